Background: an optimization exercise with open tools, aiming at small area and a short achievable clock period. Do not read the settings as production practice. Where RTL was checked, it was by simulation tests only, not by an equivalence proof against the original. The runs stand in the order in which they began. Some may have run side by side, so a run need not build on the results above it, and the first need not be the original design. Some runs may be left out. An edit can pass the tests and still lose a function that they never use. The RTL of run 2 was laid out without a check of its function. Power is estimated from default activity; no workload was simulated.

===== flow/config.mk =====
export PLATFORM = sky130hd
export DESIGN_NAME = sorted_priority_queue_unit
export DESIGN_NICKNAME = sorted_priority_queue_unit
export VERILOG_FILES = /design/flow/design.v
export SDC_FILE = /design/flow/constraint.sdc
export NUM_CORES = 4
export LEC_CHECK = 0
export CAP_MARGIN = 20
export CORE_MARGIN = 2
export CORE_UTILIZATION = 40
export SLEW_MARGIN = 20

===== flow/constraint.sdc =====
create_clock -name core_clock -period 3.6 [get_ports {clk_i}]
set_input_delay 0.7200 -clock core_clock [delete_from_list [all_inputs] [get_ports {clk_i}]]
set_output_delay 0.7200 -clock core_clock [all_outputs]
set_load 0.01 [all_outputs]

===== flow/design.v =====
`default_nettype none
package spq_pkg;
  localparam logic FUNC_ENQ = 1'b0;
  localparam logic FUNC_DEQ = 1'b1;
  localparam logic [1:0] STATUS_OK        = 2'd0;
  localparam logic [1:0] STATUS_DEQ_EMPTY = 2'd1;
  localparam logic [1:0] STATUS_ENQ_FULL  = 2'd2;
  localparam int unsigned PRIO_W  = 16;
  localparam int unsigned TAG_W   = 16;
  localparam int unsigned FILL_W  = 5;
  typedef struct packed {
    logic enq;
    logic deq;
  } spq_ctrl_t;
endpackage
`default_nettype wire
`default_nettype none
module spq_cell
(
  input  wire logic              clk_i,
  input  wire spq_pkg::spq_ctrl_t         ctrl_i,
  input  wire logic              occ_i,
  input  wire logic [spq_pkg::PRIO_W-1:0] new_prio_i,
  input  wire logic [spq_pkg::TAG_W-1:0]  new_tag_i,
  input  wire logic              left_ins_i,
  input  wire logic [spq_pkg::PRIO_W-1:0] left_prio_i,
  input  wire logic [spq_pkg::TAG_W-1:0]  left_tag_i,
  input  wire logic [spq_pkg::PRIO_W-1:0] right_prio_i,
  input  wire logic [spq_pkg::TAG_W-1:0]  right_tag_i,
  output logic                   ins_o,
  output logic [spq_pkg::PRIO_W-1:0]      prio_o,
  output logic [spq_pkg::TAG_W-1:0]       tag_o
);
  logic [spq_pkg::PRIO_W-1:0] prio_q, prio_d;
  logic [spq_pkg::TAG_W-1:0]  tag_q, tag_d;
  assign ins_o = !occ_i || (prio_q < new_prio_i);
  always_comb begin
    prio_d = prio_q;
    tag_d  = tag_q;
    if (ctrl_i.enq) begin
      if (left_ins_i) begin
        prio_d = left_prio_i;
        tag_d  = left_tag_i;
      end else if (ins_o) begin
        prio_d = new_prio_i;
        tag_d  = new_tag_i;
      end
    end else if (ctrl_i.deq) begin
      prio_d = right_prio_i;
      tag_d  = right_tag_i;
    end
  end
  always_ff @(posedge clk_i) begin
    prio_q <= prio_d;
    tag_q  <= tag_d;
  end
  assign prio_o = prio_q;
  assign tag_o  = tag_q;
endmodule
`default_nettype wire
`default_nettype none
module sorted_priority_queue_unit
#(
  parameter int unsigned DEPTH = 16
) (
  input  wire logic              clk_i,
  input  wire logic              rst_ni,
  input  wire logic              req_valid_i,
  output logic                   req_stall_o,
  input  wire logic              func_i,
  input  wire logic [spq_pkg::PRIO_W-1:0] priority_req_i,
  input  wire logic [spq_pkg::TAG_W-1:0]  item_tag_i,
  output logic                   rsp_valid_o,
  input  wire logic              rsp_stall_i,
  output logic                   out_valid_o,
  output logic [spq_pkg::PRIO_W-1:0]      out_priority_o,
  output logic [spq_pkg::TAG_W-1:0]       out_tag_o,
  output logic [1:0]             status_o,
  output logic [spq_pkg::FILL_W-1:0]      fill_count_o,
  output logic                   is_empty_o
);
  localparam int unsigned CNT_W = $clog2(DEPTH + 1);
  logic [CNT_W-1:0] count_q, count_d;
  logic             accept, full, empty, is_deq;
  spq_pkg::spq_ctrl_t        ctrl;
  logic [spq_pkg::PRIO_W-1:0] cell_prio [DEPTH];
  logic [spq_pkg::TAG_W-1:0]  cell_tag  [DEPTH];
  logic [DEPTH-1:0]  cell_ins;
  logic                   rsp_valid_q;
  logic                   res_valid_q;
  logic [spq_pkg::PRIO_W-1:0]      res_prio_q;
  logic [spq_pkg::TAG_W-1:0]       res_tag_q;
  logic [1:0]             res_status_q, res_status_d;
  logic [spq_pkg::FILL_W-1:0]      res_fill_q;
  logic                   res_empty_q;
  logic [CNT_W+spq_pkg::FILL_W-1:0] fill_ext;
  assign req_stall_o = rsp_valid_q && rsp_stall_i;
  assign accept      = req_valid_i && !req_stall_o;
  assign is_deq      = (func_i == spq_pkg::FUNC_DEQ);
  assign full        = (count_q == CNT_W'(DEPTH));
  assign empty       = (count_q == '0);
  assign ctrl.enq    = accept && !is_deq && !full;
  assign ctrl.deq    = accept && is_deq && !empty;
  for (genvar i = 0; i < DEPTH; i++) begin : g_cell
    logic              left_ins;
    logic [spq_pkg::PRIO_W-1:0] left_prio, right_prio;
    logic [spq_pkg::TAG_W-1:0]  left_tag, right_tag;
    if (i == 0) begin : g_head
      assign left_ins  = 1'b0;
      assign left_prio = '0;
      assign left_tag  = '0;
    end else begin : g_body
      assign left_ins  = cell_ins[i-1];
      assign left_prio = cell_prio[i-1];
      assign left_tag  = cell_tag[i-1];
    end
    if (i == DEPTH - 1) begin : g_tail
      assign right_prio = '0;
      assign right_tag  = '0;
    end else begin : g_inner
      assign right_prio = cell_prio[i+1];
      assign right_tag  = cell_tag[i+1];
    end
    spq_cell u_cell (
      .clk_i        (clk_i),
      .ctrl_i       (ctrl),
      .occ_i        (CNT_W'(i) < count_q),
      .new_prio_i   (priority_req_i),
      .new_tag_i    (item_tag_i),
      .left_ins_i   (left_ins),
      .left_prio_i  (left_prio),
      .left_tag_i   (left_tag),
      .right_prio_i (right_prio),
      .right_tag_i  (right_tag),
      .ins_o        (cell_ins[i]),
      .prio_o       (cell_prio[i]),
      .tag_o        (cell_tag[i])
    );
  end
  always_comb begin
    count_d = count_q;
    if (ctrl.enq) begin
      count_d = count_q + 1'b1;
    end else if (ctrl.deq) begin
      count_d = count_q - 1'b1;
    end
  end
  always_ff @(posedge clk_i or negedge rst_ni) begin
    if (!rst_ni) begin
      count_q <= '0;
    end else begin
      count_q <= count_d;
    end
  end
  always_comb begin
    res_status_d = spq_pkg::STATUS_OK;
    if (accept && !is_deq && full) begin
      res_status_d = spq_pkg::STATUS_ENQ_FULL;
    end else if (accept && is_deq && empty) begin
      res_status_d = spq_pkg::STATUS_DEQ_EMPTY;
    end
  end
  assign fill_ext = {{spq_pkg::FILL_W{1'b0}}, count_d};
  always_ff @(posedge clk_i or negedge rst_ni) begin
    if (!rst_ni) begin
      rsp_valid_q <= 1'b0;
    end else if (accept) begin
      rsp_valid_q <= 1'b1;
    end else if (!rsp_stall_i) begin
      rsp_valid_q <= 1'b0;
    end
  end
  always_ff @(posedge clk_i) begin
    if (accept) begin
      res_valid_q  <= ctrl.deq;
      res_prio_q   <= ctrl.deq ? cell_prio[0] : '0;
      res_tag_q    <= ctrl.deq ? cell_tag[0] : '0;
      res_status_q <= res_status_d;
      res_fill_q   <= fill_ext[spq_pkg::FILL_W-1:0];
      res_empty_q  <= (count_d == '0);
    end
  end
  assign rsp_valid_o    = rsp_valid_q;
  assign out_valid_o    = res_valid_q;
  assign out_priority_o = res_prio_q;
  assign out_tag_o      = res_tag_q;
  assign status_o       = res_status_q;
  assign fill_count_o   = res_fill_q;
  assign is_empty_o     = res_empty_q;
endmodule
`default_nettype wire

===== flow/run.sh =====
#!/bin/bash
# synth_recipe.tcl (not shown) runs the flow's synth.tcl, then flattens the netlist and writes it again
# the make line also repeats each setting of config.mk as NAME=value (left out here)
make -C /OpenROAD-flow-scripts/flow DESIGN_CONFIG=/design/flow/config.mk WORK_HOME=/design/flow/orfs CLKGATE_MAP_FILE= SYNTH_SCRIPT=/design/flow/synth_recipe.tcl finish

==> results of run 1 <==
-- worst max-delay path: cells and delay by family --
| family | cells | cell delay, ns |
|---|---|---|
| AO/OA/AOI/OAI | 5 | 0.87 |
| adder cells (fa/ha/maj) | 1 | 0.30 |
| buffers and inverters | 7 | 1.73 |
-- layout by cell type, fill, tap and decap left out, types with 17 or more instances in the layout --
master,n
edfxtp_1,553
nand2_1,526
mux2i_1,240
ha_1,223
o21ai_0,215
buf_4,181
a21oi_1,173
o211ai_1,146
nand4_1,113
nand3_1,91
buf_12,88
clkdlybuf4s50_1,79
nor2_1,77
o21a_1,71
o31a_1,66
clkbuf_16,61
nand2b_1,60
nor3_1,60
and3_1,47
and2_1,37
o2111ai_1,34
a21o_1,28
inv_1,26
ha_4,20
clkbuf_1,19
or3_1,17
a211o_1,17
-- flip-flops by register name, summed over array words and instances (netlist names) --
| signal | cells |
|---|---|
| res_status_q | 2 |
| g_cell.u_cell.prio_q | 256 |
| res_valid_q | 1 |
| res_fill_q | 5 |
| g_cell.u_cell.tag_q | 256 |
| count_q | 5 |
| res_prio_q | 16 |
| res_empty_q | 1 |
| res_tag_q | 16 |
| rsp_valid_q | 1 |
-- area by class of cell --
class | instances | area, um2 | area share
multi-input cells | 2422 | 16900 | 0.410
clock inverters | 32 | 349 | 0.00848
inverters | 37 | 180 | 0.00438
repair buffers | 348 | 3910 | 0.0950
well taps | 1144 | 1430 | 0.0348
flip-flops and latches | 559 | 16800 | 0.407
clock buffers | 83 | 1640 | 0.0398
-- per-layer routing --
layer	routed length (um)	up-vias	GRT usage
li1	-	12800	-
met2	50500	732	0.395
met1	44800	13400	0.302
met4	2820	2	0.0612
met3	4400	152	0.0215
met5	13	-	0
-- cell families (layout without fill, tap and decap cells) --
kind of cell | Yosys count | count (layout)
simple gates | 1069 | 1069
compound gates | 865 | 865
buf+inv | 329 | 500
fa+ha+maj | 244 | 244
flops | 559 | 559
mux | 240 | 240
xor+xnor | 4 | 4
-- power breakdown --
group          switching [mW]  internal [mW]  total, mW
clock                    2.79           3.62       6.41
combinational            4.92           3.43       8.35
sequential              0.854           8.61       9.46
-- worst paths after layout --
check / from / to / slack (ns) / cells after the start
min in group core_clock: g_cell[1].u_cell.tag_q[2] / g_cell[0].u_cell.tag_q[2] / 0.54 / 2
setup reg to reg: count_q[4] / g_cell[15].u_cell.tag_q[12] / 0.63 / 7
max in group asynchronous: rst_ni / count_q[3] / 3.06 / 1
setup / recovery: priority_req_i[7] / g_cell[11].u_cell.prio_q[3] / 0.29 / 13
hold / removal: rst_ni / count_q[1] / 0.30 / 1
hold reg to reg: g_cell[1].u_cell.tag_q[2] / g_cell[0].u_cell.tag_q[2] / 0.54 / 2
-- cell usage after synthesis (28+ instances only) --
cell       count  area share
o21ai_0      221       0.032
ha_1         244       0.089
mux2i_1      240       0.070
nand4_1      113       0.021
o21a_1        72       0.016
nand2b_1      61       0.011
nand3_1       91       0.013
o2111ai_1     34      0.0087
nand2_1      526       0.057
edfxtp_1     553        0.48
inv_1         37      0.0040
nor3_1        61      0.0089
a21o_1        28      0.0061
and2_1        38      0.0069
clkbuf_1     164       0.018
buf_2         94       0.014
and3_1        47      0.0086
o211ai_1     146       0.032
a21oi_1      179       0.026
o31a_1        66       0.017
nor2_1        80      0.0087
-- stage by stage --
stage,power (mW),setup slack [ns],utilization
final,24.2,0.294,0.483
after global placement,17.7,-0.374,0.460
after global routing,25.5,0.175,0.483
after CTS,24.3,0.328,0.483
after floorplan,14.6,-0.0595,-
after detailed placement,17.9,-0.342,0.460
==> results.tsv, run 1 <==
stage	metric	value	unit
status	outcome	complete, no violations	
worst_setup_path	max_stage_delay	0.56	ns
logic_synthesis	synthesis.nets	3591	
logic_synthesis	ys_types	60	
timing	min_period_over_period	0.918	
logic_synthesis	synth_compound_area_frac	0.165	
cts	post_cts_buffers	0	
logic_synthesis	synth-main-ff-cell	edfxtp_1	
cts	ctsHtreeMaxLevel	2	
logic_synthesis	synth_fa_ha_area_frac	0.0888	
timing	holdWs	0.302	ns
worst_setup_path	critPathCaptureType	flop	
place	dp_cells	4510	
route	drt_iter0_drc	2274	
finish	fillers	7971	
place	numPortBuffers	79	
cts	cts_num_sinks	559	
worst_setup_path	cpMostUsedCell	buf_4	
route	wl	103000	um
cts	cts_tree	built	
floorplanning	die_area	88300	um2
timing	hold_violations	0	
route	wl_per_cell	22.2	um
global_route	track_usage	0.227	
logic_synthesis	synth_xor_area_frac	0.00102	
timing	setup_viol	0	
floorplanning	core	85100	um2
floorplanning	start_util	0.404	
finish	synthToLayoutAreaGrowth	19.7	%
finish	insertedDiodeCount	0	
pwr	power_density	588	nW/um2
route	drc	0	
worst_setup_path	worst-endpoint-arrival	3.65	ns
finish	finalNetCount	3710	
global_route	grt_pass1_vias	27100	
logic_synthesis	muxShareOfSynthArea	0.0699	
floorplanning	dieWidth	297	um
worst_setup_path	crit_path_start_kind	primary input	
global_route	gr-total-overflow	0	
logic_synthesis	synthesis.area	34400	um2
route	vias	27100	
pwr	leakagePower	15.7	nW
timing	fmax	302	MHz
min_path	holdCritPathClass	in -> async	
finish	instances_no_fill	4625	
logic_synthesis	netlist_instances	3310	
global_route	grt_max_degree	131	
run	maxCapViolations	0	
floorplanning	io_pins	80	
logic_synthesis	ys_ff_latch	559	
timing	fin_skew	0.0363	ns
cts	cts_buffer_depth	3	
logic_synthesis	yosys_warnings	4	
floorplanning	rows	107	
logic_synthesis	yosys.area_share.simple	0.146	
route	drt_pre_antenna_iters	5	
worst_setup_path	crit_required	3.94	ns
cts	clkTransAtPathRegs	0.06	ns
global_route	grt_pass1_wl	160000	um
cts	cts_hold_buf	0	
place	dpl.hpwl	74900	um
finish	drive_gt1_frac	0.125	
logic_synthesis	synth_edf_count	553	
timing	rsz0062_at_grt	no	
place	dpl_cell_area	39200	um2
finish	postLayoutCellArea	41200	um2
global_route	antenna_found_initial	1	
cts	cts_resized	0	
logic_synthesis	synth-async-reset-ratio	0.0107	
worst_setup_path	critPathKind	in -> reg	
route	ant_nets	0	
route	vias_per_cell	5.85	
place	place.gp.congestion	0.876	
worst_setup_path	path_cells	clkdlybuf4s50_1 -> clkinvlp_4 -> buf_4 -> buf_4 -> ha_1 -> a21oi_1 -> o21ai_0 -> a21oi_1 -> buf_4 -> o221ai_4 -> buf_12 -> a31oi_4 -> buf_12	
cts	clockRootBuffer	clkbuf_16	
timing	fin_crit	3.31	ns
worst_setup_path	slowest_stage	clkdlybuf4s50_1	
logic_synthesis	synth_area_per_cell	10.4	um2
pwr	ir_worst_vdd	0.000344	V
timing	drv_slew	0	
timing	tightest_slew	1.02	ns
cts	cts_buffers	61	
logic_synthesis	synth_seq_area_share	0.487	
timing	relSlewSlack	0.318	
cts	clock_latency	0.67	ns
worst_setup_path	worstPathMaxFanout	16	
timing	tns	0	ns
logic_synthesis	synth_comb_area_leader	compound AO/OA/AOI/OAI gates	
floorplanning	die_height	297	um
==> inputs of run 2 (changes only) <==
==> flow/design.v (replaced) <==
`default_nettype none
package spq_pkg;
  localparam logic FUNC_ENQ = 1'b0;
  localparam logic FUNC_DEQ = 1'b1;
  localparam logic [1:0] STATUS_OK        = 2'd0;
  localparam logic [1:0] STATUS_DEQ_EMPTY = 2'd1;
  localparam logic [1:0] STATUS_ENQ_FULL  = 2'd2;
  localparam int unsigned PRIO_W  = 16;
  localparam int unsigned TAG_W   = 16;
  localparam int unsigned FILL_W  = 5;
  typedef struct packed {
    logic enq;
    logic deq;
  } spq_ctrl_t;
endpackage
`default_nettype wire
`default_nettype none
module spq_cell
(
  input  wire logic                        clk_i,
  input  wire logic                        sel_keep_i,
  input  wire logic                        sel_left_i,
  input  wire logic                        sel_right_i,
  input  wire logic                        sel_new_i,
  input  wire logic                        occ_i,
  input  wire logic [spq_pkg::PRIO_W-1:0]  new_prio_i,
  input  wire logic [spq_pkg::TAG_W-1:0]   new_tag_i,
  input  wire logic [spq_pkg::PRIO_W-1:0]  left_prio_i,
  input  wire logic [spq_pkg::TAG_W-1:0]   left_tag_i,
  input  wire logic [spq_pkg::PRIO_W-1:0]  right_prio_i,
  input  wire logic [spq_pkg::TAG_W-1:0]   right_tag_i,
  output logic                             ins_o,
  output logic [spq_pkg::PRIO_W-1:0]       prio_o,
  output logic [spq_pkg::TAG_W-1:0]        tag_o
);
  logic [spq_pkg::PRIO_W-1:0] prio_q;
  logic [spq_pkg::TAG_W-1:0]  tag_q;
  assign ins_o = !occ_i || (prio_q < new_prio_i);
  always_ff @(posedge clk_i) begin
    prio_q <= ({spq_pkg::PRIO_W{sel_keep_i}}  & prio_q)
            | ({spq_pkg::PRIO_W{sel_left_i}}  & left_prio_i)
            | ({spq_pkg::PRIO_W{sel_right_i}} & right_prio_i)
            | ({spq_pkg::PRIO_W{sel_new_i}}   & new_prio_i);
    tag_q  <= ({spq_pkg::TAG_W{sel_keep_i}}   & tag_q)
            | ({spq_pkg::TAG_W{sel_left_i}}   & left_tag_i)
            | ({spq_pkg::TAG_W{sel_right_i}}  & right_tag_i)
            | ({spq_pkg::TAG_W{sel_new_i}}    & new_tag_i);
  end
  assign prio_o = prio_q;
  assign tag_o  = tag_q;
endmodule
`default_nettype wire
`default_nettype none
module sorted_priority_queue_unit
#(
  parameter int unsigned DEPTH = 16
) (
  input  wire logic              clk_i,
  input  wire logic              rst_ni,
  input  wire logic              req_valid_i,
  output logic                   req_stall_o,
  input  wire logic              func_i,
  input  wire logic [spq_pkg::PRIO_W-1:0] priority_req_i,
  input  wire logic [spq_pkg::TAG_W-1:0]  item_tag_i,
  output logic                   rsp_valid_o,
  input  wire logic              rsp_stall_i,
  output logic                   out_valid_o,
  output logic [spq_pkg::PRIO_W-1:0]      out_priority_o,
  output logic [spq_pkg::TAG_W-1:0]       out_tag_o,
  output logic [1:0]             status_o,
  output logic [spq_pkg::FILL_W-1:0]      fill_count_o,
  output logic                   is_empty_o
);
  localparam int unsigned CNT_W = $clog2(DEPTH + 1);
  logic [CNT_W-1:0] count_q, count_d;
  logic             accept, full, empty, enq, deq, deq_ok;
  logic                       pend_q;
  logic [spq_pkg::PRIO_W-1:0] pend_prio_q;
  logic [spq_pkg::TAG_W-1:0]  pend_tag_q;
  logic [DEPTH-1:0] occ_q, occ_d;
  logic [spq_pkg::PRIO_W-1:0] cell_prio [DEPTH];
  logic [spq_pkg::TAG_W-1:0]  cell_tag  [DEPTH];
  logic [DEPTH+1:0]  ins_x;    
  logic                   rsp_valid_q;
  logic                   res_valid_q;
  logic [spq_pkg::PRIO_W-1:0]      res_prio_q;
  logic [spq_pkg::TAG_W-1:0]       res_tag_q;
  logic [1:0]             res_status_q, res_status_d;
  logic [spq_pkg::FILL_W-1:0]      res_fill_q;
  logic                   res_empty_q;
  logic                   head_pend;
  logic [spq_pkg::PRIO_W-1:0]      head_prio;
  logic [spq_pkg::TAG_W-1:0]       head_tag;
  assign req_stall_o = rsp_valid_q && rsp_stall_i;
  assign accept      = req_valid_i && !req_stall_o;
  assign enq         = accept && (func_i == spq_pkg::FUNC_ENQ);
  assign deq         = accept && (func_i == spq_pkg::FUNC_DEQ);
  assign full        = count_q[CNT_W-1];
  assign empty       = (count_q == '0);
  assign deq_ok      = deq && !empty;
  assign ins_x[0]       = 1'b0;
  assign ins_x[DEPTH+1] = 1'b1;
  for (genvar i = 0; i < DEPTH; i++) begin : g_cell
    logic sk_n, sl_n, sn_n, sk_d, sr_d, sn_d;
    logic [spq_pkg::PRIO_W-1:0] left_prio, right_prio;
    logic [spq_pkg::TAG_W-1:0]  left_tag, right_tag;
    logic ins_l, ins_c, ins_r;
    assign ins_l = ins_x[i];
    assign ins_c = ins_x[i+1];
    assign ins_r = ins_x[i+2];
    assign sk_n = !(pend_q && ins_c);
    assign sl_n = pend_q && ins_l;
    assign sn_n = pend_q && ins_c && !ins_l;
    assign sk_d = pend_q && ins_c;
    assign sr_d = !(pend_q && ins_r);
    assign sn_d = pend_q && ins_r && !ins_c;
    if (i == 0) begin : g_head
      assign left_prio = '0;
      assign left_tag  = '0;
    end else begin : g_body
      assign left_prio = cell_prio[i-1];
      assign left_tag  = cell_tag[i-1];
    end
    if (i == DEPTH - 1) begin : g_tail
      assign right_prio = '0;
      assign right_tag  = '0;
    end else begin : g_inner
      assign right_prio = cell_prio[i+1];
      assign right_tag  = cell_tag[i+1];
    end
    spq_cell u_cell (
      .clk_i        (clk_i),
      .sel_keep_i   (deq ? sk_d : sk_n),
      .sel_left_i   (deq ? 1'b0 : sl_n),
      .sel_right_i  (deq ? sr_d : 1'b0),
      .sel_new_i    (deq ? sn_d : sn_n),
      .occ_i        (occ_q[i]),
      .new_prio_i   (pend_prio_q),
      .new_tag_i    (pend_tag_q),
      .left_prio_i  (left_prio),
      .left_tag_i   (left_tag),
      .right_prio_i (right_prio),
      .right_tag_i  (right_tag),
      .ins_o        (ins_x[i+1]),
      .prio_o       (cell_prio[i]),
      .tag_o        (cell_tag[i])
    );
  end
  always_comb begin
    occ_d = occ_q;
    if (pend_q && !deq) begin
      occ_d = {occ_q[DEPTH-2:0], 1'b1};
    end else if (!pend_q && deq) begin
      occ_d = {1'b0, occ_q[DEPTH-1:1]};
    end
  end
  always_ff @(posedge clk_i or negedge rst_ni) begin
    if (!rst_ni) begin
      occ_q  <= '0;
      pend_q <= 1'b0;
    end else begin
      occ_q  <= occ_d;
      pend_q <= enq && !full;
    end
  end
  always_ff @(posedge clk_i) begin
    pend_prio_q <= priority_req_i;
    pend_tag_q  <= item_tag_i;
  end
  always_comb begin
    count_d = count_q;
    if (enq && !full) begin
      count_d = count_q + 1'b1;
    end else if (deq_ok) begin
      count_d = count_q - 1'b1;
    end
  end
  always_ff @(posedge clk_i or negedge rst_ni) begin
    if (!rst_ni) begin
      count_q <= '0;
    end else begin
      count_q <= count_d;
    end
  end
  always_comb begin
    res_status_d = spq_pkg::STATUS_OK;
    if (enq && full) begin
      res_status_d = spq_pkg::STATUS_ENQ_FULL;
    end else if (deq && empty) begin
      res_status_d = spq_pkg::STATUS_DEQ_EMPTY;
    end
  end
  assign head_pend = pend_q && ins_x[1];
  assign head_prio = head_pend ? pend_prio_q : cell_prio[0];
  assign head_tag  = head_pend ? pend_tag_q  : cell_tag[0];
  always_ff @(posedge clk_i or negedge rst_ni) begin
    if (!rst_ni) begin
      rsp_valid_q <= 1'b0;
    end else if (accept) begin
      rsp_valid_q <= 1'b1;
    end else if (!rsp_stall_i) begin
      rsp_valid_q <= 1'b0;
    end
  end
  always_ff @(posedge clk_i) begin
    if (accept) begin
      res_valid_q  <= deq_ok;
      res_prio_q   <= deq_ok ? head_prio : '0;
      res_tag_q    <= deq_ok ? head_tag : '0;
      res_status_q <= res_status_d;
      res_fill_q   <= count_d;
      res_empty_q  <= (count_d == '0);
    end
  end
  assign rsp_valid_o    = rsp_valid_q;
  assign out_valid_o    = res_valid_q;
  assign out_priority_o = res_prio_q;
  assign out_tag_o      = res_tag_q;
  assign status_o       = res_status_q;
  assign fill_count_o   = res_fill_q;
  assign is_empty_o     = res_empty_q;
endmodule
`default_nettype wire
==> run 2 against run 1 <==
  * Worst hold slack improved by 0.15 ns
  * Total power rose by 0.13%
  * Combinational power fell by 31%
  * Non-clock buffer count fell by 148
  * Critical path depth fell by 3
  * Clock skew fell by 0.0039 ns
  * Sequential share of layout area fell by 3.1 points
  * Critical path type is now reg -> reg
  * Core utilization fell by 1.9 points
  * Highest routed layer is now met4
  * Largest cell class unchanged
==> results.tsv, run 2 <==
stage	metric	value	unit
status	outcome	complete, no violations	
logic_synthesis	synthesis.area	29400	um2
timing	hold_violations	0	
global_route	grt_use_met3	0.0278	
cts	ctsHtreeMaxLevel	2	
worst_setup_path	critPathKind	reg -> reg	
route	drt_pre_antenna_iters	10	
cts	clockRootBuffer	clkbuf_16	
finish	synthToLayoutAreaGrowth	14.9	%
timing	min_period_over_period	0.961	
cts	cts_resized	0	
pwr	p_int	16.1	mW
floorplanning	start_util	0.404	
logic_synthesis	synth_area_per_cell	9.72	um2
global_route	grt_pass1_wl	147000	um
global_route	track_usage	0.241	
route	vias	26100	
finish	postLayoutCellArea	33800	um2
timing	fin_skew	0.0324	ns
floorplanning	die_height	275	um
cts	clkTransAtPathRegs	0.07	ns
worst_setup_path	crit_required	4.14	ns
worst_setup_path	worstPathMaxFanout	24	
worst_setup_path	slowest_stage	a2111oi_0	
logic_synthesis	synthesis.nets	3308	
timing	setup_viol	0	
cts	cts_buffer_depth	3	
timing	tightest_slew	1.10	ns
timing	drv_slew	0	
pwr	swShare	0.335	
global_route	grt_pass1_vias	26100	
route	vias_per_cell	6.47	
cts	cts_buffers	61	
pwr	p_seq_frac	0.490	
timing	fmax	289	MHz
finish	instances_no_fill	4035	
global_route	antenna_found_initial	0	
floorplanning	core	72800	um2
worst_setup_path	critPathBufInv	2	
global_route	busiest_layer	met2	
place	dpl.hpwl	69800	um
global_route	gr-total-overflow	0	
floorplanning	die_area	75700	um2
logic_synthesis	yosys-top-cells-area	dfxtp_1 37%, ha_1 10%, a221o_1 5.5%	
logic_synthesis	yosysTopAreaCell	dfxtp_1	
floorplanning	dieWidth	275	um
place	numPortBuffers	79	
min_path	holdCritPathClass	in -> async	
logic_synthesis	synth-async-reset-ratio	0.0378	
timing	holdWs	0.456	ns
route	wl_per_cell	23.3	um
logic_synthesis	ys_types	59	
logic_synthesis	synth_most_common_cell	dfxtp_1	
logic_synthesis	synth_commonest_cells	544 x dfxtp_1, 336 x nand2_1, 284 x o21ai_0, 245 x ha_1, 217 x clkbuf_1	
cts	cts_hold_buf	0	
finish	drive_gt1_frac	0.0858	
timing	rsz0062_at_grt	yes	
worst_setup_path	crit_path_start_kind	flop	
cts	cts_num_sinks	608	
pwr	power.switching	8.12	mW
route	drt_iter0_drc	3331	
pwr	ir_worst_vdd	0.000449	V
logic_synthesis	synth_seq_area_share	0.432	
logic_synthesis	netlist.area_leader.share	0.370	
worst_setup_path	cpMostUsedCell	ha_1	
finish	fillers	6744	
global_route	gr-usage-met1	0.316	
pwr	clkPwrFrac	0.274	
pwr	combPwrFrac	0.236	
timing	fin_crit	3.46	ns
route	ant_nets	0	
pwr	power_density	718	nW/um2
cts	post_cts_buffers	0	
worst_setup_path	critPathCaptureType	flop	
pwr	leakagePower	12.6	nW
worst_setup_path	critPathTopFamily	compound AO/OA/AOI/OAI gates	
logic_synthesis	ys_ff_latch	608	
worst_setup_path	worst-endpoint-arrival	4.00	ns
place	dpl_cell_area	31700	um2
route	drc	0	
place	dp_cells	3923	
global_route	grt_max_degree	43	
timing	relSlewSlack	0.268	
logic_synthesis	synth_edf_count	41	
logic_synthesis	synth-main-ff-cell	dfxtp_1	
worst_setup_path	path_cells	inv_1 -> ha_1 -> a2111oi_0 -> nor3_1 -> o21ai_1 -> nand3_1 -> ha_1 -> buf_12 -> a22o_1 -> a221o_1	
place	place.gp.congestion	0.889	
global_route	use_met2	0.406	
finish	largestRegisters	g_cell.u_cell.prio_q: 256 flops, g_cell.u_cell.tag_q: 256 flops	
finish	layout_common_cells	544 x dfxtp_1, 336 x nand2_1, 284 x o21ai_0, 245 x ha_1, 162 x a221o_1	
floorplanning	rows	99	
worst_setup_path	max_stage_delay	0.49	ns
logic_synthesis	netlist_instances	3026	
cts	clock_latency	0.65	ns
run	maxCapViolations	0	
finish	finalNetCount	3310	
cts	cts_tree	built	
logic_synthesis	yosys_warnings	4	
route	wl	93900	um
floorplanning	io_pins	80	
finish	final_common_cell	dfxtp_1	
finish	insertedDiodeCount	0	
## run 2: cells by family (layout without fill, tap and decap cells)
| kind of cell | count (synthesis) | in the layout | share of synthesized area |
|---|---|---|---|
| compound gates | 1338 | 1338 | 0.342 |
| flops | 608 | 608 | 0.432 |
| simple gates | 521 | 521 | 0.0761 |
| buf+inv | 293 | 343 | 0.0386 |
| fa+ha+maj | 245 | 245 | 0.104 |
| mux | 16 | 16 | 0.00549 |
| xor+xnor | 5 | 5 | 0.00149 |
## run 2: metrics by stage
stage	utilization	setup WS (ns)	power [mW]	setup TNS (ns)
after floorplan	-	0.0426	15.4	0
after global placement	0.435	-0.0859	17.3	-0.644
after detailed placement	0.435	0.0756	17.6	0
after CTS	0.463	0.126	24.3	0
after global routing	0.464	-0.0184	25.8	-0.191
final	0.464	0.140	24.3	0
## run 2: final timing paths
kind / slack [ns] / start / cells past startpoint / end
max in group asynchronous: 2.86 / rst_ni / 2 / occ_q[12]
min in group core_clock: 0.50 / g_cell[15].u_cell.tag_q[10] / 2 / g_cell[15].u_cell.tag_q[10]
worst min-delay path: 0.46 / rst_ni / 2 / pend_q
worst max register to register: 0.14 / pend_prio_q[1] / 10 / g_cell[14].u_cell.tag_q[11]
worst max-delay path: 0.14 / pend_prio_q[1] / 10 / g_cell[14].u_cell.tag_q[11]
worst min register to register: 0.50 / g_cell[15].u_cell.tag_q[10] / 2 / g_cell[15].u_cell.tag_q[10]
## run 2: power by group through the flow
stage,Clock [mW],Combinational [mW],Sequential [mW]
floorplan,0,4.42,11.0
global placement,0,5.35,11.9
detailed placement,0,5.66,11.9
CTS,6.74,5.71,11.8
global route,7.03,6.58,12.1
finish,6.64,5.73,11.9
## run 2: worst register-to-register path: cells and delay by family (launching register included)
kind,cells,cell delay (ns)
AO/OA/AOI/OAI,4,1.40
adder cells (fa/ha/maj),2,0.71
buffers and inverters,2,0.59
flip-flops,1,0.32
AND/OR/NAND/NOR,2,0.32
## run 2: area by class of cell
type	count	area [um2]	area share
clock buffers	90	1770	0.0523
flip-flops and latches	608	12700	0.376
clock inverters	21	308	0.00911
well taps	959	1200	0.0355
multi-input cells	2125	15800	0.468
repair buffers	200	1890	0.0560
inverters	32	124	0.00366
## run 2: layer usage
metal / up-vias / share of wire
li1: 12100 / -
met1: 12800 / 0.43
met2: 932 / 0.48
met3: 186 / 0.056
met4: 0 / 0.035
met5: - / 0
==> inputs of run 3 (changes only) <==
--- a/flow/design.v
+++ b/flow/design.v
@@ -22,20 +22,43 @@
   input  wire logic                        sel_left_i,
   input  wire logic                        sel_right_i,
   input  wire logic                        sel_new_i,
-  input  wire logic                        occ_i,
   input  wire logic [spq_pkg::PRIO_W-1:0]  new_prio_i,
   input  wire logic [spq_pkg::TAG_W-1:0]   new_tag_i,
   input  wire logic [spq_pkg::PRIO_W-1:0]  left_prio_i,
   input  wire logic [spq_pkg::TAG_W-1:0]   left_tag_i,
   input  wire logic [spq_pkg::PRIO_W-1:0]  right_prio_i,
   input  wire logic [spq_pkg::TAG_W-1:0]   right_tag_i,
-  output logic                             ins_o,
+  input  wire logic [spq_pkg::PRIO_W-1:0]  req_prio_i,
+  input  wire logic                        new_lt_i,
+  input  wire logic                        left_lt_i,
+  input  wire logic                        right_lt_i,
+  output logic                             lt_req_o,
+  output logic                             lt_o,
   output logic [spq_pkg::PRIO_W-1:0]       prio_o,
   output logic [spq_pkg::TAG_W-1:0]        tag_o
 );
   logic [spq_pkg::PRIO_W-1:0] prio_q;
   logic [spq_pkg::TAG_W-1:0]  tag_q;
-  assign ins_o = !occ_i || (prio_q < new_prio_i);
+  logic                       lt_q;
+  logic [15:0] lt0, eq0;
+  logic [7:0]  lt1, eq1;
+  logic [3:0]  lt2, eq2;
+  logic [1:0]  lt3, eq3;
+  assign lt0 = ~prio_q & req_prio_i;
+  assign eq0 = ~(prio_q ^ req_prio_i);
+  for (genvar b = 0; b < 8; b++) begin : g_l1
+    assign lt1[b] = lt0[2*b+1] | (eq0[2*b+1] & lt0[2*b]);
+    assign eq1[b] = eq0[2*b+1] & eq0[2*b];
+  end
+  for (genvar b = 0; b < 4; b++) begin : g_l2
+    assign lt2[b] = lt1[2*b+1] | (eq1[2*b+1] & lt1[2*b]);
+    assign eq2[b] = eq1[2*b+1] & eq1[2*b];
+  end
+  for (genvar b = 0; b < 2; b++) begin : g_l3
+    assign lt3[b] = lt2[2*b+1] | (eq2[2*b+1] & lt2[2*b]);
+    assign eq3[b] = eq2[2*b+1] & eq2[2*b];
+  end
+  assign lt_req_o = lt3[1] | (eq3[1] & lt3[0]);
   always_ff @(posedge clk_i) begin
     prio_q <= ({spq_pkg::PRIO_W{sel_keep_i}}  & prio_q)
             | ({spq_pkg::PRIO_W{sel_left_i}}  & left_prio_i)
@@ -45,7 +68,12 @@
             | ({spq_pkg::TAG_W{sel_left_i}}   & left_tag_i)
             | ({spq_pkg::TAG_W{sel_right_i}}  & right_tag_i)
             | ({spq_pkg::TAG_W{sel_new_i}}    & new_tag_i);
-  end
+    lt_q   <= (sel_keep_i  & lt_req_o)
+            | (sel_left_i  & left_lt_i)
+            | (sel_right_i & right_lt_i)
+            | (sel_new_i   & new_lt_i);
+  end
+  assign lt_o   = lt_q;
   assign prio_o = prio_q;
   assign tag_o  = tag_q;
 endmodule
@@ -73,14 +101,16 @@
 );
   localparam int unsigned CNT_W = $clog2(DEPTH + 1);
   logic [CNT_W-1:0] count_q, count_d;
-  logic             accept, full, empty, enq, deq, deq_ok;
-  logic                       pend_q;
+  logic             accept, full, empty, enq, deq, enq_ok, deq_ok;
+  logic                       pend_enq_q, pend_deq_q;
   logic [spq_pkg::PRIO_W-1:0] pend_prio_q;
   logic [spq_pkg::TAG_W-1:0]  pend_tag_q;
   logic [DEPTH-1:0] occ_q, occ_d;
   logic [spq_pkg::PRIO_W-1:0] cell_prio [DEPTH];
   logic [spq_pkg::TAG_W-1:0]  cell_tag  [DEPTH];
-  logic [DEPTH+1:0]  ins_x;    
+  logic [DEPTH+1:0]  ins_x;     
+  logic [DEPTH+1:0]  lt_req_x;  
+  logic              pend_lt_req;
   logic                   rsp_valid_q;
   logic                   res_valid_q;
   logic [spq_pkg::PRIO_W-1:0]      res_prio_q;
@@ -88,7 +118,6 @@
   logic [1:0]             res_status_q, res_status_d;
   logic [spq_pkg::FILL_W-1:0]      res_fill_q;
   logic                   res_empty_q;
-  logic                   head_pend;
   logic [spq_pkg::PRIO_W-1:0]      head_prio;
   logic [spq_pkg::TAG_W-1:0]       head_tag;
   assign req_stall_o = rsp_valid_q && rsp_stall_i;
@@ -97,23 +126,20 @@
   assign deq         = accept && (func_i == spq_pkg::FUNC_DEQ);
   assign full        = count_q[CNT_W-1];
   assign empty       = (count_q == '0);
+  assign enq_ok      = enq && !full;
   assign deq_ok      = deq && !empty;
-  assign ins_x[0]       = 1'b0;
-  assign ins_x[DEPTH+1] = 1'b1;
+  assign ins_x[0]          = 1'b0;
+  assign ins_x[DEPTH+1]    = 1'b1;
+  assign lt_req_x[0]       = 1'b0;
+  assign lt_req_x[DEPTH+1] = 1'b0;
+  assign pend_lt_req       = (pend_prio_q < priority_req_i);
   for (genvar i = 0; i < DEPTH; i++) begin : g_cell
-    logic sk_n, sl_n, sn_n, sk_d, sr_d, sn_d;
     logic [spq_pkg::PRIO_W-1:0] left_prio, right_prio;
     logic [spq_pkg::TAG_W-1:0]  left_tag, right_tag;
-    logic ins_l, ins_c, ins_r;
+    logic ins_l, ins_c, lt_c;
+    assign ins_x[i+1] = !occ_q[i] || lt_c;
     assign ins_l = ins_x[i];
     assign ins_c = ins_x[i+1];
-    assign ins_r = ins_x[i+2];
-    assign sk_n = !(pend_q && ins_c);
-    assign sl_n = pend_q && ins_l;
-    assign sn_n = pend_q && ins_c && !ins_l;
-    assign sk_d = pend_q && ins_c;
-    assign sr_d = !(pend_q && ins_r);
-    assign sn_d = pend_q && ins_r && !ins_c;
     if (i == 0) begin : g_head
       assign left_prio = '0;
       assign left_tag  = '0;
@@ -130,37 +156,43 @@
     end
     spq_cell u_cell (
       .clk_i        (clk_i),
-      .sel_keep_i   (deq ? sk_d : sk_n),
-      .sel_left_i   (deq ? 1'b0 : sl_n),
-      .sel_right_i  (deq ? sr_d : 1'b0),
-      .sel_new_i    (deq ? sn_d : sn_n),
-      .occ_i        (occ_q[i]),
+      .sel_keep_i   (!(pend_enq_q && ins_c) && !pend_deq_q),
+      .sel_left_i   (pend_enq_q && ins_l),
+      .sel_right_i  (pend_deq_q),
+      .sel_new_i    (pend_enq_q && ins_c && !ins_l),
       .new_prio_i   (pend_prio_q),
       .new_tag_i    (pend_tag_q),
       .left_prio_i  (left_prio),
       .left_tag_i   (left_tag),
       .right_prio_i (right_prio),
       .right_tag_i  (right_tag),
-      .ins_o        (ins_x[i+1]),
+      .req_prio_i   (priority_req_i),
+      .new_lt_i     (pend_lt_req),
+      .left_lt_i    (lt_req_x[i]),
+      .right_lt_i   (lt_req_x[i+2]),
+      .lt_req_o     (lt_req_x[i+1]),
+      .lt_o         (lt_c),
       .prio_o       (cell_prio[i]),
       .tag_o        (cell_tag[i])
     );
   end
   always_comb begin
     occ_d = occ_q;
-    if (pend_q && !deq) begin
+    if (pend_enq_q) begin
       occ_d = {occ_q[DEPTH-2:0], 1'b1};
-    end else if (!pend_q && deq) begin
+    end else if (pend_deq_q) begin
       occ_d = {1'b0, occ_q[DEPTH-1:1]};
     end
   end
   always_ff @(posedge clk_i or negedge rst_ni) begin
     if (!rst_ni) begin
-      occ_q  <= '0;
-      pend_q <= 1'b0;
+      occ_q      <= '0;
+      pend_enq_q <= 1'b0;
+      pend_deq_q <= 1'b0;
     end else begin
-      occ_q  <= occ_d;
-      pend_q <= enq && !full;
+      occ_q      <= occ_d;
+      pend_enq_q <= enq_ok;
+      pend_deq_q <= deq_ok;
     end
   end
   always_ff @(posedge clk_i) begin
@@ -169,7 +201,7 @@
   end
   always_comb begin
     count_d = count_q;
-    if (enq && !full) begin
+    if (enq_ok) begin
       count_d = count_q + 1'b1;
     end else if (deq_ok) begin
       count_d = count_q - 1'b1;
@@ -190,9 +222,18 @@
       res_status_d = spq_pkg::STATUS_DEQ_EMPTY;
     end
   end
-  assign head_pend = pend_q && ins_x[1];
-  assign head_prio = head_pend ? pend_prio_q : cell_prio[0];
-  assign head_tag  = head_pend ? pend_tag_q  : cell_tag[0];
+  always_comb begin
+    if (pend_deq_q) begin
+      head_prio = cell_prio[1];
+      head_tag  = cell_tag[1];
+    end else if (pend_enq_q && ins_x[1]) begin
+      head_prio = pend_prio_q;
+      head_tag  = pend_tag_q;
+    end else begin
+      head_prio = cell_prio[0];
+      head_tag  = cell_tag[0];
+    end
+  end
   always_ff @(posedge clk_i or negedge rst_ni) begin
     if (!rst_ni) begin
       rsp_valid_q <= 1'b0;
--- a/flow/config.mk
+++ b/flow/config.mk
@@ -8,4 +8,5 @@
 export CAP_MARGIN = 20
 export CORE_MARGIN = 2
 export CORE_UTILIZATION = 40
+export SETUP_SLACK_MARGIN = 1.7
 export SLEW_MARGIN = 20
==> run 3 against run 2 <==
  * Clock skew fell by 0.0074 ns
  * Synthesized area rose by 6.1%
  * Combinational power fell by 7.2%
  * Worst hold slack got worse by 0.096 ns
  * Clock power rose by 13%
  * Cell area rose by 12%
  * Sequential share of layout area fell by 2.9 points
  * Sequential cell count rose by 17
  * Total power fell by 7.1%
  * Still clean on timing, DRC and antenna
  * Synthesized cell count rose by 22%
  * Critical endpoint is now g_cell[5].u_cell.lt_q
  * Count of clock-buffer cells in the layout rose by 16
==> results.tsv, run 3 <==
stage	metric	value	unit
pwr	p_seq_frac	0.431	
logic_synthesis	synth_seq_area_share	0.418	
cts	cts_buffer_depth	3	
timing	relSlewSlack	0.420	
finish	largestRegisters	g_cell.u_cell.prio_q: 256 flops, g_cell.u_cell.tag_q: 256 flops	
logic_synthesis	synth-main-ff-cell	dfxtp_1	
finish	drive_gt1_frac	0.161	
global_route	busiest_layer	met2	
logic_synthesis	ys_ff_latch	625	
logic_synthesis	synth_most_common_cell	nand2_1	
logic_synthesis	synth_commonest_cells	1107 x nand2_1, 560 x dfxtp_1, 480 x a222oi_1, 312 x inv_1, 258 x ha_1	
global_route	grt_pass1_vias	27400	
timing	rsz0062_at_grt	yes	
floorplanning	core	77300	um2
route	wl	102000	um
route	vias	28600	
global_route	antenna_found_initial	1	
cts	ctsHtreeMaxLevel	3	
status	outcome	complete, no violations	
global_route	gr-total-overflow	0	
route	drc	0	
pwr	power_density	595	nW/um2
pwr	total_power	22.5	mW
pwr	leakagePower	16.2	nW
logic_synthesis	netlist.area_leader.share	0.359	
run	maxCapViolations	0	
finish	finalNetCount	4038	
worst_setup_path	critPathKind	in -> reg	
global_route	grt_use_met3	0.0282	
global_route	grt_max_degree	177	
min_path	hp-start	priority_req_i[11]	
finish	final_common_cell	nand2_1	
place	dpl.hpwl	66800	um
route	vias_per_cell	5.92	
logic_synthesis	netlist_instances	3682	
cts	clkTransAtPathRegs	0.06	ns
timing	fin_skew	0.0250	ns
global_route	grt_pass1_wl	159000	um
global_route	gr-usage-met1	0.326	
pwr	combPwrFrac	0.236	
floorplanning	dieWidth	283	um
worst_setup_path	worst_r2r_startpoint	g_cell[3].u_cell.prio_q[10]	
worst_setup_path	crit_required	4.12	ns
pwr	clkPwrFrac	0.333	
global_route	track_usage	0.243	
logic_synthesis	synth_area_per_cell	8.48	um2
worst_setup_path	worst-endpoint-arrival	2.58	ns
pwr	ir_worst_vdd	0.000389	V
logic_synthesis	yosysTopAreaCell	dfxtp_1	
logic_synthesis	synthesis.area	31200	um2
min_path	holdCritPathClass	in -> reg	
finish	insertedDiodeCount	0	
cts	cts_tree	built	
logic_synthesis	yosys-top-cells-area	dfxtp_1 36%, a222oi_1 15%, nand2_1 13%	
cts	clock_latency	0.64	ns
floorplanning	start_util	0.404	
floorplanning	die_area	80300	um2
place	numPortBuffers	79	
floorplanning	rows	102	
cts	cts_num_sinks	625	
finish	layout_common_cells	1106 x nand2_1, 521 x dfxtp_1, 480 x a222oi_1, 299 x inv_1, 220 x ha_1	
timing	tightest_slew	0.869	ns
timing	hold_violations	0	
worst_setup_path	crit_start	priority_req_i[9]	
timing	tns	0	ns
timing	drv_slew	0	
timing	fin_crit	2.06	ns
worst_setup_path	worstPathMaxFanout	7	
finish	synthToLayoutAreaGrowth	21.2	%
global_route	use_met2	0.412	
logic_synthesis	synth-async-reset-ratio	0.0384	
cts	cts_buffers	72	
pwr	swShare	0.341	
worst_setup_path	critPathCaptureType	flop	
finish	finalCoreUtilization	0.489	
pwr	power.switching	7.67	mW
timing	min_period_over_period	0.573	
route	drt_pre_antenna_iters	13	
cts	clockRootBuffer	clkbuf_16	
logic_synthesis	synthesis.nets	3977	
timing	fmax	485	MHz
timing	setup_viol	0	
pwr	p_int	14.9	mW
place	place.gp.congestion	0.861	
worst_setup_path	crit_path_start_kind	primary input	
route	ant_nets	0	
logic_synthesis	yosys_warnings	4	
floorplanning	io_pins	80	
route	wl_per_cell	21.1	um
finish	fillers	7345	
logic_synthesis	ys_types	66	
floorplanning	die_height	283	um
logic_synthesis	synth_edf_count	41	
route	drt_iter0_drc	4132	
-- run 3: power by group through the flow --
stage | logic, mW | registers (mW) | clock network, mW
detailed placement | 4.65 | 9.83 | 0
floorplan | 3.42 | 9.28 | 0
finish | 5.32 | 9.71 | 7.49
CTS | 5.05 | 9.67 | 7.63
global placement | 4.56 | 9.82 | 0
global route | 6.00 | 9.87 | 7.93
-- run 3: worst paths after layout --
kind,to,cells after the start,slack [ns]
setup / recovery,g_cell[5].u_cell.lt_q,9,1.54
hold / removal,pend_prio_q[11],2,0.36
setup reg to reg,g_cell[4].u_cell.lt_q,7,1.55
hold reg to reg,g_cell[14].u_cell.tag_q[4],2,0.46
max in group asynchronous,pend_enq_q,2,2.76
min in group asynchronous,rsp_valid_q,2,0.49
-- run 3: area by class of cell --
class | instances | area [um2] | share of cell area
Multi-Input combinational cell | 2444 | 17000 | 0.450
Sequential cell | 625 | 13100 | 0.346
Timing Repair Buffer | 284 | 2730 | 0.0723
Clock buffer | 106 | 2070 | 0.0547
Tap cell | 1040 | 1300 | 0.0344
Inverter | 313 | 1210 | 0.0321
Clock inverter | 25 | 367 | 0.00969
Timing Repair inverter | 3 | 36.3 | 0.000959
-- run 3: worst max-delay path, stage by stage --
cell,delay (ns)
buf_2,0.11
buf_12,0.14
buf_12,0.14
ha_4,0.24
nand4_1,0.20
nor2_1,0.08
a221o_1,0.38
o21a_1,0.18
a2111o_1,0.37
-- run 3: metrics by stage --
stage | setup WS [ns] | hold slack (ns) | cell area (um2) | instances
after floorplan | 1.12 | 0.424 | 31600 | 3682
after global placement | 0.370 | 0.446 | 33600 | 4614
after detailed placement | 0.371 | 0.454 | 33600 | 4614
after CTS | 1.55 | 0.345 | 37200 | 4824
after global routing | 1.47 | 0.346 | 37800 | 4840
final | 1.54 | 0.360 | 37800 | 4840
-- run 3: cells by family after synthesis --
| group | count (synthesis) | synth area share |
|---|---|---|
| compound gates | 819 | 0.222 |
| xor+xnor | 2 | 0.000561 |
| fa+ha+maj | 258 | 0.103 |
| buf+inv | 615 | 0.0746 |
| flops | 625 | 0.418 |
| mux | 14 | 0.00449 |
| simple gates | 1349 | 0.177 |
-- run 3: what timing repair did --
action	CTS	global route
resized for setup	409	138
gates cloned	12	4
hold endpoints to repair	0	0
hold buffers	0	0
pin swaps	46	44
endpoints found under the setup margin	616	345
setup buffers	67	12
-- run 3: routing by layer --
metal  wire length, um  vias to the layer above
met4              2730                        0
met1             44100                    13800
li1                  -                    13700
met2             49000                     1019
met3              6490                      147
met5                 0                        -
==> inputs of run 4 (changes only) <==
--- a/flow/design.v
+++ b/flow/design.v
@@ -22,11 +22,11 @@
   input  wire logic                        sel_left_i,
   input  wire logic                        sel_right_i,
   input  wire logic                        sel_new_i,
-  input  wire logic [spq_pkg::PRIO_W-1:0]  new_prio_i,
+  input  wire logic [spq_pkg::PRIO_W-1:0]  new_prio_n_i,
   input  wire logic [spq_pkg::TAG_W-1:0]   new_tag_i,
-  input  wire logic [spq_pkg::PRIO_W-1:0]  left_prio_i,
+  input  wire logic [spq_pkg::PRIO_W-1:0]  left_prio_n_i,
   input  wire logic [spq_pkg::TAG_W-1:0]   left_tag_i,
-  input  wire logic [spq_pkg::PRIO_W-1:0]  right_prio_i,
+  input  wire logic [spq_pkg::PRIO_W-1:0]  right_prio_n_i,
   input  wire logic [spq_pkg::TAG_W-1:0]   right_tag_i,
   input  wire logic [spq_pkg::PRIO_W-1:0]  req_prio_i,
   input  wire logic                        new_lt_i,
@@ -34,18 +34,20 @@
   input  wire logic                        right_lt_i,
   output logic                             lt_req_o,
   output logic                             lt_o,
-  output logic [spq_pkg::PRIO_W-1:0]       prio_o,
+  output logic [spq_pkg::PRIO_W-1:0]       prio_n_o,
+  output logic [spq_pkg::PRIO_W-1:0]       prio_n_d_o,    
+  output logic [spq_pkg::TAG_W-1:0]        tag_d_o,
   output logic [spq_pkg::TAG_W-1:0]        tag_o
 );
-  logic [spq_pkg::PRIO_W-1:0] prio_q;
+  logic [spq_pkg::PRIO_W-1:0] prio_n_q;    
   logic [spq_pkg::TAG_W-1:0]  tag_q;
   logic                       lt_q;
   logic [15:0] lt0, eq0;
   logic [7:0]  lt1, eq1;
   logic [3:0]  lt2, eq2;
   logic [1:0]  lt3, eq3;
-  assign lt0 = ~prio_q & req_prio_i;
-  assign eq0 = ~(prio_q ^ req_prio_i);
+  assign lt0 = prio_n_q & req_prio_i;
+  assign eq0 = prio_n_q ^ req_prio_i;
   for (genvar b = 0; b < 8; b++) begin : g_l1
     assign lt1[b] = lt0[2*b+1] | (eq0[2*b+1] & lt0[2*b]);
     assign eq1[b] = eq0[2*b+1] & eq0[2*b];
@@ -59,22 +61,24 @@
     assign eq3[b] = eq2[2*b+1] & eq2[2*b];
   end
   assign lt_req_o = lt3[1] | (eq3[1] & lt3[0]);
+  assign prio_n_d_o = ({spq_pkg::PRIO_W{sel_keep_i}}  & prio_n_q)
+                    | ({spq_pkg::PRIO_W{sel_left_i}}  & left_prio_n_i)
+                    | ({spq_pkg::PRIO_W{sel_right_i}} & right_prio_n_i)
+                    | ({spq_pkg::PRIO_W{sel_new_i}}   & new_prio_n_i);
+  assign tag_d_o = ({spq_pkg::TAG_W{sel_keep_i}}   & tag_q)
+                 | ({spq_pkg::TAG_W{sel_left_i}}   & left_tag_i)
+                 | ({spq_pkg::TAG_W{sel_right_i}}  & right_tag_i)
+                 | ({spq_pkg::TAG_W{sel_new_i}}    & new_tag_i);
   always_ff @(posedge clk_i) begin
-    prio_q <= ({spq_pkg::PRIO_W{sel_keep_i}}  & prio_q)
-            | ({spq_pkg::PRIO_W{sel_left_i}}  & left_prio_i)
-            | ({spq_pkg::PRIO_W{sel_right_i}} & right_prio_i)
-            | ({spq_pkg::PRIO_W{sel_new_i}}   & new_prio_i);
-    tag_q  <= ({spq_pkg::TAG_W{sel_keep_i}}   & tag_q)
-            | ({spq_pkg::TAG_W{sel_left_i}}   & left_tag_i)
-            | ({spq_pkg::TAG_W{sel_right_i}}  & right_tag_i)
-            | ({spq_pkg::TAG_W{sel_new_i}}    & new_tag_i);
+    prio_n_q <= prio_n_d_o;
+    tag_q    <= tag_d_o;
     lt_q   <= (sel_keep_i  & lt_req_o)
             | (sel_left_i  & left_lt_i)
             | (sel_right_i & right_lt_i)
             | (sel_new_i   & new_lt_i);
   end
   assign lt_o   = lt_q;
-  assign prio_o = prio_q;
+  assign prio_n_o = prio_n_q;
   assign tag_o  = tag_q;
 endmodule
 `default_nettype wire
@@ -102,24 +106,24 @@
   localparam int unsigned CNT_W = $clog2(DEPTH + 1);
   logic [CNT_W-1:0] count_q, count_d;
   logic             accept, full, empty, enq, deq, enq_ok, deq_ok;
-  logic                       pend_enq_q, pend_deq_q;
+  logic                       pend_enq_q, pend_deq_q, apply_deq;
   logic [spq_pkg::PRIO_W-1:0] pend_prio_q;
   logic [spq_pkg::TAG_W-1:0]  pend_tag_q;
   logic [DEPTH-1:0] occ_q, occ_d;
-  logic [spq_pkg::PRIO_W-1:0] cell_prio [DEPTH];
+  logic [spq_pkg::PRIO_W-1:0] cell_prio_n [DEPTH];    
   logic [spq_pkg::TAG_W-1:0]  cell_tag  [DEPTH];
   logic [DEPTH+1:0]  ins_x;     
   logic [DEPTH+1:0]  lt_req_x;  
   logic              pend_lt_req;
   logic                   rsp_valid_q;
   logic                   res_valid_q;
-  logic [spq_pkg::PRIO_W-1:0]      res_prio_q;
-  logic [spq_pkg::TAG_W-1:0]       res_tag_q;
   logic [1:0]             res_status_q, res_status_d;
   logic [spq_pkg::FILL_W-1:0]      res_fill_q;
   logic                   res_empty_q;
-  logic [spq_pkg::PRIO_W-1:0]      head_prio;
-  logic [spq_pkg::TAG_W-1:0]       head_tag;
+  logic [spq_pkg::PRIO_W-1:0]      res_prio_q;
+  logic [spq_pkg::TAG_W-1:0]       res_tag_q;
+  logic [spq_pkg::PRIO_W-1:0]      cell_prio_n_d [DEPTH];    
+  logic [spq_pkg::TAG_W-1:0]       cell_tag_d    [DEPTH];
   assign req_stall_o = rsp_valid_q && rsp_stall_i;
   assign accept      = req_valid_i && !req_stall_o;
   assign enq         = accept && (func_i == spq_pkg::FUNC_ENQ);
@@ -128,43 +132,44 @@
   assign empty       = (count_q == '0);
   assign enq_ok      = enq && !full;
   assign deq_ok      = deq && !empty;
+  assign apply_deq   = pend_deq_q;
   assign ins_x[0]          = 1'b0;
   assign ins_x[DEPTH+1]    = 1'b1;
   assign lt_req_x[0]       = 1'b0;
   assign lt_req_x[DEPTH+1] = 1'b0;
   assign pend_lt_req       = (pend_prio_q < priority_req_i);
   for (genvar i = 0; i < DEPTH; i++) begin : g_cell
-    logic [spq_pkg::PRIO_W-1:0] left_prio, right_prio;
+    logic [spq_pkg::PRIO_W-1:0] left_prio_n, right_prio_n;
     logic [spq_pkg::TAG_W-1:0]  left_tag, right_tag;
     logic ins_l, ins_c, lt_c;
     assign ins_x[i+1] = !occ_q[i] || lt_c;
     assign ins_l = ins_x[i];
     assign ins_c = ins_x[i+1];
     if (i == 0) begin : g_head
-      assign left_prio = '0;
+      assign left_prio_n = '1;
       assign left_tag  = '0;
     end else begin : g_body
-      assign left_prio = cell_prio[i-1];
+      assign left_prio_n = cell_prio_n[i-1];
       assign left_tag  = cell_tag[i-1];
     end
     if (i == DEPTH - 1) begin : g_tail
-      assign right_prio = '0;
+      assign right_prio_n = '1;
       assign right_tag  = '0;
     end else begin : g_inner
-      assign right_prio = cell_prio[i+1];
+      assign right_prio_n = cell_prio_n[i+1];
       assign right_tag  = cell_tag[i+1];
     end
     spq_cell u_cell (
       .clk_i        (clk_i),
-      .sel_keep_i   (!(pend_enq_q && ins_c) && !pend_deq_q),
+      .sel_keep_i   (!(pend_enq_q && ins_c) && !apply_deq),
       .sel_left_i   (pend_enq_q && ins_l),
-      .sel_right_i  (pend_deq_q),
+      .sel_right_i  (apply_deq),
       .sel_new_i    (pend_enq_q && ins_c && !ins_l),
-      .new_prio_i   (pend_prio_q),
+      .new_prio_n_i (~pend_prio_q),
       .new_tag_i    (pend_tag_q),
-      .left_prio_i  (left_prio),
+      .left_prio_n_i (left_prio_n),
       .left_tag_i   (left_tag),
-      .right_prio_i (right_prio),
+      .right_prio_n_i (right_prio_n),
       .right_tag_i  (right_tag),
       .req_prio_i   (priority_req_i),
       .new_lt_i     (pend_lt_req),
@@ -172,7 +177,9 @@
       .right_lt_i   (lt_req_x[i+2]),
       .lt_req_o     (lt_req_x[i+1]),
       .lt_o         (lt_c),
-      .prio_o       (cell_prio[i]),
+      .prio_n_o     (cell_prio_n[i]),
+      .prio_n_d_o   (cell_prio_n_d[i]),
+      .tag_d_o      (cell_tag_d[i]),
       .tag_o        (cell_tag[i])
     );
   end
@@ -180,7 +187,7 @@
     occ_d = occ_q;
     if (pend_enq_q) begin
       occ_d = {occ_q[DEPTH-2:0], 1'b1};
-    end else if (pend_deq_q) begin
+    end else if (apply_deq) begin
       occ_d = {1'b0, occ_q[DEPTH-1:1]};
     end
   end
@@ -222,18 +229,6 @@
       res_status_d = spq_pkg::STATUS_DEQ_EMPTY;
     end
   end
-  always_comb begin
-    if (pend_deq_q) begin
-      head_prio = cell_prio[1];
-      head_tag  = cell_tag[1];
-    end else if (pend_enq_q && ins_x[1]) begin
-      head_prio = pend_prio_q;
-      head_tag  = pend_tag_q;
-    end else begin
-      head_prio = cell_prio[0];
-      head_tag  = cell_tag[0];
-    end
-  end
   always_ff @(posedge clk_i or negedge rst_ni) begin
     if (!rst_ni) begin
       rsp_valid_q <= 1'b0;
@@ -246,8 +241,8 @@
   always_ff @(posedge clk_i) begin
     if (accept) begin
       res_valid_q  <= deq_ok;
-      res_prio_q   <= deq_ok ? head_prio : '0;
-      res_tag_q    <= deq_ok ? head_tag : '0;
+      res_prio_q   <= deq_ok ? ~cell_prio_n_d[0] : '0;
+      res_tag_q    <= deq_ok ? cell_tag_d[0] : '0;
       res_status_q <= res_status_d;
       res_fill_q   <= count_d;
       res_empty_q  <= (count_d == '0);
==> run 4 against run 3 <==
  * Highest routed layer unchanged
  * Die area decreased by 4.6%
  * Sequential power increased by 24%
  * Combinational power increased by 55%
==> results.tsv, run 4 <==
stage	metric	value	unit
status	outcome	complete, no violations	
finish	layout_common_cells	718 x nand2_1, 547 x dfxtp_1, 321 x a222oi_1, 161 x ha_1, 155 x o21ai_0	
pwr	power_density	740	nW/um2
timing	hold_violations	0	
finish	final_common_cell	nand2_1	
floorplanning	dieWidth	277	um
finish	insertedDiodeCount	0	
min_path	holdCritPathClass	in -> reg	
cts	clockRootBuffer	clkbuf_16	
worst_setup_path	crit_required	4.09	ns
floorplanning	rows	100	
route	vias	27500	
pwr	p_int	17.7	mW
worst_setup_path	critPathKind	in -> reg	
timing	setup_viol	0	
route	wl	99400	um
global_route	track_usage	0.244	
min_path	hold_path_end	pend_prio_q[12]	
logic_synthesis	synthesis.nets	3540	
global_route	antenna_found_initial	0	
cts	clock_latency	0.63	ns
worst_setup_path	worst-endpoint-arrival	2.59	ns
route	drt_pre_antenna_iters	10	
floorplanning	die_height	277	um
place	dpl.hpwl	65400	um
cts	cts_tree	built	
timing	relSlewSlack	0.413	
run	maxCapViolations	0	
route	vias_per_cell	6.30	
global_route	grt_max_degree	170	
global_route	grt_pass1_wl	153000	um
floorplanning	core	74100	um2
logic_synthesis	ys_ff_latch	625	
timing	fmax	476	MHz
logic_synthesis	yosys_warnings	6	
cts	clkTransAtPathRegs	0.06	ns
cts	cts_hold_buf	0	
worst_setup_path	timing.rr.end	res_empty_q	
logic_synthesis	yosys-top-cells-area	dfxtp_1 38%, ha_1 11%, a222oi_1 11%	
worst_setup_path	critPathCaptureType	flop	
finish	multi_input_area	17400	um2
finish	synthToLayoutAreaGrowth	26.3	%
worst_setup_path	r2r_setup_slack	1.52	ns
global_route	grt_pass1_vias	26900	
pwr	p_seq_frac	0.431	
cts	cts_buffer_depth	3	
finish	final-seq-area	13100	um2
worst_setup_path	crit_path_start_kind	primary input	
logic_synthesis	synthesis.area	29800	um2
timing	tightest_slew	0.881	ns
route	ant_nets	0	
logic_synthesis	synth-async-reset-ratio	0.0384	
logic_synthesis	netlist_instances	3245	
timing	tns	0	ns
logic_synthesis	synth_area_per_cell	9.17	um2
pwr	leakagePower	15.1	nW
logic_synthesis	synth_seq_area_share	0.438	
pwr	clkPwrFrac	0.272	
floorplanning	die_area	76600	um2
finish	drive_gt1_frac	0.198	
min_path	min_path_cells	2	
floorplanning	io_pins	80	
logic_synthesis	yosysTopAreaCell	dfxtp_1	
route	wl_per_cell	22.7	um
logic_synthesis	synth-main-ff-cell	dfxtp_1	
cts	cts_num_sinks	625	
finish	largestRegisters	g_cell.u_cell.prio_n_q: 256 flops, g_cell.u_cell.tag_q: 256 flops	
pwr	combPwrFrac	0.297	
logic_synthesis	synth_edf_count	41	
global_route	gr-total-overflow	0	
finish	fillers	6671	
worst_setup_path	worst_r2r_startpoint	count_q[1]	
worst_setup_path	r2r_cells	8	
route	drt_iter0_drc	3632	
pwr	ir_worst_vdd	0.000424	V
pwr	power.switching	10.1	mW
logic_synthesis	synth_most_common_cell	nand2_1	
timing	fin_skew	0.0281	ns
logic_synthesis	netlist.area_leader.share	0.377	
min_path	hp-start	priority_req_i[12]	
logic_synthesis	synth_commonest_cells	729 x nand2_1, 560 x dfxtp_1, 321 x a222oi_1, 258 x ha_1, 247 x clkbuf_1	
finish	finalCoreUtilization	0.507	
route	drc	0	
cts	ctsHtreeMaxLevel	3	
timing	rsz0062_at_grt	yes	
finish	finalNetCount	3637	
timing	drv_slew	0	
pwr	swShare	0.364	
logic_synthesis	ys_types	59	
place	place.gp.congestion	0.876	
place	numPortBuffers	79	
timing	min_period_over_period	0.584	
floorplanning	start_util	0.402	
cts	cts_buffers	71	
timing	fin_crit	2.10	ns
worst_setup_path	worstPathMaxFanout	4	
## run 4: what timing repair did
action,in CTS,in global routing
setup buffers,89,20
resized for setup,452,109
gates cloned,12,7
setup endpoints to repair,451,333
pin swaps,100,82
## run 4: layout make-up
class	count	share of cell area
timing repair inverter	1	0.000166
inverter	42	0.00509
multi-input combinational	2298	0.463
clock buffer	104	0.0569
tap	969	0.0323
clock inverter	28	0.00812
sequential	625	0.348
timing repair buffer	303	0.0870
## run 4: critical path, stage by stage
cell,delay [ns]
buf_6,0.10
buf_12,0.14
ha_4,0.25
a211oi_4,0.32
a2111oi_4,0.12
a2111oi_2,0.26
o41ai_2,0.09
buf_4,0.15
a222oi_1,0.32
o21ai_1,0.11
## run 4: kinds of logic after synthesis
group | count (synthesis) | synth area share
compound gates | 1016 | 0.266
buf+inv | 323 | 0.0414
flops | 625 | 0.438
simple gates | 1005 | 0.140
mux | 15 | 0.00504
xor+xnor | 3 | 0.000883
fa+ha+maj | 258 | 0.108
## run 4: metal layers
layer	track usage	vias to the layer above	routed length (um)
li1	-	12800	-
met1	0.331	13400	44100
met2	0.391	1169	45000
met3	0.0288	226	6480
met4	0.105	0	3840
met5	0	-	0
## run 4: worst max path at each step
stage | startpoint | end | slack [ns] | cells after the start
after floorplan | rsp_stall_i | res_empty_q | 1.06 | 9
after global placement | priority_req_i[2] | g_cell[14].u_cell.lt_q | 0.34 | 9
after CTS | g_cell[3].u_cell.prio_n_q[2] | g_cell[4].u_cell.lt_q | 1.40 | 8
after global routing | count_q[1] | res_empty_q | 1.44 | 8
final | priority_req_i[2] | g_cell[4].u_cell.lt_q | 1.50 | 10
after detailed placement | priority_req_i[2] | g_cell[0].u_cell.lt_q | 0.32 | 9
## run 4: power by group through the flow
stage | sequential, mW | combinational (mW) | clock (mW)
finish | 12.0 | 8.25 | 7.57
global route | 12.2 | 9.22 | 7.95
CTS | 11.9 | 7.75 | 7.67
detailed placement | 12.0 | 6.98 | 0
global placement | 11.9 | 6.60 | 0
floorplan | 10.9 | 5.27 | 0
## run 4: through the flow
step	instance area (um2)	power (mW)	instances	worst slack (ns)	hold WS [ns]
after floorplan	30600	16.2	3245	1.06	0.424
after global placement	32400	18.5	4110	0.336	0.442
after detailed placement	32400	18.9	4110	0.320	0.453
after CTS	36800	27.3	4343	1.40	0.423
after global routing	37600	29.4	4370	1.44	0.421
final	37600	27.8	4370	1.50	0.439
==> inputs of run 5 (changes only) <==
--- a/flow/config.mk
+++ b/flow/config.mk
@@ -8,5 +8,8 @@
 export CAP_MARGIN = 20
 export CORE_MARGIN = 2
 export CORE_UTILIZATION = 40
-export SETUP_SLACK_MARGIN = 1.7
+export CTS_BUF_LIST = sky130_fd_sc_hd__clkbuf_16
+export CTS_CLUSTER_DIAMETER = 60
+export CTS_CLUSTER_SIZE = 24
+export SETUP_SLACK_MARGIN = 1.55
 export SLEW_MARGIN = 20
==> run 5 against run 4 <==
  * Sequential power is essentially flat
  * Synthesized area unchanged
  * Worst hold slack got worse by 0.069 ns
  * Die area unchanged
  * Count of clock-buffer cells in the layout is 57 lower
  * Global-route usage is 0.29 points lower
  * Critical endpoint is now res_empty_q
  * Highest routed layer unchanged
==> results.tsv, run 5 <==
stage	metric	value	unit
place	dpl_cell_area	32100	um2
cts	cts_buffer_depth	3	
logic_synthesis	netlist.area_leader.share	0.377	
timing	tightest_slew	1.04	ns
logic_synthesis	ys_ff_latch	625	
cts	clock_latency	0.62	ns
cts	cts_tree	built	
timing	drv_slew	0	
floorplanning	start_util	0.402	
worst_setup_path	critPathKind	reg -> reg	
cts	clkTransAtPathRegs	0.09	ns
cts	cts_num_sinks	625	
global_route	gr-usage-met1	0.331	
min_path	holdCritPathClass	in -> reg	
status	outcome	complete, no violations	
logic_synthesis	synth_area_per_cell	9.17	um2
worst_setup_path	crit_start	count_q[0]	
global_route	grt_max_degree	180	
global_route	busiest_layer	met2	
place	dpl.hpwl	65100	um
floorplanning	die_height	277	um
logic_synthesis	yosysTopAreaCell	dfxtp_1	
route	drc	0	
floorplanning	rows	100	
global_route	gr-total-overflow	0	
route	vias_per_cell	6.30	
timing	min_period_over_period	0.599	
logic_synthesis	yosys-top-cells-area	dfxtp_1 38%, ha_1 11%, a222oi_1 11%	
floorplanning	die_area	76600	um2
logic_synthesis	synth_edf_count	41	
timing	hold_violations	0	
finish	synthToLayoutAreaGrowth	20.0	%
timing	relSlewSlack	0.301	
finish	finalNetCount	3592	
route	drt_iter0_drc	3586	
global_route	grt_use_met3	0.0295	
finish	postLayoutCellArea	35700	um2
route	vias	27100	
timing	fin_crit	2.16	ns
worst_setup_path	crit_path_start_kind	flop	
logic_synthesis	synth-main-ff-cell	dfxtp_1	
route	wl_per_cell	22.4	um
route	ant_nets	0	
timing	tns	0	ns
global_route	antenna_found_initial	1	
timing	rsz0062_at_grt	yes	
logic_synthesis	synthesis.nets	3540	
cts	clockRootBuffer	clkbuf_16	
route	wl	96500	um
logic_synthesis	synth_seq_area_share	0.438	
cts	ctsHtreeMaxLevel	2	
global_route	grt_pass1_wl	151000	um
pwr	ir_worst_vdd	0.000386	V
finish	layout_common_cells	721 x nand2_1, 556 x dfxtp_1, 321 x a222oi_1, 205 x ha_1, 162 x o21ai_0	
timing	setup_viol	0	
floorplanning	dieWidth	277	um
worst_setup_path	worst-endpoint-arrival	2.60	ns
logic_synthesis	ys_types	59	
worst_setup_path	worstPathMaxFanout	6	
global_route	grt_pass1_vias	26600	
run	maxCapViolations	0	
logic_synthesis	synth_most_common_cell	nand2_1	
worst_setup_path	crit_required	4.04	ns
route	drt_pre_antenna_iters	11	
floorplanning	core	74100	um2
logic_synthesis	synth_commonest_cells	729 x nand2_1, 560 x dfxtp_1, 321 x a222oi_1, 258 x ha_1, 247 x clkbuf_1	
min_path	hp-start	priority_req_i[2]	
cts	cts_hold_buf	0	
cts	cts_buffers	46	
finish	largestRegisters	g_cell.u_cell.prio_n_q: 256 flops, g_cell.u_cell.tag_q: 256 flops	
pwr	leakagePower	14.4	nW
logic_synthesis	synthesis.area	29800	um2
logic_synthesis	yosys_warnings	6	
worst_setup_path	critPathCaptureType	flop	
logic_synthesis	synth-async-reset-ratio	0.0384	
global_route	track_usage	0.241	
floorplanning	io_pins	80	
finish	drive_gt1_frac	0.151	
finish	final_common_cell	nand2_1	
place	place.gp.congestion	0.892	
timing	fin_skew	0.0342	ns
timing	fmax	464	MHz
place	numPortBuffers	79	
logic_synthesis	netlist_instances	3245	
pwr	power_density	707	nW/um2
worst_setup_path	worst_r2r_startpoint	count_q[0]	
global_route	use_met2	0.387	
==> run 5: cell families (layout without fill, tap and decap cells) <==
group | Yosys count | count (layout) | synth area share
muxes | 15 | 15 | 0.00504
adders and majority gates | 258 | 258 | 0.108
DFF | 625 | 625 | 0.438
other | 0 | 1 | 0
and+or+nand+nor | 1005 | 1006 | 0.140
buffers and inverters | 323 | 409 | 0.0414
AOI/OAI and AO/OA | 1016 | 1017 | 0.266
xor gates and xnor gates | 3 | 3 | 0.000883
==> run 5: report_power, final <==
part           internal, mW  switching, mW  leakage [nW]  total, mW
Sequential             9.27           2.59          5.32       11.9
Combinational          3.68           4.14          8.36       7.83
Clock                  2.57           2.99         0.766       5.56
==> run 5: metal layers <==
| layer | vias to the layer above | part of all wire |
|---|---|---|
| met5 | - | 0 |
| met4 | 0 | 0.036 |
| met3 | 199 | 0.069 |
| met2 | 1109 | 0.45 |
| met1 | 13200 | 0.44 |
| li1 | 12600 | - |
==> run 5: metrics by stage <==
stage                     std cells  utilization  power [mW]  worst slack, ns  hold WS, ns
after floorplan                3245            -        16.1             1.06        0.424
after global placement         4109        0.434        18.3            0.264        0.443
after detailed placement       4109        0.434        18.8            0.264        0.448
after CTS                      4280        0.474        24.8             1.41        0.344
after global routing           4302        0.482        26.9             1.37        0.359
final                          4303        0.482        25.2             1.44        0.370
==> run 5: path summary, 6_finish.rpt <==
check / slack [ns] / to / cells after the start
setup / recovery: 1.44 / res_empty_q / 8
hold / removal: 0.37 / pend_prio_q[2] / 2
setup reg to reg: 1.44 / res_empty_q / 8
hold reg to reg: 0.47 / g_cell[0].u_cell.tag_q[1] / 2
max in group asynchronous: 2.83 / occ_q[14] / 2
min in group asynchronous: 0.47 / rsp_valid_q / 2
==> run 5: final cells by class <==
type	instances	area, um2
clock buffer	47	1180
timing repair inverter	1	8.76
antenna	1	2.50
fill	6871	38400
tap	969	1210
clock inverter	37	389
multi-input combinational	2299	16700
sequential	625	13100
timing repair buffer	282	2920
inverter	42	196
==> run 5: worst max-delay path, stage by stage, from the launching register on <==
cell,delay (ns)
dfrtp_1,0.39
inv_2,0.12
ha_4,0.15
or4b_4,0.48
nand3_4,0.18
nor4_4,0.06
a41oi_2,0.20
xnor2_2,0.13
nor4b_2,0.28
==> run 5: repair_timing <==
action,CTS,global route
pin swaps,66,55
gates cloned,8,4
setup endpoints to repair,316,158
gates resized for setup,276,88
setup buffers,79,17
==> inputs of run 6 (changes only) <==
--- a/flow/design.v
+++ b/flow/design.v
@@ -15,71 +15,73 @@
 endpackage
 `default_nettype wire
 `default_nettype none
-module spq_cell
-(
-  input  wire logic                        clk_i,
-  input  wire logic                        sel_keep_i,
-  input  wire logic                        sel_left_i,
-  input  wire logic                        sel_right_i,
-  input  wire logic                        sel_new_i,
-  input  wire logic [spq_pkg::PRIO_W-1:0]  new_prio_n_i,
-  input  wire logic [spq_pkg::TAG_W-1:0]   new_tag_i,
-  input  wire logic [spq_pkg::PRIO_W-1:0]  left_prio_n_i,
-  input  wire logic [spq_pkg::TAG_W-1:0]   left_tag_i,
-  input  wire logic [spq_pkg::PRIO_W-1:0]  right_prio_n_i,
-  input  wire logic [spq_pkg::TAG_W-1:0]   right_tag_i,
-  input  wire logic [spq_pkg::PRIO_W-1:0]  req_prio_i,
-  input  wire logic                        new_lt_i,
-  input  wire logic                        left_lt_i,
-  input  wire logic                        right_lt_i,
-  output logic                             lt_req_o,
-  output logic                             lt_o,
-  output logic [spq_pkg::PRIO_W-1:0]       prio_n_o,
-  output logic [spq_pkg::PRIO_W-1:0]       prio_n_d_o,    
-  output logic [spq_pkg::TAG_W-1:0]        tag_d_o,
-  output logic [spq_pkg::TAG_W-1:0]        tag_o
-);
-  logic [spq_pkg::PRIO_W-1:0] prio_n_q;    
-  logic [spq_pkg::TAG_W-1:0]  tag_q;
-  logic                       lt_q;
-  logic [15:0] lt0, eq0;
-  logic [7:0]  lt1, eq1;
-  logic [3:0]  lt2, eq2;
-  logic [1:0]  lt3, eq3;
-  assign lt0 = prio_n_q & req_prio_i;
-  assign eq0 = prio_n_q ^ req_prio_i;
-  for (genvar b = 0; b < 8; b++) begin : g_l1
-    assign lt1[b] = lt0[2*b+1] | (eq0[2*b+1] & lt0[2*b]);
-    assign eq1[b] = eq0[2*b+1] & eq0[2*b];
-  end
-  for (genvar b = 0; b < 4; b++) begin : g_l2
-    assign lt2[b] = lt1[2*b+1] | (eq1[2*b+1] & lt1[2*b]);
-    assign eq2[b] = eq1[2*b+1] & eq1[2*b];
-  end
-  for (genvar b = 0; b < 2; b++) begin : g_l3
-    assign lt3[b] = lt2[2*b+1] | (eq2[2*b+1] & lt2[2*b]);
-    assign eq3[b] = eq2[2*b+1] & eq2[2*b];
-  end
-  assign lt_req_o = lt3[1] | (eq3[1] & lt3[0]);
-  assign prio_n_d_o = ({spq_pkg::PRIO_W{sel_keep_i}}  & prio_n_q)
-                    | ({spq_pkg::PRIO_W{sel_left_i}}  & left_prio_n_i)
-                    | ({spq_pkg::PRIO_W{sel_right_i}} & right_prio_n_i)
-                    | ({spq_pkg::PRIO_W{sel_new_i}}   & new_prio_n_i);
-  assign tag_d_o = ({spq_pkg::TAG_W{sel_keep_i}}   & tag_q)
-                 | ({spq_pkg::TAG_W{sel_left_i}}   & left_tag_i)
-                 | ({spq_pkg::TAG_W{sel_right_i}}  & right_tag_i)
-                 | ({spq_pkg::TAG_W{sel_new_i}}    & new_tag_i);
-  always_ff @(posedge clk_i) begin
-    prio_n_q <= prio_n_d_o;
-    tag_q    <= tag_d_o;
-    lt_q   <= (sel_keep_i  & lt_req_o)
-            | (sel_left_i  & left_lt_i)
-            | (sel_right_i & right_lt_i)
-            | (sel_new_i   & new_lt_i);
-  end
-  assign lt_o   = lt_q;
-  assign prio_n_o = prio_n_q;
-  assign tag_o  = tag_q;
+module spq_cmp16
+(
+  input  wire logic [15:0] a_n_i,
+  input  wire logic [15:0] b_i,
+  output logic             lt_o
+);
+  logic [15:0] lt0_n, gt0;
+  logic [7:0]  lt1, gt1_n;
+  logic [3:0]  lt2_n, gt2;
+  logic [1:0]  lt3, gt3_n;
+  logic        lt4_n, gt4;
+  for (genvar k = 0; k < 16; k++) begin : g_l0
+    spq_cmp_leaf u_leaf (.a_n_i(a_n_i[k]), .b_i(b_i[k]), .lt_n_o(lt0_n[k]), .gt_o(gt0[k]));
+  end
+  for (genvar k = 0; k < 8; k++) begin : g_l1
+    spq_cmp_pos u_node (.lt_n_hi_i(lt0_n[2*k+1]), .gt_hi_i(gt0[2*k+1]),
+                        .lt_n_lo_i(lt0_n[2*k]),   .gt_lo_i(gt0[2*k]),
+                        .lt_o(lt1[k]), .gt_n_o(gt1_n[k]));
+  end
+  for (genvar k = 0; k < 4; k++) begin : g_l2
+    spq_cmp_neg u_node (.lt_hi_i(lt1[2*k+1]), .gt_n_hi_i(gt1_n[2*k+1]),
+                        .lt_lo_i(lt1[2*k]),   .gt_n_lo_i(gt1_n[2*k]),
+                        .lt_n_o(lt2_n[k]), .gt_o(gt2[k]));
+  end
+  for (genvar k = 0; k < 2; k++) begin : g_l3
+    spq_cmp_pos u_node (.lt_n_hi_i(lt2_n[2*k+1]), .gt_hi_i(gt2[2*k+1]),
+                        .lt_n_lo_i(lt2_n[2*k]),   .gt_lo_i(gt2[2*k]),
+                        .lt_o(lt3[k]), .gt_n_o(gt3_n[k]));
+  end
+  spq_cmp_neg u_root (.lt_hi_i(lt3[1]), .gt_n_hi_i(gt3_n[1]),
+                      .lt_lo_i(lt3[0]), .gt_n_lo_i(gt3_n[0]),
+                      .lt_n_o(lt4_n), .gt_o(gt4));
+  assign lt_o = !lt4_n;
+endmodule
+module spq_cmp_leaf
+(
+  input  wire logic a_n_i,
+  input  wire logic b_i,
+  output logic      lt_n_o,
+  output logic      gt_o
+);
+  assign lt_n_o = !(a_n_i && b_i);
+  assign gt_o   = !(a_n_i || b_i);
+endmodule
+module spq_cmp_pos
+(
+  input  wire logic lt_n_hi_i,
+  input  wire logic gt_hi_i,
+  input  wire logic lt_n_lo_i,
+  input  wire logic gt_lo_i,
+  output logic      lt_o,
+  output logic      gt_n_o
+);
+  assign lt_o   = !(lt_n_hi_i && (gt_hi_i || lt_n_lo_i));
+  assign gt_n_o = !(gt_hi_i || (lt_n_hi_i && gt_lo_i));
+endmodule
+module spq_cmp_neg
+(
+  input  wire logic lt_hi_i,
+  input  wire logic gt_n_hi_i,
+  input  wire logic lt_lo_i,
+  input  wire logic gt_n_lo_i,
+  output logic      lt_n_o,
+  output logic      gt_o
+);
+  assign lt_n_o = !(lt_hi_i || (gt_n_hi_i && lt_lo_i));
+  assign gt_o   = !(gt_n_hi_i && (lt_hi_i || gt_n_lo_i));
 endmodule
 `default_nettype wire
 `default_nettype none
@@ -137,7 +139,11 @@
   assign ins_x[DEPTH+1]    = 1'b1;
   assign lt_req_x[0]       = 1'b0;
   assign lt_req_x[DEPTH+1] = 1'b0;
-  assign pend_lt_req       = (pend_prio_q < priority_req_i);
+  spq_cmp16 u_pend_cmp (
+    .a_n_i (~pend_prio_q),
+    .b_i   (priority_req_i),
+    .lt_o  (pend_lt_req)
+  );
   for (genvar i = 0; i < DEPTH; i++) begin : g_cell
     logic [spq_pkg::PRIO_W-1:0] left_prio_n, right_prio_n;
     logic [spq_pkg::TAG_W-1:0]  left_tag, right_tag;
@@ -159,29 +165,38 @@
       assign right_prio_n = cell_prio_n[i+1];
       assign right_tag  = cell_tag[i+1];
     end
-    spq_cell u_cell (
-      .clk_i        (clk_i),
-      .sel_keep_i   (!(pend_enq_q && ins_c) && !apply_deq),
-      .sel_left_i   (pend_enq_q && ins_l),
-      .sel_right_i  (apply_deq),
-      .sel_new_i    (pend_enq_q && ins_c && !ins_l),
-      .new_prio_n_i (~pend_prio_q),
-      .new_tag_i    (pend_tag_q),
-      .left_prio_n_i (left_prio_n),
-      .left_tag_i   (left_tag),
-      .right_prio_n_i (right_prio_n),
-      .right_tag_i  (right_tag),
-      .req_prio_i   (priority_req_i),
-      .new_lt_i     (pend_lt_req),
-      .left_lt_i    (lt_req_x[i]),
-      .right_lt_i   (lt_req_x[i+2]),
-      .lt_req_o     (lt_req_x[i+1]),
-      .lt_o         (lt_c),
-      .prio_n_o     (cell_prio_n[i]),
-      .prio_n_d_o   (cell_prio_n_d[i]),
-      .tag_d_o      (cell_tag_d[i]),
-      .tag_o        (cell_tag[i])
+    logic                       sel_keep, sel_left, sel_right, sel_new;
+    logic [spq_pkg::PRIO_W-1:0] prio_n_q;
+    logic [spq_pkg::TAG_W-1:0]  tag_q;
+    logic                       lt_q;
+    assign sel_keep  = !(pend_enq_q && ins_c) && !apply_deq;
+    assign sel_left  = pend_enq_q && ins_l;
+    assign sel_right = apply_deq;
+    assign sel_new   = pend_enq_q && ins_c && !ins_l;
+    assign cell_prio_n_d[i] = ({spq_pkg::PRIO_W{sel_keep}}  & prio_n_q)
+                            | ({spq_pkg::PRIO_W{sel_left}}  & left_prio_n)
+                            | ({spq_pkg::PRIO_W{sel_right}} & right_prio_n)
+                            | ({spq_pkg::PRIO_W{sel_new}}   & ~pend_prio_q);
+    assign cell_tag_d[i]    = ({spq_pkg::TAG_W{sel_keep}}   & tag_q)
+                            | ({spq_pkg::TAG_W{sel_left}}   & left_tag)
+                            | ({spq_pkg::TAG_W{sel_right}}  & right_tag)
+                            | ({spq_pkg::TAG_W{sel_new}}    & pend_tag_q);
+    spq_cmp16 u_cmp (
+      .a_n_i (prio_n_q),
+      .b_i   (priority_req_i),
+      .lt_o  (lt_req_x[i+1])
     );
+    always_ff @(posedge clk_i) begin
+      prio_n_q <= cell_prio_n_d[i];
+      tag_q    <= cell_tag_d[i];
+      lt_q     <= (sel_keep  & lt_req_x[i+1])
+                | (sel_left  & lt_req_x[i])
+                | (sel_right & lt_req_x[i+2])
+                | (sel_new   & pend_lt_req);
+    end
+    assign lt_c           = lt_q;
+    assign cell_prio_n[i] = prio_n_q;
+    assign cell_tag[i]    = tag_q;
   end
   always_comb begin
     occ_d = occ_q;
@@ -206,12 +221,19 @@
     pend_prio_q <= priority_req_i;
     pend_tag_q  <= item_tag_i;
   end
+  logic [CNT_W-1:0] count_inc, count_dec;
+  logic             empty_d;
+  assign count_inc = count_q + 1'b1;
+  assign count_dec = count_q - 1'b1;
   always_comb begin
     count_d = count_q;
+    empty_d = empty;
     if (enq_ok) begin
-      count_d = count_q + 1'b1;
+      count_d = count_inc;
+      empty_d = 1'b0;
     end else if (deq_ok) begin
-      count_d = count_q - 1'b1;
+      count_d = count_dec;
+      empty_d = (count_q == CNT_W'(1));
     end
   end
   always_ff @(posedge clk_i or negedge rst_ni) begin
@@ -245,7 +267,7 @@
       res_tag_q    <= deq_ok ? cell_tag_d[0] : '0;
       res_status_q <= res_status_d;
       res_fill_q   <= count_d;
-      res_empty_q  <= (count_d == '0);
+      res_empty_q  <= empty_d;
     end
   end
   assign rsp_valid_o    = rsp_valid_q;
--- a/flow/config.mk
+++ b/flow/config.mk
@@ -11,5 +11,8 @@
 export CTS_BUF_LIST = sky130_fd_sc_hd__clkbuf_16
 export CTS_CLUSTER_DIAMETER = 60
 export CTS_CLUSTER_SIZE = 24
-export SETUP_SLACK_MARGIN = 1.55
+export PLACE_DENSITY = 0.75
+export SETUP_SLACK_MARGIN = 1.75
 export SLEW_MARGIN = 20
+export SYNTH_HIERARCHICAL = 1
+export SYNTH_MINIMUM_KEEP_SIZE = 0
==> run 6 against run 5 <==
  * Still clean on timing, DRC and antenna
  * Count of clock-buffer cells in the layout stayed put
  * Clock power is 1% higher
  * Via count is 4.3% higher
  * Sequential power hardly changed
  * Sequential share of layout area hardly changed
  * Critical path depth is 7 lower
  * Core utilization is 1.2 points lower
  * Worst hold slack worse by 0.025 ns
  * Combinational power is 3.7% higher
  * Sequential cell count stayed put
  * Register-to-register slack better by 0.20 ns
  * Critical path type is now reg -> out
  * Highest routed layer unchanged
==> results.tsv, run 6 <==
stage	metric	value	unit
cts	cts_tree	built	
timing	hold_violations	0	
finish	drive_gt1_frac	0.224	
route	drt_iter0_drc	3278	
logic_synthesis	yosys_warnings	11	
pwr	leakagePower	12.7	nW
cts	cts_num_sinks	625	
worst_setup_path	critPathTopFamily	flip-flops	
worst_setup_path	crit_required	2.88	ns
floorplanning	core	75900	um2
global_route	grt_pass1_wl	156000	um
finish	final_common_cell	nand2_1	
timing	fin_crit	2.03	ns
global_route	grt_pass1_vias	26700	
finish	finalNetCount	3495	
finish	layout_common_cells	576 x nand2_1, 550 x dfxtp_1, 252 x a221o_1, 242 x o211ai_1, 230 x a21oi_2	
status	outcome	complete, no violations	
cts	cts_buffers	45	
cts	cts_buffer_depth	3	
timing	fin_skew	0.0227	ns
logic_synthesis	synth_area_per_cell	8.90	um2
cts	clkTransAtPathRegs	0.10	ns
route	drc	0	
cts	ctsHtreeMaxLevel	2	
floorplanning	die_area	78900	um2
worst_setup_path	slowest_stage	edfxtp_1	
place	place.gp.congestion	0.852	
timing	setup_viol	0	
route	drt_pre_antenna_iters	8	
logic_synthesis	synthesis.area	30700	um2
floorplanning	dieWidth	281	um
worst_setup_path	critPathBufInv	1	
global_route	gr-total-overflow	0	
global_route	busiest_layer	met2	
pwr	power_density	724	nW/um2
finish	synthToLayoutAreaGrowth	16.4	%
place	numPortBuffers	79	
global_route	gr-usage-met1	0.335	
logic_synthesis	netlist_instances	3446	
pwr	ir_worst_vdd	0.000467	V
min_path	holdCritPathClass	in -> reg	
floorplanning	start_util	0.404	
global_route	grt_max_degree	73	
floorplanning	io_pins	80	
worst_setup_path	critPathCaptureType	primary output	
timing	holdWs	0.344	ns
timing	drv_slew	0	
global_route	grt_use_met3	0.0269	
route	wl_per_cell	22.2	um
timing	tightest_slew	0.899	ns
route	wl	101000	um
finish	largestRegisters	g_cell.prio_n_q: 256 flops, g_cell.tag_q: 256 flops	
global_route	use_met2	0.401	
worst_setup_path	path_cells	buf_2	
timing	fmax	493	MHz
floorplanning	die_height	281	um
route	vias_per_cell	6.26	
worst_setup_path	max_stage_delay	0.49	ns
worst_setup_path	worstPathMaxFanout	1	
worst_setup_path	worst-endpoint-arrival	1.31	ns
global_route	antenna_found_initial	1	
route	ant_nets	0	
timing	min_period_over_period	0.564	
timing	rsz0062_at_grt	yes	
cts	clockRootBuffer	clkbuf_16	
floorplanning	rows	101	
worst_setup_path	crit_path_start_kind	flop	
timing	relSlewSlack	0.400	
cts	cts_hold_buf	0	
finish	insertedDiodeCount	0	
global_route	track_usage	0.246	
cts	clock_latency	0.63	ns
run	maxCapViolations	0	
route	vias	28300	
place	dpl.hpwl	63500	um
timing	tns	0	ns
worst_setup_path	critPathKind	reg -> out	
logic_synthesis	synthesis.nets	3487	
## run 6: changes by cell type in the layout (fill, tap and decap cells not counted), sizes merged, moves of 35 or more
cell | previous run | this run
a21oi | 90 | 253
o211ai | 148 | 242
nand4 | 37 | 2
nand2 | 729 | 583
a222oi | 321 | 34
a22o | 1 | 221
a221o | 35 | 253
a22oi | 142 | 226
ha | 258 | 4
nor2 | 114 | 291
o21ai | 187 | 236
## run 6: path summary, 6_finish.rpt
kind / startpoint / endpoint / slack [ns] / depth (start not counted)
max: res_tag_q[12] / out_tag_o[12] / 1.57 / 1
min: priority_req_i[13] / pend_prio_q[13] / 0.34 / 1
max reg2reg: count_q[1] / res_fill_q[2] / 1.64 / 8
min reg2reg: g_cell[1].tag_q[12] / g_cell[1].tag_q[12] / 0.47 / 2
max in group asynchronous: rst_ni / pend_enq_q / 2.70 / 2
min in group asynchronous: rst_ni / occ_q[13] / 0.52 / 2
## run 6: stage by stage
stage	util	setup slack, ns	cells	area (um2)	power (mW)
final	0.470	1.57	4520	35700	25.8
after global routing	0.470	1.55	4520	35700	27.2
after CTS	0.464	1.53	4501	35200	25.5
after detailed placement	0.428	0.646	4358	32500	19.5
after global placement	0.428	0.626	4358	32500	19.2
after floorplan	-	1.19	3446	31300	17.1
## run 6: timing repair
item                       4_1_cts  5_1_grt
setup buffers                   40       16
gates resized for setup        402       89
hold endpoints to repair         0        0
setup endpoints to repair      608      215
pin swaps                       29       36
gates cloned                    20        3
## run 6: area by class of cell
type	count	area, um2
Fill cell	7011	40300
Sequential cell	625	13100
Clock buffer	47	1180
Timing Repair inverter	1	16.3
Timing Repair Buffer	252	2720
Inverter	55	224
Multi-Input combinational cell	2474	16800
Clock inverter	36	418
Tap cell	1030	1290
## run 6: routing by layer
metal  routed length, um  part of all wire
met5                   0                 0
met4                3790             0.038
met3                7400             0.074
met2               46700              0.46
met1               42600              0.42
## run 6: where the power goes
part	switching [mW]	total, mW	internal (mW)
Combinational	4.57	8.12	3.55
Sequential	2.78	12.1	9.28
Clock	2.91	5.64	2.73
==> inputs of run 7 (changes only) <==
--- a/flow/design.v
+++ b/flow/design.v
@@ -107,6 +107,7 @@
 );
   localparam int unsigned CNT_W = $clog2(DEPTH + 1);
   logic [CNT_W-1:0] count_q, count_d;
+  logic             empty_q;    
   logic             accept, full, empty, enq, deq, enq_ok, deq_ok;
   logic                       pend_enq_q, pend_deq_q, apply_deq;
   logic [spq_pkg::PRIO_W-1:0] pend_prio_q;
@@ -131,7 +132,7 @@
   assign enq         = accept && (func_i == spq_pkg::FUNC_ENQ);
   assign deq         = accept && (func_i == spq_pkg::FUNC_DEQ);
   assign full        = count_q[CNT_W-1];
-  assign empty       = (count_q == '0);
+  assign empty       = empty_q;
   assign enq_ok      = enq && !full;
   assign deq_ok      = deq && !empty;
   assign apply_deq   = pend_deq_q;
@@ -239,8 +240,10 @@
   always_ff @(posedge clk_i or negedge rst_ni) begin
     if (!rst_ni) begin
       count_q <= '0;
+      empty_q <= 1'b1;
     end else begin
       count_q <= count_d;
+      empty_q <= empty_d;
     end
   end
   always_comb begin
==> run 7 against run 6 <==
  * Maximum frequency up 1.9%
  * Total power down 5.9%
  * Clock power down 13%
  * Worst hold slack better by 0.043 ns
  * Non-clock buffer count down 65
  * Die area down 0.71%
  * First-iteration DRC count down 20%
  * Combinational power down 7.9%
  * Sequential share of layout area up 1.5 points
  * Core utilization down 1.5 points
  * Via count down 3.6%
  * Routed wire length down 12%
  * Critical path type is now in -> reg
  * Largest cell class unchanged
==> results.tsv, run 7 <==
stage	metric	value	unit
cts	cts_hold_buf	0	
route	drc	0	
cts	cts_tree	built	
floorplanning	start_util	0.402	
pwr	ir_worst_vdd	0.000371	V
timing	tightest_slew	0.783	ns
finish	finalNetCount	3437	
status	outcome	complete, no violations	
place	dpl_cell_area	32300	um2
timing	holdWs	0.387	ns
place	dpl.hpwl	58700	um
worst_setup_path	critPathTopFamily	compound AO/OA/AOI/OAI gates	
cts	cts_buffer_depth	3	
worst_setup_path	slowest_stage	bufbuf_16	
floorplanning	rows	101	
worst_setup_path	max_stage_delay	0.29	ns
timing	fmax	502	MHz
logic_synthesis	synth_area_per_cell	8.79	um2
timing	setup_viol	0	
finish	finalCoreUtilization	0.455	
finish	insertedDiodeCount	0	
route	drt_iter0_drc	2617	
global_route	gr-usage-met1	0.305	
route	ant_nets	0	
worst_setup_path	worst-endpoint-arrival	2.49	ns
place	dp_cells	4300	
finish	instances_no_fill	4406	
finish	largestRegisters	g_cell.prio_n_q: 256 flops, g_cell.tag_q: 256 flops	
run	maxCapViolations	0	
global_route	track_usage	0.218	
logic_synthesis	yosys_warnings	11	
route	drt_pre_antenna_iters	6	
pwr	leakagePower	12.1	nW
worst_setup_path	path_cells	buf_2 -> bufbuf_16 -> nor2_1 -> a21oi_2 -> a21oi_2 -> o21ai_1 -> a21oi_2 -> inv_1 -> a22o_1 -> a221o_1	
worst_setup_path	critPathCaptureType	flop	
route	vias_per_cell	6.19	
finish	final-seq-area	13100	um2
finish	multi_input_area	16600	um2
timing	relSlewSlack	0.477	
floorplanning	die_area	78300	um2
floorplanning	io_pins	80	
global_route	busiest_layer	met2	
timing	drv_slew	0	
floorplanning	core	75700	um2
timing	tns	0	ns
pwr	power_density	706	nW/um2
logic_synthesis	netlist_instances	3461	
cts	ctsHtreeMaxLevel	2	
finish	final_common_cell	nand2_1	
worst_setup_path	crit_required	4.10	ns
route	vias	27300	
global_route	grt_pass1_wl	142000	um
global_route	grt_pass1_vias	25700	
cts	cts_num_sinks	626	
floorplanning	dieWidth	280	um
cts	clkTransAtPathRegs	0.09	ns
finish	drive_gt1_frac	0.189	
timing	fin_crit	1.99	ns
finish	layout_common_cells	602 x nand2_1, 553 x dfxtp_1, 253 x a221o_1, 244 x a22oi_1, 235 x a21oi_2	
global_route	grt_max_degree	119	
cts	clockRootBuffer	clkbuf_16	
finish	postLayoutCellArea	34400	um2
logic_synthesis	synthesis.area	30400	um2
timing	hold_violations	0	
global_route	use_met2	0.353	
finish	synthToLayoutAreaGrowth	13.1	%
route	wl_per_cell	20.0	um
worst_setup_path	cpMostUsedCell	a21oi_2	
cts	cts_buffers	39	
worst_setup_path	worstPathMaxFanout	9	
worst_setup_path	crit_path_start_kind	primary input	
logic_synthesis	synthesis.nets	3501	
route	wl	88200	um
timing	min_period_over_period	0.553	
cts	clock_latency	0.60	ns
worst_setup_path	critPathKind	in -> reg	
timing	rsz0062_at_grt	yes	
global_route	gr-total-overflow	0	
place	numPortBuffers	79	
timing	fin_skew	0.0283	ns
worst_setup_path	critPathBufInv	3	
global_route	grt_use_met3	0.0235	
place	place.gp.congestion	0.835	
global_route	antenna_found_initial	1	
finish	fillers	7052	
floorplanning	die_height	280	um
min_path	holdCritPathClass	in -> reg	
-- run 7: cell type report --
cell class | instances | share of cell area
clock buffer | 39 | 0.0284
clock inverter | 33 | 0.00920
inverter | 40 | 0.00520
multi-input combinational | 2501 | 0.483
sequential | 626 | 0.381
tap | 978 | 0.0356
timing repair buffer | 187 | 0.0580
timing repair inverter | 2 | 0.000509
-- run 7: path summary, 6_finish.rpt --
check / from / end / slack, ns / cells past startpoint
max: priority_req_i[14] / g_cell[2].lt_q / 1.61 / 10
min: priority_req_i[15] / pend_prio_q[15] / 0.39 / 1
max reg2reg: pend_prio_q[12] / g_cell[1].lt_q / 1.65 / 10
min reg2reg: g_cell[1].tag_q[2] / g_cell[1].tag_q[2] / 0.46 / 2
max in group asynchronous: rst_ni / empty_q / 2.79 / 2
min in group asynchronous: rst_ni / count_q[1] / 0.50 / 2
-- run 7: timing repair --
action,CTS,global route
pin swaps,10,10
cloned,17,1
gates resized for setup,341,25
setup buffers,13,3
endpoints found under the setup margin,610,117
-- run 7: per-stage QoR --
stage          power (mW)  setup WS, ns
2_1_floorplan        16.9          1.61
3_3_place_gp         18.7         0.494
3_5_place_dp         19.1         0.457
4_1_cts              24.2          1.59
5_1_grt              25.7          1.54
6_report             24.3          1.61
-- run 7: per-layer routing --
layer / part of all wire / vias to the layer above / routed length (um)
met5: 0 / - / 0
li1: - / 12900 / -
met2: 0.46 / 958 / 40600
met3: 0.061 / 135 / 5340
met1: 0.45 / 13200 / 40000
met4: 0.026 / 0 / 2270
-- run 7: report_power, final --
group | total, mW | internal, mW | switching (mW) | leakage [nW]
clock network | 4.91 | 2.29 | 2.62 | 0.657
logic | 7.48 | 3.31 | 4.17 | 6.15
registers | 11.9 | 9.27 | 2.63 | 5.33
==> inputs of run 8 (changes only) <==
--- a/flow/config.mk
+++ b/flow/config.mk
@@ -12,7 +12,7 @@
 export CTS_CLUSTER_DIAMETER = 60
 export CTS_CLUSTER_SIZE = 24
 export PLACE_DENSITY = 0.75
-export SETUP_SLACK_MARGIN = 1.75
+export SETUP_SLACK_MARGIN = 1.9
 export SLEW_MARGIN = 20
 export SYNTH_HIERARCHICAL = 1
 export SYNTH_MINIMUM_KEEP_SIZE = 0
==> run 8 against run 7 <==
  * Total power up 5.7%
  * Cell area grew 5.6%
  * Non-clock buffer count up 85
  * Sequential cell count did not move
  * Final cell count grew 2.1%
  * Combinational power is about 10% higher
  * Die area is the same
  * Critical path type is now reg -> reg
  * Sequential share of layout area is 2.0 points lower
  * Synthesized cell count did not move
  * Worst hold slack got worse by 0.023 ns
  * Largest power group unchanged
  * Critical endpoint is now g_cell[1].lt_q
  * Global-route usage rose by 0.57 points
==> results.tsv, run 8 <==
stage	metric	value	unit
timing	hold_violations	0	
pwr	power_density	707	nW/um2
logic_synthesis	synth_area_per_cell	8.79	um2
worst_setup_path	crit_required	4.11	ns
finish	final_common_cell	nand2_1	
status	outcome	complete, no violations	
pwr	swShare	0.390	
pwr	p_seq_frac	0.467	
global_route	grt_pass1_wl	145000	um
timing	fin_crit	2.02	ns
floorplanning	io_pins	80	
floorplanning	rows	101	
pwr	leakagePower	13.0	nW
global_route	antenna_found_initial	0	
cts	ctsHtreeMaxLevel	2	
run	maxCapViolations	0	
route	drc	0	
place	place.gp.congestion	0.840	
route	vias	28200	
cts	clockRootBuffer	clkbuf_16	
worst_setup_path	critPathKind	reg -> reg	
floorplanning	dieWidth	280	um
finish	multi_input_area	16800	um2
finish	final-seq-area	13100	um2
timing	fmax	495	MHz
pwr	power.switching	10.0	mW
timing	fin_skew	0.0422	ns
finish	drive_gt1_frac	0.223	
timing	tns	0	ns
logic_synthesis	synthesis.area	30400	um2
logic_synthesis	yosys_warnings	11	
finish	synthToLayoutAreaGrowth	19.3	%
timing	setup_viol	0	
finish	layout_common_cells	597 x nand2_1, 557 x dfxtp_1, 253 x a221o_1, 232 x a22oi_1, 232 x o211ai_1	
route	wl	95500	um
worst_setup_path	crit_path_start_kind	flop	
cts	cts_num_sinks	626	
timing	relSlewSlack	0.491	
route	drt_iter0_drc	3154	
worst_setup_path	critPathCaptureType	flop	
cts	clkTransAtPathRegs	0.09	ns
min_path	holdCritPathClass	in -> reg	
finish	finalNetCount	3525	
cts	clock_latency	0.63	ns
timing	drv_slew	0	
floorplanning	core	75700	um2
worst_setup_path	worstPathMaxFanout	16	
place	dpl.hpwl	58500	um
timing	min_period_over_period	0.561	
floorplanning	start_util	0.402	
global_route	track_usage	0.224	
cts	cts_buffers	43	
global_route	gr-total-overflow	0	
global_route	grt_pass1_vias	26000	
global_route	grt_max_degree	73	
pwr	total_power	25.7	mW
timing	rsz0062_at_grt	yes	
pwr	combPwrFrac	0.322	
route	wl_per_cell	21.2	um
place	numPortBuffers	79	
floorplanning	die_height	280	um
finish	fillers	6733	
floorplanning	die_area	78300	um2
finish	insertedDiodeCount	0	
cts	cts_tree	built	
pwr	ir_worst_vdd	0.000368	V
pwr	p_int	15.6	mW
worst_setup_path	worst-endpoint-arrival	2.53	ns
route	ant_nets	0	
logic_synthesis	netlist_instances	3461	
pwr	clkPwrFrac	0.211	
route	drt_pre_antenna_iters	6	
logic_synthesis	synthesis.nets	3501	
timing	tightest_slew	0.763	ns
route	vias_per_cell	6.28	
cts	cts_buffer_depth	3	
finish	largestRegisters	g_cell.prio_n_q: 256 flops, g_cell.tag_q: 256 flops	
-- run 8: cell count changes in the layout (fill, tap and decap cells not counted), sizes merged --
| cell | change |
|---|---|
| clkdlybuf4s50 | -1 |
| nor2 | -1 |
| bufinv | -2 |
| clkbuf | +26 |
| bufbuf | -1 |
| inv | -5 |
| a21oi | +1 |
| clkinv | +4 |
| clkinvlp | +2 |
| buf | +67 |
| dlymetal6s2s | +1 |
-- run 8: worst paths after layout --
path,slack (ns),depth (start not counted),start,end
worst max-delay path,1.58,11,pend_prio_q[3],g_cell[1].lt_q
worst min-delay path,0.36,1,priority_req_i[7],pend_prio_q[7]
worst max register to register,1.58,11,pend_prio_q[3],g_cell[1].lt_q
worst min register to register,0.46,2,g_cell[1].tag_q[13],g_cell[1].tag_q[13]
max in group asynchronous,2.78,2,rst_ni,empty_q
min in group asynchronous,0.48,2,rst_ni,occ_q[2]
-- run 8: timing repair --
| action | CTS | global route |
|---|---|---|
| cloned | 24 | 21 |
| setup buffers | 40 | 22 |
| gates resized for setup | 393 | 86 |
| endpoints found under the setup margin | 613 | 382 |
| hold buffers | 0 | 0 |
| pin swaps | 57 | 47 |
-- run 8: cell type report --
class                   count  area share
repair inverters            1    0.000310
repair buffers            272      0.0960
clock buffers              46      0.0317
multi-input cells        2501       0.463
flip-flops and latches    626       0.360
clock inverters            33     0.00971
inverters                  40     0.00530
well taps                 978      0.0337
-- run 8: through the flow --
step | worst slack [ns] | instances | util | hold WS [ns] | area [um2]
after CTS | 1.63 | 4454 | 0.466 | 0.337 | 35300
after floorplan | 1.61 | 3461 | - | 0.424 | 31000
after detailed placement | 0.478 | 4311 | 0.428 | 0.449 | 32400
final | 1.58 | 4497 | 0.480 | 0.364 | 36300
after global routing | 1.55 | 4497 | 0.480 | 0.343 | 36300
after global placement | 0.546 | 4311 | 0.428 | 0.442 | 32400
-- run 8: layer usage --
metal  vias up  track usage  wire, um
met3       200       0.0278      7270
met4         0       0.0743      3320
met5         -            0         0
li1      13100            -         -
met1     13700        0.308     41300
met2      1165        0.364     43600
-- run 8: critical path, stage by stage, from the launching register on --
cell and delay (ns):
dfxtp_2 0.33, buf_6 0.11, inv_1 0.06, nor2_2 0.13, o21ai_1 0.09, a21oi_2 0.17
o21ai_2 0.11, a21oi_4 0.23, clkinvlp_4 0.14, buf_12 0.16, a222oi_1 0.28, nand2_1 0.08
-- run 8: power groups by stage --
stage                     clock [mW]  sequential [mW]  combinational (mW)
final                           5.42             12.0                8.26
after global routing            5.72             12.3                9.02
after CTS                       5.47             11.8                7.73
after detailed placement           0             12.0                7.11
after global placement             0             11.9                6.86
after floorplan                    0             11.1                5.80
==> inputs of run 9 (changes only) <==
--- a/flow/design.v
+++ b/flow/design.v
@@ -19,7 +19,7 @@
 (
   input  wire logic [15:0] a_n_i,
   input  wire logic [15:0] b_i,
-  output logic             lt_o
+  output logic             lt_n_o    
 );
   logic [15:0] lt0_n, gt0;
   logic [7:0]  lt1, gt1_n;
@@ -47,7 +47,7 @@
   spq_cmp_neg u_root (.lt_hi_i(lt3[1]), .gt_n_hi_i(gt3_n[1]),
                       .lt_lo_i(lt3[0]), .gt_n_lo_i(gt3_n[0]),
                       .lt_n_o(lt4_n), .gt_o(gt4));
-  assign lt_o = !lt4_n;
+  assign lt_n_o = lt4_n;
 endmodule
 module spq_cmp_leaf
 (
@@ -116,8 +116,8 @@
   logic [spq_pkg::PRIO_W-1:0] cell_prio_n [DEPTH];    
   logic [spq_pkg::TAG_W-1:0]  cell_tag  [DEPTH];
   logic [DEPTH+1:0]  ins_x;     
-  logic [DEPTH+1:0]  lt_req_x;  
-  logic              pend_lt_req;
+  logic [DEPTH+1:0]  ge_req_x;  
+  logic [1:0]        pend_ge_req;  
   logic                   rsp_valid_q;
   logic                   res_valid_q;
   logic [1:0]             res_status_q, res_status_d;
@@ -138,13 +138,15 @@
   assign apply_deq   = pend_deq_q;
   assign ins_x[0]          = 1'b0;
   assign ins_x[DEPTH+1]    = 1'b1;
-  assign lt_req_x[0]       = 1'b0;
-  assign lt_req_x[DEPTH+1] = 1'b0;
-  spq_cmp16 u_pend_cmp (
-    .a_n_i (~pend_prio_q),
-    .b_i   (priority_req_i),
-    .lt_o  (pend_lt_req)
-  );
+  assign ge_req_x[0]       = 1'b1;
+  assign ge_req_x[DEPTH+1] = 1'b1;
+  for (genvar c = 0; c < 2; c++) begin : g_pend_cmp
+    spq_cmp16 u_pend_cmp (
+      .a_n_i  (~pend_prio_q),
+      .b_i    (priority_req_i),
+      .lt_n_o (pend_ge_req[c])
+    );
+  end
   for (genvar i = 0; i < DEPTH; i++) begin : g_cell
     logic [spq_pkg::PRIO_W-1:0] left_prio_n, right_prio_n;
     logic [spq_pkg::TAG_W-1:0]  left_tag, right_tag;
@@ -185,15 +187,15 @@
     spq_cmp16 u_cmp (
       .a_n_i (prio_n_q),
       .b_i   (priority_req_i),
-      .lt_o  (lt_req_x[i+1])
+      .lt_n_o (ge_req_x[i+1])
     );
     always_ff @(posedge clk_i) begin
       prio_n_q <= cell_prio_n_d[i];
       tag_q    <= cell_tag_d[i];
-      lt_q     <= (sel_keep  & lt_req_x[i+1])
-                | (sel_left  & lt_req_x[i])
-                | (sel_right & lt_req_x[i+2])
-                | (sel_new   & pend_lt_req);
+      lt_q     <= (sel_keep  & !ge_req_x[i+1])
+                | (sel_left  & !ge_req_x[i])
+                | (sel_right & !ge_req_x[i+2])
+                | (sel_new   & !pend_ge_req[i / (DEPTH / 2)]);
     end
     assign lt_c           = lt_q;
     assign cell_prio_n[i] = prio_n_q;
==> flow/flow/run.sh (new file) <==
#!/bin/bash
# Own layout flow: the standard flow (standard.sh, all steps from the
# standard synthesis to the final layout), with one change: the port buffers
# that placement inserts on every input and output are plain buffers
# (sky130_fd_sc_hd__buf_4) rather than the delay cells buffer_ports picks by
# default, so that timing repair can size them like any other buffer.
# The whole output of the flow is kept in standard.log; ORFS keeps each
# tool's log under orfs/logs/.
set -euo pipefail
export BUFFER_PORTS_ARGS="-buffer_cell sky130_fd_sc_hd__buf_4"
bash standard.sh > standard.log 2>&1
==> flow/standard.sh (new file) <==
#!/bin/bash
# synth_recipe.tcl (not shown) runs the flow's synth.tcl, then flattens the netlist and writes it again
# the make line also repeats each setting of config.mk as NAME=value (left out here)
make -C /OpenROAD-flow-scripts/flow DESIGN_CONFIG=/design/flow/config.mk WORK_HOME=/design/flow/orfs CLKGATE_MAP_FILE= SYNTH_SCRIPT=/design/flow/synth_recipe.tcl "${@:-finish}"
removed: flow/run.sh
==> run 9 against run 8 <==
  * Sequential share of layout area decreased by 2.6 points
  * Routed wire length is 20% higher
  * Clock skew increased by 0.013 ns
  * Total power up 7.3%
  * Non-clock buffer count is 42 higher
  * First-iteration DRC count up 38%
  * Critical path type unchanged
  * Still clean
  * Synthesized cell count up 1.2%
  * Clock power about the same
  * Maximum frequency rose by 0.56%
  * Largest power group unchanged
  * Final cell count up 3.8%
==> results.tsv, run 9 <==
stage	metric	value	unit
status	outcome	complete, no violations	
worst_setup_path	worstPathMaxFanout	7	
route	wl	114000	um
worst_setup_path	max_stage_delay	0.45	ns
cts	cts_buffers	42	
timing	rsz0062_at_grt	yes	
place	post-place-ws	1.01	ns
worst_setup_path	worst-endpoint-arrival	2.41	ns
timing	relSlewSlack	0.451	
timing	min_period_over_period	0.558	
cts	cts_buffer_depth	3	
timing	fin_skew	0.0548	ns
worst_setup_path	crit_required	4.00	ns
floorplanning	core	76300	um2
route	drt_pre_antenna_iters	7	
timing	tns	0	ns
timing	fmax	498	MHz
route	vias	31200	
cts	cts_tree	built	
global_route	grt_max_degree	75	
cts	ctsHtreeMaxLevel	2	
worst_setup_path	critPathKind	reg -> reg	
worst_setup_path	critPathTopFamily	compound AO/OA/AOI/OAI gates	
logic_synthesis	yosys_warnings	11	
floorplanning	start_util	0.405	
worst_setup_path	critPathBufInv	3	
floorplanning	io_pins	80	
floorplanning	dieWidth	282	um
timing	fin_crit	2.01	ns
timing	hold_violations	0	
cts	clockRootBuffer	clkbuf_16	
route	ant_nets	0	
cts	clock_latency	0.65	ns
route	drc	0	
global_route	antenna_found_initial	1	
global_route	gr-total-overflow	0	
timing	holdWs	0.173	ns
worst_setup_path	cpMostUsedCell	buf_6	
global_route	grt_pass1_vias	27800	
pwr	power_density	701	nW/um2
route	drt_iter0_drc	4359	
global_route	grt_pass1_wl	158000	um
cts	cts_num_sinks	626	
global_route	track_usage	0.244	
pwr	leakagePower	13.7	nW
floorplanning	die_height	282	um
logic_synthesis	synthesis.area	30900	um2
pwr	ir_worst_vdd	0.000579	V
logic_synthesis	synthesis.nets	3541	
worst_setup_path	critPathCaptureType	flop	
place	dpl.hpwl	60800	um
place	numPortBuffers	79	
floorplanning	die_area	79600	um2
finish	finalNetCount	3645	
min_path	holdCritPathClass	in -> reg	
place	dpl_cell_area	32300	um2
run	maxCapViolations	0	
worst_setup_path	path_cells	nand2b_4 -> a21oi_4 -> buf_6 -> buf_6 -> buf_16 -> a221o_1 -> and2_1	
finish	drive_gt1_frac	0.324	
timing	setup_viol	0	
logic_synthesis	synth_area_per_cell	8.84	um2
timing	setup_slack	1.59	ns
route	wl_per_cell	24.5	um
worst_setup_path	crit_path_start_kind	flop	
floorplanning	rows	101	
cts	clkTransAtPathRegs	0.11	ns
logic_synthesis	netlist_instances	3501	
finish	layout_common_cells	524 x dfxtp_1, 511 x nand2_1, 267 x a221o_1, 231 x o211ai_1, 225 x a22o_1	
timing	drv_slew	0	
finish	synthToLayoutAreaGrowth	27.0	%
worst_setup_path	slowest_stage	dfxtp_1	
route	vias_per_cell	6.68	
place	place.gp.congestion	0.849	
finish	largestRegisters	g_cell.prio_n_q: 256 flops, g_cell.tag_q: 256 flops	
timing	tightest_slew	0.822	ns
finish	final_common_cell	dfxtp_1	
finish	postLayoutCellArea	39300	um2
==> run 9: path summary, 6_finish.rpt <==
path | start | endpoint | slack [ns] | depth (start not counted)
min in group asynchronous | rst_ni | occ_q[1] | 0.55 | 2
setup / recovery | g_cell[0].lt_q | res_tag_q[5] | 1.59 | 7
hold / removal | item_tag_i[7] | pend_tag_q[7] | 0.17 | 1
max in group asynchronous | rst_ni | occ_q[14] | 2.70 | 2
setup reg to reg | g_cell[0].lt_q | res_tag_q[5] | 1.59 | 7
hold reg to reg | g_cell[14].tag_q[5] | g_cell[15].tag_q[5] | 0.46 | 2
==> run 9: timing repair <==
action                                  CTS  global route
hold buffers                              1             0
hold endpoints to repair                  6             0
gates resized for setup                 275           538
endpoints found under the setup margin  612           572
gates cloned                             50            48
pin swaps                               126           456
setup buffers                            56            46
==> run 9: routing by layer <==
metal,wire (um),track usage,up-vias
li1,-,-,13500
met1,44900,0.338,15100
met2,51000,0.394,2185
met3,14100,0.0332,404
met4,4370,0.0726,0
met5,0,0,-
==> run 9: report_power, final <==
| group | leakage, nW | total (mW) | switching, mW | internal (mW) |
|---|---|---|---|---|
| sequential | 5.33 | 12.3 | 2.99 | 9.29 |
| clock | 0.730 | 5.42 | 2.97 | 2.46 |
| combinational | 7.65 | 9.84 | 5.40 | 4.44 |
==> run 9: area by class of cell <==
class / instances / area [um2]
Sequential cell: 626 / 13100
Tap cell: 1030 / 1290
Clock buffer: 42 / 1050
Multi-Input combinational cell: 2581 / 18700
Timing Repair inverter: 2 / 23.8
Inverter: 38 / 191
Fill cell: 6434 / 37000
Antenna cell: 1 / 2.50
Timing Repair Buffer: 314 / 4440
Clock inverter: 35 / 423
==> run 9: stage by stage <==
step                instances  power (mW)   util
finish                   4669        27.5  0.515
global route             4668        28.7  0.515
CTS                      4574        25.4  0.473
detailed placement       4390        19.1  0.424
global placement         4390        18.9  0.424
floorplan                3501        17.0      -
==> inputs of run 10 (changes only) <==
==> flow/run.sh (new file) <==
#!/bin/bash
# synth_recipe.tcl (not shown) runs the flow's synth.tcl, then flattens the netlist and writes it again
# the make line also repeats each setting of config.mk as NAME=value (left out here)
make -C /OpenROAD-flow-scripts/flow DESIGN_CONFIG=/design/flow/config.mk WORK_HOME=/design/flow/orfs CLKGATE_MAP_FILE= SYNTH_SCRIPT=/design/flow/synth_recipe.tcl finish
--- a/flow/config.mk
+++ b/flow/config.mk
@@ -12,7 +12,7 @@
 export CTS_CLUSTER_DIAMETER = 60
 export CTS_CLUSTER_SIZE = 24
 export PLACE_DENSITY = 0.75
-export SETUP_SLACK_MARGIN = 1.9
+export SETUP_SLACK_MARGIN = 1.75
 export SLEW_MARGIN = 20
 export SYNTH_HIERARCHICAL = 1
 export SYNTH_MINIMUM_KEEP_SIZE = 0
removed: flow/flow/run.sh
removed: flow/standard.sh
==> run 10 against run 9 <==
  * Non-clock buffer count shrank 99
  * Final cell count is 2.7% lower
  * Total power down 11%
  * Via count fell by 9.8%
  * Sequential share of layout area is 3.8 points higher
  * Cell area down 10%
  * Global-route usage shrank 2.4 points
  * Core utilization fell by 5.4 points
  * Sequential power is 4% lower
  * Worst setup slack gained 0.052 ns
  * Register-to-register slack improved by 0.099 ns
  * Critical path type is now reg -> out
==> results.tsv, run 10 <==
stage	metric	value	unit
timing	fin_crit	1.96	ns
route	wl_per_cell	20.2	um
timing	rsz0062_at_grt	yes	
floorplanning	core	76300	um2
global_route	track_usage	0.220	
route	vias	28100	
finish	largestRegisters	g_cell.prio_n_q: 256 flops, g_cell.tag_q: 256 flops	
pwr	power_density	698	nW/um2
cts	cts_hold_buf	0	
place	dpl.hpwl	58800	um
route	drc	0	
floorplanning	rows	101	
finish	insertedDiodeCount	0	
global_route	grt_pass1_wl	145000	um
worst_setup_path	crit_required	2.88	ns
worst_setup_path	max_stage_delay	0.45	ns
cts	cts_num_sinks	626	
worst_setup_path	worst-endpoint-arrival	1.24	ns
place	dp_cells	4405	
global_route	grt_max_degree	90	
pwr	leakagePower	12.4	nW
timing	min_period_over_period	0.544	
worst_setup_path	critPathTopFamily	flip-flops	
worst_setup_path	r2r_setup_slack	1.69	ns
floorplanning	die_height	282	um
global_route	antenna_found_initial	0	
worst_setup_path	timing.rr.end	g_cell[13].lt_q	
place	place.gp.congestion	0.853	
timing	setup_viol	0	
cts	cts_buffers	42	
finish	finalNetCount	3519	
floorplanning	dieWidth	282	um
logic_synthesis	yosys_warnings	11	
worst_setup_path	crit_path_start_kind	flop	
worst_setup_path	worstPathMaxFanout	1	
logic_synthesis	synthesis.area	30900	um2
route	vias_per_cell	6.19	
logic_synthesis	netlist_instances	3501	
timing	tightest_slew	0.764	ns
min_path	holdCritPathClass	in -> reg	
cts	cts_tree	built	
worst_setup_path	worst_r2r_startpoint	pend_prio_q[15]	
logic_synthesis	synthesis.nets	3541	
place	post-place-ws	0.571	ns
timing	tns	0	ns
min_path	hold_path_end	pend_prio_q[4]	
min_path	hp-start	priority_req_i[4]	
cts	clkTransAtPathRegs	0.09	ns
timing	setup_slack	1.64	ns
timing	fmax	511	MHz
cts	cts_buffer_depth	3	
pwr	ir_worst_vdd	0.000689	V
cts	clock_latency	0.62	ns
run	maxCapViolations	0	
route	wl	91500	um
route	drt_pre_antenna_iters	6	
worst_setup_path	critPathCaptureType	primary output	
worst_setup_path	critPathKind	reg -> out	
cts	ctsHtreeMaxLevel	2	
finish	synthToLayoutAreaGrowth	13.6	%
finish	instances_no_fill	4542	
timing	fin_skew	0.0277	ns
floorplanning	start_util	0.405	
timing	hold_violations	0	
worst_setup_path	slowest_stage	edfxtp_1	
cts	clockRootBuffer	clkbuf_16	
floorplanning	io_pins	80	
timing	relSlewSlack	0.490	
worst_setup_path	r2r_cells	9	
min_path	min_path_cells	1	
worst_setup_path	critPathBufInv	1	
global_route	gr-total-overflow	0	
route	drt_iter0_drc	3270	
place	numPortBuffers	79	
floorplanning	die_area	79600	um2
route	ant_nets	0	
timing	drv_slew	0	
finish	drive_gt1_frac	0.197	
global_route	grt_pass1_vias	26200	
finish	layout_common_cells	579 x nand2_1, 558 x dfxtp_1, 267 x a221o_1, 253 x nor2_1, 243 x a22oi_1	
logic_synthesis	synth_area_per_cell	8.84	um2
worst_setup_path	path_cells	buf_2	
finish	finalCoreUtilization	0.461	
status	outcome	complete, no violations	
finish	final_common_cell	nand2_1	
## run 10: metrics by stage
stage	hold slack (ns)	total power, mW	cell area (um2)
after floorplan	0.424	16.8	31000
after global routing	0.452	26.0	35200
after detailed placement	0.459	18.9	32400
after global placement	0.448	18.5	32400
final	0.455	24.5	35200
after CTS	0.423	24.2	34800
## run 10: metal layers
layer / wire length [um] / share of wire / global-route usage / vias to the layer above
met2: 41000 / 0.45 / 0.354 / 1259
met5: 0 / 0 / 0 / -
met4: 2810 / 0.031 / 0.0700 / 0
li1: - / - / - / 13200
met3: 6620 / 0.072 / 0.0272 / 171
met1: 41100 / 0.45 / 0.308 / 13500
## run 10: final cells by class
type / instances / area [um2]
inverters: 38 / 180
multi-input cells: 2555 / 17000
clock inverters: 35 / 264
repair buffers: 215 / 2330
flip-flops and latches: 626 / 13100
clock buffers: 42 / 1050
fillers: 7245 / 41200
well taps: 1030 / 1290
repair inverters: 1 / 8.76
## run 10: worst register-to-register path, stage by stage, from the launching register on
cell and delay [ns]:
dfxtp_2 0.34, buf_12 0.10, clkinvlp_4 0.15, nand2_2 0.12
a21oi_2 0.08, a21oi_2 0.22, o21ai_2 0.14, a21oi_2 0.22
inv_2 0.11, a221o_1 0.32
## run 10: how the worst max path moves through the flow
stage / startpoint / endpoint / slack (ns) / depth (start not counted)
finish: res_tag_q[4] / out_tag_o[4] / 1.64 / 1
global route: rsp_valid_q / req_stall_o / 1.61 / 3
CTS: rsp_valid_q / req_stall_o / 1.60 / 3
detailed placement: priority_req_i[0] / g_cell[6].lt_q / 0.57 / 9
global placement: priority_req_i[0] / g_cell[6].lt_q / 0.60 / 9
floorplan: priority_req_i[15] / g_cell[8].lt_q / 1.75 / 7
## run 10: timing repair
action,in CTS,in global routing
pin swaps,40,23
gates cloned,19,8
endpoints found under the hold margin,0,0
gates resized for setup,412,79
setup buffers,21,12
setup endpoints to repair,605,392
## run 10: report_power, final
part / switching (mW) / leakage [nW] / internal (mW)
Sequential: 2.58 / 5.33 / 9.27
Combinational: 4.31 / 6.35 / 3.41
Clock: 2.73 / 0.685 / 2.24
==> inputs of run 11 (changes only) <==
--- a/flow/config.mk
+++ b/flow/config.mk
@@ -11,7 +11,7 @@
 export CTS_BUF_LIST = sky130_fd_sc_hd__clkbuf_16
 export CTS_CLUSTER_DIAMETER = 60
 export CTS_CLUSTER_SIZE = 24
-export PLACE_DENSITY = 0.75
+export PLACE_DENSITY = 0.85
 export SETUP_SLACK_MARGIN = 1.75
 export SLEW_MARGIN = 20
 export SYNTH_HIERARCHICAL = 1
==> run 11 against run 10 <==
  * Still clean
  * Die area unchanged
  * Sequential cell count unchanged
  * Non-clock buffer count up 17
  * Total power up 2.9%
  * Sequential share of layout area down 0.71 points
  * Sequential power about the same
  * Clock skew up 0.0025 ns
  * Routed wire length up 5.4%
  * Combinational power up 4.7%
  * Synthesized cell count unchanged
  * Core utilization up 0.95 points
  * Largest cell class unchanged
==> results.tsv, run 11 <==
stage	metric	value	unit
status	outcome	complete, no violations	
timing	hold_violations	0	
worst_setup_path	worst-endpoint-arrival	1.23	ns
pwr	p_int	15.3	mW
route	vias	29300	
logic_synthesis	synthesis.nets	3541	
cts	cts_buffer_depth	3	
worst_setup_path	crit_path_start_kind	flop	
route	wl	96500	um
pwr	power_density	703	nW/um2
timing	tightest_slew	0.811	ns
finish	fillers	6840	
pwr	p_seq_frac	0.475	
finish	instances_no_fill	4552	
worst_setup_path	critPathCaptureType	primary output	
timing	fin_skew	0.0302	ns
floorplanning	io_pins	80	
global_route	antenna_found_initial	1	
global_route	use_met2	0.367	
finish	multi_input_area	17300	um2
worst_setup_path	slowest_stage	dfrtp_1	
global_route	grt_pass1_vias	27500	
place	numPortBuffers	79	
global_route	busiest_layer	met2	
logic_synthesis	netlist_instances	3501	
timing	fmax	512	MHz
cts	clkTransAtPathRegs	0.08	ns
floorplanning	rows	101	
finish	layout_common_cells	567 x nand2_1, 550 x dfxtp_1, 267 x a221o_1, 240 x a22oi_1, 231 x o211ai_1	
worst_setup_path	critPathKind	reg -> out	
route	vias_per_cell	6.45	
route	ant_nets	0	
finish	synthToLayoutAreaGrowth	16.0	%
timing	drv_slew	0	
pwr	power.switching	9.95	mW
place	dpl_cell_area	32400	um2
pwr	swShare	0.394	
cts	cts_buffers	40	
cts	cts_num_sinks	626	
finish	insertedDiodeCount	0	
floorplanning	start_util	0.405	
timing	fin_crit	1.95	ns
finish	largestRegisters	g_cell.prio_n_q: 256 flops, g_cell.tag_q: 256 flops	
floorplanning	die_area	79600	um2
route	drc	0	
min_path	holdCritPathClass	in -> reg	
pwr	ir_worst_vdd	0.000444	V
cts	cts_tree	built	
pwr	total_power	25.2	mW
finish	final_common_cell	nand2_1	
worst_setup_path	path_cells	nand2_2 -> inv_2 -> buf_6	
finish	finalNetCount	3532	
timing	setup_viol	0	
timing	relSlewSlack	0.459	
timing	holdWs	0.369	ns
place	dp_cells	4408	
timing	rsz0062_at_grt	yes	
floorplanning	dieWidth	282	um
timing	tns	0	ns
pwr	combPwrFrac	0.320	
worst_setup_path	max_stage_delay	0.40	ns
global_route	gr-usage-met1	0.299	
place	dpl.hpwl	59500	um
global_route	track_usage	0.226	
logic_synthesis	synth_area_per_cell	8.84	um2
finish	drive_gt1_frac	0.227	
finish	postLayoutCellArea	35900	um2
cts	clock_latency	0.61	ns
route	wl_per_cell	21.2	um
global_route	gr-total-overflow	0	
worst_setup_path	worstPathMaxFanout	3	
route	drt_iter0_drc	4334	
floorplanning	core	76300	um2
pwr	leakagePower	12.6	nW
cts	ctsHtreeMaxLevel	2	
cts	cts_hold_buf	0	
run	maxCapViolations	0	
global_route	grt_pass1_wl	149000	um
floorplanning	die_height	282	um
route	drt_pre_antenna_iters	6	
timing	min_period_over_period	0.542	
pwr	clkPwrFrac	0.205	
finish	final-seq-area	13100	um2
global_route	grt_max_degree	121	
place	place.gp.congestion	0.891	
logic_synthesis	yosys_warnings	11	
cts	clockRootBuffer	clkbuf_16	
global_route	grt_use_met3	0.0358	
logic_synthesis	synthesis.area	30900	um2
worst_setup_path	crit_required	2.88	ns
run 11: area by class of cell:
cell class | count | area share
repair inverters | 2 | 0.000488
clock buffers | 45 | 0.0314
multi-input cells | 2552 | 0.483
repair buffers | 232 | 0.0722
clock inverters | 27 | 0.00739
inverters | 38 | 0.00509
flip-flops and latches | 626 | 0.365
well taps | 1030 | 0.0359
run 11: worst paths after layout:
| check | startpoint | endpoint | slack, ns | cells after the start |
|---|---|---|---|---|
| setup / recovery | rsp_valid_q | req_stall_o | 1.65 | 3 |
| min in group asynchronous | rst_ni | occ_q[0] | 0.48 | 2 |
| hold reg to reg | g_cell[14].tag_q[4] | g_cell[15].tag_q[4] | 0.46 | 2 |
| hold / removal | priority_req_i[2] | pend_prio_q[2] | 0.37 | 1 |
| setup reg to reg | pend_enq_q | res_tag_q[4] | 1.75 | 6 |
| max in group asynchronous | rst_ni | empty_q | 2.79 | 2 |
run 11: power groups by stage:
stage          combinational [mW]  clock, mW  sequential, mW
2_1_floorplan                5.80          0            11.0
5_1_grt                      8.74       5.44            12.3
4_1_cts                      7.54       5.18            11.8
3_5_place_dp                 7.05          0            11.9
6_report                     8.08       5.17            12.0
3_3_place_gp                 6.74          0            11.8
run 11: stage by stage:
step	util	setup slack, ns
after global routing	0.470	1.59
after detailed placement	0.425	0.499
after floorplan	-	1.75
after global placement	0.425	0.526
final	0.470	1.65
after CTS	0.460	1.60
run 11: layer usage:
layer / wire length [um] / share of wire / vias up
met5: 18 / 0.00019 / -
met4: 4290 / 0.044 / 2
met3: 9220 / 0.096 / 313
met2: 44200 / 0.46 / 1707
met1: 38800 / 0.40 / 14100
li1: - / - / 13200
run 11: worst max-delay path, delay by kind of cell, from the launching register on:
family,cells,cell delay [ns]
flip-flops,1,0.40
buffers and inverters,2,0.15
AND/OR/NAND/NOR,1,0.09
run 11: repair_timing:
item	in CTS	in global routing
endpoints found under the setup margin	605	415
setup buffers	34	7
gates cloned	24	7
resized for setup	430	204
pin swaps	53	82
==> inputs of run 12 (changes only) <==
--- a/flow/config.mk
+++ b/flow/config.mk
@@ -11,8 +11,8 @@
 export CTS_BUF_LIST = sky130_fd_sc_hd__clkbuf_16
 export CTS_CLUSTER_DIAMETER = 60
 export CTS_CLUSTER_SIZE = 24
-export PLACE_DENSITY = 0.85
-export SETUP_SLACK_MARGIN = 1.75
+export PLACE_DENSITY = 0.75
+export SETUP_SLACK_MARGIN = 1.85
 export SLEW_MARGIN = 20
 export SYNTH_HIERARCHICAL = 1
 export SYNTH_MINIMUM_KEEP_SIZE = 0
==> run 12 against run 11 <==
  * Still clean on timing, DRC and antenna
  * Clock power is 4.3% higher
  * First-iteration DRC count shrank 10%
  * Routed wire length grew 14%
  * Maximum frequency is 2.5% lower
  * Via count grew 4.3%
  * Worst setup slack got worse by 0.050 ns
  * Count of clock-buffer cells in the layout up 1
  * Highest routed layer is now met4
==> results.tsv, run 12 <==
stage	metric	value	unit
pwr	leakagePower	13.9	nW
finish	layout_common_cells	553 x dfxtp_1, 514 x nand2_1, 267 x a221o_1, 231 x o211ai_1, 225 x a22o_1	
route	ant_nets	0	
logic_synthesis	netlist_instances	3501	
route	vias	30600	
cts	clockRootBuffer	clkbuf_16	
cts	ctsHtreeMaxLevel	2	
worst_setup_path	worst-endpoint-arrival	2.53	ns
timing	tightest_slew	0.837	ns
global_route	antenna_found_initial	1	
finish	largestRegisters	g_cell.prio_n_q: 256 flops, g_cell.tag_q: 256 flops	
place	place.gp.congestion	0.846	
place	numPortBuffers	79	
timing	relSlewSlack	0.441	
logic_synthesis	yosys_warnings	11	
pwr	swShare	0.401	
worst_setup_path	critPathKind	in -> reg	
pwr	combPwrFrac	0.347	
worst_setup_path	critPathCaptureType	flop	
worst_setup_path	crit_required	4.13	ns
floorplanning	core	76300	um2
floorplanning	die_area	79600	um2
pwr	clkPwrFrac	0.201	
worst_setup_path	worst_r2r_startpoint	pend_enq_q	
route	drt_pre_antenna_iters	8	
floorplanning	start_util	0.405	
logic_synthesis	synth_area_per_cell	8.84	um2
cts	clkTransAtPathRegs	0.10	ns
timing	fin_skew	0.0317	ns
route	wl_per_cell	23.4	um
pwr	p_int	16.0	mW
global_route	gr-total-overflow	0	
timing	rsz0062_at_grt	yes	
timing	hold_violations	0	
finish	synthToLayoutAreaGrowth	25.7	%
global_route	grt_pass1_vias	27000	
timing	setup_viol	0	
cts	cts_hold_buf	0	
timing	fmax	500	MHz
finish	fillers	6564	
finish	finalCoreUtilization	0.510	
cts	cts_tree	built	
finish	finalNetCount	3671	
route	wl	110000	um
cts	cts_buffers	42	
floorplanning	rows	101	
logic_synthesis	synthesis.area	30900	um2
timing	drv_slew	0	
finish	final_common_cell	dfxtp_1	
cts	cts_buffer_depth	3	
floorplanning	dieWidth	282	um
run	maxCapViolations	0	
worst_setup_path	crit_start	priority_req_i[0]	
route	drc	0	
cts	cts_num_sinks	626	
pwr	power.switching	10.7	mW
timing	min_period_over_period	0.556	
timing	fin_crit	2.00	ns
worst_setup_path	crit_path_start_kind	primary input	
floorplanning	io_pins	80	
finish	drive_gt1_frac	0.287	
worst_setup_path	worstPathMaxFanout	9	
min_path	holdCritPathClass	in -> reg	
place	dpl.hpwl	60100	um
timing	tns	0	ns
floorplanning	die_height	282	um
status	outcome	complete, no violations	
route	vias_per_cell	6.52	
logic_synthesis	synthesis.nets	3541	
pwr	power_density	687	nW/um2
global_route	grt_max_degree	73	
cts	clock_latency	0.63	ns
global_route	grt_pass1_wl	152000	um
global_route	track_usage	0.233	
pwr	ir_worst_vdd	0.000395	V
pwr	p_seq_frac	0.452	
min_path	hp-start	priority_req_i[15]	
route	drt_iter0_drc	3895	
-- run 12: timing repair --
| item | 4_1_cts | 5_1_grt |
|---|---|---|
| gates cloned | 36 | 61 |
| gates resized for setup | 516 | 390 |
| pin swaps | 53 | 189 |
| setup endpoints to repair | 607 | 463 |
| setup buffers | 54 | 63 |
| endpoints found under the hold margin | 0 | 0 |
-- run 12: final cells by class --
cell class	instances	area (um2)	area share
inverters	38	193	0.00495
repair inverters	1	8.76	0.000225
well taps	1030	1290	0.0331
diodes	1	2.50	0.0000643
repair buffers	352	4720	0.121
multi-input cells	2570	18100	0.465
flip-flops and latches	626	13100	0.337
clock buffers	46	1150	0.0296
clock inverters	32	350	0.00900
-- run 12: final timing paths --
path	endpoint	slack, ns	depth (start not counted)
max in group asynchronous	empty_q	2.78	2
min in group asynchronous	count_q[4]	0.48	2
hold reg to reg	g_cell[15].tag_q[10]	0.47	2
hold / removal	pend_prio_q[15]	0.39	1
setup reg to reg	g_cell[8].prio_n_q[1]	1.61	9
setup / recovery	g_cell[9].lt_q	1.60	10
-- run 12: layer usage --
layer  global-route usage  share of wire  up-vias
met3               0.0338          0.097      456
met4               0.0932          0.066        0
met1                0.320           0.38    14600
li1                     -              -    13600
met2                0.369           0.45     1930
met5                    0              0        -
-- run 12: critical path, stage by stage --
cell	delay (ns)
buf_2	0.16
bufbuf_16	0.30
nand2_1	0.09
o21ai_1	0.09
a21oi_2	0.20
o21ai_2	0.10
a21oi_2	0.34
buf_4	0.19
o22ai_1	0.06
a221o_1	0.26
-- run 12: through the flow --
| step | hold WS (ns) | setup slack (ns) | area [um2] | std cells | total power [mW] |
|---|---|---|---|---|---|
| floorplan | 0.424 | 1.80 | 31200 | 3501 | 16.9 |
| global placement | 0.450 | 0.526 | 32500 | 4402 | 18.6 |
| detailed placement | 0.456 | 0.461 | 32600 | 4403 | 19.0 |
| CTS | 0.385 | 1.62 | 36100 | 4571 | 25.1 |
| global route | 0.405 | 1.58 | 38900 | 4696 | 28.0 |
| finish | 0.394 | 1.60 | 38900 | 4696 | 26.8 |
-- run 12: power by group through the flow --
| stage | Sequential [mW] | Combinational (mW) | Clock (mW) |
|---|---|---|---|
| 2_1_floorplan | 11.1 | 5.86 | 0 |
| 3_3_place_gp | 11.8 | 6.84 | 0 |
| 3_5_place_dp | 11.9 | 7.10 | 0 |
| 4_1_cts | 11.7 | 7.94 | 5.41 |
| 5_1_grt | 12.4 | 9.94 | 5.67 |
| 6_report | 12.1 | 9.28 | 5.39 |
==> inputs of run 13 (changes only) <==
--- a/flow/config.mk
+++ b/flow/config.mk
@@ -12,7 +12,7 @@
 export CTS_CLUSTER_DIAMETER = 60
 export CTS_CLUSTER_SIZE = 24
 export PLACE_DENSITY = 0.75
-export SETUP_SLACK_MARGIN = 1.85
+export SETUP_SLACK_MARGIN = 1.65
 export SLEW_MARGIN = 20
 export SYNTH_HIERARCHICAL = 1
 export SYNTH_MINIMUM_KEEP_SIZE = 0
==> run 13 against run 12 <==
  * Worst setup slack improved by 0.054 ns
  * Worst hold slack improved by 0.067 ns
  * Largest cell class unchanged
  * Critical path depth shrank 7
==> results.tsv, run 13 <==
stage	metric	value	unit
status	outcome	complete, no violations	
global_route	track_usage	0.220	
route	wl_met1	40500	um
global_route	gr-total-overflow	0	
pwr	ir_worst_vdd	0.000500	V
place	numPortBuffers	79	
logic_synthesis	synth_area_per_cell	8.84	um2
finish	final_common_cell	nand2_1	
logic_synthesis	netlist_instances	3501	
timing	rsz0062_at_grt	yes	
pwr	power_density	711	nW/um2
global_route	grt_max_degree	79	
floorplanning	die_height	282	um
route	vias	28200	
run	maxCapViolations	0	
timing	relSlewSlack	0.487	
global_route	grt_pass1_vias	26100	
route	wl	92600	um
timing	drv_slew	0	
route	routed.top_layer	met4	
logic_synthesis	synthesis.nets	3541	
place	dpl.hpwl	60200	um
floorplanning	core	76300	um2
timing	fin_skew	0.0278	ns
route	met3_wirelength	7320	um
cts	cts_buffers	42	
finish	largestRegisters	g_cell.prio_n_q: 256 flops, g_cell.tag_q: 256 flops	
finish	insertedDiodeCount	0	
pwr	total_power	24.9	mW
finish	drive_gt1_frac	0.182	
timing	setup_viol	0	
finish	finalNetCount	3503	
cts	ctsHtreeMaxLevel	2	
timing	fmax	513	MHz
cts	clockRootBuffer	clkbuf_16	
finish	synthToLayoutAreaGrowth	13.0	%
route	drc	0	
logic_synthesis	yosys_warnings	11	
cts	cts_tree	built	
floorplanning	rows	101	
timing	fin_crit	1.95	ns
floorplanning	start_util	0.405	
worst_setup_path	worst-endpoint-arrival	1.23	ns
cts	cts_buffer_depth	3	
worst_setup_path	r2r_setup_slack	1.70	ns
global_route	antenna_found_initial	0	
pwr	leakagePower	12.2	nW
cts	clkTransAtPathRegs	0.09	ns
worst_setup_path	crit_required	2.88	ns
route	met2_length	41900	um
cts	cts_num_sinks	626	
min_path	holdCritPathClass	reg -> reg	
logic_synthesis	synthesis.area	30900	um2
cts	clock_latency	0.61	ns
worst_setup_path	crit_path_start_kind	flop	
route	vias_per_cell	6.22	
route	drt_pre_antenna_iters	9	
place	place.gp.congestion	0.855	
worst_setup_path	critPathCaptureType	primary output	
floorplanning	io_pins	80	
finish	finalCoreUtilization	0.458	
route	ant_nets	0	
floorplanning	dieWidth	282	um
route	drt_iter0_drc	3177	
worst_setup_path	critPathKind	reg -> out	
global_route	grt_pass1_wl	144000	um
timing	tns	0	ns
worst_setup_path	worstPathMaxFanout	2	
timing	tightest_slew	0.769	ns
timing	min_period_over_period	0.541	
finish	layout_common_cells	585 x nand2_1, 555 x dfxtp_1, 267 x a221o_1, 265 x nor2_1, 243 x a22oi_1	
timing	hold_violations	0	
route	wl_per_cell	20.5	um
floorplanning	die_area	79600	um2
-- run 13: cell count changes in the layout (fill, tap and decap cells not counted), moves of 51 or more --
cell     before  now
nor2_1      205  265
buf_6        71    9
nand2_2      61    8
o21ai_1     163  214
o21ai_2      73   22
nand2_1     514  585
-- run 13: layout make-up --
| class | instances | area, um2 |
|---|---|---|
| timing repair buffer | 205 | 2160 |
| clock buffer | 45 | 1130 |
| sequential | 626 | 13100 |
| clock inverter | 32 | 348 |
| fill | 7223 | 41400 |
| tap | 1030 | 1290 |
| inverter | 38 | 165 |
| multi-input combinational | 2550 | 16800 |
-- run 13: final timing paths --
path,from,endpoint,cells after the start
max in group asynchronous,rst_ni,empty_q,2
worst max-delay path,rsp_valid_q,req_stall_o,3
worst min register to register,g_cell[14].tag_q[1],g_cell[15].tag_q[1],2
worst max register to register,pend_deq_q,g_cell[15].tag_q[11],5
min in group asynchronous,rst_ni,occ_q[8],2
worst min-delay path,g_cell[14].tag_q[1],g_cell[15].tag_q[1],2
-- run 13: metrics by stage --
step	area (um2)	instances	hold slack [ns]	worst slack (ns)
2_1_floorplan	31000	3501	0.424	1.65
3_3_place_gp	32300	4401	0.448	0.514
3_5_place_dp	32300	4402	0.455	0.475
4_1_cts	34600	4510	0.459	1.62
5_1_grt	35000	4526	0.464	1.61
6_report	35000	4526	0.461	1.65
-- run 13: critical path, stage by stage (launching register included) --
cell and delay [ns]:
dfrtp_1 0.40, nand2_2 0.07, inv_1 0.03, buf_2 0.13
-- run 13: repair_timing --
item	in CTS	in global routing
endpoints found under the hold margin	0	0
pin swaps	24	24
hold buffers	0	0
setup endpoints to repair	586	148
gates resized for setup	313	92
setup buffers	18	9
cloned	13	7
-- run 13: where the power goes --
group          internal, mW  leakage, nW  total, mW  switching, mW
clock network          2.60        0.729       5.35           2.75
logic                  3.35         6.18       7.60           4.25
registers              9.26         5.33       11.9           2.64
total                  15.2         12.2       24.9           9.64
-- run 13: per-layer routing --
metal,GRT usage,vias to the layer above
li1,-,13200
met1,0.300,13500
met5,0,-
met2,0.358,1306
met4,0.0772,0
met3,0.0266,174
==> inputs of run 14 (changes only) <==
--- a/flow/config.mk
+++ b/flow/config.mk
@@ -12,7 +12,7 @@
 export CTS_CLUSTER_DIAMETER = 60
 export CTS_CLUSTER_SIZE = 24
 export PLACE_DENSITY = 0.75
-export SETUP_SLACK_MARGIN = 1.65
+export SETUP_SLACK_MARGIN = 1.7
 export SLEW_MARGIN = 20
 export SYNTH_HIERARCHICAL = 1
 export SYNTH_MINIMUM_KEEP_SIZE = 0
==> run 14 against run 13 <==
  * Still clean on timing, DRC and antenna
  * Sequential cell count stayed put
  * Sequential power about the same
  * Synthesized area stayed put
  * Critical path type unchanged
  * Largest cell class unchanged
  * Non-clock buffer count down 4
==> results.tsv, run 14 <==
stage	metric	value	unit
timing	tns	0	ns
global_route	gr-total-overflow	0	
pwr	p_seq_frac	0.488	
finish	largestRegisters	g_cell.prio_n_q: 256 flops, g_cell.tag_q: 256 flops	
logic_synthesis	yosys_warnings	11	
finish	final_common_cell	nand2_1	
finish	drive_gt1_frac	0.184	
timing	fin_skew	0.0332	ns
worst_setup_path	crit_required	2.88	ns
run	maxCapViolations	0	
cts	clock_latency	0.61	ns
finish	layout_common_cells	584 x nand2_1, 560 x dfxtp_1, 267 x a221o_1, 246 x nor2_1, 244 x a22oi_1	
timing	min_period_over_period	0.547	
global_route	grt_pass1_wl	144000	um
cts	clockRootBuffer	clkbuf_16	
timing	fin_crit	1.97	ns
cts	cts_buffer_depth	3	
worst_setup_path	timing.rr.end	res_tag_q[12]	
worst_setup_path	worst_r2r_startpoint	pend_enq_q	
floorplanning	start_util	0.405	
timing	setup_viol	0	
worst_setup_path	r2r_setup_slack	1.70	ns
pwr	combPwrFrac	0.309	
finish	postLayoutCellArea	34500	um2
route	drc	0	
logic_synthesis	synth_area_per_cell	8.84	um2
status	outcome	complete, no violations	
worst_setup_path	worstPathMaxFanout	3	
cts	clkTransAtPathRegs	0.09	ns
route	ant_nets	0	
pwr	power.switching	9.52	mW
route	wl	92600	um
pwr	power_density	705	nW/um2
logic_synthesis	netlist_instances	3501	
global_route	grt_pass1_vias	25800	
worst_setup_path	crit_path_start_kind	flop	
floorplanning	die_area	79600	um2
worst_setup_path	critPathBufInv	2	
route	vias_per_cell	6.25	
global_route	track_usage	0.218	
cts	cts_tree	built	
timing	drv_slew	0	
worst_setup_path	slowest_stage	dfrtp_1	
place	numPortBuffers	79	
logic_synthesis	synthesis.area	30900	um2
worst_setup_path	critPathTopFamily	flip-flops	
cts	cts_buffers	40	
finish	finalNetCount	3499	
route	drt_iter0_drc	3443	
worst_setup_path	worst-endpoint-arrival	1.25	ns
worst_setup_path	max_stage_delay	0.40	ns
pwr	swShare	0.391	
finish	synthToLayoutAreaGrowth	11.5	%
cts	ctsHtreeMaxLevel	2	
logic_synthesis	synthesis.nets	3541	
place	place.gp.congestion	0.864	
min_path	hp-start	priority_req_i[11]	
timing	rsz0062_at_grt	yes	
timing	relSlewSlack	0.475	
min_path	hold_path_end	pend_prio_q[11]	
place	dpl_cell_area	32400	um2
pwr	leakagePower	12.1	nW
worst_setup_path	path_cells	nand2_2 -> inv_1 -> buf_2	
worst_setup_path	r2r_cells	4	
cts	cts_num_sinks	626	
global_route	antenna_found_initial	0	
floorplanning	dieWidth	282	um
global_route	grt_max_degree	81	
pwr	clkPwrFrac	0.202	
floorplanning	core	76300	um2
place	dpl.hpwl	60800	um
pwr	ir_worst_vdd	0.000384	V
pwr	p_int	14.8	mW
route	wl_per_cell	20.5	um
min_path	holdCritPathClass	in -> reg	
floorplanning	die_height	282	um
worst_setup_path	critPathKind	reg -> out	
timing	tightest_slew	0.788	ns
worst_setup_path	critPathCaptureType	primary output	
route	vias	28300	
timing	hold_violations	0	
finish	insertedDiodeCount	0	
floorplanning	io_pins	80	
floorplanning	rows	101	
timing	fmax	507	MHz
route	drt_pre_antenna_iters	7	
min_path	min_path_cells	1	
timing	holdWs	0.384	ns
[run 14: worst max path at each step]
stage                       start         endpoint  cells past startpoint
2_1_floorplan     pend_prio_q[14]   g_cell[6].lt_q                     10
3_3_place_gp   priority_req_i[12]   g_cell[9].lt_q                      9
3_5_place_dp   priority_req_i[12]  g_cell[13].lt_q                      9
4_1_cts               rsp_valid_q      req_stall_o                      3
5_1_grt               rsp_valid_q      req_stall_o                      3
6_report              rsp_valid_q      req_stall_o                      3
[run 14: power by group through the flow]
stage | clock network, mW | registers [mW] | logic [mW]
4_1_cts | 4.97 | 11.7 | 7.25
3_3_place_gp | 0 | 11.8 | 6.80
6_report | 4.92 | 11.9 | 7.52
3_5_place_dp | 0 | 11.9 | 7.05
2_1_floorplan | 0 | 11.0 | 5.79
5_1_grt | 5.20 | 12.2 | 8.29
[run 14: area by class of cell]
type                            count  area [um2]
Clock inverter                     32         270
Fill cell                        7284       41800
Timing Repair inverter              2        16.3
Multi-Input combinational cell   2550       16700
Timing Repair Buffer              201        1930
Clock buffer                       41        1030
Inverter                           38         168
Sequential cell                   626       13100
Tap cell                         1030        1290
[run 14: repair_timing]
item                       CTS  global route
setup endpoints to repair  612           175
setup buffers               12             9
hold buffers                 0             0
gates cloned                 8            12
gates resized for setup    313            95
pin swaps                   21            24
[run 14: through the flow]
stage,utilization,setup slack [ns],power (mW),instances
2_1_floorplan,-,1.70,16.8,3501
3_3_place_gp,0.424,0.479,18.6,4405
3_5_place_dp,0.424,0.424,19.0,4406
4_1_cts,0.446,1.58,24.0,4499
5_1_grt,0.452,1.59,25.7,4520
6_report,0.452,1.63,24.3,4520
[run 14: routing by layer]
layer | up-vias | share of wire | routed length [um] | global-route usage
met3 | 174 | 0.084 | 7800 | 0.0275
met1 | 13600 | 0.44 | 40500 | 0.306
li1 | 13200 | - | - | -
met4 | 0 | 0.028 | 2640 | 0.0662
met5 | - | 0 | 0 | 0
met2 | 1340 | 0.45 | 41700 | 0.351

-- afterwards: timing with drivers on the ports --
In the flow no input, the clock included, has a driving cell. The finished layouts below were timed again as built, in two steps. Step 1 (the two cells are an assumption about what drives the block):
set clk [get_ports {clk_i}]
set_driving_cell -lib_cell sky130_fd_sc_hd__clkbuf_16 $clk
set_driving_cell -lib_cell sky130_fd_sc_hd__buf_2 [delete_from_list [all_inputs] $clk]
Step 2, shift: input delay + t, output delay - t, t = (earliest + latest rising clock arrival at the registers) / 2. This alone moves slack from input paths to output paths. Slacks: ideal ports / drivers / drivers and shift; pairs: ideal ports / drivers.
run | t, ns | slack for setup (ns) | worst setup path after step 2 | latest minus earliest clock arrival (ns)
run 1 | 0.716 | 0.294 / 0.322 / -0.394 | input to register | 0.038 / 0.039
run 2 | 0.707 | 0.140 / 0.140 / 0.027 | input to register | 0.034 / 0.034
run 3 | 0.702 | 1.538 / 1.525 / 0.877 | input to register | 0.029 / 0.030
run 4 | 0.673 | 1.499 / 1.510 / 0.850 | input to register | 0.029 / 0.029
run 5 | 0.662 | 1.443 / 1.443 / 0.817 | input to register | 0.040 / 0.040
run 6 | 0.676 | 1.570 / 1.510 / 1.059 | input to register | 0.025 / 0.025
run 7 | 0.648 | 1.608 / 1.598 / 0.973 | input to register | 0.033 / 0.032
run 8 | 0.665 | 1.579 / 1.579 / 0.957 | input to register | 0.043 / 0.043
run 9 | 0.688 | 1.591 / 1.539 / 1.180 | input to register | 0.056 / 0.056
run 10 | 0.672 | 1.643 / 1.578 / 1.034 | input to register | 0.028 / 0.028
run 11 | 0.657 | 1.649 / 1.587 / 1.059 | input to register | 0.034 / 0.034
run 12 | 0.677 | 1.598 / 1.576 / 0.946 | input to register | 0.037 / 0.037
run 13 | 0.661 | 1.652 / 1.589 / 1.038 | input to register | 0.031 / 0.030
run 14 | 0.661 | 1.630 / 1.565 / 1.100 | input to register | 0.034 / 0.034
With both steps, setup timing fails in run 1, where it was met with ideal ports. The setup slack of run 1, which loses most, moves by +0.028 ns with the drivers and by -0.688 ns with both steps.
